What follows belongs to an exercise in optimizing a design on an open flow for small area, a short achievable clock period and few clock cycles; a production flow would make more cautious choices.
RTL that was checked went through simulation tests only; none was proved equivalent to the original.
Runs are listed by start time; runs that overlapped did not see each other's results, and the first one shown may already differ from the original design.
Not every run is shown, and edits may drop behaviour that the tests do not exercise.
For runs 3 to 8, 10, 12, 15, 17, 24 to 26 and 28, only the layout was checked, not whether the RTL still works.
No activity file was given, so power comes from the tool's default toggle rates.

==> design.v <==
package hpd_pkg;
	typedef enum logic [1:0] {
		REG_LOCAL_THR    = 2'd0,
		REG_GLOBAL_THR   = 2'd1,
		REG_MIN_INTERVAL = 2'd2
	} cfg_reg_t;
	localparam int unsigned CFG_INDEX_BITS = 2;
	localparam int unsigned INTERVAL_BITS  = 24;
	typedef struct packed {
		logic valid;     
		logic advance;   
	} pipe_ctrl_t;
endpackage
module hpd_in_stage #(
	parameter int unsigned SAMPLE_BITS = 16,
	parameter int unsigned TIME_BITS   = 32
) (
	input  logic                          clk,
	input  logic                          arst_n,
	input  logic                          in_valid,
	output logic                          in_ready,
	input  logic signed [SAMPLE_BITS-1:0] sample_value,
	input  logic        [TIME_BITS-1:0]   sample_time,
	input  logic                          restart,
	input  logic                          advance,
	output hpd_pkg::pipe_ctrl_t           ctrl,
	output logic signed [SAMPLE_BITS-1:0] value_s1,
	output logic        [TIME_BITS-1:0]   time_s1,
	output logic                          restart_s1
);
	logic valid_s1;
	assign in_ready = !valid_s1 || advance;
	always_ff @(posedge clk or negedge arst_n) begin
		if (!arst_n) begin
			valid_s1 <= 1'b0;
		end else if (in_ready) begin
			valid_s1 <= in_valid;
		end
	end
	always_ff @(posedge clk) begin
		if (in_ready && in_valid) begin
			value_s1   <= sample_value;
			time_s1    <= sample_time;
			restart_s1 <= restart;
		end
	end
	assign ctrl.valid   = valid_s1;
	assign ctrl.advance = advance;
endmodule
module hpd_out_reg #(
	parameter int unsigned SAMPLE_BITS = 16,
	parameter int unsigned TIME_BITS   = 32
) (
	input  logic                          clk,
	input  logic                          arst_n,
	input  logic                          valid_s1,
	input  logic                          fire,
	input  logic signed [SAMPLE_BITS-1:0] peak_val,
	input  logic        [TIME_BITS-1:0]   peak_tim,
	output logic                          advance,
	output logic                          out_valid,
	input  logic                          out_ready,
	output logic        [TIME_BITS-1:0]   peak_time,
	output logic signed [SAMPLE_BITS-1:0] peak_value
);
	logic out_valid_q;
	assign advance   = !out_valid_q || out_ready;
	assign out_valid = out_valid_q;
	always_ff @(posedge clk or negedge arst_n) begin
		if (!arst_n) begin
			out_valid_q <= 1'b0;
		end else if (advance) begin
			out_valid_q <= valid_s1 && fire;
		end
	end
	always_ff @(posedge clk) begin
		if (advance && valid_s1 && fire) begin
			peak_time  <= peak_tim;
			peak_value <= peak_val;
		end
	end
endmodule
module hpd_tracker #(
	parameter int unsigned SAMPLE_BITS = 16,
	parameter int unsigned TIME_BITS   = 32
) (
	input  logic                                   clk,
	input  logic                                   arst_n,
	input  hpd_pkg::pipe_ctrl_t                    ctrl,
	input  logic signed [SAMPLE_BITS-1:0]          value_s1,
	input  logic        [TIME_BITS-1:0]            time_s1,
	input  logic                                   restart_s1,
	input  logic        [SAMPLE_BITS-2:0]          local_thr,
	input  logic signed [SAMPLE_BITS-1:0]          global_thr,
	input  logic        [hpd_pkg::INTERVAL_BITS-1:0] min_interval,
	output logic                                   fire,
	output logic signed [SAMPLE_BITS-1:0]          peak_val,
	output logic        [TIME_BITS-1:0]            peak_tim
);
	localparam int unsigned WB = SAMPLE_BITS + 1;
	localparam int unsigned DW =
		((TIME_BITS > hpd_pkg::INTERVAL_BITS) ? TIME_BITS : hpd_pkg::INTERVAL_BITS) + 1;
	logic signed [SAMPLE_BITS-1:0] max_q, min_q;
	logic        [TIME_BITS-1:0]   max_time_q, last_time_q;
	logic                          seek_max_q, have_last_q;
	logic signed [SAMPLE_BITS-1:0] base_max, base_min, max1, min1;
	logic        [TIME_BITS-1:0]   base_time, base_last, time1;
	logic                          base_seek, base_have;
	logic signed [WB-1:0]          cur_w, thr_lo, thr_hi;
	logic signed [DW-1:0]          gap;
	logic                          drop, rise, spaced, above;
	logic                          process;
	assign process = ctrl.valid && ctrl.advance;
	always_comb begin
		base_max  = restart_s1 ? value_s1 : max_q;
		base_min  = restart_s1 ? value_s1 : min_q;
		base_time = restart_s1 ? time_s1 : max_time_q;
		base_seek = restart_s1 || seek_max_q;
		base_have = !restart_s1 && have_last_q;
		base_last = restart_s1 ? '0 : last_time_q;
		max1  = (value_s1 > base_max) ? value_s1 : base_max;
		time1 = (value_s1 > base_max) ? time_s1 : max_time_q;
		if (!(value_s1 > base_max)) begin
			time1 = base_time;
		end
		min1  = (value_s1 < base_min) ? value_s1 : base_min;
		cur_w  = WB'(value_s1);
		thr_lo = WB'(max1) - $signed({2'b00, local_thr});
		thr_hi = WB'(min1) + $signed({2'b00, local_thr});
		drop   = cur_w < thr_lo;
		rise   = cur_w > thr_hi;
		gap    = $signed({{(DW-TIME_BITS){1'b0}}, time1})
		       - $signed({{(DW-TIME_BITS){1'b0}}, base_last});
		spaced = !base_have
		      || (gap > $signed({{(DW-hpd_pkg::INTERVAL_BITS){1'b0}}, min_interval}));
		above  = max1 > global_thr;
		fire = base_seek && drop && above && spaced;
	end
	assign peak_val = max1;
	assign peak_tim = time1;
	always_ff @(posedge clk or negedge arst_n) begin
		if (!arst_n) begin
			max_q       <= '0;
			min_q       <= '0;
			max_time_q  <= '0;
			last_time_q <= '0;
			seek_max_q  <= 1'b1;
			have_last_q <= 1'b0;
		end else if (process) begin
			max_q       <= max1;
			min_q       <= min1;
			max_time_q  <= time1;
			seek_max_q  <= base_seek;
			have_last_q <= base_have;
			last_time_q <= base_last;
			if (base_seek) begin
				if (drop) begin
					min_q      <= value_s1;
					seek_max_q <= 1'b0;
					if (fire) begin
						last_time_q <= time1;
						have_last_q <= 1'b1;
					end
				end
			end else if (rise) begin
				max_q      <= value_s1;
				max_time_q <= time_s1;
				seek_max_q <= 1'b1;
			end
		end
	end
endmodule
module hysteresis_peak_detector #(
	parameter int unsigned SAMPLE_BITS = 16,
	parameter int unsigned TIME_BITS   = 32
) (
	input  logic                          clk,
	input  logic                          arst_n,
	input  logic                          in_valid,
	output logic                          in_ready,
	input  logic signed [SAMPLE_BITS-1:0] sample_value,
	input  logic        [TIME_BITS-1:0]   sample_time,
	input  logic                          restart,
	output logic                          out_valid,
	input  logic                          out_ready,
	output logic        [TIME_BITS-1:0]   peak_time,
	output logic signed [SAMPLE_BITS-1:0] peak_value,
	input  logic                          cfg_valid,
	output logic                          cfg_ready,
	input  logic [hpd_pkg::CFG_INDEX_BITS-1:0] cfg_index,
	input  logic [((SAMPLE_BITS > hpd_pkg::INTERVAL_BITS) ?
	               SAMPLE_BITS : hpd_pkg::INTERVAL_BITS)-1:0] cfg_data
);
	logic        [SAMPLE_BITS-2:0]            local_thr_q;
	logic signed [SAMPLE_BITS-1:0]            global_thr_q;
	logic        [hpd_pkg::INTERVAL_BITS-1:0] min_interval_q;
	hpd_pkg::pipe_ctrl_t           ctrl;
	logic                          advance, fire, restart_s1;
	logic signed [SAMPLE_BITS-1:0] value_s1, peak_val;
	logic        [TIME_BITS-1:0]   time_s1, peak_tim;
	assign cfg_ready = 1'b1;
	always_ff @(posedge clk or negedge arst_n) begin
		if (!arst_n) begin
			local_thr_q    <= '0;
			global_thr_q   <= '0;
			min_interval_q <= '0;
		end else if (cfg_valid) begin
			unique case (cfg_index)
				hpd_pkg::REG_LOCAL_THR: begin
					local_thr_q <= cfg_data[SAMPLE_BITS-2:0];
				end
				hpd_pkg::REG_GLOBAL_THR: begin
					global_thr_q <= $signed(cfg_data[SAMPLE_BITS-1:0]);
				end
				hpd_pkg::REG_MIN_INTERVAL: begin
					min_interval_q <= cfg_data[hpd_pkg::INTERVAL_BITS-1:0];
				end
				default: begin
				end
			endcase
		end
	end
	hpd_in_stage #(
		.SAMPLE_BITS(SAMPLE_BITS),
		.TIME_BITS  (TIME_BITS)
	) u_in (
		.clk         (clk),
		.arst_n      (arst_n),
		.in_valid    (in_valid),
		.in_ready    (in_ready),
		.sample_value(sample_value),
		.sample_time (sample_time),
		.restart     (restart),
		.advance     (advance),
		.ctrl        (ctrl),
		.value_s1    (value_s1),
		.time_s1     (time_s1),
		.restart_s1  (restart_s1)
	);
	hpd_tracker #(
		.SAMPLE_BITS(SAMPLE_BITS),
		.TIME_BITS  (TIME_BITS)
	) u_trk (
		.clk         (clk),
		.arst_n      (arst_n),
		.ctrl        (ctrl),
		.value_s1    (value_s1),
		.time_s1     (time_s1),
		.restart_s1  (restart_s1),
		.local_thr   (local_thr_q),
		.global_thr  (global_thr_q),
		.min_interval(min_interval_q),
		.fire        (fire),
		.peak_val    (peak_val),
		.peak_tim    (peak_tim)
	);
	hpd_out_reg #(
		.SAMPLE_BITS(SAMPLE_BITS),
		.TIME_BITS  (TIME_BITS)
	) u_out (
		.clk       (clk),
		.arst_n    (arst_n),
		.valid_s1  (ctrl.valid),
		.fire      (fire),
		.peak_val  (peak_val),
		.peak_tim  (peak_tim),
		.advance   (advance),
		.out_valid (out_valid),
		.out_ready (out_ready),
		.peak_time (peak_time),
		.peak_value(peak_value)
	);
endmodule
==> run.sh <==
#!/bin/bash
# synth_recipe.tcl (not shown) runs the flow's synth.tcl, then flattens the netlist and writes it again
# the make line also repeats each setting of config.mk as NAME=value (left out here)
make -C /OpenROAD-flow-scripts/flow DESIGN_CONFIG=/design/flow/config.mk WORK_HOME=/design/flow/orfs CLKGATE_MAP_FILE= SYNTH_SCRIPT=/design/flow/synth_recipe.tcl finish
==> config.mk <==
export PLATFORM = sky130hd
export DESIGN_NAME = hysteresis_peak_detector
export DESIGN_NICKNAME = hysteresis_peak_detector
export VERILOG_FILES = /design/flow/design.v
export SDC_FILE = /design/flow/constraint.sdc
export NUM_CORES = 4
export LEC_CHECK = 0
export CAP_MARGIN = 20
export CORE_MARGIN = 2
export CORE_UTILIZATION = 40
export SLEW_MARGIN = 20
==> constraint.sdc <==
create_clock -name core_clock -period 8.5 [get_ports {clk}]
set_input_delay 1.7000 -clock core_clock [delete_from_list [all_inputs] [get_ports {clk}]]
set_output_delay 1.7000 -clock core_clock [all_outputs]
set_load 0.01 [all_outputs]
==> results of run 1 <==
## path summary, 6_finish.rpt
kind | to | slack [ps] | depth (start not counted)
hold reg to reg | u_trk.max_time_q[11] | 480 | 1
min in group asynchronous | u_trk.max_time_q[22] | 1190 | 1
hold / removal | u_trk.max_time_q[11] | 480 | 1
setup / recovery | u_out.peak_value[11] | 870 | 33
max in group asynchronous | min_interval_q[11] | 5830 | 2
setup reg to reg | u_out.peak_value[11] | 870 | 33
## flip-flops by register name, summed over array words and instances (netlist names), 15 cells and up
signal             count
local_thr_q           15
u_trk.min_q           16
u_in.time_s1          32
u_in.value_s1         16
min_interval_q        24
global_thr_q          16
u_trk.max_time_q      32
u_trk.max_q           16
u_trk.last_time_q     32
u_out.peak_time       32
u_out.peak_value      16
## where the power goes
group	leakage [nW]	switching, mW	internal [mW]
clock	0.471	0.562	0.729
combinational	4.87	1.86	1.55
sequential	2.81	0.190	1.65
## synthesized netlist by cell type, types with 34 or more instances
cell type	instances
mux2_2	106
ha_1	166
nor2_1	50
a21o_1	34
nand2_1	87
nand2b_1	51
a21oi_1	72
o21ai_0	86
mux2i_1	88
edfxtp_1	97
dfrtp_1	154
inv_1	96
## stage by stage
stage          std cells  cell area [um^2]  util (%)  setup slack [ps]
3_3_place_gp        2089             17900      45.4              1030
2_1_floorplan       1460             16000         -               397
4_1_cts             2145             18900      47.9               882
6_report            2145             18900      47.9               867
3_5_place_dp        2089             17900      45.4               925
5_1_grt             2145             18900      47.9               208
## critical path: cells and delay by family (launching register included)
family,cells,cell delay (ps)
buffers and inverters,5,1070
multiplexers,2,530
AND/OR/NAND/NOR,9,1420
flip-flops,1,410
adder cells (fa/ha/maj),3,810
AO/OA/AOI/OAI,14,3030
## metal layers
| metal | GRT usage, % | part of all wire, % | up-vias |
|---|---|---|---|
| met5 | 0 | 0 | - |
| li1 | - | - | 5670 |
| met2 | 30.0 | 44 | 282 |
| met3 | 2.18 | 4.7 | 55 |
| met4 | 5.45 | 2.4 | 0 |
| met1 | 27.8 | 49 | 5614 |
## logic make-up after synthesis
logic type	Yosys count	share of synthesized area, %
fa+ha+maj	169	13.4
other cells	1	0.0235
xor+xnor	47	2.58
mux	197	13.2
flops	252	42.5
simple gates	315	10.4
buf+inv	151	4.05
compound gates	328	13.9
## placed cells by master, fill, tap and decap left out, drive strengths merged, types with 40 or more instances in the layout
cell	synthesis	routed
nor2	51	51
clkdlybuf4s50	0	128
a21oi	77	77
dfrtp	154	154
clkbuf	29	40
edfxtp	97	97
ha	166	166
o21ai	91	91
nand2	90	90
mux2	109	109
inv	96	100
nand2b	51	51
mux2i	88	88
## cell type report
type / instances / area (um^2) / area share [%]
multi-input combinational: 1057 / 8570 / 45.3
inverter: 96 / 360 / 1.90
clock inverter: 16 / 169 / 0.892
sequential: 252 / 6790 / 35.9
tap: 525 / 657 / 3.47
clock buffer: 40 / 830 / 4.38
timing repair buffer: 159 / 1560 / 8.21
==> impl_metrics.py, run 1 <==
metrics = {
    "floorplan": {
        "fp.dieW_um": 204,
        "pin_count": 131,
        "core_area_um2": 39500,
        "rows": 73,
        "initial_utilization_pct": 40.4,
        "die_h_um": 204,
        "fp.dieArea_um2": 41600,
    },
    "synth": {
        "seq_area_frac_synth_pct": 42.5,
        "synth_seq_cells": 252,
        "syn-num-nets": 1709,
        "synth.largest_area_cell": "dfrtp_1",
        "yosysWarnings": 4,
        "synth_area_leaders": "dfrtp_1, edfxtp_1, ha_1",
        "syn_area_um2": 16000,
        "synthFlopType": "dfrtp_1",
        "ys_types": 85,
        "synth_enable_flop_cells": 97,
        "async_flop_share_pct": 61.5,
        "synth_top_cell_area_share_pct": 24.1,
        "synth.avg_cell_area_um2": 10.9,
        "synthCells": 1460,
    },
    "clock_tree": {
        "cts_hold_buf": 0,
        "post-cts-setup-buffer-count": 0,
        "h-tree-depth": 1,
        "clkSlewWorstSetupHoldPaths_ps": 60,
        "cts.sinks": 252,
        "root_buffer": "clkbuf_16",
        "cts_tree": "done",
        "clk_latency_ps": 600,
        "cts.repair.resized": 0,
        "clockBufferDepth": 3,
        "numCtsBuffers": 30,
    },
    "placed_design": {
        "io_buffers": 129,
        "place_congestion": 0.876,
        "dp_hpwl_um": 29000,
    },
    "worst_setup_path": {
        "crit-reg2reg-launch": "u_in.restart_s1",
        "endpoint_kind": "register",
        "critPathKind": "reg2reg",
        "crit_slowest_cell": "o311ai_0",
        "required_ps": 8770,
        "cp.arrival_ps": 7900,
        "critPathMaxStageDelay_ps": 550,
        "crit_start": "u_in.restart_s1",
        "start_kind": "register",
        "cp_max_fo": 72,
    },
    "route": {
        "wirelength_um": 39500,
        "wl_per_cell_um": 18.4,
        "vias_per_cell": 5.42,
        "dr_total_vias": 11600,
        "drtAntennaViolNets": 0,
        "dr.pass1.iters": 5,
        "drc": 0,
        "first_iter_violations": 728,
    },
    "power": {
        "p_leak_nw": 8.16,
        "vdd_drop_max_v": 0.000178,
        "powerDensity_nw_per_um2": 346,
        "power_mw": 6.55,
    },
    "timing": {
        "tightest_slew_ps": 950,
        "final_hold_viol_count": 0,
        "setup_viol": 0,
        "layout_min_cycle_time_ps": 7630,
        "tns_ps": 0,
        "fmax_mhz": 131,
        "slew_headroom_pct": 36.7,
        "hold_ws_ps": 480,
        "drv_slew": 0,
        "finalClockSkew_ps": 20.8,
        "finalCritPeriodShare_pct": 89.8,
        "rsz0062_at_grt": "false",
    },
    "global_route": {
        "grt_max_degree": 85,
        "grt_pass1_wl_um": 63200,
        "grt.overflow.total": 0,
        "antenna_found_initial": 0,
        "grt_pass1_vias": 11600,
        "grtUsageTotal_pct": 19.1,
    },
    "layout": {
        "area_delta_synth_final_pct": 18.5,
        "drive_gt1_share_pct": 13.8,
        "fill_cells": 3629,
        "diodes": 0,
        "final_nets": 1845,
    },
    "worst_hold_path": {
        "hp-class": "reg2reg",
        "min_from": "u_trk.max_time_q[11]",
    },
    "status": {
        "outcome": "finished clean",
    },
    "job": {
        "max-cap-violations": 0,
    },
}
Testbench counts, summed over its fixed seeds: cycles 17,524.
==> run 2, diff against run 1 <==
==> design.v (replaced) <==
package hpd_pkg;
	typedef enum logic [1:0] {
		REG_LOCAL_THR    = 2'd0,
		REG_GLOBAL_THR   = 2'd1,
		REG_MIN_INTERVAL = 2'd2
	} cfg_reg_t;
	localparam int unsigned CFG_INDEX_BITS = 2;
	localparam int unsigned INTERVAL_BITS  = 24;
	typedef struct packed {
		logic valid;     
		logic advance;   
	} pipe_ctrl_t;
endpackage
module hysteresis_peak_detector #(
	parameter int unsigned SAMPLE_BITS = 16,
	parameter int unsigned TIME_BITS   = 32
) (
	input  logic                          clk,
	input  logic                          arst_n,
	input  logic                          in_valid,
	output logic                          in_ready,
	input  logic signed [SAMPLE_BITS-1:0] sample_value,
	input  logic        [TIME_BITS-1:0]   sample_time,
	input  logic                          restart,
	output logic                          out_valid,
	input  logic                          out_ready,
	output logic        [TIME_BITS-1:0]   peak_time,
	output logic signed [SAMPLE_BITS-1:0] peak_value,
	input  logic                          cfg_valid,
	output logic                          cfg_ready,
	input  logic [hpd_pkg::CFG_INDEX_BITS-1:0] cfg_index,
	input  logic [((SAMPLE_BITS > hpd_pkg::INTERVAL_BITS) ?
	               SAMPLE_BITS : hpd_pkg::INTERVAL_BITS)-1:0] cfg_data
);
	localparam int unsigned WB = SAMPLE_BITS + 1;
	localparam int unsigned IB = hpd_pkg::INTERVAL_BITS;
	localparam int unsigned DW = ((TIME_BITS > IB) ? TIME_BITS : IB) + 1;
	logic        [SAMPLE_BITS-2:0] local_thr_q;
	logic signed [SAMPLE_BITS-1:0] global_thr_q;
	logic        [IB-1:0]          min_interval_q;
	assign cfg_ready = 1'b1;
	always_ff @(posedge clk or negedge arst_n) begin
		if (!arst_n) begin
			local_thr_q    <= '0;
			global_thr_q   <= '0;
			min_interval_q <= '0;
		end else if (cfg_valid) begin
			case (cfg_index)
				2'd0: local_thr_q    <= cfg_data[SAMPLE_BITS-2:0];
				2'd1: global_thr_q   <= $signed(cfg_data[SAMPLE_BITS-1:0]);
				2'd2: min_interval_q <= cfg_data[IB-1:0];
				default: ;
			endcase
		end
	end
	logic signed [SAMPLE_BITS-1:0] max_q, min_q;
	logic        [TIME_BITS-1:0]   max_t_q, prev_t_q;
	logic                          rising_q, seen_q, out_valid_q;
	logic signed [WB-1:0] base, sum, thr_x, thr_y;
	logic signed [DW-1:0] gap;
	logic                 ok;
	assign base  = rising_q ? WB'(max_q) : WB'(min_q);
	assign sum   = rising_q ? base - $signed({2'b00, local_thr_q})
	                        : base + $signed({2'b00, local_thr_q});
	assign thr_x = rising_q ? WB'(max_q) : sum;    
	assign thr_y = rising_q ? sum : WB'(min_q);    
	assign gap = $signed({{(DW-TIME_BITS){1'b0}}, max_t_q})
	           - $signed({{(DW-TIME_BITS){1'b0}}, prev_t_q});
	assign ok  = (max_q > global_thr_q)
	          && (!seen_q || (gap > $signed({{(DW-IB){1'b0}}, min_interval_q})));
	logic acc, gt, lt, fire;
	assign in_ready = !out_valid_q || out_ready;
	assign acc      = in_valid && in_ready;
	assign gt       = WB'(sample_value) > thr_x;
	assign lt       = WB'(sample_value) < thr_y;
	assign fire     = acc && !restart && rising_q && lt && ok;
	always_ff @(posedge clk or negedge arst_n) begin
		if (!arst_n) begin
			max_q       <= '0;
			max_t_q     <= '0;
			rising_q    <= 1'b1;
			seen_q      <= 1'b0;
			out_valid_q <= 1'b0;
		end else begin
			out_valid_q <= fire || (out_valid_q && !out_ready);
			if (acc) begin
				if (restart || gt) begin
					max_q   <= sample_value;
					max_t_q <= sample_time;
				end
				rising_q <= restart || (rising_q ? !lt : gt);
				if (restart)
					seen_q <= 1'b0;
				else if (fire)
					seen_q <= 1'b1;
			end
		end
	end
	always_ff @(posedge clk) begin
		if (acc && lt)
			min_q <= sample_value;
		if (fire)
			prev_t_q <= max_t_q;
	end
	assign out_valid  = out_valid_q;
	assign peak_time  = max_t_q;
	assign peak_value = max_q;
endmodule
==> impl_metrics.py, run 2 <==
metrics = {
    "clock_tree": {
        "cts_tree": "done",
        "h-tree-depth": 4,
        "clkSlewWorstSetupHoldPaths_ps": 60,
        "cts.repair.resized": 0,
        "root_buffer": "clkbuf_16",
        "cts_hold_buf": 0,
        "cts.sinks": 154,
        "numCtsBuffers": 17,
        "clockBufferDepth": 2,
        "clk_latency_ps": 440,
        "post-cts-setup-buffer-count": 0,
    },
    "placed_design": {
        "place_congestion": 0.845,
        "dp_slack_ps": 2260,
        "io_buffers": 129,
        "dp_hpwl_um": 18800,
    },
    "timing": {
        "finalCritPeriodShare_pct": 72.4,
        "layout_min_cycle_time_ps": 6160,
        "slew_headroom_pct": 44.5,
        "tightest_slew_ps": 833,
        "tns_ps": 0,
        "finalClockSkew_ps": 16.3,
        "fmax_mhz": 162,
        "setup_viol": 0,
        "final_hold_viol_count": 0,
        "rsz0062_at_grt": "false",
        "drv_slew": 0,
        "hold_ws_ps": 502,
        "setup_ws_ps": 2340,
    },
    "route": {
        "dr_total_vias": 7750,
        "wl_per_cell_um": 16.5,
        "drc": 0,
        "vias_per_cell": 5.23,
        "drtAntennaViolNets": 0,
        "dr.pass1.iters": 4,
        "first_iter_violations": 461,
        "wirelength_um": 24500,
    },
    "worst_setup_path": {
        "critPathKind": "reg2reg",
        "cp.arrival_ps": 6470,
        "required_ps": 8810,
        "start_kind": "register",
        "cp_max_fo": 31,
        "ff2ff_setup_slack_ps": 2340,
        "crit-reg2reg-launch": "rising_q",
        "crit_chain": "buf_4 -> mux2_2 -> ha_1 -> o21ai_0 -> a21boi_0 -> o211ai_1 -> a21oi_1 -> nor3_1 -> o311ai_0 -> a21oi_1 -> xnor2_1 -> mux2i_1 -> ha_1 -> nor4b_1 -> o21ai_0 -> a31oi_1 -> a41oi_1 -> nand3_2 -> buf_4 -> mux2_2",
        "critPathMaxStageDelay_ps": 860,
        "endpoint_kind": "register",
        "crit_slowest_cell": "dfstp_2",
        "crit_start": "rising_q",
    },
    "synth": {
        "syn_area_um2": 10500,
        "synth.avg_cell_area_um2": 10.5,
        "synthCells": 1003,
        "synthMostInstantiatedCell": "ha_1",
        "seq_area_frac_synth_pct": 38.9,
        "synth_enable_flop_cells": 48,
        "synthTopCellsByCount": "ha_1, mux2_2, dfrtp_1",
        "synth_seq_cells": 154,
        "ys_types": 72,
        "synth.largest_area_cell": "dfrtp_1",
        "synth_top_cell_area_share_pct": 24.9,
        "yosysWarnings": 1,
        "async_flop_share_pct": 68.8,
        "synth_area_leaders": "dfrtp_1, ha_1, edfxtp_1",
        "synthFlopType": "dfrtp_1",
        "syn-num-nets": 1207,
    },
    "floorplan": {
        "fp.dieW_um": 166,
        "initial_utilization_pct": 40.5,
        "core_area_um2": 26000,
        "fp.dieArea_um2": 27700,
        "die_h_um": 166,
        "pin_count": 131,
        "rows": 59,
    },
    "layout": {
        "final_nets": 1339,
        "multiInputGateArea_um2": 5950,
        "layout_common_cells": "clkdlybuf4s50_1, ha_1, mux2_2, dfrtp_1, inv_1",
        "area_delta_synth_final_pct": 21.5,
        "drive_gt1_share_pct": 14.5,
        "reg_top3": "max_t_q: 32 flops, prev_t_q: 32 flops, min_interval_q: 24 flops",
        "final_util_pct": 49.3,
        "register_area_um2": 4100,
        "final_common_cell": "clkdlybuf4s50_1",
        "diodes": 0,
        "fill_cells": 2412,
    },
    "global_route": {
        "grt_pass1_vias": 7844,
        "grt_max_degree": 62,
        "grt.overflow.total": 0,
        "antenna_found_initial": 0,
        "grtUsageTotal_pct": 18.2,
        "grt_pass1_wl_um": 40200,
    },
    "job": {
        "max-cap-violations": 0,
    },
    "power": {
        "vdd_drop_max_v": 0.000233,
        "p_leak_nw": 5.69,
        "powerDensity_nw_per_um2": 480,
    },
    "worst_hold_path": {
        "hp-class": "reg2reg",
        "min_from": "global_thr_q[15]",
    },
    "status": {
        "outcome": "finished clean",
    },
}
run 2: power by group:
group	switching [mW]	total, mW	internal, mW
registers	0.250	1.33	1.08
clock network	0.342	0.784	0.442
logic	2.12	4.04	1.92
total	2.71	6.15	3.44
run 2: area by class of cell:
cell class / instances / share of cell area (%)
multi-input combinational: 720 / 46.5
sequential: 154 / 32.0
timing repair buffer: 138 / 10.6
clock buffer: 19 / 3.38
tap: 335 / 3.27
inverter: 104 / 3.05
clock inverter: 13 / 1.22
run 2: layer usage:
layer	share of wire, %	global-route usage [%]	vias up	wire length (um)
met5	0	0	-	0
met4	1.3	4.50	0	325
met3	3.5	3.72	16	866
met2	47	30.3	132	11500
met1	48	24.3	3695	11700
li1	-	-	3907	-
run 2: kinds of logic (layout without fill, tap and decap cells):
group           after synthesis  count (layout)  share of synthesized area (%)
other cells                   1               1                         0.0356
compound gates              223             223                           14.0
simple gates                181             181                           8.61
buf+inv                     129             274                           4.77
flops                       154             154                           38.9
xor+xnor                     49              49                           4.07
mux                         142             142                           14.8
fa+ha+maj                   124             124                           14.9
run 2: worst max-delay path: cells and delay by family (launching register included):
family	cells	cell delay, ps
AO/OA/AOI/OAI	9	1760
multiplexers	3	880
buffers and inverters	2	870
flip-flops	1	860
AND/OR/NAND/NOR	3	820
adder cells (fa/ha/maj)	2	620
XOR/XNOR	1	190
run 2: final timing paths:
path                                         end  cells past startpoint
worst min register to register  global_thr_q[15]                      1
min in group asynchronous               max_q[4]                      1
worst min-delay path            global_thr_q[15]                      1
worst max register to register         max_q[14]                     20
max in group asynchronous         local_thr_q[5]                      2
worst max-delay path                   max_q[14]                     20
run 2: stage by stage:
stage	cells	instance area, um^2	power, mW
5_1_grt	1483	12800	6.73
6_report	1483	12800	6.15
2_1_floorplan	1003	10500	4.22
4_1_cts	1483	12800	6.20
3_5_place_dp	1451	12200	5.38
3_3_place_gp	1451	12200	5.34
Testbench counts for the RTL of run 2, summed over its fixed seeds: cycles 17,523.
==> run 3, diff against run 2 <==
--- a/design.v
+++ b/design.v
@@ -11,6 +11,35 @@
 		logic advance;   
 	} pipe_ctrl_t;
 endpackage
+module hpd_carry #(
+	parameter int unsigned N = 17
+) (
+	input  logic [N-1:0] x,
+	input  logic [N-1:0] y,
+	input  logic         cin,
+	output logic         cout
+);
+	localparam int unsigned L = $clog2(N + 1);
+	localparam int unsigned M = 1 << L;
+	logic [(L+1)*M-1:0] g, p;
+	assign g[0] = cin;
+	assign p[0] = 1'b0;
+	assign g[N:1] = x & y;
+	assign p[N:1] = x | y;
+	if (M > N + 1) begin : g_pad
+		assign g[M-1:N+1] = '0;
+		assign p[M-1:N+1] = '1;
+	end
+	for (genvar l = 0; l < L; l++) begin : g_lvl
+		for (genvar i = 0; i < (M >> (l + 1)); i++) begin : g_node
+			assign g[(l+1)*M + i] = g[l*M + 2*i + 1] | (p[l*M + 2*i + 1] & g[l*M + 2*i]);
+			assign p[(l+1)*M + i] = p[l*M + 2*i + 1] & p[l*M + 2*i];
+		end
+		assign g[(l+1)*M + (M >> (l + 1)) +: (M - (M >> (l + 1)))] = '0;
+		assign p[(l+1)*M + (M >> (l + 1)) +: (M - (M >> (l + 1)))] = '0;
+	end
+	assign cout = g[L*M];
+endmodule
 module hysteresis_peak_detector #(
 	parameter int unsigned SAMPLE_BITS = 16,
 	parameter int unsigned TIME_BITS   = 32
@@ -56,24 +85,52 @@
 	logic signed [SAMPLE_BITS-1:0] max_q, min_q;
 	logic        [TIME_BITS-1:0]   max_t_q, prev_t_q;
 	logic                          rising_q, seen_q, out_valid_q;
-	logic signed [WB-1:0] base, sum, thr_x, thr_y;
-	logic signed [DW-1:0] gap;
+	logic signed [WB-1:0] ref_m, ref_h;
 	logic                 ok;
-	assign base  = rising_q ? WB'(max_q) : WB'(min_q);
-	assign sum   = rising_q ? base - $signed({2'b00, local_thr_q})
-	                        : base + $signed({2'b00, local_thr_q});
-	assign thr_x = rising_q ? WB'(max_q) : sum;    
-	assign thr_y = rising_q ? sum : WB'(min_q);    
-	assign gap = $signed({{(DW-TIME_BITS){1'b0}}, max_t_q})
-	           - $signed({{(DW-TIME_BITS){1'b0}}, prev_t_q});
-	assign ok  = (max_q > global_thr_q)
-	          && (!seen_q || (gap > $signed({{(DW-IB){1'b0}}, min_interval_q})));
+	assign ref_m = rising_q ? {max_q[SAMPLE_BITS-1], max_q} : ~{min_q[SAMPLE_BITS-1], min_q};
+	assign ref_h = ref_m - $signed({2'b00, local_thr_q});
+	logic [TIME_BITS:0] cs_s, cs_k;
+	logic               spaced, above;
+	for (genvar i = 0; i < TIME_BITS; i++) begin : g_csa
+		logic zb;
+		assign zb = (i < IB) ? !min_interval_q[i] : 1'b1;
+		assign cs_s[i]   = max_t_q[i] ^ !prev_t_q[i] ^ zb;
+		assign cs_k[i+1] = (max_t_q[i] & !prev_t_q[i]) | (max_t_q[i] & zb) | (!prev_t_q[i] & zb);
+	end
+	assign cs_s[TIME_BITS] = 1'b0;
+	assign cs_k[0]         = 1'b0;
+	hpd_carry #(.N(TIME_BITS + 1)) u_spaced (
+		.x   (cs_s),
+		.y   (cs_k),
+		.cin (1'b1),
+		.cout(spaced)
+	);
+	hpd_carry #(.N(SAMPLE_BITS)) u_above (
+		.x   ({!max_q[SAMPLE_BITS-1], max_q[SAMPLE_BITS-2:0]}),
+		.y   (~{!global_thr_q[SAMPLE_BITS-1], global_thr_q[SAMPLE_BITS-2:0]}),
+		.cin (1'b0),
+		.cout(above)
+	);
+	assign ok = above && (!seen_q || spaced);
+	logic signed [WB-1:0] v_c;
 	logic acc, gt, lt, fire;
 	assign in_ready = !out_valid_q || out_ready;
 	assign acc      = in_valid && in_ready;
-	assign gt       = WB'(sample_value) > thr_x;
-	assign lt       = WB'(sample_value) < thr_y;
-	assign fire     = acc && !restart && rising_q && lt && ok;
+	assign v_c      = rising_q ? {sample_value[SAMPLE_BITS-1], sample_value}
+	                         : ~{sample_value[SAMPLE_BITS-1], sample_value};
+	hpd_carry #(.N(WB)) u_gt (
+		.x   ({!v_c[WB-1], v_c[WB-2:0]}),
+		.y   (~{!ref_m[WB-1], ref_m[WB-2:0]}),
+		.cin (1'b0),
+		.cout(gt)
+	);
+	hpd_carry #(.N(WB)) u_lt (
+		.x   ({!ref_h[WB-1], ref_h[WB-2:0]}),
+		.y   (~{!v_c[WB-1], v_c[WB-2:0]}),
+		.cin (1'b0),
+		.cout(lt)
+	);
+	assign fire = acc && !restart && rising_q && lt && ok;
 	always_ff @(posedge clk or negedge arst_n) begin
 		if (!arst_n) begin
 			max_q       <= '0;
@@ -84,11 +141,11 @@
 		end else begin
 			out_valid_q <= fire || (out_valid_q && !out_ready);
 			if (acc) begin
-				if (restart || gt) begin
+				if (restart || (rising_q ? gt : lt)) begin
 					max_q   <= sample_value;
 					max_t_q <= sample_time;
 				end
-				rising_q <= restart || (rising_q ? !lt : gt);
+				rising_q <= restart || (rising_q ? !lt : lt);
 				if (restart)
 					seen_q <= 1'b0;
 				else if (fire)
@@ -97,7 +154,7 @@
 		end
 	end
 	always_ff @(posedge clk) begin
-		if (acc && lt)
+		if (acc && (rising_q ? lt : gt))
 			min_q <= sample_value;
 		if (fire)
 			prev_t_q <= max_t_q;
==> impl_metrics.py, run 3 <==
metrics = {
    "synth": {
        "synth_seq_cells": 154,
        "seq_area_frac_synth_pct": 40.6,
        "ys_types": 71,
        "yosysWarnings": 1,
        "syn_area_um2": 10100,
        "synthFlopType": "dfrtp_1",
        "synthMostInstantiatedCell": "inv_1",
        "synth.largest_area_cell": "dfrtp_1",
        "synthCells": 992,
        "synth_top_cell_area_share_pct": 26.0,
        "synthTopCellsByCount": "inv_1, dfrtp_1, o21ai_0",
        "synth_enable_flop_cells": 48,
        "async_flop_share_pct": 68.8,
        "synth_area_leaders": "dfrtp_1, edfxtp_1, a221o_1",
        "syn-num-nets": 1121,
        "synth.avg_cell_area_um2": 10.2,
    },
    "floorplan": {
        "die_h_um": 163,
        "core_area_um2": 25000,
        "rows": 58,
        "initial_utilization_pct": 40.4,
        "fp.dieW_um": 163,
        "pin_count": 131,
        "fp.dieArea_um2": 26500,
    },
    "clock_tree": {
        "cts.repair.resized": 0,
        "root_buffer": "clkbuf_16",
        "cts.sinks": 154,
        "clkSlewWorstSetupHoldPaths_ps": 70,
        "numCtsBuffers": 17,
        "clk_latency_ps": 430,
        "cts_hold_buf": 0,
        "post-cts-setup-buffer-count": 0,
        "clockBufferDepth": 2,
        "cts_tree": "done",
        "h-tree-depth": 4,
    },
    "power": {
        "powerDensity_nw_per_um2": 417,
        "p_leak_nw": 4.80,
        "vdd_drop_max_v": 0.000271,
    },
    "global_route": {
        "grt_pass1_vias": 8336,
        "antenna_found_initial": 0,
        "grtUsageTotal_pct": 22.5,
        "grt_max_degree": 60,
        "grt_pass1_wl_um": 46300,
        "grt.overflow.total": 0,
    },
    "route": {
        "first_iter_violations": 712,
        "vias_per_cell": 6.03,
        "wirelength_um": 29500,
        "dr_total_vias": 8616,
        "met2_length_um": 14300,
        "dr.pass1.iters": 5,
        "route.met3.wl_um": 1370,
        "m1WireLength_um": 13500,
        "drc": 0,
        "highest_layer": "met4",
        "wl_per_cell_um": 20.7,
        "drtAntennaViolNets": 0,
    },
    "timing": {
        "layout_min_cycle_time_ps": 6070,
        "finalClockSkew_ps": 14.7,
        "final_hold_viol_count": 0,
        "drv_slew": 0,
        "setup_viol": 0,
        "slew_headroom_pct": 21.7,
        "tns_ps": 0,
        "tightest_slew_ps": 1170,
        "rsz0062_at_grt": "false",
        "fmax_mhz": 165,
        "finalCritPeriodShare_pct": 71.4,
    },
    "placed_design": {
        "dp_hpwl_um": 20700,
        "place_congestion": 0.882,
        "placedCellCount": 1398,
        "io_buffers": 129,
    },
    "layout": {
        "multiInputGateArea_um2": 5320,
        "final_nets": 1216,
        "reg_top3": "max_t_q: 32 flops, prev_t_q: 32 flops, min_interval_q: 24 flops",
        "drive_gt1_share_pct": 9.82,
        "layout_common_cells": "clkdlybuf4s50_1, inv_1, dfrtp_1, o21ai_0, a22oi_1",
        "register_area_um2": 4100,
        "diodes": 0,
        "final_common_cell": "clkdlybuf4s50_1",
        "fill_cells": 2344,
        "area_delta_synth_final_pct": 21.2,
        "fin_cells": 1430,
    },
    "worst_setup_path": {
        "cp.arrival_ps": 6440,
        "crit-reg2reg-launch": "rising_q",
        "cp_max_fo": 34,
        "critPathMaxStageDelay_ps": 780,
        "endpoint_kind": "register",
        "start_kind": "register",
        "cpMostUsedCell": "buf_4",
        "crit_chain": "inv_2 -> buf_4 -> mux2i_1 -> ha_1 -> and3_1 -> or3b_4 -> o311a_4 -> a21boi_1 -> xnor2_1 -> o221ai_1 -> a32oi_1 -> a2111oi_2 -> or3_4 -> nor3_4 -> buf_4 -> a221o_1",
        "required_ps": 8870,
        "worst_r2r_endpoint": "max_t_q[2]",
        "crit_slowest_cell": "nor3_4",
        "ff2ff_path_depth": 16,
        "critPathKind": "reg2reg",
        "ff2ff_setup_slack_ps": 2430,
    },
    "worst_hold_path": {
        "holdPathEnd": "global_thr_q[0]",
        "hp-class": "reg2reg",
        "min_from": "global_thr_q[0]",
        "min_path_cells": 1,
    },
    "job": {
        "max-cap-violations": 0,
    },
    "status": {
        "outcome": "finished clean",
    },
}
[run 3: per-stage QoR]
stage | power (mW) | setup WS (ps) | hold slack [ps] | util (%) | instance area, um^2
global route | 5.51 | 2110 | 519 | 49.0 | 12200
finish | 5.10 | 2430 | 511 | 49.0 | 12200
detailed placement | 4.30 | 2480 | 490 | 46.6 | 11600
CTS | 5.11 | 2460 | 507 | 49.0 | 12200
global placement | 4.26 | 2610 | 485 | 46.6 | 11600
floorplan | 3.36 | 628 | 470 | - | 10100
[run 3: layout make-up]
cell class                      count  area share (%)
Clock inverter                     14            1.38
Sequential cell                   154            33.5
Inverter                          108            3.31
Multi-Input combinational cell    662            43.5
Timing Repair Buffer              144            11.5
Tap cell                          330            3.37
Clock buffer                       18            3.51
[run 3: logic make-up after synthesis]
group	share of synthesized area [%]
DFF	40.6
and+or+nand+nor	6.81
muxes	5.78
adders and majority gates	9.32
AOI/OAI and AO/OA	28.8
other	0.0372
buffers and inverters	7.15
xor gates and xnor gates	1.56
[run 3: where the power goes]
part / switching (mW) / internal, mW / total [mW] / leakage, nW
combinational: 1.61 / 1.31 / 2.92 / 2.81
clock: 0.320 / 0.464 / 0.785 / 0.293
sequential: 0.338 / 1.06 / 1.40 / 1.70
total: 2.27 / 2.84 / 5.10 / 4.80
[run 3: worst max path at each step]
stage | start | cells past startpoint | slack (ps) | end
final | rising_q | 16 | 2430 | max_t_q[2]
after global routing | rising_q | 16 | 2110 | max_t_q[15]
after CTS | rising_q | 16 | 2460 | max_t_q[6]
after detailed placement | rising_q | 16 | 2480 | max_t_q[6]
after global placement | rising_q | 16 | 2610 | max_t_q[21]
after floorplan | rising_q | 20 | 630 | prev_t_q[0]
[run 3: metal layers]
metal | GRT usage [%] | vias to the layer above
met2 | 37.6 | 267
met4 | 5.27 | 0
met5 | 0 | -
li1 | - | 4015
met1 | 31.0 | 4307
met3 | 3.49 | 27
[run 3: critical path, delay by kind of cell, from the launching register on]
kind,cells,cell delay [ps]
XOR/XNOR,1,190
flip-flops,1,760
multiplexers,1,150
AND/OR/NAND/NOR,4,1820
buffers and inverters,3,1230
adder cells (fa/ha/maj),1,380
AO/OA/AOI/OAI,6,1440
==> run 4, diff against run 3 <==
--- a/config.mk
+++ b/config.mk
@@ -8,4 +8,5 @@
 export CAP_MARGIN = 20
 export CORE_MARGIN = 2
 export CORE_UTILIZATION = 40
+export SETUP_SLACK_MARGIN = 4
 export SLEW_MARGIN = 20
==> impl_metrics.py, run 4 <==
metrics = {
    "power": {
        "p_leak_nw": 5.19,
        "vdd_drop_max_v": 0.000228,
        "powerDensity_nw_per_um2": 446,
        "power_mw": 5.89,
    },
    "floorplan": {
        "initial_utilization_pct": 40.4,
        "pin_count": 131,
        "die_h_um": 163,
        "fp.dieArea_um2": 26500,
        "fp.dieW_um": 163,
        "rows": 58,
        "core_area_um2": 25000,
    },
    "global_route": {
        "grtUsageTotal_pct": 24.9,
        "grt_max_degree": 73,
        "grt.overflow.total": 0,
        "grt_pass1_vias": 8771,
        "grt_pass1_wl_um": 50500,
        "antenna_found_initial": 0,
    },
    "route": {
        "vias_per_cell": 6.23,
        "dr.pass1.iters": 6,
        "dr_total_vias": 9193,
        "drtAntennaViolNets": 0,
        "first_iter_violations": 779,
        "wirelength_um": 33800,
        "wl_per_cell_um": 22.9,
        "drc": 0,
    },
    "synth": {
        "syn-num-nets": 1121,
        "synth.avg_cell_area_um2": 10.2,
        "synthMostInstantiatedCell": "inv_1",
        "synth_top_cell_area_share_pct": 26.0,
        "synthCells": 992,
        "ys_types": 71,
        "syn_area_um2": 10100,
        "synthFlopType": "dfrtp_1",
        "synth_enable_flop_cells": 48,
        "seq_area_frac_synth_pct": 40.6,
        "synthTopCellsByCount": "inv_1, dfrtp_1, o21ai_0",
        "synth_area_leaders": "dfrtp_1, edfxtp_1, a221o_1",
        "yosysWarnings": 1,
        "async_flop_share_pct": 68.8,
        "synth.largest_area_cell": "dfrtp_1",
        "synth_seq_cells": 154,
    },
    "status": {
        "outcome": "finished clean",
    },
    "timing": {
        "fmax_mhz": 202,
        "rsz0062_at_grt": "true",
        "final_hold_viol_count": 0,
        "finalCritPeriodShare_pct": 58.3,
        "finalClockSkew_ps": 15.4,
        "setup_ws_ps": 3550,
        "drv_slew": 0,
        "tns_ps": 0,
        "layout_min_cycle_time_ps": 4950,
        "hold_ws_ps": 507,
        "tightest_slew_ps": 949,
        "setup_viol": 0,
        "slew_headroom_pct": 36.8,
    },
    "worst_setup_path": {
        "critPathKind": "reg2reg",
        "cp.arrival_ps": 5120,
        "endpoint_kind": "register",
        "required_ps": 8660,
        "ff2ff_setup_slack_ps": 3550,
        "cp_max_fo": 8,
        "crit_start": "rising_q",
        "start_kind": "register",
        "crit-reg2reg-launch": "rising_q",
    },
    "layout": {
        "final_common_cell": "clkdlybuf4s50_1",
        "layout_common_cells": "clkdlybuf4s50_1, dfrtp_1, inv_1, o21ai_0, a22oi_1",
        "diodes": 0,
        "reg_top3": "max_t_q: 32 flops, prev_t_q: 32 flops, min_interval_q: 24 flops",
        "fill_cells": 2267,
        "final_util_pct": 52.9,
        "drive_gt1_share_pct": 16.3,
        "area_delta_synth_final_pct": 30.8,
        "final_nets": 1261,
    },
    "clock_tree": {
        "cts.sinks": 154,
        "numCtsBuffers": 17,
        "clkSlewWorstSetupHoldPaths_ps": 70,
        "clockBufferDepth": 2,
        "root_buffer": "clkbuf_16",
        "clk_latency_ps": 440,
        "cts_tree": "done",
        "cts_hold_buf": 0,
        "h-tree-depth": 4,
    },
    "worst_hold_path": {
        "min_from": "global_thr_q[12]",
        "hp-class": "reg2reg",
    },
    "placed_design": {
        "io_buffers": 129,
        "dp_slack_ps": 2640,
        "place_congestion": 0.921,
        "dp_hpwl_um": 19800,
    },
    "job": {
        "max-cap-violations": 0,
    },
}
## run 4: worst max-delay path, stage by stage (launching register included)
cell and delay [ps]:
dfstp_4 770, nor2_4 80, a21oi_4 140, ha_2 200
inv_2 40, fa_2 360, buf_4 160, xor2_4 250
buf_4 160, a21oi_1 50, a21oi_1 180, o21ai_1 100
a211oi_2 220, a311oi_1 90, o211ai_1 320, a2111oi_4 120
or3_4 420, or4_4 470, nor3_4 170, buf_12 170
clkbuf_16 170
## run 4: cells by family after synthesis
group,share of synthesized area (%)
AO/OA/AOI/OAI,28.8
XOR/XNOR,1.56
adder cells (fa/ha/maj),9.32
buffers and inverters,7.15
flip-flops,40.6
multiplexers,5.78
other,0.0372
AND/OR/NAND/NOR,6.81
## run 4: layer usage
metal  wire length (um)  global-route usage (%)
met5                  0                       0
met4                644                    6.96
met3               2420                    4.48
met2              16300                    42.1
met1              14400                    32.8
## run 4: area by class of cell
cell class	count	area (um^2)	area share [%]
Clock inverter	14	148	1.12
Timing Repair inverter	4	60.1	0.455
Sequential cell	154	4100	31.1
Multi-Input combinational cell	669	5670	42.9
Inverter	108	432	3.27
Timing Repair Buffer	178	1940	14.7
Tap cell	330	413	3.13
Clock buffer	18	439	3.33
## run 4: where the power goes
| group | internal (mW) | total, mW | switching [mW] |
|---|---|---|---|
| combinational | 1.74 | 3.72 | 1.99 |
| sequential | 1.06 | 1.40 | 0.338 |
| clock | 0.400 | 0.768 | 0.368 |
## run 4: worst paths after layout
check | end | cells after the start
worst max-delay path | prev_t_q[18] | 20
worst min-delay path | global_thr_q[12] | 1
worst max register to register | prev_t_q[18] | 20
worst min register to register | global_thr_q[12] | 1
max in group asynchronous | max_q[6] | 2
min in group asynchronous | min_interval_q[16] | 1
## run 4: repair_timing
| action | in CTS | in global routing |
|---|---|---|
| gates resized for setup | 65 | 20 |
| setup buffers | 23 | 8 |
| endpoints found under the setup margin | 100 | 99 |
| gates cloned | 14 | 3 |
| pin swaps | 16 | 19 |
## run 4: metrics by stage
step                cell area, um^2  instances
floorplan                     10200        992
finish                        13200       1475
global placement              11600       1395
detailed placement            11600       1395
CTS                           12900       1464
global route                  13200       1475
==> run 5, diff against run 4 <==
==> design.v (replaced) <==
package hpd_pkg;
	typedef enum logic [1:0] {
		REG_LOCAL_THR    = 2'd0,
		REG_GLOBAL_THR   = 2'd1,
		REG_MIN_INTERVAL = 2'd2
	} cfg_reg_t;
	localparam int unsigned CFG_INDEX_BITS = 2;
	localparam int unsigned INTERVAL_BITS  = 24;
	typedef struct packed {
		logic valid;     
		logic advance;   
	} pipe_ctrl_t;
endpackage
module hpd_carry #(
	parameter int unsigned N = 17
) (
	input  logic [N-1:0] x,
	input  logic [N-1:0] y,
	input  logic         cin,
	output logic         cout
);
	localparam int unsigned L = $clog2(N + 1);
	localparam int unsigned M = 1 << L;
	logic [(L+1)*M-1:0] g, p;
	assign g[0] = cin;
	assign p[0] = 1'b0;
	assign g[N:1] = x & y;
	assign p[N:1] = x | y;
	if (M > N + 1) begin : g_pad
		assign g[M-1:N+1] = '0;
		assign p[M-1:N+1] = '1;
	end
	for (genvar l = 0; l < L; l++) begin : g_lvl
		for (genvar i = 0; i < (M >> (l + 1)); i++) begin : g_node
			assign g[(l+1)*M + i] = g[l*M + 2*i + 1] | (p[l*M + 2*i + 1] & g[l*M + 2*i]);
			assign p[(l+1)*M + i] = p[l*M + 2*i + 1] & p[l*M + 2*i];
		end
		assign g[(l+1)*M + (M >> (l + 1)) +: (M - (M >> (l + 1)))] = '0;
		assign p[(l+1)*M + (M >> (l + 1)) +: (M - (M >> (l + 1)))] = '0;
	end
	assign cout = g[L*M];
endmodule
module hysteresis_peak_detector #(
	parameter int unsigned SAMPLE_BITS = 16,
	parameter int unsigned TIME_BITS   = 32
) (
	input  logic                          clk,
	input  logic                          arst_n,
	input  logic                          in_valid,
	output logic                          in_ready,
	input  logic signed [SAMPLE_BITS-1:0] sample_value,
	input  logic        [TIME_BITS-1:0]   sample_time,
	input  logic                          restart,
	output logic                          out_valid,
	input  logic                          out_ready,
	output logic        [TIME_BITS-1:0]   peak_time,
	output logic signed [SAMPLE_BITS-1:0] peak_value,
	input  logic                          cfg_valid,
	output logic                          cfg_ready,
	input  logic [hpd_pkg::CFG_INDEX_BITS-1:0] cfg_index,
	input  logic [((SAMPLE_BITS > hpd_pkg::INTERVAL_BITS) ?
	               SAMPLE_BITS : hpd_pkg::INTERVAL_BITS)-1:0] cfg_data
);
	localparam int unsigned SB = SAMPLE_BITS;
	localparam int unsigned TB = TIME_BITS;
	localparam int unsigned IB = hpd_pkg::INTERVAL_BITS;
	localparam int unsigned HB = SB + 2;    
	logic        [SB-2:0] local_thr_q;
	logic signed [SB-1:0] global_thr_q;
	logic        [IB-1:0] min_interval_q;
	assign cfg_ready = 1'b1;
	always_ff @(posedge clk or negedge arst_n) begin
		if (!arst_n) begin
			local_thr_q    <= '0;
			global_thr_q   <= '0;
			min_interval_q <= '0;
		end else if (cfg_valid) begin
			case (cfg_index)
				2'd0: local_thr_q    <= cfg_data[SB-2:0];
				2'd1: global_thr_q   <= $signed(cfg_data[SB-1:0]);
				2'd2: min_interval_q <= cfg_data[IB-1:0];
				default: ;
			endcase
		end
	end
	logic signed [SB-1:0] v1_q;
	logic        [TB-1:0] t1_q;
	logic                 r1_q, s1_valid_q, in_ready_q;
	logic signed [SB-1:0] ref_q;      
	logic signed [SB-1:0] max_q;
	logic        [TB-1:0] max_t_q, prev_t_q;
	logic                 rising_q, seen_q, out_valid_q;
	logic [TB:0] sp_s, sp_k;
	logic        spaced, above, ok;
	for (genvar i = 0; i < TB; i++) begin : g_sp
		logic zb;
		assign zb = (i < IB) ? !min_interval_q[i] : 1'b1;
		assign sp_s[i]   = max_t_q[i] ^ !prev_t_q[i] ^ zb;
		assign sp_k[i+1] = (max_t_q[i] & !prev_t_q[i]) | (max_t_q[i] & zb) | (!prev_t_q[i] & zb);
	end
	assign sp_s[TB] = 1'b0;
	assign sp_k[0]  = 1'b0;
	hpd_carry #(.N(TB + 1)) u_spaced (
		.x   (sp_s),
		.y   (sp_k),
		.cin (1'b1),
		.cout(spaced)
	);
	hpd_carry #(.N(SB)) u_above (
		.x   ({!max_q[SB-1], max_q[SB-2:0]}),
		.y   (~{!global_thr_q[SB-1], global_thr_q[SB-2:0]}),
		.cin (1'b0),
		.cout(above)
	);
	assign ok = above && (!seen_q || spaced);
	logic ext;
	hpd_carry #(.N(SB)) u_ext (
		.x   ({!v1_q[SB-1], v1_q[SB-2:0]}),
		.y   (~{!ref_q[SB-1], ref_q[SB-2:0]}),
		.cin (!rising_q),
		.cout(ext)
	);
	logic [HB-1:0] cr_a, cr_b, cr_c, cr_s, cr_k;
	logic          cr_carry, cr_sign, xing;
	assign cr_a = {{(HB-SB){v1_q[SB-1]}}, v1_q};
	assign cr_b = rising_q ? {{(HB-SB+1){1'b0}}, local_thr_q}
	                       : ~{{(HB-SB+1){1'b0}}, local_thr_q};
	assign cr_c = ~{{(HB-SB){ref_q[SB-1]}}, ref_q};
	assign cr_s = cr_a ^ cr_b ^ cr_c;
	assign cr_k = {(cr_a[HB-2:0] & cr_b[HB-2:0]) | (cr_a[HB-2:0] & cr_c[HB-2:0])
	               | (cr_b[HB-2:0] & cr_c[HB-2:0]), 1'b0};
	hpd_carry #(.N(HB - 1)) u_cross (
		.x   (cr_s[HB-2:0]),
		.y   (cr_k[HB-2:0]),
		.cin (1'b1),
		.cout(cr_carry)
	);
	assign cr_sign = cr_s[HB-1] ^ cr_k[HB-1] ^ cr_carry;
	assign xing   = rising_q ? cr_sign : !cr_sign;
	logic process, fire, ld_max, ld_ref, s1_valid_d, out_valid_d;
	assign process = s1_valid_q && !out_valid_q;
	assign ld_max  = process && (r1_q || (rising_q ? ext : xing));
	assign ld_ref  = process && (r1_q || ext != !rising_q || xing);
	assign fire    = process && !r1_q && rising_q && xing && ok;
	assign s1_valid_d  = in_ready_q ? in_valid : (s1_valid_q && !process);
	assign out_valid_d = fire || (out_valid_q && !out_ready);
	always_ff @(posedge clk) begin
		if (in_ready_q) begin
			v1_q <= sample_value;
			t1_q <= sample_time;
			r1_q <= restart;
		end
		if (fire)
			prev_t_q <= max_t_q;
	end
	always_ff @(posedge clk or negedge arst_n) begin
		if (!arst_n) begin
			s1_valid_q  <= 1'b0;
			in_ready_q  <= 1'b1;
			out_valid_q <= 1'b0;
			ref_q       <= '0;
			max_q       <= '0;
			max_t_q     <= '0;
			rising_q    <= 1'b1;
			seen_q      <= 1'b0;
		end else begin
			s1_valid_q  <= s1_valid_d;
			out_valid_q <= out_valid_d;
			in_ready_q  <= !(s1_valid_d && out_valid_d);
			if (ld_ref)
				ref_q <= v1_q;
			if (ld_max) begin
				max_q   <= v1_q;
				max_t_q <= t1_q;
			end
			if (process) begin
				rising_q <= r1_q || (rising_q ? !xing : xing);
				if (r1_q)
					seen_q <= 1'b0;
				else if (fire)
					seen_q <= 1'b1;
			end
		end
	end
	assign in_ready   = in_ready_q;
	assign out_valid  = out_valid_q;
	assign peak_time  = max_t_q;
	assign peak_value = max_q;
endmodule
--- a/config.mk
+++ b/config.mk
@@ -8,5 +8,5 @@
 export CAP_MARGIN = 20
 export CORE_MARGIN = 2
 export CORE_UTILIZATION = 40
-export SETUP_SLACK_MARGIN = 4
+export SETUP_SLACK_MARGIN = 3
 export SLEW_MARGIN = 20
==> impl_metrics.py, run 5 <==
metrics = {
    "worst_setup_path": {
        "crit-reg2reg-launch": "rising_q",
        "ff2ff_setup_slack_ps": 3830,
        "cp.arrival_ps": 5060,
        "endpoint_kind": "register",
        "start_kind": "register",
        "ff2ff_path_depth": 11,
        "critPathKind": "reg2reg",
        "worst_r2r_endpoint": "max_t_q[16]",
        "required_ps": 8890,
        "cp_max_fo": 33,
    },
    "clock_tree": {
        "cts.sinks": 205,
        "clk_latency_ps": 530,
        "clkSlewWorstSetupHoldPaths_ps": 60,
        "h-tree-depth": 1,
        "root_buffer": "clkbuf_16",
        "numCtsBuffers": 24,
        "cts.repair.resized": 0,
        "clockBufferDepth": 3,
        "cts_hold_buf": 0,
        "post-cts-setup-buffer-count": 0,
        "cts_tree": "done",
    },
    "route": {
        "dr.pass1.iters": 5,
        "wirelength_um": 21600,
        "drtAntennaViolNets": 0,
        "vias_per_cell": 5.12,
        "first_iter_violations": 316,
        "dr_total_vias": 5960,
        "wl_per_cell_um": 18.5,
        "drc": 0,
    },
    "worst_hold_path": {
        "hp-class": "reg2reg",
        "holdPathEnd": "max_t_q[28]",
        "min_path_cells": 1,
        "min_from": "t1_q[28]",
    },
    "placed_design": {
        "placed_area_um2": 11300,
        "place_congestion": 0.854,
        "placedCellCount": 1119,
        "io_buffers": 129,
        "dp_hpwl_um": 15600,
    },
    "timing": {
        "layout_min_cycle_time_ps": 4670,
        "fmax_mhz": 214,
        "tightest_slew_ps": 1040,
        "rsz0062_at_grt": "false",
        "drv_slew": 0,
        "setup_viol": 0,
        "finalClockSkew_ps": 18.0,
        "finalCritPeriodShare_pct": 55.0,
        "final_hold_viol_count": 0,
        "slew_headroom_pct": 30.2,
        "tns_ps": 0,
    },
    "job": {
        "max-cap-violations": 0,
    },
    "synth": {
        "synth.avg_cell_area_um2": 14.2,
        "seq_area_frac_synth_pct": 57.5,
        "synth_enable_flop_cells": 81,
        "synthCells": 679,
        "ys_types": 65,
        "synth_top_cell_area_share_pct": 31.7,
        "synth_seq_cells": 205,
        "synth.largest_area_cell": "dfrtp_1",
        "syn-num-nets": 809,
        "synth_area_leaders": "dfrtp_1, edfxtp_1, mux2_2",
        "synthFlopType": "dfrtp_1",
        "async_flop_share_pct": 60.5,
        "synthMostInstantiatedCell": "dfrtp_1",
        "yosysWarnings": 1,
        "synthTopCellsByCount": "dfrtp_1, mux2_2, inv_1",
        "syn_area_um2": 9620,
    },
    "power": {
        "p_leak_nw": 4.99,
        "vdd_drop_max_v": 0.000205,
        "powerDensity_nw_per_um2": 406,
    },
    "floorplan": {
        "pin_count": 131,
        "initial_utilization_pct": 40.9,
        "core_area_um2": 23500,
        "rows": 56,
        "fp.dieW_um": 159,
        "die_h_um": 159,
        "fp.dieArea_um2": 25300,
    },
    "global_route": {
        "grt_pass1_wl_um": 35500,
        "grt.overflow.total": 0,
        "grtUsageTotal_pct": 17.3,
        "grt_max_degree": 67,
        "grt_pass1_vias": 6701,
        "antenna_found_initial": 0,
    },
    "layout": {
        "diodes": 0,
        "fin_cells": 1164,
        "reg_top3": "max_t_q: 32 flops, prev_t_q: 32 flops, t1_q: 32 flops",
        "final_common_cell": "clkdlybuf4s50_1",
        "area_delta_synth_final_pct": 25.8,
        "final_nets": 957,
        "layout_common_cells": "clkdlybuf4s50_1, dfrtp_1, mux2_2, inv_1, edfxtp_1",
        "fin_area_um2": 12100,
        "drive_gt1_share_pct": 19.1,
        "fill_cells": 2056,
    },
    "status": {
        "outcome": "finished clean",
    },
}
run 5: cell count changes in the layout (fill, tap and decap cells not counted), moves of 16 or more:
cell,delta
o21ai_0,-77
mux2_2,+57
a221o_1,-50
a32oi_1,-48
a22oi_1,-47
edfxtp_1,+33
nand2_1,-23
buf_4,-18
dfrtp_1,+17
fa_1,+16
run 5: metrics by stage:
stage | utilization, % | power, mW | hold WS (ps) | setup slack, ps
floorplan | - | 3.13 | 432 | 4120
finish | 51.4 | 4.92 | 455 | 3830
global placement | 47.9 | 3.79 | 447 | 4070
global route | 51.4 | 5.27 | 483 | 3440
CTS | 51.4 | 4.96 | 462 | 3790
detailed placement | 47.9 | 3.88 | 447 | 3820
run 5: cell families after synthesis:
family                   after synthesis  synth area share, %
buffers and inverters                103                 4.37
XOR/XNOR                              15                 1.37
other                                  1               0.0390
multiplexers                         119                 13.8
flip-flops                           205                 57.5
adder cells (fa/ha/maj)               64                 11.1
AND/OR/NAND/NOR                       67                 3.76
AO/OA/AOI/OAI                        105                 8.01
run 5: worst max-delay path, cell delays in order, from the launching register on:
cell and delay [ps]:
dfstp_2 900, xor2_1 240, fa_1 480, a222oi_1 480, o2111ai_1 220, a21oi_2 200
a211oi_2 110, nor4_1 280, a31oi_1 110, o21ai_4 540, buf_4 530, mux2_2 400
run 5: routing by layer:
layer	vias up	routed length, um	global-route usage [%]
met1	3043	9340	22.3
met5	-	0	0
met4	0	435	4.88
li1	2733	-	-
met3	29	1210	3.67
met2	155	10600	29.7
run 5: worst max-delay path by stage:
stage	startpoint	to	slack [ps]	cells past startpoint
2_1_floorplan	rising_q	prev_t_q[0]	4120	11
3_3_place_gp	rising_q	max_q[9]	4070	11
3_5_place_dp	rising_q	max_t_q[14]	3820	11
4_1_cts	rising_q	max_t_q[16]	3790	11
5_1_grt	rising_q	max_t_q[16]	3440	11
6_report	rising_q	max_t_q[16]	3830	11
run 5: area by class of cell:
class / count / area, um^2 / share of cell area (%)
inverter: 90 / 338 / 2.79
tap: 319 / 399 / 3.30
multi-input combinational: 371 / 3690 / 30.5
sequential: 205 / 5540 / 45.7
timing repair buffer: 135 / 1340 / 11.0
clock buffer: 31 / 647 / 5.34
clock inverter: 13 / 160 / 1.32
run 5: where the power goes:
group	total [mW]	switching [mW]	leakage, nW	internal (mW)
clock network	1.04	0.411	0.385	0.631
registers	1.67	0.285	2.26	1.38
logic	2.21	1.10	2.34	1.11
==> run 6, diff against run 5 <==
--- a/config.mk
+++ b/config.mk
@@ -8,5 +8,5 @@
 export CAP_MARGIN = 20
 export CORE_MARGIN = 2
 export CORE_UTILIZATION = 40
-export SETUP_SLACK_MARGIN = 3
+export SETUP_SLACK_MARGIN = 5
 export SLEW_MARGIN = 20
==> impl_metrics.py, run 6 <==
metrics = {
    "synth": {
        "syn-num-nets": 809,
        "yosysWarnings": 1,
        "synth_top_cell_area_share_pct": 31.7,
        "synth_compound_area_share_pct": 8.01,
        "synthCells": 679,
        "syn_area_um2": 9620,
        "seq_area_frac_synth_pct": 57.5,
        "ys_types": 65,
        "synth_enable_flop_cells": 81,
        "async_flop_share_pct": 60.5,
        "synth.avg_cell_area_um2": 14.2,
        "synth_seq_cells": 205,
        "synthMostInstantiatedCell": "dfrtp_1",
        "synth_xor_area_share_pct": 1.37,
        "synth_area_leaders": "dfrtp_1, edfxtp_1, mux2_2",
        "synth_fa_ha_area_share_pct": 11.1,
        "synth_comb_area_leader": "multiplexers",
        "synthTopCellsByCount": "dfrtp_1, mux2_2, inv_1",
        "synthFlopType": "dfrtp_1",
        "synth.largest_area_cell": "dfrtp_1",
        "synthMuxAreaShare_pct": 13.8,
        "synth-simple-area-share_pct": 3.76,
    },
    "timing": {
        "fmax_mhz": 264,
        "finalCritPeriodShare_pct": 44.5,
        "tightest_slew_ps": 1090,
        "layout_min_cycle_time_ps": 3780,
        "setup_viol": 0,
        "finalClockSkew_ps": 10.2,
        "final_hold_viol_count": 0,
        "slew_headroom_pct": 27.3,
        "rsz0062_at_grt": "true",
        "tns_ps": 0,
        "drv_slew": 0,
    },
    "route": {
        "first_iter_violations": 276,
        "dr.pass1.iters": 5,
        "wl_per_cell_um": 19.4,
        "wirelength_um": 23100,
        "drc": 0,
        "drtAntennaViolNets": 0,
        "vias_per_cell": 5.15,
        "dr_total_vias": 6140,
    },
    "layout": {
        "fin_area_um2": 12600,
        "diodes": 0,
        "drive_gt1_share_pct": 23.0,
        "reg_top3": "max_t_q: 32 flops, prev_t_q: 32 flops, t1_q: 32 flops",
        "fill_cells": 2041,
        "layout_common_cells": "clkdlybuf4s50_1, dfrtp_1, mux2_2, inv_1, edfxtp_1",
        "final_nets": 986,
        "final_common_cell": "clkdlybuf4s50_1",
        "area_delta_synth_final_pct": 30.7,
    },
    "worst_setup_path": {
        "critPathKind": "reg2reg",
        "crit_chain": "buf_6 -> xor2_2 -> fa_1 -> o22ai_1 -> a221oi_1 -> nor3_1 -> a211o_2 -> nor4_2 -> a31oi_2 -> buf_4 -> o21ai_4 -> buf_6 -> buf_12 -> mux2_2",
        "worst_r2r_endpoint": "max_t_q[1]",
        "ff2ff_setup_slack_ps": 4720,
        "required_ps": 8910,
        "crit_slowest_cell": "dfstp_4",
        "cp_max_fo": 13,
        "cp.arrival_ps": 4190,
        "cpMostUsedCell": "buf_6",
        "critPathMaxStageDelay_ps": 640,
        "ff2ff_path_depth": 14,
        "start_kind": "register",
        "crit-reg2reg-launch": "rising_q",
        "endpoint_kind": "register",
    },
    "worst_hold_path": {
        "min_from": "t1_q[28]",
        "holdPathEnd": "max_t_q[28]",
        "hp-class": "reg2reg",
        "min_path_cells": 1,
    },
    "global_route": {
        "grtUsageTotal_pct": 18.0,
        "grt_pass1_vias": 6570,
        "antenna_found_initial": 0,
        "grt.overflow.total": 0,
        "grt_pass1_wl_um": 36100,
        "grt_max_degree": 68,
    },
    "clock_tree": {
        "clockBufferDepth": 3,
        "root_buffer": "clkbuf_16",
        "cts.sinks": 205,
        "cts_tree": "done",
        "clk_latency_ps": 530,
        "clkSlewWorstSetupHoldPaths_ps": 60,
        "cts_hold_buf": 0,
        "numCtsBuffers": 23,
        "h-tree-depth": 1,
    },
    "placed_design": {
        "dp_hpwl_um": 15400,
        "placed_area_um2": 11300,
        "place_congestion": 0.835,
        "io_buffers": 129,
    },
    "power": {
        "vdd_drop_max_v": 0.000181,
        "seq_power_share_pct": 31.3,
        "p_leak_nw": 5.24,
        "p_int_mw": 3.34,
        "powerDensity_nw_per_um2": 419,
        "power_switching_mw": 1.93,
        "combPwrFrac_pct": 50.6,
        "clockPowerShare_pct": 18.1,
        "swShare_pct": 36.6,
    },
    "floorplan": {
        "fp.dieArea_um2": 25300,
        "die_h_um": 159,
        "rows": 56,
        "pin_count": 131,
        "core_area_um2": 23500,
        "fp.dieW_um": 159,
        "initial_utilization_pct": 40.9,
    },
    "status": {
        "outcome": "finished clean",
    },
    "job": {
        "max-cap-violations": 0,
    },
}
==> run 6: cell count changes in the layout (fill, tap and decap cells not counted), moves of 3 or more <==
cell	previous run	this run
xor2_2	0	4
mux2_2	99	96
buf_6	1	7
bufinv_16	3	0
xor2_1	13	9
clkbuf_8	2	6
buf_12	0	8
mux2_4	2	7
buf_4	6	15
==> run 6: critical path, delay by kind of cell, from the launching register on <==
kind / cells / cell delay, ps
simple gates: 2 / 400
mux: 1 / 340
xor+xnor: 1 / 70
buf+inv: 4 / 610
flops: 1 / 640
fa+ha+maj: 1 / 560
compound gates: 5 / 1020
==> run 6: worst max path at each step <==
stage | cells after the start | from | endpoint
after floorplan | 13 | rising_q | ref_q[10]
after global placement | 13 | rising_q | max_q[2]
after detailed placement | 13 | rising_q | max_q[9]
after CTS | 12 | rising_q | ref_q[3]
after global routing | 15 | rising_q | max_t_q[24]
final | 14 | rising_q | max_t_q[1]
==> run 6: cell families (layout without fill, tap and decap cells) <==
kind of cell / Yosys count / in the layout
compound gates: 105 / 106
xor+xnor: 15 / 15
fa+ha+maj: 64 / 64
buf+inv: 103 / 296
flops: 205 / 205
mux: 119 / 119
other cells: 1 / 1
simple gates: 67 / 67
==> run 6: through the flow <==
step / setup WS (ps) / util (%) / hold WS (ps) / std cells / total power, mW
6_report: 4720 / 53.4 / 454 / 1192 / 5.27
5_1_grt: 4560 / 53.4 / 485 / 1192 / 5.62
4_1_cts: 4760 / 52.5 / 462 / 1183 / 5.11
3_5_place_dp: 3630 / 48.0 / 449 / 1119 / 3.89
3_3_place_gp: 3760 / 48.0 / 446 / 1119 / 3.82
2_1_floorplan: 4810 / - / 432 / 679 / 3.17
==> run 6: per-layer routing <==
metal / routed length [um] / GRT usage [%]
met5: 0 / 0
met4: 739 / 5.04
met3: 1330 / 3.78
met2: 10900 / 30.2
met1: 10100 / 23.9
==> run 6: repair_timing <==
item | 4_1_cts | 5_1_grt
pin swaps | 4 | 8
gates cloned | 4 | 3
setup endpoints to repair | 100 | 98
setup buffers | 18 | 6
resized for setup | 22 | 14
==> run 6: final cells by class <==
cell class | count | area, um^2 | area share (%)
timing repair inverter | 1 | 7.51 | 0.0597
timing repair buffer | 163 | 1770 | 14.1
clock buffer | 35 | 681 | 5.41
clock inverter | 7 | 48.8 | 0.388
inverter | 90 | 338 | 2.69
sequential | 205 | 5540 | 44.1
multi-input combinational | 372 | 3790 | 30.1
tap | 319 | 399 | 3.17
==> run 6: power groups by stage <==
stage | combinational [mW] | clock (mW) | sequential (mW)
global route | 2.91 | 1.02 | 1.70
global placement | 2.14 | 0 | 1.68
finish | 2.67 | 0.951 | 1.65
CTS | 2.49 | 0.975 | 1.65
floorplan | 1.52 | 0 | 1.65
detailed placement | 2.21 | 0 | 1.69
==> run 7, diff against run 6 <==
--- a/design.v
+++ b/design.v
@@ -65,49 +65,54 @@
 	localparam int unsigned TB = TIME_BITS;
 	localparam int unsigned IB = hpd_pkg::INTERVAL_BITS;
 	localparam int unsigned HB = SB + 2;    
-	logic        [SB-2:0] local_thr_q;
+	logic        [SB-2:0] hx_q;
 	logic signed [SB-1:0] global_thr_q;
 	logic        [IB-1:0] min_interval_q;
+	logic                 toggle;    
 	assign cfg_ready = 1'b1;
-	always_ff @(posedge clk or negedge arst_n) begin
-		if (!arst_n) begin
-			local_thr_q    <= '0;
-			global_thr_q   <= '0;
-			min_interval_q <= '0;
-		end else if (cfg_valid) begin
-			case (cfg_index)
-				2'd0: local_thr_q    <= cfg_data[SB-2:0];
-				2'd1: global_thr_q   <= $signed(cfg_data[SB-1:0]);
-				2'd2: min_interval_q <= cfg_data[IB-1:0];
-				default: ;
-			endcase
-		end
-	end
 	logic signed [SB-1:0] v1_q;
 	logic        [TB-1:0] t1_q;
 	logic                 r1_q, s1_valid_q, in_ready_q;
 	logic signed [SB-1:0] ref_q;      
-	logic signed [SB-1:0] max_q;
+	logic signed [SB-1:0] peak_v_q;   
 	logic        [TB-1:0] max_t_q, prev_t_q;
 	logic                 rising_q, seen_q, out_valid_q;
+	always_ff @(posedge clk or negedge arst_n) begin
+		if (!arst_n) begin
+			hx_q           <= '0;
+			global_thr_q   <= '0;
+			min_interval_q <= '0;
+		end else begin
+			if (cfg_valid && cfg_index == 2'd0)
+				hx_q <= rising_q ? cfg_data[SB-2:0] : ~cfg_data[SB-2:0];
+			else if (toggle)
+				hx_q <= ~hx_q;
+			if (cfg_valid && cfg_index == 2'd1)
+				global_thr_q <= $signed(cfg_data[SB-1:0]);
+			if (cfg_valid && cfg_index == 2'd2)
+				min_interval_q <= cfg_data[IB-1:0];
+		end
+	end
 	logic [TB:0] sp_s, sp_k;
-	logic        spaced, above, ok;
+	logic        sp_carry, spaced, above, ok;
 	for (genvar i = 0; i < TB; i++) begin : g_sp
-		logic zb;
-		assign zb = (i < IB) ? !min_interval_q[i] : 1'b1;
-		assign sp_s[i]   = max_t_q[i] ^ !prev_t_q[i] ^ zb;
-		assign sp_k[i+1] = (max_t_q[i] & !prev_t_q[i]) | (max_t_q[i] & zb) | (!prev_t_q[i] & zb);
+		logic ma, zb;
+		assign ma = !max_t_q[i];
+		assign zb = (i < IB) ? min_interval_q[i] : 1'b0;
+		assign sp_s[i]   = ma ^ prev_t_q[i] ^ zb;
+		assign sp_k[i+1] = (ma & prev_t_q[i]) | (ma & zb) | (prev_t_q[i] & zb);
 	end
-	assign sp_s[TB] = 1'b0;
+	assign sp_s[TB] = 1'b1;
 	assign sp_k[0]  = 1'b0;
 	hpd_carry #(.N(TB + 1)) u_spaced (
 		.x   (sp_s),
 		.y   (sp_k),
 		.cin (1'b1),
-		.cout(spaced)
+		.cout(sp_carry)
 	);
+	assign spaced = !sp_carry;
 	hpd_carry #(.N(SB)) u_above (
-		.x   ({!max_q[SB-1], max_q[SB-2:0]}),
+		.x   ({!ref_q[SB-1], ref_q[SB-2:0]}),
 		.y   (~{!global_thr_q[SB-1], global_thr_q[SB-2:0]}),
 		.cin (1'b0),
 		.cout(above)
@@ -123,8 +128,7 @@
 	logic [HB-1:0] cr_a, cr_b, cr_c, cr_s, cr_k;
 	logic          cr_carry, cr_sign, xing;
 	assign cr_a = {{(HB-SB){v1_q[SB-1]}}, v1_q};
-	assign cr_b = rising_q ? {{(HB-SB+1){1'b0}}, local_thr_q}
-	                       : ~{{(HB-SB+1){1'b0}}, local_thr_q};
+	assign cr_b = {{(HB-SB+1){!rising_q}}, hx_q};
 	assign cr_c = ~{{(HB-SB){ref_q[SB-1]}}, ref_q};
 	assign cr_s = cr_a ^ cr_b ^ cr_c;
 	assign cr_k = {(cr_a[HB-2:0] & cr_b[HB-2:0]) | (cr_a[HB-2:0] & cr_c[HB-2:0])
@@ -142,6 +146,7 @@
 	assign ld_max  = process && (r1_q || (rising_q ? ext : xing));
 	assign ld_ref  = process && (r1_q || ext != !rising_q || xing);
 	assign fire    = process && !r1_q && rising_q && xing && ok;
+	assign toggle  = process && (r1_q ? !rising_q : xing);
 	assign s1_valid_d  = in_ready_q ? in_valid : (s1_valid_q && !process);
 	assign out_valid_d = fire || (out_valid_q && !out_ready);
 	always_ff @(posedge clk) begin
@@ -150,8 +155,10 @@
 			t1_q <= sample_time;
 			r1_q <= restart;
 		end
-		if (fire)
+		if (fire) begin
 			prev_t_q <= max_t_q;
+			peak_v_q <= ref_q;
+		end
 	end
 	always_ff @(posedge clk or negedge arst_n) begin
 		if (!arst_n) begin
@@ -159,7 +166,6 @@
 			in_ready_q  <= 1'b1;
 			out_valid_q <= 1'b0;
 			ref_q       <= '0;
-			max_q       <= '0;
 			max_t_q     <= '0;
 			rising_q    <= 1'b1;
 			seen_q      <= 1'b0;
@@ -169,10 +175,8 @@
 			in_ready_q  <= !(s1_valid_d && out_valid_d);
 			if (ld_ref)
 				ref_q <= v1_q;
-			if (ld_max) begin
-				max_q   <= v1_q;
+			if (ld_max)
 				max_t_q <= t1_q;
-			end
 			if (process) begin
 				rising_q <= r1_q || (rising_q ? !xing : xing);
 				if (r1_q)
@@ -185,5 +189,5 @@
 	assign in_ready   = in_ready_q;
 	assign out_valid  = out_valid_q;
 	assign peak_time  = max_t_q;
-	assign peak_value = max_q;
+	assign peak_value = peak_v_q;
 endmodule
==> impl_metrics.py, run 7 <==
metrics = {
    "clock_tree": {
        "clk_latency_ps": 510,
        "cts_hold_buf": 0,
        "cts_tree": "done",
        "cts.sinks": 205,
        "numCtsBuffers": 24,
        "h-tree-depth": 1,
        "clockBufferDepth": 3,
        "root_buffer": "clkbuf_16",
        "clkSlewWorstSetupHoldPaths_ps": 60,
    },
    "timing": {
        "drv_slew": 0,
        "final_hold_viol_count": 0,
        "slew_headroom_pct": 39.4,
        "rsz0062_at_grt": "true",
        "layout_min_cycle_time_ps": 3540,
        "tightest_slew_ps": 906,
        "tns_ps": 0,
        "fmax_mhz": 283,
        "setup_viol": 0,
        "finalClockSkew_ps": 13.6,
        "finalCritPeriodShare_pct": 41.6,
    },
    "worst_setup_path": {
        "crit_slowest_cell": "fa_1",
        "cp.arrival_ps": 3920,
        "start_kind": "register",
        "crit-reg2reg-launch": "ref_q[1]",
        "critPathKind": "reg2reg",
        "cp_max_fo": 8,
        "required_ps": 8890,
        "critPathMaxStageDelay_ps": 540,
        "endpoint_kind": "register",
        "crit_buf_inv": 4,
        "crit_chain": "inv_2 -> fa_1 -> maj3_2 -> a2111oi_2 -> or4_4 -> a21oi_4 -> mux2i_2 -> buf_4 -> nor3_2 -> o21bai_4 -> a21oi_4 -> buf_12 -> buf_12 -> mux2_4",
        "cp_top_family": "adder cells",
        "crit_start": "ref_q[1]",
    },
    "synth": {
        "yosysWarnings": 1,
        "synth_area_leaders": "edfxtp_1, dfrtp_1, fa_1",
        "synth_seq_cells": 205,
        "synth_enable_flop_cells": 97,
        "synth.largest_area_cell": "edfxtp_1",
        "seq_area_frac_synth_pct": 57.5,
        "synthTopCellsByCount": "dfrtp_1, edfxtp_1, inv_1",
        "synth.avg_cell_area_um2": 13.8,
        "async_flop_share_pct": 52.7,
        "syn_area_um2": 9760,
        "ys_types": 63,
        "synthCells": 705,
        "synth_top_cell_area_share_pct": 29.8,
        "syn-num-nets": 835,
        "synthFlopType": "dfrtp_1",
        "synthMostInstantiatedCell": "dfrtp_1",
    },
    "placed_design": {
        "dp_hpwl_um": 14100,
        "io_buffers": 129,
        "place_congestion": 0.810,
        "placedCellCount": 1150,
    },
    "floorplan": {
        "pin_count": 131,
        "rows": 57,
        "die_h_um": 160,
        "initial_utilization_pct": 40.5,
        "fp.dieW_um": 160,
        "fp.dieArea_um2": 25700,
        "core_area_um2": 24100,
    },
    "global_route": {
        "grtUsageTotal_pct": 17.1,
        "grt.overflow.total": 0,
        "grt_max_degree": 62,
        "grt_pass1_vias": 6290,
        "antenna_found_initial": 1,
        "grt_pass1_wl_um": 34500,
    },
    "route": {
        "dr.pass1.iters": 4,
        "drtAntennaViolNets": 0,
        "highest_layer": "met4",
        "m1WireLength_um": 10000,
        "wirelength_um": 21800,
        "wl_per_cell_um": 17.6,
        "met2_length_um": 10300,
        "route.met3.wl_um": 1010,
        "drc": 0,
        "dr_total_vias": 6094,
        "vias_per_cell": 4.91,
        "first_iter_violations": 262,
    },
    "layout": {
        "area_delta_synth_final_pct": 33.6,
        "fill_cells": 2098,
        "final_util_pct": 54.1,
        "fin_cells": 1240,
        "final_common_cell": "clkdlybuf4s50_1",
        "final_nets": 1027,
        "reg_top3": "max_t_q: 32 flops, prev_t_q: 32 flops, t1_q: 32 flops",
        "layout_common_cells": "clkdlybuf4s50_1, dfrtp_1, edfxtp_1, inv_1, mux2_4",
        "drive_gt1_share_pct": 22.7,
    },
    "power": {
        "clockPowerShare_pct": 19.2,
        "combPwrFrac_pct": 49.9,
        "vdd_drop_max_v": 0.000199,
        "p_int_mw": 3.53,
        "swShare_pct": 35.3,
        "p_leak_nw": 5.33,
        "powerDensity_nw_per_um2": 418,
        "seq_power_share_pct": 30.9,
        "power_switching_mw": 1.92,
    },
    "job": {
        "max-cap-violations": 0,
    },
    "worst_hold_path": {
        "min_from": "t1_q[0]",
        "hp-class": "reg2reg",
    },
    "status": {
        "outcome": "finished clean",
    },
}
## run 7: cell types whose count changed after synthesis, sizes merged, moves of 6 or more
| cell | before | now |
|---|---|---|
| mux2 | 104 | 81 |
| nand2 | 15 | 33 |
| nor2 | 11 | 29 |
| dfrtp | 122 | 106 |
| edfxtp | 81 | 97 |
| xnor2 | 2 | 17 |
| inv | 90 | 79 |
| o21ai | 21 | 30 |
| a222oi | 8 | 2 |
| mux2i | 15 | 9 |
## run 7: per-stage QoR
stage / cell area [um^2] / hold slack (ps) / power, mW / setup WS (ps)
global route: 13000 / 485 / 5.82 / 4850
CTS: 12900 / 472 / 5.36 / 4900
detailed placement: 11400 / 458 / 3.77 / 3810
finish: 13000 / 476 / 5.45 / 4960
floorplan: 9780 / 439 / 3.14 / 4700
global placement: 11400 / 453 / 3.71 / 3980
## run 7: layer usage
layer / global-route usage [%] / up-vias
met5: 0 / -
met3: 3.09 / 37
met4: 4.71 / 0
met1: 23.7 / 3020
met2: 27.8 / 135
li1: - / 2902
## run 7: cell type report
type	instances	area (um^2)	share of cell area, %
well taps	324	405	3.11
repair buffers	179	1910	14.7
multi-input cells	407	3960	30.4
diodes	1	2.50	0.0192
inverters	80	315	2.42
flip-flops and latches	205	5620	43.1
clock inverters	4	72.6	0.556
clock buffers	40	753	5.77
## run 7: worst paths after layout
check                                    to  slack [ps]  depth (start not counted)
worst max-delay path            max_t_q[15]        4960                         14
min in group asynchronous        max_t_q[4]        1210                          1
max in group asynchronous          ref_q[3]        6050                          2
worst min-delay path             max_t_q[0]         480                          1
worst min register to register   max_t_q[0]         480                          1
worst max register to register  max_t_q[15]        4960                         14
## run 7: cells by family (layout without fill, tap and decap cells)
group | after synthesis | in the layout | share of synthesized area [%]
XOR/XNOR | 30 | 30 | 2.69
multiplexers | 90 | 90 | 11.5
other | 1 | 2 | 0.0384
AND/OR/NAND/NOR | 114 | 115 | 5.86
AO/OA/AOI/OAI | 108 | 108 | 7.30
flip-flops | 205 | 205 | 57.5
adder cells (fa/ha/maj) | 63 | 63 | 10.9
buffers and inverters | 94 | 303 | 4.20
## run 7: timing repair
action | CTS | global route
setup buffers | 35 | 2
gates resized for setup | 60 | 16
setup endpoints to repair | 114 | 113
pin swaps | 14 | 12
cloned | 5 | 3
## run 7: power groups by stage
stage	registers (mW)	logic, mW	clock network (mW)
global route	1.73	2.97	1.12
floorplan	1.69	1.45	0
CTS	1.69	2.60	1.08
detailed placement	1.72	2.05	0
finish	1.68	2.72	1.05
global placement	1.71	2.00	0
==> run 8, diff against run 7 <==
--- a/config.mk
+++ b/config.mk
@@ -8,5 +8,6 @@
 export CAP_MARGIN = 20
 export CORE_MARGIN = 2
 export CORE_UTILIZATION = 40
+export CTS_BUF_LIST = sky130_fd_sc_hd__clkbuf_4
 export SETUP_SLACK_MARGIN = 5
 export SLEW_MARGIN = 20
==> impl_metrics.py, run 8 <==
metrics = {
    "clock_tree": {
        "clockBufferDepth": 3,
        "cts.sinks": 205,
        "cts_tree": "done",
        "clk_latency_ps": 690,
        "cts_hold_buf": 0,
        "h-tree-depth": 2,
        "numCtsBuffers": 55,
        "clkSlewWorstSetupHoldPaths_ps": 60,
        "root_buffer": "clkbuf_4",
    },
    "power": {
        "powerDensity_nw_per_um2": 403,
        "power_mw": 5.21,
        "seq_power_share_pct": 32.2,
        "swShare_pct": 36.8,
        "combPwrFrac_pct": 50.3,
        "p_int_mw": 3.29,
        "p_leak_nw": 5.34,
        "vdd_drop_max_v": 0.000161,
        "power_switching_mw": 1.92,
        "clockPowerShare_pct": 17.5,
    },
    "global_route": {
        "antenna_found_initial": 2,
        "grt.overflow.total": 0,
        "grt_pass1_vias": 6565,
        "grt_max_degree": 62,
        "grtUsageTotal_pct": 17.1,
        "grt_pass1_wl_um": 34600,
    },
    "worst_setup_path": {
        "start_kind": "register",
        "ff2ff_setup_slack_ps": 4940,
        "cp.arrival_ps": 4090,
        "required_ps": 9040,
        "crit-reg2reg-launch": "rising_q",
        "cp_max_fo": 8,
        "ff2ff_path_depth": 14,
        "worst_r2r_endpoint": "max_t_q[4]",
        "endpoint_kind": "register",
        "critPathKind": "reg2reg",
    },
    "floorplan": {
        "pin_count": 131,
        "rows": 57,
        "die_h_um": 160,
        "core_area_um2": 24100,
        "initial_utilization_pct": 40.5,
        "fp.dieArea_um2": 25700,
        "fp.dieW_um": 160,
    },
    "route": {
        "dr_total_vias": 6242,
        "drc": 0,
        "wirelength_um": 21900,
        "m1WireLength_um": 9920,
        "met2_length_um": 10300,
        "first_iter_violations": 335,
        "drtAntennaViolNets": 0,
        "highest_layer": "met4",
        "route.met3.wl_um": 1200,
        "vias_per_cell": 4.82,
        "dr.pass1.iters": 4,
        "wl_per_cell_um": 16.9,
    },
    "placed_design": {
        "dp_hpwl_um": 14100,
        "place_congestion": 0.810,
        "placed_area_um2": 11400,
        "io_buffers": 129,
        "placedCellCount": 1150,
    },
    "layout": {
        "layout_common_cells": "clkdlybuf4s50_1, dfrtp_1, edfxtp_1, clkbuf_4, inv_1",
        "fin_area_um2": 12900,
        "area_delta_synth_final_pct": 32.3,
        "fin_cells": 1295,
        "final_nets": 1053,
        "final_common_cell": "clkdlybuf4s50_1",
        "reg_top3": "max_t_q: 32 flops, prev_t_q: 32 flops, t1_q: 32 flops",
        "final_util_pct": 53.6,
        "drive_gt1_share_pct": 27.3,
    },
    "timing": {
        "tightest_slew_ps": 907,
        "slew_headroom_pct": 39.4,
        "rsz0062_at_grt": "true",
        "finalCritPeriodShare_pct": 41.8,
        "tns_ps": 0,
        "layout_min_cycle_time_ps": 3560,
        "finalClockSkew_ps": 57.4,
        "setup_viol": 0,
        "drv_slew": 0,
        "final_hold_viol_count": 0,
        "fmax_mhz": 281,
    },
    "synth": {
        "ys_types": 63,
        "syn-num-nets": 835,
        "synth_area_leaders": "edfxtp_1, dfrtp_1, fa_1",
        "syn_area_um2": 9760,
        "synth.largest_area_cell": "edfxtp_1",
        "synthMostInstantiatedCell": "dfrtp_1",
        "synth.avg_cell_area_um2": 13.8,
        "synth_seq_cells": 205,
        "synthCells": 705,
        "synthTopCellsByCount": "dfrtp_1, edfxtp_1, inv_1",
        "yosysWarnings": 1,
        "synth_enable_flop_cells": 97,
        "async_flop_share_pct": 52.7,
        "synthFlopType": "dfrtp_1",
        "synth_top_cell_area_share_pct": 29.8,
        "seq_area_frac_synth_pct": 57.5,
    },
    "job": {
        "max-cap-violations": 0,
    },
    "worst_hold_path": {
        "min_from": "t1_q[19]",
        "min_path_cells": 1,
        "hp-class": "reg2reg",
        "holdPathEnd": "max_t_q[19]",
    },
    "status": {
        "outcome": "finished clean",
    },
}
==> run 8: cell counts after synthesis <==
Identical to the previous run, type by type.
==> run 8: layer usage <==
metal	vias to the layer above	track usage (%)
li1	2990	-
met1	3037	22.9
met2	165	27.2
met3	50	4.44
met4	0	6.10
met5	-	0
==> run 8: what timing repair did <==
item | 4_1_cts | 5_1_grt
pin swaps | 7 | 6
setup endpoints to repair | 115 | 115
setup buffers | 26 | 7
resized for setup | 40 | 30
gates cloned | 4 | 3
==> run 8: worst max-delay path, cell delays in order, from the launching register on <==
cell and delay [ps]:
dfstp_4 670, clkinv_8 70, fa_2 560, inv_2 50, ha_4 170, inv_4 60, a31oi_4 80, mux2_4 310
a311o_2 410, nor3_1 210, o21bai_4 180, a21oi_4 100, buf_6 140, clkbuf_16 170, mux2_4 290
==> run 8: worst max path at each step <==
stage                          start           end  slack, ps  depth (start not counted)
final                       rising_q    max_t_q[4]       4940                         14
after global routing      max_t_q[0]   peak_v_q[4]       4840                         12
after CTS                   rising_q  peak_v_q[10]       4970                         13
after detailed placement    rising_q  prev_t_q[26]       3810                         12
after global placement      rising_q  prev_t_q[28]       3980                         12
after floorplan             rising_q   peak_v_q[0]       4700                         12
==> run 8: kinds of logic after synthesis <==
kind of cell               after synthesis  share of synthesized area (%)
buffers and inverters                   94                           4.20
muxes                                   90                           11.5
adders and majority gates               63                           10.9
xor gates and xnor gates                30                           2.69
and+or+nand+nor                        114                           5.86
other                                    1                         0.0384
AOI/OAI and AO/OA                      108                           7.30
DFF                                    205                           57.5
==> run 8: cell type report <==
cell class	instances	area (um^2)
antenna	2	5.00
clock buffer	95	713
clock inverter	8	40.0
fill	2137	11200
inverter	80	315
multi-input combinational	407	3960
sequential	205	5620
tap	324	405
timing repair buffer	174	1860
==> run 8: through the flow <==
stage,hold slack [ps],worst slack (ps)
detailed placement,458,3810
finish,472,4940
global placement,453,3980
CTS,474,4970
floorplan,439,4700
global route,482,4840
==> run 8: power groups by stage <==
stage | Combinational (mW) | Clock, mW | Sequential (mW)
4_1_cts | 2.44 | 0.946 | 1.69
3_5_place_dp | 2.05 | 0 | 1.72
6_report | 2.62 | 0.911 | 1.68
2_1_floorplan | 1.45 | 0 | 1.69
3_3_place_gp | 2.00 | 0 | 1.71
5_1_grt | 2.87 | 1.00 | 1.73
==> run 9, diff against run 8 <==
--- a/design.v
+++ b/design.v
@@ -19,7 +19,9 @@
 	input  logic         cin,
 	output logic         cout
 );
-	localparam int unsigned L = $clog2(N + 1);
+	localparam int unsigned L = (N + 1 <= 2)  ? 1 : (N + 1 <= 4)  ? 2 :
+	                            (N + 1 <= 8)  ? 3 : (N + 1 <= 16) ? 4 :
+	                            (N + 1 <= 32) ? 5 : (N + 1 <= 64) ? 6 : 7;
 	localparam int unsigned M = 1 << L;
 	logic [(L+1)*M-1:0] g, p;
 	assign g[0] = cin;
@@ -76,7 +78,7 @@
 	logic signed [SB-1:0] ref_q;      
 	logic signed [SB-1:0] peak_v_q;   
 	logic        [TB-1:0] max_t_q, prev_t_q;
-	logic                 rising_q, seen_q, out_valid_q;
+	logic                 falling_q, seen_q, out_valid_q;
 	always_ff @(posedge clk or negedge arst_n) begin
 		if (!arst_n) begin
 			hx_q           <= '0;
@@ -84,7 +86,7 @@
 			min_interval_q <= '0;
 		end else begin
 			if (cfg_valid && cfg_index == 2'd0)
-				hx_q <= rising_q ? cfg_data[SB-2:0] : ~cfg_data[SB-2:0];
+				hx_q <= falling_q ? ~cfg_data[SB-2:0] : cfg_data[SB-2:0];
 			else if (toggle)
 				hx_q <= ~hx_q;
 			if (cfg_valid && cfg_index == 2'd1)
@@ -122,13 +124,13 @@
 	hpd_carry #(.N(SB)) u_ext (
 		.x   ({!v1_q[SB-1], v1_q[SB-2:0]}),
 		.y   (~{!ref_q[SB-1], ref_q[SB-2:0]}),
-		.cin (!rising_q),
+		.cin (falling_q),
 		.cout(ext)
 	);
 	logic [HB-1:0] cr_a, cr_b, cr_c, cr_s, cr_k;
 	logic          cr_carry, cr_sign, xing;
 	assign cr_a = {{(HB-SB){v1_q[SB-1]}}, v1_q};
-	assign cr_b = {{(HB-SB+1){!rising_q}}, hx_q};
+	assign cr_b = {{(HB-SB+1){falling_q}}, hx_q};
 	assign cr_c = ~{{(HB-SB){ref_q[SB-1]}}, ref_q};
 	assign cr_s = cr_a ^ cr_b ^ cr_c;
 	assign cr_k = {(cr_a[HB-2:0] & cr_b[HB-2:0]) | (cr_a[HB-2:0] & cr_c[HB-2:0])
@@ -140,13 +142,13 @@
 		.cout(cr_carry)
 	);
 	assign cr_sign = cr_s[HB-1] ^ cr_k[HB-1] ^ cr_carry;
-	assign xing   = rising_q ? cr_sign : !cr_sign;
+	assign xing   = cr_sign ^ falling_q;
 	logic process, fire, ld_max, ld_ref, s1_valid_d, out_valid_d;
 	assign process = s1_valid_q && !out_valid_q;
-	assign ld_max  = process && (r1_q || (rising_q ? ext : xing));
-	assign ld_ref  = process && (r1_q || ext != !rising_q || xing);
-	assign fire    = process && !r1_q && rising_q && xing && ok;
-	assign toggle  = process && (r1_q ? !rising_q : xing);
+	assign ld_max  = process && (r1_q || (falling_q ? xing : ext));
+	assign ld_ref  = process && (r1_q || ext != falling_q || xing);
+	assign fire    = process && !r1_q && !falling_q && xing && ok;
+	assign toggle  = process && (r1_q ? falling_q : xing);
 	assign s1_valid_d  = in_ready_q ? in_valid : (s1_valid_q && !process);
 	assign out_valid_d = fire || (out_valid_q && !out_ready);
 	always_ff @(posedge clk) begin
@@ -167,7 +169,7 @@
 			out_valid_q <= 1'b0;
 			ref_q       <= '0;
 			max_t_q     <= '0;
-			rising_q    <= 1'b1;
+			falling_q   <= 1'b0;
 			seen_q      <= 1'b0;
 		end else begin
 			s1_valid_q  <= s1_valid_d;
@@ -178,7 +180,7 @@
 			if (ld_max)
 				max_t_q <= t1_q;
 			if (process) begin
-				rising_q <= r1_q || (rising_q ? !xing : xing);
+				falling_q <= !r1_q && (falling_q ^ xing);
 				if (r1_q)
 					seen_q <= 1'b0;
 				else if (fire)
==> impl_metrics.py, run 9 <==
metrics = {
    "synth": {
        "synthCells": 822,
        "synth.avg_cell_area_um2": 12.5,
        "synth_seq_cells": 205,
        "synth.largest_area_cell": "edfxtp_1",
        "synth_top_cell_area_share_pct": 28.3,
        "synth_enable_flop_cells": 97,
        "syn-num-nets": 952,
        "synth_area_leaders": "edfxtp_1, dfrtp_1, mux2_2",
        "synthMostInstantiatedCell": "dfrtp_1",
        "seq_area_frac_synth_pct": 54.5,
        "synthTopCellsByCount": "dfrtp_1, edfxtp_1, inv_1",
        "syn_area_um2": 10300,
        "yosysWarnings": 1,
        "async_flop_share_pct": 52.7,
        "ys_types": 64,
        "synthFlopType": "dfrtp_1",
    },
    "layout": {
        "area_delta_synth_final_pct": 32.0,
        "final_nets": 1163,
        "final_common_cell": "clkdlybuf4s50_1",
        "layout_common_cells": "clkdlybuf4s50_1, dfrtp_1, clkbuf_4, edfxtp_1, inv_1",
        "reg_top3": "max_t_q: 32 flops, prev_t_q: 32 flops, t1_q: 32 flops",
        "drive_gt1_share_pct": 28.0,
    },
    "route": {
        "first_iter_violations": 523,
        "drtAntennaViolNets": 0,
        "m1WireLength_um": 11900,
        "vias_per_cell": 5.27,
        "dr.pass1.iters": 7,
        "route.met3.wl_um": 1460,
        "met2_length_um": 12300,
        "drc": 0,
        "wl_per_cell_um": 18.5,
        "highest_layer": "met4",
        "dr_total_vias": 7446,
        "wirelength_um": 26100,
    },
    "placed_design": {
        "io_buffers": 129,
        "dp_hpwl_um": 15400,
        "place_congestion": 0.816,
    },
    "timing": {
        "finalClockSkew_ps": 59.0,
        "rsz0062_at_grt": "true",
        "slew_headroom_pct": 25.5,
        "setup_viol": 0,
        "tightest_slew_ps": 1120,
        "final_hold_viol_count": 0,
        "fmax_mhz": 265,
        "drv_slew": 0,
        "layout_min_cycle_time_ps": 3770,
        "tns_ps": 0,
        "finalCritPeriodShare_pct": 44.4,
    },
    "worst_setup_path": {
        "cp_max_fo": 8,
        "start_kind": "register",
        "critPathKind": "reg2reg",
        "endpoint_kind": "register",
        "required_ps": 8880,
        "cp.arrival_ps": 4160,
    },
    "power": {
        "power_mw": 6.01,
        "swShare_pct": 39.8,
        "seq_power_share_pct": 28.7,
        "powerDensity_nw_per_um2": 442,
        "power_switching_mw": 2.39,
        "combPwrFrac_pct": 55.7,
        "vdd_drop_max_v": 0.000258,
        "p_int_mw": 3.62,
        "p_leak_nw": 5.58,
        "clockPowerShare_pct": 15.6,
    },
    "clock_tree": {
        "cts_hold_buf": 0,
        "numCtsBuffers": 57,
        "cts.sinks": 205,
        "clk_latency_ps": 710,
        "cts_tree": "done",
        "root_buffer": "clkbuf_4",
        "clockBufferDepth": 3,
        "h-tree-depth": 2,
        "clkSlewWorstSetupHoldPaths_ps": 60,
    },
    "floorplan": {
        "fp.dieW_um": 165,
        "core_area_um2": 25300,
        "fp.dieArea_um2": 27100,
        "rows": 58,
        "pin_count": 131,
        "die_h_um": 165,
        "initial_utilization_pct": 40.8,
    },
    "global_route": {
        "grt_pass1_wl_um": 40500,
        "grt_max_degree": 78,
        "grtUsageTotal_pct": 19.5,
        "antenna_found_initial": 2,
        "grt.overflow.total": 0,
        "grt_pass1_vias": 7499,
    },
    "job": {
        "max-cap-violations": 0,
    },
    "status": {
        "outcome": "finished clean",
    },
    "worst_hold_path": {
        "hp-class": "reg2reg",
    },
}
run 9: cell types whose count changed in the layout (fill, tap and decap cells not counted), moves of 11 or more:
| cell | change |
|---|---|
| mux2_4 | -11 |
| nor2_1 | +22 |
| nand2_1 | +20 |
| or3_1 | +13 |
| nor3_1 | +15 |
| buf_4 | +13 |
| xor2_1 | -11 |
| a2111oi_0 | +13 |
| o21ai_0 | -17 |
| o221a_2 | +14 |
run 9: stage by stage:
| stage | setup slack, ps | util [%] | hold WS, ps | area [um^2] | std cells |
|---|---|---|---|---|---|
| 2_1_floorplan | 4820 | - | 440 | 10400 | 822 |
| 3_5_place_dp | 3710 | 47.3 | 462 | 11900 | 1252 |
| 3_3_place_gp | 3810 | 47.3 | 458 | 11900 | 1252 |
| 4_1_cts | 4590 | 52.7 | 468 | 13300 | 1398 |
| 5_1_grt | 4580 | 53.9 | 481 | 13600 | 1414 |
| 6_report | 4730 | 53.9 | 466 | 13600 | 1414 |
run 9: kinds of logic after synthesis:
| kind of cell | synth area share (%) |
|---|---|
| DFF | 54.5 |
| and+or+nand+nor | 8.79 |
| AOI/OAI and AO/OA | 10.9 |
| buffers and inverters | 4.48 |
| muxes | 9.49 |
| adders and majority gates | 10.5 |
| xor gates and xnor gates | 1.27 |
| other | 0.0364 |
run 9: what timing repair did:
item                       CTS  global route
pin swaps                   20             7
gates resized for setup     40            51
setup buffers               28            11
gates cloned                11             2
setup endpoints to repair  116           120
run 9: worst paths after layout:
check | from | end | slack (ps) | cells after the start
max | max_t_q[1] | peak_v_q[12] | 4730 | 12
min | t1_q[22] | max_t_q[22] | 470 | 1
max reg2reg | max_t_q[1] | peak_v_q[12] | 4730 | 12
min reg2reg | t1_q[22] | max_t_q[22] | 470 | 1
max in group asynchronous | arst_n | ref_q[12] | 6410 | 2
min in group asynchronous | arst_n | max_t_q[0] | 910 | 1
run 9: final cells by class:
type	instances	area (um^2)
timing repair inverter	1	5.00
clock buffer	98	736
multi-input combinational	511	4650
tap	330	413
inverter	79	300
antenna	3	7.51
sequential	205	5630
clock inverter	9	52.6
timing repair buffer	178	1810
fill	2213	11600
run 9: power by group through the flow:
| stage | registers, mW | logic, mW | clock network, mW |
|---|---|---|---|
| after floorplan | 1.71 | 1.78 | 0 |
| after detailed placement | 1.75 | 2.46 | 0 |
| final | 1.73 | 3.35 | 0.940 |
| after CTS | 1.72 | 3.12 | 0.979 |
| after global placement | 1.74 | 2.41 | 0 |
| after global routing | 1.78 | 3.64 | 1.03 |
run 9: routing by layer:
metal / vias to the layer above / GRT usage (%)
met1: 3695 / 27.2
met5: - / 0
met2: 221 / 30.8
met3: 37 / 4.17
li1: 3493 / -
met4: 0 / 5.85
run 9: critical path, cell delays in order, from the launching register on:
cell      delay, ps
dfrtp_1         390
inv_2            60
fa_1            410
maj3_2          320
maj3_2          300
maj3_2          300
maj3_2          300
maj3_2          300
maj3_2          340
a311oi_4        270
buf_4           170
o31a_4          140
buf_12          150
Testbench counts for the RTL of run 9, summed over its fixed seeds: cycles 17,921.
==> run 10, diff against run 9 <==
--- a/design.v
+++ b/design.v
@@ -143,11 +143,12 @@
 	);
 	assign cr_sign = cr_s[HB-1] ^ cr_k[HB-1] ^ cr_carry;
 	assign xing   = cr_sign ^ falling_q;
-	logic process, fire, ld_max, ld_ref, s1_valid_d, out_valid_d;
+	logic process, drop, fire, ld_max, ld_ref, s1_valid_d, out_valid_d;
 	assign process = s1_valid_q && !out_valid_q;
 	assign ld_max  = process && (r1_q || (falling_q ? xing : ext));
 	assign ld_ref  = process && (r1_q || ext != falling_q || xing);
-	assign fire    = process && !r1_q && !falling_q && xing && ok;
+	assign drop    = process && !r1_q && !falling_q && xing;
+	assign fire    = drop && ok;
 	assign toggle  = process && (r1_q ? falling_q : xing);
 	assign s1_valid_d  = in_ready_q ? in_valid : (s1_valid_q && !process);
 	assign out_valid_d = fire || (out_valid_q && !out_ready);
@@ -157,10 +158,10 @@
 			t1_q <= sample_time;
 			r1_q <= restart;
 		end
-		if (fire) begin
+		if (drop)
+			peak_v_q <= ref_q;
+		if (out_valid_q)
 			prev_t_q <= max_t_q;
-			peak_v_q <= ref_q;
-		end
 	end
 	always_ff @(posedge clk or negedge arst_n) begin
 		if (!arst_n) begin
@@ -179,13 +180,12 @@
 				ref_q <= v1_q;
 			if (ld_max)
 				max_t_q <= t1_q;
-			if (process) begin
+			if (process)
 				falling_q <= !r1_q && (falling_q ^ xing);
-				if (r1_q)
-					seen_q <= 1'b0;
-				else if (fire)
-					seen_q <= 1'b1;
-			end
+			if (out_valid_q)
+				seen_q <= 1'b1;
+			else if (process && r1_q)
+				seen_q <= 1'b0;
 		end
 	end
 	assign in_ready   = in_ready_q;
==> flow/run.sh (new file) <==
#!/bin/bash
# Standard layout with two changes: port buffers are buf_1 cells instead of
# the resizer's default pick, and clock tree synthesis inserts no dummy loads.
# Every tool's output goes to a log file here.
set -e
{
	echo 'export BUFFER_PORTS_ARGS = -buffer_cell sky130_fd_sc_hd__buf_1'
	echo 'export CTS_ARGS = -sink_clustering_enable -repair_clock_nets -buf_list sky130_fd_sc_hd__clkbuf_4 -dont_use_dummy_load'
} >> config.mk
bash standard.sh > standard.log 2>&1
==> standard.sh (new file) <==
#!/bin/bash
# synth_recipe.tcl (not shown) runs the flow's synth.tcl, then flattens the netlist and writes it again
# the make line also repeats each setting of config.mk as NAME=value (left out here)
make -C /OpenROAD-flow-scripts/flow DESIGN_CONFIG=/design/flow/config.mk WORK_HOME=/design/flow/orfs CLKGATE_MAP_FILE= SYNTH_SCRIPT=/design/flow/synth_recipe.tcl "${@:-finish}"
--- a/config.mk
+++ b/config.mk
@@ -11,3 +11,5 @@
 export CTS_BUF_LIST = sky130_fd_sc_hd__clkbuf_4
 export SETUP_SLACK_MARGIN = 5
 export SLEW_MARGIN = 20
+export BUFFER_PORTS_ARGS = -buffer_cell sky130_fd_sc_hd__buf_1
+export CTS_ARGS = -sink_clustering_enable -repair_clock_nets -buf_list sky130_fd_sc_hd__clkbuf_4 -dont_use_dummy_load
removed: run.sh
==> impl_metrics.py, run 10 <==
metrics = {
    "route": {
        "wl_per_cell_um": 17.1,
        "dr_total_vias": 6777,
        "drc": 0,
        "vias_per_cell": 5.16,
        "first_iter_violations": 358,
        "drtAntennaViolNets": 0,
        "dr.pass1.iters": 4,
        "wirelength_um": 22400,
    },
    "synth": {
        "synth.largest_area_cell": "edfxtp_1",
        "synthFlopType": "dfrtp_1",
        "synthTopCellsByCount": "dfrtp_1, edfxtp_1, inv_1",
        "ys_types": 67,
        "yosysWarnings": 1,
        "syn-num-nets": 912,
        "synth_seq_cells": 205,
        "synthCells": 782,
        "synthMostInstantiatedCell": "dfrtp_1",
        "syn_area_um2": 10300,
        "synth_top_cell_area_share_pct": 28.4,
        "synth_area_leaders": "edfxtp_1, dfrtp_1, fa_1",
        "synth_enable_flop_cells": 97,
        "synth.avg_cell_area_um2": 13.1,
        "async_flop_share_pct": 52.7,
        "seq_area_frac_synth_pct": 54.7,
    },
    "floorplan": {
        "die_h_um": 164,
        "initial_utilization_pct": 40.8,
        "fp.dieArea_um2": 27000,
        "pin_count": 131,
        "core_area_um2": 25200,
        "rows": 58,
        "fp.dieW_um": 164,
    },
    "worst_setup_path": {
        "cp.arrival_ps": 4120,
        "critPathKind": "reg2reg",
        "required_ps": 9030,
        "worst_r2r_endpoint": "ref_q[9]",
        "ff2ff_setup_slack_ps": 4910,
        "start_kind": "register",
        "endpoint_kind": "register",
        "ff2ff_path_depth": 13,
        "crit-reg2reg-launch": "v1_q[1]",
        "cp_max_fo": 6,
    },
    "timing": {
        "rsz0062_at_grt": "true",
        "slew_headroom_pct": 38.4,
        "final_hold_viol_count": 0,
        "hold_ws_ps": 460,
        "tns_ps": 0,
        "finalCritPeriodShare_pct": 42.2,
        "setup_viol": 0,
        "drv_slew": 0,
        "fmax_mhz": 279,
        "layout_min_cycle_time_ps": 3590,
        "setup_ws_ps": 4910,
        "finalClockSkew_ps": 53.4,
        "tightest_slew_ps": 924,
    },
    "status": {
        "outcome": "finished clean",
    },
    "layout": {
        "area_delta_synth_final_pct": 18.4,
        "reg_top3": "max_t_q: 32 flops, prev_t_q: 32 flops, t1_q: 32 flops",
        "final_nets": 1114,
        "register_area_um2": 5620,
        "final_util_pct": 48.3,
        "fin_area_um2": 12200,
        "drive_gt1_share_pct": 23.7,
        "final_common_cell": "buf_1",
        "fin_cells": 1313,
        "multiInputGateArea_um2": 4400,
        "fill_cells": 2258,
        "layout_common_cells": "buf_1, dfrtp_1, edfxtp_1, inv_1, clkbuf_4",
    },
    "placed_design": {
        "place_congestion": 0.819,
        "placed_area_um2": 11100,
        "dp_hpwl_um": 14400,
        "dp_slack_ps": 4200,
        "placedCellCount": 1221,
        "io_buffers": 129,
    },
    "clock_tree": {
        "numCtsBuffers": 57,
        "root_buffer": "clkbuf_4",
        "clkSlewWorstSetupHoldPaths_ps": 60,
        "cts.sinks": 205,
        "cts_tree": "done",
        "h-tree-depth": 2,
        "clockBufferDepth": 3,
        "clk_latency_ps": 680,
    },
    "power": {
        "vdd_drop_max_v": 0.000198,
        "power_mw": 5.10,
        "powerDensity_nw_per_um2": 420,
        "p_leak_nw": 4.97,
    },
    "job": {
        "max-cap-violations": 0,
    },
    "worst_hold_path": {
        "min_path_cells": 1,
        "hp-class": "reg2reg",
        "min_from": "t1_q[1]",
        "holdPathEnd": "max_t_q[1]",
    },
    "global_route": {
        "antenna_found_initial": 1,
        "grt_pass1_vias": 6815,
        "grt_pass1_wl_um": 35000,
        "grtUsageTotal_pct": 16.6,
        "grt_max_degree": 72,
        "grt.overflow.total": 0,
    },
}
-- run 10: changes by cell type after synthesis, moves of 14 or more --
| cell | before | now |
|---|---|---|
| mux2_4 | 0 | 30 |
| nand2_1 | 53 | 34 |
| a2111oi_0 | 17 | 0 |
| nor3_1 | 24 | 7 |
| a32oi_1 | 0 | 15 |
| o221a_2 | 15 | 0 |
| o21ai_0 | 12 | 26 |
| o41ai_1 | 1 | 15 |
| or3_1 | 16 | 2 |
-- run 10: final cells by class --
type | instances | area share (%)
diodes | 1 | 0.0206
inverters | 76 | 2.38
multi-input cells | 473 | 36.2
clock buffers | 57 | 3.52
repair buffers | 171 | 8.27
flip-flops and latches | 205 | 46.2
well taps | 330 | 3.40
-- run 10: metal layers --
metal / share of wire, % / global-route usage [%] / vias to the layer above
li1: - / - / 3248
met1: 46 / 22.8 / 3316
met2: 47 / 26.3 / 175
met3: 5.2 / 3.38 / 38
met4: 2.0 / 5.74 / 0
met5: 0 / 0 / -
-- run 10: what timing repair did --
item | 4_1_cts | 5_1_grt
hold buffers | 0 | 0
setup buffers | 16 | 11
resized for setup | 20 | 32
gates cloned | 3 | 3
pin swaps | 3 | 25
endpoints found under the setup margin | 81 | 80
-- run 10: kinds of logic (layout without fill, tap and decap cells) --
| group | Yosys count | count (layout) | share of synthesized area [%] |
|---|---|---|---|
| other | 1 | 2 | 0.0365 |
| XOR/XNOR | 15 | 15 | 1.28 |
| AO/OA/AOI/OAI | 147 | 147 | 10.5 |
| buffers and inverters | 104 | 304 | 4.18 |
| AND/OR/NAND/NOR | 141 | 141 | 6.33 |
| multiplexers | 103 | 103 | 12.3 |
| flip-flops | 205 | 205 | 54.7 |
| adder cells (fa/ha/maj) | 66 | 66 | 10.6 |
-- run 10: worst max-delay path by stage --
stage                    from  slack, ps  cells past startpoint   endpoint
finish                v1_q[1]       4910                     13   ref_q[9]
global route          v1_q[0]       4790                     13  ref_q[12]
CTS                  ref_q[0]       4930                     14  ref_q[12]
detailed placement  ref_q[10]       4200                     12   ref_q[9]
global placement    ref_q[10]       4270                     12   ref_q[0]
floorplan           ref_q[10]       5100                     12  ref_q[10]
-- run 10: worst max-delay path, cell delays in order (launching register included) --
cell      delay [ps]
edfxtp_1         440
fa_1             490
maj3_2           320
o221ai_2         150
a21bo_2          180
a21oi_4           60
or3_4            430
a211oi_4         300
buf_12           140
a21bo_1          220
o211ai_4         180
buf_6            150
buf_16           120
mux2_4           290
-- run 10: where the power goes --
group	switching, mW	leakage, nW	internal [mW]
logic	1.37	2.47	1.39
registers	0.265	2.24	1.42
clock network	0.357	0.262	0.301
total	1.99	4.97	3.11
==> run 11, diff against run 10 <==
--- a/design.v
+++ b/design.v
@@ -78,7 +78,7 @@
 	logic signed [SB-1:0] ref_q;      
 	logic signed [SB-1:0] peak_v_q;   
 	logic        [TB-1:0] max_t_q, prev_t_q;
-	logic                 falling_q, seen_q, out_valid_q;
+	logic                 rising_q, seen_q, out_valid_q;
 	always_ff @(posedge clk or negedge arst_n) begin
 		if (!arst_n) begin
 			hx_q           <= '0;
@@ -86,7 +86,7 @@
 			min_interval_q <= '0;
 		end else begin
 			if (cfg_valid && cfg_index == 2'd0)
-				hx_q <= falling_q ? ~cfg_data[SB-2:0] : cfg_data[SB-2:0];
+				hx_q <= rising_q ? cfg_data[SB-2:0] : ~cfg_data[SB-2:0];
 			else if (toggle)
 				hx_q <= ~hx_q;
 			if (cfg_valid && cfg_index == 2'd1)
@@ -124,13 +124,13 @@
 	hpd_carry #(.N(SB)) u_ext (
 		.x   ({!v1_q[SB-1], v1_q[SB-2:0]}),
 		.y   (~{!ref_q[SB-1], ref_q[SB-2:0]}),
-		.cin (falling_q),
+		.cin (!rising_q),
 		.cout(ext)
 	);
 	logic [HB-1:0] cr_a, cr_b, cr_c, cr_s, cr_k;
 	logic          cr_carry, cr_sign, xing;
 	assign cr_a = {{(HB-SB){v1_q[SB-1]}}, v1_q};
-	assign cr_b = {{(HB-SB+1){falling_q}}, hx_q};
+	assign cr_b = {{(HB-SB+1){!rising_q}}, hx_q};
 	assign cr_c = ~{{(HB-SB){ref_q[SB-1]}}, ref_q};
 	assign cr_s = cr_a ^ cr_b ^ cr_c;
 	assign cr_k = {(cr_a[HB-2:0] & cr_b[HB-2:0]) | (cr_a[HB-2:0] & cr_c[HB-2:0])
@@ -142,14 +142,13 @@
 		.cout(cr_carry)
 	);
 	assign cr_sign = cr_s[HB-1] ^ cr_k[HB-1] ^ cr_carry;
-	assign xing   = cr_sign ^ falling_q;
-	logic process, drop, fire, ld_max, ld_ref, s1_valid_d, out_valid_d;
+	assign xing   = rising_q ? cr_sign : !cr_sign;
+	logic process, fire, ld_max, ld_ref, s1_valid_d, out_valid_d;
 	assign process = s1_valid_q && !out_valid_q;
-	assign ld_max  = process && (r1_q || (falling_q ? xing : ext));
-	assign ld_ref  = process && (r1_q || ext != falling_q || xing);
-	assign drop    = process && !r1_q && !falling_q && xing;
-	assign fire    = drop && ok;
-	assign toggle  = process && (r1_q ? falling_q : xing);
+	assign ld_max  = process && (r1_q || (rising_q ? ext : xing));
+	assign ld_ref  = process && (r1_q || ext != !rising_q || xing);
+	assign fire    = process && !r1_q && rising_q && xing && ok;
+	assign toggle  = process && (r1_q ? !rising_q : xing);
 	assign s1_valid_d  = in_ready_q ? in_valid : (s1_valid_q && !process);
 	assign out_valid_d = fire || (out_valid_q && !out_ready);
 	always_ff @(posedge clk) begin
@@ -158,10 +157,10 @@
 			t1_q <= sample_time;
 			r1_q <= restart;
 		end
-		if (drop)
+		if (fire) begin
+			prev_t_q <= max_t_q;
 			peak_v_q <= ref_q;
-		if (out_valid_q)
-			prev_t_q <= max_t_q;
+		end
 	end
 	always_ff @(posedge clk or negedge arst_n) begin
 		if (!arst_n) begin
@@ -170,7 +169,7 @@
 			out_valid_q <= 1'b0;
 			ref_q       <= '0;
 			max_t_q     <= '0;
-			falling_q   <= 1'b0;
+			rising_q    <= 1'b1;
 			seen_q      <= 1'b0;
 		end else begin
 			s1_valid_q  <= s1_valid_d;
@@ -180,12 +179,13 @@
 				ref_q <= v1_q;
 			if (ld_max)
 				max_t_q <= t1_q;
-			if (process)
-				falling_q <= !r1_q && (falling_q ^ xing);
-			if (out_valid_q)
-				seen_q <= 1'b1;
-			else if (process && r1_q)
-				seen_q <= 1'b0;
+			if (process) begin
+				rising_q <= r1_q || (rising_q ? !xing : xing);
+				if (r1_q)
+					seen_q <= 1'b0;
+				else if (fire)
+					seen_q <= 1'b1;
+			end
 		end
 	end
 	assign in_ready   = in_ready_q;
==> impl_metrics.py, run 11 <==
metrics = {
    "synth": {
        "synth_area_leaders": "edfxtp_1, dfrtp_1, fa_1",
        "synth_enable_flop_cells": 97,
        "synthTopCellsByCount": "dfrtp_1, edfxtp_1, inv_1",
        "synthCells": 705,
        "syn-num-nets": 835,
        "yosysWarnings": 1,
        "async_flop_share_pct": 52.7,
        "synthFlopType": "dfrtp_1",
        "seq_area_frac_synth_pct": 57.5,
        "synth.largest_area_cell": "edfxtp_1",
        "synth_seq_cells": 205,
        "synthMostInstantiatedCell": "dfrtp_1",
        "synth_top_cell_area_share_pct": 29.8,
        "syn_area_um2": 9760,
        "synth.avg_cell_area_um2": 13.8,
        "ys_types": 63,
    },
    "clock_tree": {
        "clockBufferDepth": 3,
        "numCtsBuffers": 57,
        "cts_tree": "done",
        "h-tree-depth": 2,
        "cts.sinks": 205,
        "cts_hold_buf": 0,
        "root_buffer": "clkbuf_4",
        "clk_latency_ps": 670,
        "clkSlewWorstSetupHoldPaths_ps": 60,
    },
    "floorplan": {
        "fp.dieW_um": 160,
        "rows": 57,
        "pin_count": 131,
        "fp.dieArea_um2": 25700,
        "core_area_um2": 24100,
        "die_h_um": 160,
        "initial_utilization_pct": 40.5,
    },
    "worst_setup_path": {
        "required_ps": 8850,
        "ff2ff_path_depth": 14,
        "cp.arrival_ps": 3960,
        "critPathKind": "reg2reg",
        "ff2ff_setup_slack_ps": 4880,
        "start_kind": "register",
        "endpoint_kind": "register",
        "cp_max_fo": 8,
        "worst_r2r_endpoint": "prev_t_q[0]",
        "crit-reg2reg-launch": "rising_q",
    },
    "route": {
        "dr.pass1.iters": 4,
        "vias_per_cell": 4.91,
        "wl_per_cell_um": 17.2,
        "dr_total_vias": 6149,
        "wirelength_um": 21600,
        "drtAntennaViolNets": 0,
        "drc": 0,
        "first_iter_violations": 355,
    },
    "power": {
        "vdd_drop_max_v": 0.000179,
        "swShare_pct": 38.2,
        "combPwrFrac_pct": 50.7,
        "powerDensity_nw_per_um2": 402,
        "seq_power_share_pct": 35.5,
        "p_int_mw": 2.92,
        "clockPowerShare_pct": 13.7,
        "p_leak_nw": 4.80,
        "power_switching_mw": 1.80,
    },
    "global_route": {
        "antenna_found_initial": 1,
        "grtUsageTotal_pct": 17.1,
        "grt_max_degree": 64,
        "grt_pass1_vias": 6573,
        "grt.overflow.total": 0,
        "grt_pass1_wl_um": 34500,
    },
    "timing": {
        "finalClockSkew_ps": 110,
        "setup_viol": 0,
        "tightest_slew_ps": 929,
        "layout_min_cycle_time_ps": 3620,
        "finalCritPeriodShare_pct": 42.5,
        "rsz0062_at_grt": "true",
        "slew_headroom_pct": 37.9,
        "tns_ps": 0,
        "drv_slew": 0,
        "final_hold_viol_count": 0,
        "fmax_mhz": 277,
    },
    "placed_design": {
        "dp_hpwl_um": 14100,
        "placedCellCount": 1150,
        "io_buffers": 129,
        "place_congestion": 0.826,
    },
    "layout": {
        "final_nets": 1058,
        "final_common_cell": "buf_1",
        "fin_cells": 1252,
        "area_delta_synth_final_pct": 20.2,
        "fill_cells": 2223,
        "reg_top3": "max_t_q: 32 flops, prev_t_q: 32 flops, t1_q: 32 flops",
        "layout_common_cells": "buf_1, dfrtp_1, edfxtp_1, inv_1, clkbuf_4",
        "drive_gt1_share_pct": 24.2,
    },
    "status": {
        "outcome": "finished clean",
    },
    "worst_hold_path": {
        "min_from": "t1_q[3]",
        "hp-class": "reg2reg",
        "min_path_cells": 1,
        "holdPathEnd": "max_t_q[3]",
    },
    "job": {
        "max-cap-violations": 0,
    },
}
-- run 11: changes by cell type in the layout (fill, tap and decap cells not counted), sizes merged, moves of 4 or more --
cell	delta
o41ai	-15
a211oi	-4
mux2	-14
xnor2	+17
nor2	-24
nand3	-12
inv	+4
buf	+6
nor4	+4
a32oi	-15
-- run 11: kinds of logic after synthesis --
logic type | Yosys count | share of synthesized area [%]
AO/OA/AOI/OAI | 108 | 7.30
XOR/XNOR | 30 | 2.69
adder cells (fa/ha/maj) | 63 | 10.9
buffers and inverters | 94 | 4.20
flip-flops | 205 | 57.5
multiplexers | 90 | 11.5
other | 1 | 0.0384
AND/OR/NAND/NOR | 114 | 5.86
-- run 11: final cells by class --
class	instances	area (um^2)	area share, %
Antenna cell	2	5.00	0.0426
Tap cell	324	405	3.45
Clock buffer	57	428	3.65
Multi-Input combinational cell	407	3910	33.3
Timing Repair Buffer	177	1060	9.03
Inverter	80	313	2.66
Sequential cell	205	5620	47.9
-- run 11: routing by layer --
metal  up-vias  global-route usage, %  part of all wire (%)
met5         -                      0                     0
met4         0                   5.86                   2.3
met3        42                   3.74                   5.2
met2       178                   27.7                    47
met1      2971                   23.0                    45
li1       2958                      -                     -
-- run 11: worst max-delay path: stages, from the launching register on --
cell and delay, ps:
dfstp_4 660, clkinv_8 60, fa_2 560, inv_2 60, ha_4 160, inv_2 70, a31oi_4 100, mux2_4 310
a311o_2 370, nor2_4 160, nand4b_1 220, nor2_4 180, buf_4 160, buf_12 100, buf_16 130
-- run 11: what timing repair did --
action | CTS | global route
endpoints found under the setup margin | 113 | 111
gates resized for setup | 39 | 16
pin swaps | 6 | 7
gates cloned | 5 | 2
setup buffers | 27 | 9
endpoints found under the hold margin | 0 | 0
-- run 11: worst max-delay path by stage --
stage,to,slack (ps),cells past startpoint,from
after floorplan,peak_v_q[0],4700,12,rising_q
after global placement,prev_t_q[26],4000,12,rising_q
after detailed placement,prev_t_q[24],3860,12,rising_q
after CTS,hx_q[12],4950,13,hx_q[0]
after global routing,peak_v_q[12],4760,13,rising_q
final,prev_t_q[0],4880,14,rising_q
-- run 11: stage by stage --
step	worst slack [ps]	cell area, um^2	total power [mW]	utilization (%)	hold WS, ps
after floorplan	4700	9780	3.14	-	439
after global placement	4000	10600	3.57	44.1	450
after detailed placement	3860	10600	3.62	44.1	458
after CTS	4950	11600	4.64	48.0	426
after global routing	4760	11700	5.13	48.7	431
final	4880	11700	4.72	48.7	447
-- run 11: power groups by stage --
stage	logic, mW	clock network (mW)	registers [mW]
after floorplan	1.45	0	1.69
after CTS	2.27	0.686	1.68
final	2.39	0.649	1.68
after global placement	1.86	0	1.71
after detailed placement	1.90	0	1.71
after global routing	2.67	0.734	1.73
Testbench counts for the RTL of run 11, summed over its fixed seeds: cycles 17,921.
==> run 12, diff against run 11 <==
==> design.v: back to that of run 10 <==
==> flow/run.sh (replaced) <==
#!/bin/bash
# Standard layout with two changes: port buffers are buf_1 cells instead of
# the resizer's default pick, and clock tree synthesis inserts no dummy loads
# and clusters up to 12 flip-flops per leaf buffer. Every tool's output goes
# to a log file here.
set -e
{
	echo 'export BUFFER_PORTS_ARGS = -buffer_cell sky130_fd_sc_hd__buf_1'
	echo 'export CTS_ARGS = -sink_clustering_enable -repair_clock_nets -buf_list "sky130_fd_sc_hd__clkbuf_4 sky130_fd_sc_hd__clkbuf_8" -sink_clustering_size 12 -sink_clustering_max_diameter 60 -dont_use_dummy_load'
} >> config.mk
bash standard.sh > standard.log 2>&1
==> config.mk (replaced) <==
export PLATFORM = sky130hd
export DESIGN_NAME = hysteresis_peak_detector
export DESIGN_NICKNAME = hysteresis_peak_detector
export VERILOG_FILES = /design/flow/design.v
export SDC_FILE = /design/flow/constraint.sdc
export NUM_CORES = 4
export LEC_CHECK = 0
export CAP_MARGIN = 20
export CORE_MARGIN = 2
export CORE_UTILIZATION = 55
export SETUP_SLACK_MARGIN = 5
export SLEW_MARGIN = 20
export BUFFER_PORTS_ARGS = -buffer_cell sky130_fd_sc_hd__buf_1
export CTS_ARGS = -sink_clustering_enable -repair_clock_nets -buf_list "sky130_fd_sc_hd__clkbuf_4 sky130_fd_sc_hd__clkbuf_8" -sink_clustering_size 12 -sink_clustering_max_diameter 60 -dont_use_dummy_load
==> impl_metrics.py, run 12 <==
metrics = {
    "status": {
        "outcome": "finished clean",
    },
    "synth": {
        "yosysWarnings": 1,
        "synth_top_cell_area_share_pct": 28.4,
        "synthTopCellsByCount": "dfrtp_1, edfxtp_1, inv_1",
        "synthFlopType": "dfrtp_1",
        "synth.avg_cell_area_um2": 13.1,
        "synth_seq_cells": 205,
        "ys_types": 67,
        "synth_area_leaders": "edfxtp_1, dfrtp_1, fa_1",
        "syn-num-nets": 912,
        "async_flop_share_pct": 52.7,
        "syn_area_um2": 10300,
        "seq_area_frac_synth_pct": 54.7,
        "synth.largest_area_cell": "edfxtp_1",
        "synthCells": 782,
        "synthMostInstantiatedCell": "dfrtp_1",
        "synth_enable_flop_cells": 97,
    },
    "worst_setup_path": {
        "critPathMaxStageDelay_ps": 550,
        "critPathKind": "reg2reg",
        "worst_r2r_endpoint": "ref_q[12]",
        "cpMostUsedCell": "buf_12",
        "cp.arrival_ps": 4060,
        "crit_slowest_cell": "fa_1",
        "required_ps": 8930,
        "ff2ff_setup_slack_ps": 4870,
        "crit_cells": 14,
        "cp_max_fo": 13,
        "start_kind": "register",
        "cp_top_family": "adder cells",
        "crit-reg2reg-launch": "falling_q",
        "ff2ff_path_depth": 14,
        "endpoint_kind": "register",
        "crit_chain": "buf_12 -> clkinvlp_4 -> fa_1 -> inv_1 -> ha_4 -> nor3_1 -> or3_4 -> a211oi_4 -> buf_12 -> a21bo_1 -> o211ai_4 -> buf_12 -> buf_8 -> mux2_4",
        "crit_buf_inv": 6,
    },
    "layout": {
        "drive_gt1_share_pct": 23.2,
        "reg_top3": "max_t_q: 32 flops, prev_t_q: 32 flops, t1_q: 32 flops",
        "register_area_um2": 5620,
        "final_nets": 1086,
        "layout_common_cells": "buf_1, dfrtp_1, edfxtp_1, inv_1, mux2_2",
        "final_common_cell": "buf_1",
        "fin_cells": 1183,
        "area_delta_synth_final_pct": 17.9,
        "diodes": 0,
        "fill_cells": 1381,
        "multiInputGateArea_um2": 4470,
        "fin_area_um2": 12100,
    },
    "placed_design": {
        "io_buffers": 129,
        "dp_hpwl_um": 14300,
        "placed_area_um2": 11000,
        "placedCellCount": 1120,
        "place_congestion": 0.854,
        "dp_slack_ps": 3880,
    },
    "power": {
        "clockPowerShare_pct": 10.5,
        "power_switching_mw": 2.02,
        "powerDensity_nw_per_um2": 428,
        "p_int_mw": 3.15,
        "p_leak_nw": 4.93,
        "seq_power_share_pct": 32.6,
        "swShare_pct": 39.1,
        "combPwrFrac_pct": 56.9,
        "vdd_drop_max_v": 0.000203,
    },
    "worst_hold_path": {
        "hp-class": "reg2reg",
        "holdPathEnd": "peak_v_q[7]",
        "min_from": "ref_q[7]",
        "min_path_cells": 0,
    },
    "global_route": {
        "grtUsageMet1_pct": 31.7,
        "globalRouteMet2Util_pct": 34.8,
        "grt_pass1_wl_um": 34300,
        "grtUsageTotal_pct": 21.8,
        "antenna_found_initial": 0,
        "grt_max_degree": 56,
        "grt_pass1_vias": 6745,
        "grt_busiest_layer": "met2",
        "grt_use_met3_pct": 3.33,
        "grt.overflow.total": 0,
    },
    "timing": {
        "setup_viol": 0,
        "slew_headroom_pct": 45.1,
        "finalCritPeriodShare_pct": 42.7,
        "setup_ws_ps": 4870,
        "drv_slew": 0,
        "tns_ps": 0,
        "hold_ws_ps": 480,
        "finalClockSkew_ps": 23.0,
        "tightest_slew_ps": 820,
        "rsz0062_at_grt": "true",
        "layout_min_cycle_time_ps": 3630,
        "final_hold_viol_count": 0,
        "fmax_mhz": 275,
    },
    "floorplan": {
        "pin_count": 131,
        "rows": 49,
        "initial_utilization_pct": 56.5,
        "core_area_um2": 18100,
        "die_h_um": 141,
        "fp.dieArea_um2": 19800,
        "fp.dieW_um": 141,
    },
    "job": {
        "max-cap-violations": 0,
    },
    "clock_tree": {
        "numCtsBuffers": 21,
        "h-tree-depth": 1,
        "root_buffer": "clkbuf_8",
        "clockBufferDepth": 3,
        "clk_latency_ps": 540,
        "cts.sinks": 205,
        "clkSlewWorstSetupHoldPaths_ps": 90,
        "cts_tree": "done",
    },
    "route": {
        "first_iter_violations": 382,
        "drc": 0,
        "dr.pass1.iters": 6,
        "wirelength_um": 22400,
        "wl_per_cell_um": 18.9,
        "drtAntennaViolNets": 0,
        "vias_per_cell": 5.76,
        "dr_total_vias": 6818,
    },
}
-- run 12: cell count changes after synthesis, sizes merged, moves of 4 or more --
cell / previous run / this run
a211oi: 2 / 6
a32oi: 0 / 15
buf: 7 / 11
clkbuf: 7 / 17
mux2: 81 / 95
nand3: 3 / 15
nor2: 29 / 53
nor4: 4 / 0
o41ai: 0 / 15
xnor2: 17 / 0
-- run 12: layout make-up --
cell class | count | share of cell area, %
well taps | 229 | 2.37
inverters | 76 | 2.42
repair buffers | 179 | 9.36
multi-input cells | 473 | 37.0
clock buffers | 21 | 2.39
flip-flops and latches | 205 | 46.5
-- run 12: stage by stage --
stage	power, mW	utilization [%]
2_1_floorplan	3.37	-
3_3_place_gp	3.79	60.5
3_5_place_dp	3.91	60.5
4_1_cts	4.78	64.0
5_1_grt	5.53	66.7
6_report	5.17	66.7
-- run 12: kinds of logic after synthesis --
| logic type | after synthesis | synth area share, % |
|---|---|---|
| flip-flops | 205 | 54.7 |
| XOR/XNOR | 15 | 1.28 |
| adder cells (fa/ha/maj) | 66 | 10.6 |
| AND/OR/NAND/NOR | 141 | 6.33 |
| buffers and inverters | 104 | 4.18 |
| other | 1 | 0.0365 |
| AO/OA/AOI/OAI | 147 | 10.5 |
| multiplexers | 103 | 12.3 |
-- run 12: power by group through the flow --
stage / logic, mW / registers [mW] / clock network, mW
after floorplan: 1.67 / 1.71 / 0
after global placement: 2.11 / 1.68 / 0
after detailed placement: 2.20 / 1.70 / 0
after CTS: 2.54 / 1.68 / 0.558
after global routing: 3.20 / 1.74 / 0.585
final: 2.94 / 1.69 / 0.541
-- run 12: worst reg2reg max path, delay by kind of cell, from the launching register on --
kind                     cells  cell delay (ps)
AND/OR/NAND/NOR              2              440
adder cells (fa/ha/maj)      2              850
AO/OA/AOI/OAI                3              740
buffers and inverters        6              800
multiplexers                 1              300
flip-flops                   1              400
-- run 12: per-layer routing --
| layer | routed length, um | share of wire (%) |
|---|---|---|
| met1 | 10200 | 46 |
| met2 | 10500 | 47 |
| met3 | 1120 | 5.0 |
| met4 | 524 | 2.3 |
| met5 | 0 | 0 |
-- run 12: worst max path at each step --
| stage | startpoint | to | slack, ps |
|---|---|---|---|
| floorplan | ref_q[10] | ref_q[10] | 5100 |
| global placement | falling_q | ref_q[3] | 3980 |
| detailed placement | falling_q | ref_q[9] | 3880 |
| CTS | v1_q[10] | ref_q[0] | 4950 |
| global route | ref_q[8] | ref_q[12] | 4790 |
| finish | falling_q | ref_q[12] | 4870 |
-- run 12: repair_timing --
action | CTS | global route
hold buffers | 0 | 0
pin swaps | 7 | 16
setup buffers | 18 | 15
endpoints found under the hold margin | 0 | 0
endpoints found under the setup margin | 83 | 79
gates resized for setup | 21 | 49
cloned | 4 | 4
==> run 13, diff against run 12 <==
==> design.v: back to that of run 11 <==
--- a/config.mk
+++ b/config.mk
@@ -7,7 +7,7 @@
 export LEC_CHECK = 0
 export CAP_MARGIN = 20
 export CORE_MARGIN = 2
-export CORE_UTILIZATION = 55
+export CORE_UTILIZATION = 40
 export SETUP_SLACK_MARGIN = 5
 export SLEW_MARGIN = 20
 export BUFFER_PORTS_ARGS = -buffer_cell sky130_fd_sc_hd__buf_1
==> impl_metrics.py, run 13 <==
metrics = {
    "synth": {
        "synth_enable_flop_cells": 97,
        "synth.largest_area_cell": "edfxtp_1",
        "synth_seq_cells": 205,
        "syn_area_um2": 9760,
        "ys_types": 63,
        "synthMuxAreaShare_pct": 11.5,
        "synth_area_leaders": "edfxtp_1, dfrtp_1, fa_1",
        "yosysWarnings": 1,
        "synth_xor_area_share_pct": 2.69,
        "synth_top_cell_area_share_pct": 29.8,
        "async_flop_share_pct": 52.7,
        "synthFlopType": "dfrtp_1",
        "syn-num-nets": 835,
        "synthMostInstantiatedCell": "dfrtp_1",
        "synth_compound_area_share_pct": 7.30,
        "seq_area_frac_synth_pct": 57.5,
        "synthTopCellsByCount": "dfrtp_1, edfxtp_1, inv_1",
        "synthCells": 705,
        "synth_comb_area_leader": "multiplexers",
        "synth_fa_ha_area_share_pct": 10.9,
        "synth.avg_cell_area_um2": 13.8,
        "synth-simple-area-share_pct": 5.86,
    },
    "worst_setup_path": {
        "crit_buf_inv": 4,
        "crit_cells": 13,
        "crit_chain": "clkinv_8 -> fa_2 -> inv_2 -> ha_4 -> inv_4 -> a31oi_4 -> mux2_4 -> a311o_2 -> o31a_1 -> o21ai_4 -> clkbuf_16 -> xor2_1 -> o21ai_1",
        "endpoint_kind": "register",
        "ff2ff_path_depth": 13,
        "cp_max_fo": 5,
        "critPathMaxStageDelay_ps": 670,
        "crit_slowest_cell": "dfstp_4",
        "cp_top_family": "compound AO/OA/AOI/OAI gates",
        "crit-reg2reg-launch": "rising_q",
        "worst_r2r_endpoint": "hx_q[7]",
        "required_ps": 8890,
        "start_kind": "register",
        "ff2ff_setup_slack_ps": 4890,
        "critPathKind": "reg2reg",
        "cp.arrival_ps": 4010,
    },
    "status": {
        "outcome": "finished clean",
    },
    "floorplan": {
        "rows": 57,
        "fp.dieArea_um2": 25700,
        "die_h_um": 160,
        "pin_count": 131,
        "core_area_um2": 24100,
        "fp.dieW_um": 160,
        "initial_utilization_pct": 40.5,
    },
    "timing": {
        "setup_ws_ps": 4890,
        "layout_min_cycle_time_ps": 3610,
        "fmax_mhz": 277,
        "rsz0062_at_grt": "true",
        "drv_slew": 0,
        "final_hold_viol_count": 0,
        "finalClockSkew_ps": 77.5,
        "finalCritPeriodShare_pct": 42.5,
        "tns_ps": 0,
        "tightest_slew_ps": 890,
        "hold_ws_ps": 466,
        "slew_headroom_pct": 40.5,
        "setup_viol": 0,
    },
    "power": {
        "power_mw": 4.81,
        "p_leak_nw": 4.75,
        "powerDensity_nw_per_um2": 409,
        "vdd_drop_max_v": 0.000189,
    },
    "layout": {
        "reg_top3": "max_t_q: 32 flops, prev_t_q: 32 flops, t1_q: 32 flops",
        "drive_gt1_share_pct": 21.7,
        "layout_common_cells": "buf_1, dfrtp_1, edfxtp_1, inv_1, mux2_2",
        "final_common_cell": "buf_1",
        "diodes": 0,
        "register_area_um2": 5620,
        "final_nets": 1024,
        "multiInputGateArea_um2": 3990,
        "area_delta_synth_final_pct": 20.5,
        "fill_cells": 2175,
    },
    "worst_hold_path": {
        "holdPathEnd": "peak_v_q[10]",
        "min_from": "ref_q[10]",
        "hp-class": "reg2reg",
        "min_path_cells": 0,
    },
    "clock_tree": {
        "clkSlewWorstSetupHoldPaths_ps": 80,
        "h-tree-depth": 1,
        "cts_tree": "done",
        "clk_latency_ps": 560,
        "cts_hold_buf": 0,
        "clockBufferDepth": 3,
        "root_buffer": "clkbuf_8",
        "cts.sinks": 205,
        "numCtsBuffers": 23,
    },
    "route": {
        "met2_length_um": 10600,
        "highest_layer": "met4",
        "dr_total_vias": 6033,
        "m1WireLength_um": 10100,
        "wirelength_um": 22000,
        "route.met3.wl_um": 894,
        "dr.pass1.iters": 4,
        "wl_per_cell_um": 18.1,
        "drc": 0,
        "first_iter_violations": 311,
        "drtAntennaViolNets": 0,
        "vias_per_cell": 4.96,
    },
    "global_route": {
        "antenna_found_initial": 0,
        "grt_pass1_vias": 6296,
        "grtUsageTotal_pct": 16.9,
        "grt_max_degree": 64,
        "grt_pass1_wl_um": 34300,
        "grt.overflow.total": 0,
    },
    "placed_design": {
        "place_congestion": 0.826,
        "io_buffers": 129,
        "dp_hpwl_um": 14100,
        "dp_slack_ps": 3860,
    },
    "job": {
        "max-cap-violations": 0,
    },
}
[run 13: cell count changes in the layout (fill, tap and decap cells not counted), sizes merged, moves of 4 or more]
cell | previous run | this run
nand3 | 15 | 3
a211oi | 6 | 2
mux2 | 95 | 81
nor2 | 53 | 29
nor4 | 0 | 4
xnor2 | 0 | 17
inv | 74 | 79
o41ai | 15 | 0
a32oi | 15 | 0
[run 13: per-stage QoR]
step / area [um^2] / cells / util, %
floorplan: 9780 / 705 / -
global placement: 10600 / 1150 / 44.1
detailed placement: 10600 / 1150 / 44.1
CTS: 11400 / 1202 / 47.4
global route: 11800 / 1216 / 48.8
finish: 11800 / 1216 / 48.8
[run 13: worst max path at each step]
stage	startpoint	to
6_report	rising_q	hx_q[7]
5_1_grt	rising_q	hx_q[4]
4_1_cts	rising_q	peak_v_q[15]
2_1_floorplan	rising_q	peak_v_q[0]
3_5_place_dp	rising_q	prev_t_q[24]
3_3_place_gp	rising_q	prev_t_q[26]
[run 13: area by class of cell]
cell class                      count  area share (%)
Sequential cell                   205            47.8
Multi-Input combinational cell    407            33.9
Timing Repair Buffer              177            9.50
Tap cell                          324            3.45
Clock buffer                       23            2.69
Inverter                           80            2.68
[run 13: layer usage]
layer | track usage, % | up-vias
met5 | 0 | -
met4 | 3.85 | 0
met3 | 2.73 | 35
met2 | 28.4 | 150
met1 | 23.2 | 2983
li1 | - | 2865
[run 13: kinds of logic (layout without fill, tap and decap cells)]
| logic type | Yosys count | count (layout) |
|---|---|---|
| buffers and inverters | 94 | 280 |
| and+or+nand+nor | 114 | 115 |
| other | 1 | 1 |
| muxes | 90 | 90 |
| DFF | 205 | 205 |
| xor gates and xnor gates | 30 | 30 |
| adders and majority gates | 63 | 63 |
| AOI/OAI and AO/OA | 108 | 108 |
[run 13: power by group]
part | internal, mW | switching [mW]
clock | 0.240 | 0.326
combinational | 1.28 | 1.29
sequential | 1.42 | 0.259
[run 13: timing repair]
action                                  4_1_cts  5_1_grt
endpoints found under the setup margin      113      112
pin swaps                                     9       14
cloned                                        5        4
setup buffers                                24       10
gates resized for setup                      36       48
endpoints found under the hold margin         0        0
Testbench counts for the RTL of run 13, summed over its fixed seeds: cycles 17,921.
==> run 14, diff against run 13 <==
==> flow/run.sh (replaced) <==
#!/bin/bash
# Standard layout with two changes: port buffers are buf_1 cells instead of
# the resizer's default pick, and clock tree synthesis inserts no dummy loads.
# Every tool's output goes to a log file here.
set -e
{
	echo 'export BUFFER_PORTS_ARGS = -buffer_cell sky130_fd_sc_hd__buf_1'
	echo 'export CTS_ARGS = -sink_clustering_enable -repair_clock_nets -buf_list sky130_fd_sc_hd__clkbuf_4 -dont_use_dummy_load'
} >> config.mk
bash standard.sh > standard.log 2>&1
==> config.mk (replaced) <==
export PLATFORM = sky130hd
export DESIGN_NAME = hysteresis_peak_detector
export DESIGN_NICKNAME = hysteresis_peak_detector
export VERILOG_FILES = /design/flow/design.v
export SDC_FILE = /design/flow/constraint.sdc
export NUM_CORES = 4
export LEC_CHECK = 0
export CAP_MARGIN = 20
export CORE_MARGIN = 2
export CORE_UTILIZATION = 55
export SETUP_SLACK_MARGIN = 5
export SLEW_MARGIN = 20
export BUFFER_PORTS_ARGS = -buffer_cell sky130_fd_sc_hd__buf_1
export CTS_ARGS = -sink_clustering_enable -repair_clock_nets -buf_list sky130_fd_sc_hd__clkbuf_4 -dont_use_dummy_load
==> impl_metrics.py, run 14 <==
metrics = {
    "route": {
        "dr.pass1.iters": 4,
        "drc": 0,
        "dr_total_vias": 6253,
        "drtAntennaViolNets": 0,
        "wirelength_um": 21200,
        "wl_per_cell_um": 18.5,
        "first_iter_violations": 284,
        "vias_per_cell": 5.47,
    },
    "synth": {
        "synthTopCellsByCount": "dfrtp_1, edfxtp_1, inv_1",
        "synthFlopType": "dfrtp_1",
        "synth_seq_cells": 205,
        "synth.avg_cell_area_um2": 13.8,
        "syn_area_um2": 9760,
        "synth_area_leaders": "edfxtp_1, dfrtp_1, fa_1",
        "synthMostInstantiatedCell": "dfrtp_1",
        "async_flop_share_pct": 52.7,
        "seq_area_frac_synth_pct": 57.5,
        "synth_top_cell_area_share_pct": 29.8,
        "yosysWarnings": 1,
        "ys_types": 63,
        "syn-num-nets": 835,
        "synthCells": 705,
        "synth_enable_flop_cells": 97,
        "synth.largest_area_cell": "edfxtp_1",
    },
    "timing": {
        "drv_slew": 0,
        "slew_headroom_pct": 39.0,
        "finalClockSkew_ps": 29.3,
        "tns_ps": 0,
        "setup_ws_ps": 4930,
        "setup_viol": 0,
        "layout_min_cycle_time_ps": 3570,
        "rsz0062_at_grt": "true",
        "fmax_mhz": 280,
        "final_hold_viol_count": 0,
        "tightest_slew_ps": 914,
        "finalCritPeriodShare_pct": 42.0,
    },
    "placed_design": {
        "io_buffers": 129,
        "dp_slack_ps": 4010,
        "placedCellCount": 1051,
        "placed_area_um2": 10500,
        "dp_hpwl_um": 13900,
        "place_congestion": 0.895,
    },
    "global_route": {
        "antenna_found_initial": 1,
        "grtUsageTotal_pct": 23.3,
        "grt.overflow.total": 0,
        "grtUsageMet1_pct": 29.9,
        "grt_pass1_vias": 6520,
        "grt_use_met3_pct": 4.75,
        "globalRouteMet2Util_pct": 38.8,
        "grt_busiest_layer": "met2",
        "grt_pass1_wl_um": 33300,
        "grt_max_degree": 66,
    },
    "floorplan": {
        "core_area_um2": 17300,
        "initial_utilization_pct": 56.4,
        "die_h_um": 137,
        "pin_count": 131,
        "fp.dieArea_um2": 18800,
        "rows": 48,
        "fp.dieW_um": 137,
    },
    "worst_setup_path": {
        "critPathKind": "reg2reg",
        "cp_top_family": "flip-flops",
        "critPathMaxStageDelay_ps": 650,
        "cp.arrival_ps": 3920,
        "cp_max_fo": 8,
        "crit_chain": "clkinv_8 -> fa_2 -> inv_2 -> ha_4 -> inv_2 -> a31oi_2 -> mux2_2 -> a311o_2 -> nor2_4 -> nand4b_1 -> nor2_4 -> buf_6 -> buf_12 -> buf_16",
        "crit_buf_inv": 6,
        "endpoint_kind": "register",
        "required_ps": 8850,
        "start_kind": "register",
        "crit_slowest_cell": "dfstp_4",
    },
    "layout": {
        "area_delta_synth_final_pct": 18.8,
        "final_common_cell": "buf_1",
        "fin_area_um2": 11600,
        "reg_top3": "max_t_q: 32 flops, prev_t_q: 32 flops, t1_q: 32 flops",
        "final_nets": 1049,
        "layout_common_cells": "buf_1, dfrtp_1, edfxtp_1, inv_1, clkbuf_4",
        "drive_gt1_share_pct": 23.9,
        "fin_cells": 1143,
    },
    "clock_tree": {
        "clkSlewWorstSetupHoldPaths_ps": 60,
        "clockBufferDepth": 3,
        "root_buffer": "clkbuf_4",
        "h-tree-depth": 2,
        "clk_latency_ps": 640,
        "cts.sinks": 205,
        "numCtsBuffers": 54,
        "cts_tree": "done",
        "cts_hold_buf": 0,
    },
    "power": {
        "powerDensity_nw_per_um2": 411,
        "vdd_drop_max_v": 0.000221,
        "power_mw": 4.77,
        "p_leak_nw": 4.78,
    },
    "job": {
        "max-cap-violations": 0,
    },
    "status": {
        "outcome": "finished clean",
    },
    "worst_hold_path": {
        "hp-class": "reg2reg",
    },
}
## run 14: cell counts after synthesis
No cell type changed its count.
## run 14: worst reg2reg max path, delay by kind of cell, from the launching register on
kind	cells	cell delay, ps
DFF	1	650
and+or+nand+nor	3	600
adders and majority gates	2	630
buffers and inverters	6	580
muxes	1	350
AOI/OAI and AO/OA	2	500
## run 14: worst paths after layout
path,slack [ps],depth (start not counted),endpoint,from
worst min-delay path,470,1,max_t_q[15],t1_q[15]
worst min register to register,470,1,max_t_q[15],t1_q[15]
min in group asynchronous,1090,1,max_t_q[0],arst_n
max in group asynchronous,6080,2,ref_q[11],arst_n
worst max-delay path,4930,14,prev_t_q[27],rising_q
worst max register to register,4930,14,prev_t_q[27],rising_q
## run 14: kinds of logic (layout without fill, tap and decap cells)
kind of cell | count (synthesis) | after routing | share of synthesized area (%)
fa+ha+maj | 63 | 63 | 10.9
other cells | 1 | 2 | 0.0384
compound gates | 108 | 108 | 7.30
xor+xnor | 30 | 30 | 2.69
simple gates | 114 | 115 | 5.86
flops | 205 | 205 | 57.5
buf+inv | 94 | 305 | 4.20
mux | 90 | 90 | 11.5
## run 14: timing repair
| item | 4_1_cts | 5_1_grt |
|---|---|---|
| gates cloned | 5 | 2 |
| pin swaps | 6 | 13 |
| endpoints found under the setup margin | 112 | 112 |
| gates resized for setup | 37 | 30 |
| setup buffers | 23 | 7 |
## run 14: metrics by stage
step           hold slack, ps  util (%)
2_1_floorplan             439         -
3_3_place_gp              456      60.7
3_5_place_dp              455      60.7
4_1_cts                   468      65.8
5_1_grt                   485      67.1
6_report                  474      67.1
## run 14: metal layers
metal  share of wire [%]  wire, um  up-vias
met5                   0         0        -
met4                 3.1       656        0
met3                 4.9      1050       49
met2                  50     10700      194
met1                  42      8830     3084
li1                    -         -     2926
## run 14: final cells by class
type | count | area, um^2
fill | 1303 | 5700
clock buffer | 54 | 405
sequential | 205 | 5620
antenna | 1 | 2.50
timing repair buffer | 171 | 1030
multi-input combinational | 407 | 3940
inverter | 80 | 313
tap | 225 | 282
## run 14: where the power goes
group / total [mW] / internal [mW] / switching, mW
Clock: 0.629 / 0.286 / 0.343
Combinational: 2.46 / 1.21 / 1.25
Sequential: 1.68 / 1.42 / 0.255
==> run 15, diff against run 14 <==
--- a/design.v
+++ b/design.v
@@ -78,7 +78,7 @@
 	logic signed [SB-1:0] ref_q;      
 	logic signed [SB-1:0] peak_v_q;   
 	logic        [TB-1:0] max_t_q, prev_t_q;
-	logic                 rising_q, seen_q, out_valid_q;
+	logic                 falling_q, seen_q, out_valid_q;
 	always_ff @(posedge clk or negedge arst_n) begin
 		if (!arst_n) begin
 			hx_q           <= '0;
@@ -86,7 +86,7 @@
 			min_interval_q <= '0;
 		end else begin
 			if (cfg_valid && cfg_index == 2'd0)
-				hx_q <= rising_q ? cfg_data[SB-2:0] : ~cfg_data[SB-2:0];
+				hx_q <= falling_q ? ~cfg_data[SB-2:0] : cfg_data[SB-2:0];
 			else if (toggle)
 				hx_q <= ~hx_q;
 			if (cfg_valid && cfg_index == 2'd1)
@@ -124,13 +124,13 @@
 	hpd_carry #(.N(SB)) u_ext (
 		.x   ({!v1_q[SB-1], v1_q[SB-2:0]}),
 		.y   (~{!ref_q[SB-1], ref_q[SB-2:0]}),
-		.cin (!rising_q),
+		.cin (falling_q),
 		.cout(ext)
 	);
 	logic [HB-1:0] cr_a, cr_b, cr_c, cr_s, cr_k;
 	logic          cr_carry, cr_sign, xing;
 	assign cr_a = {{(HB-SB){v1_q[SB-1]}}, v1_q};
-	assign cr_b = {{(HB-SB+1){!rising_q}}, hx_q};
+	assign cr_b = {{(HB-SB+1){falling_q}}, hx_q};
 	assign cr_c = ~{{(HB-SB){ref_q[SB-1]}}, ref_q};
 	assign cr_s = cr_a ^ cr_b ^ cr_c;
 	assign cr_k = {(cr_a[HB-2:0] & cr_b[HB-2:0]) | (cr_a[HB-2:0] & cr_c[HB-2:0])
@@ -142,13 +142,14 @@
 		.cout(cr_carry)
 	);
 	assign cr_sign = cr_s[HB-1] ^ cr_k[HB-1] ^ cr_carry;
-	assign xing   = rising_q ? cr_sign : !cr_sign;
-	logic process, fire, ld_max, ld_ref, s1_valid_d, out_valid_d;
+	assign xing   = cr_sign ^ falling_q;
+	logic process, drop, fire, ld_max, ld_ref, s1_valid_d, out_valid_d;
 	assign process = s1_valid_q && !out_valid_q;
-	assign ld_max  = process && (r1_q || (rising_q ? ext : xing));
-	assign ld_ref  = process && (r1_q || ext != !rising_q || xing);
-	assign fire    = process && !r1_q && rising_q && xing && ok;
-	assign toggle  = process && (r1_q ? !rising_q : xing);
+	assign ld_max  = process && (r1_q || (falling_q ? xing : ext));
+	assign ld_ref  = process && (r1_q || ext != falling_q || xing);
+	assign drop    = process && !r1_q && !falling_q && xing;
+	assign fire    = drop && ok;
+	assign toggle  = process && (r1_q ? falling_q : xing);
 	assign s1_valid_d  = in_ready_q ? in_valid : (s1_valid_q && !process);
 	assign out_valid_d = fire || (out_valid_q && !out_ready);
 	always_ff @(posedge clk) begin
@@ -157,10 +158,10 @@
 			t1_q <= sample_time;
 			r1_q <= restart;
 		end
-		if (fire) begin
+		if (process && !falling_q)
+			peak_v_q <= ref_q;
+		if (out_valid_q)
 			prev_t_q <= max_t_q;
-			peak_v_q <= ref_q;
-		end
 	end
 	always_ff @(posedge clk or negedge arst_n) begin
 		if (!arst_n) begin
@@ -169,7 +170,7 @@
 			out_valid_q <= 1'b0;
 			ref_q       <= '0;
 			max_t_q     <= '0;
-			rising_q    <= 1'b1;
+			falling_q   <= 1'b0;
 			seen_q      <= 1'b0;
 		end else begin
 			s1_valid_q  <= s1_valid_d;
@@ -179,13 +180,12 @@
 				ref_q <= v1_q;
 			if (ld_max)
 				max_t_q <= t1_q;
-			if (process) begin
-				rising_q <= r1_q || (rising_q ? !xing : xing);
-				if (r1_q)
-					seen_q <= 1'b0;
-				else if (fire)
-					seen_q <= 1'b1;
-			end
+			if (process)
+				falling_q <= !r1_q && (falling_q ^ xing);
+			if (out_valid_q)
+				seen_q <= 1'b1;
+			else if (process && r1_q)
+				seen_q <= 1'b0;
 		end
 	end
 	assign in_ready   = in_ready_q;
==> impl_metrics.py, run 15 <==
metrics = {
    "placed_design": {
        "dp_hpwl_um": 13800,
        "placedCellCount": 1064,
        "io_buffers": 129,
        "place_congestion": 0.812,
    },
    "timing": {
        "layout_min_cycle_time_ps": 3590,
        "tightest_slew_ps": 978,
        "tns_ps": 0,
        "final_hold_viol_count": 0,
        "drv_slew": 0,
        "fmax_mhz": 278,
        "finalClockSkew_ps": 72.5,
        "slew_headroom_pct": 34.8,
        "setup_viol": 0,
        "finalCritPeriodShare_pct": 42.2,
        "rsz0062_at_grt": "true",
    },
    "clock_tree": {
        "cts.sinks": 205,
        "cts_hold_buf": 0,
        "cts_tree": "done",
        "numCtsBuffers": 55,
        "clkSlewWorstSetupHoldPaths_ps": 60,
        "root_buffer": "clkbuf_4",
        "h-tree-depth": 2,
        "clk_latency_ps": 670,
        "clockBufferDepth": 3,
    },
    "floorplan": {
        "initial_utilization_pct": 56.2,
        "die_h_um": 137,
        "fp.dieArea_um2": 18700,
        "core_area_um2": 17200,
        "fp.dieW_um": 137,
        "rows": 48,
        "pin_count": 131,
    },
    "synth": {
        "yosysWarnings": 1,
        "synthTopCellsByCount": "dfrtp_1, edfxtp_1, inv_1",
        "synth_compound_area_share_pct": 8.80,
        "synth_seq_cells": 205,
        "synth.avg_cell_area_um2": 13.5,
        "synthFlopType": "dfrtp_1",
        "synth_area_leaders": "edfxtp_1, dfrtp_1, mux2_2",
        "syn_area_um2": 9690,
        "synth.largest_area_cell": "edfxtp_1",
        "synthMostInstantiatedCell": "dfrtp_1",
        "synth_comb_area_leader": "adder cells",
        "synthMuxAreaShare_pct": 10.3,
        "synth_xor_area_share_pct": 1.45,
        "async_flop_share_pct": 52.7,
        "synth-simple-area-share_pct": 6.60,
        "seq_area_frac_synth_pct": 58.0,
        "synth_enable_flop_cells": 97,
        "synth_top_cell_area_share_pct": 30.1,
        "ys_types": 68,
        "syn-num-nets": 850,
        "synthCells": 720,
        "synth_fa_ha_area_share_pct": 10.9,
    },
    "layout": {
        "reg_top3": "max_t_q: 32 flops, prev_t_q: 32 flops, t1_q: 32 flops",
        "final_nets": 1055,
        "fin_cells": 1150,
        "drive_gt1_share_pct": 22.3,
        "layout_common_cells": "buf_1, dfrtp_1, edfxtp_1, inv_1",
        "final_common_cell": "buf_1",
        "fill_cells": 1339,
        "area_delta_synth_final_pct": 18.2,
    },
    "route": {
        "drtAntennaViolNets": 0,
        "vias_per_cell": 5.53,
        "dr_total_vias": 6359,
        "drc": 0,
        "wirelength_um": 21100,
        "dr.pass1.iters": 5,
        "wl_per_cell_um": 18.4,
        "first_iter_violations": 231,
    },
    "worst_setup_path": {
        "endpoint_kind": "register",
        "crit_chain": "fa_1 -> maj3_2 -> a2111oi_4 -> nor4_2 -> o2111a_1 -> buf_4 -> o21ba_4 -> nor4_4 -> buf_4 -> xnor2_4 -> buf_4 -> or3_1 -> a31oi_1",
        "cp.arrival_ps": 4120,
        "critPathKind": "reg2reg",
        "cpMostUsedCell": "buf_4",
        "required_ps": 9030,
        "ff2ff_path_depth": 13,
        "worst_r2r_endpoint": "hx_q[14]",
        "crit_slowest_cell": "fa_1",
        "ff2ff_setup_slack_ps": 4910,
        "crit-reg2reg-launch": "v1_q[1]",
        "start_kind": "register",
        "cp_max_fo": 7,
        "critPathMaxStageDelay_ps": 500,
    },
    "global_route": {
        "grt_pass1_vias": 6732,
        "grt_max_degree": 76,
        "grtUsageTotal_pct": 23.4,
        "grt.overflow.total": 0,
        "grt_pass1_wl_um": 33500,
        "antenna_found_initial": 3,
    },
    "worst_hold_path": {
        "min_from": "t1_q[0]",
        "min_path_cells": 1,
        "hp-class": "reg2reg",
        "holdPathEnd": "max_t_q[0]",
    },
    "power": {
        "vdd_drop_max_v": 0.000204,
        "p_leak_nw": 4.75,
        "powerDensity_nw_per_um2": 430,
    },
    "job": {
        "max-cap-violations": 0,
    },
    "status": {
        "outcome": "finished clean",
    },
}
[run 15: report_power, final]
| part | internal (mW) | switching (mW) |
|---|---|---|
| sequential | 1.42 | 0.256 |
| clock | 0.291 | 0.346 |
| combinational | 1.27 | 1.34 |
| total | 2.98 | 1.95 |
[run 15: worst max-delay path, delay by kind of cell (launching register included)]
family	cells	cell delay, ps
xor gates and xnor gates	1	80
AOI/OAI and AO/OA	4	860
DFF	1	420
buffers and inverters	3	540
and+or+nand+nor	3	710
adders and majority gates	2	870
[run 15: through the flow]
stage | area (um^2) | total power [mW] | util (%) | hold WS [ps] | setup WS, ps
floorplan | 9690 | 3.11 | - | 432 | 5100
global placement | 10500 | 3.58 | 60.7 | 434 | 4400
detailed placement | 10500 | 3.66 | 60.7 | 446 | 4310
CTS | 11200 | 4.68 | 65.0 | 463 | 4940
global route | 11500 | 5.29 | 66.5 | 489 | 4780
finish | 11500 | 4.93 | 66.5 | 481 | 4910
[run 15: cell families (layout without fill, tap and decap cells)]
family	after synthesis	after routing
DFF	205	205
AOI/OAI and AO/OA	128	129
and+or+nand+nor	120	120
buffers and inverters	97	299
muxes	90	90
adders and majority gates	63	63
xor gates and xnor gates	16	16
other	1	3
[run 15: cell type report]
type                            instances  area (um^2)  area share (%)
Inverter                               78          293            2.56
Antenna cell                            2         5.00          0.0437
Sequential cell                       205         5620            49.0
Multi-Input combinational cell        419         3970            34.7
Clock buffer                           55          413            3.60
Tap cell                              225          282            2.46
Timing Repair Buffer                  166          875            7.63
[run 15: worst max-delay path by stage]
stage | end | depth (start not counted) | from | slack, ps
after detailed placement | max_t_q[10] | 11 | ref_q[1] | 4310
after global placement | max_t_q[29] | 11 | ref_q[1] | 4400
after global routing | hx_q[9] | 13 | v1_q[1] | 4780
final | hx_q[14] | 13 | v1_q[1] | 4910
after floorplan | ref_q[14] | 12 | ref_q[0] | 5100
after CTS | ref_q[2] | 12 | v1_q[1] | 4940
[run 15: what timing repair did]
item                                    CTS  global route
endpoints found under the setup margin   64            65
setup buffers                            16             8
resized for setup                        34            43
cloned                                    2             3
hold endpoints to repair                  0             0
pin swaps                                12            13
[run 15: routing by layer]
layer | vias up | routed length (um) | global-route usage [%]
met4 | 2 | 525 | 9.43
met3 | 42 | 1010 | 5.22
met1 | 3103 | 8870 | 29.4
li1 | 3007 | - | -
met2 | 205 | 10700 | 39.4
met5 | - | 7 | 0
==> run 16, diff against run 15 <==
==> design.v: back to that of run 11 <==
--- a/config.mk
+++ b/config.mk
@@ -5,6 +5,7 @@
 export SDC_FILE = /design/flow/constraint.sdc
 export NUM_CORES = 4
 export LEC_CHECK = 0
+export ABC_AREA = 1
 export CAP_MARGIN = 20
 export CORE_MARGIN = 2
 export CORE_UTILIZATION = 55
==> impl_metrics.py, run 16 <==
metrics = {
    "global_route": {
        "grt.overflow.total": 0,
        "grtUsageTotal_pct": 23.0,
        "grt_max_degree": 61,
        "grt_pass1_vias": 6964,
        "antenna_found_initial": 1,
        "grt_pass1_wl_um": 33500,
    },
    "synth": {
        "syn_area_um2": 9830,
        "synth.avg_cell_area_um2": 9.91,
        "async_flop_share_pct": 52.7,
        "synth.largest_area_cell": "edfxtp_1",
        "synth_enable_flop_cells": 97,
        "synth_top_cell_area_share_pct": 29.6,
        "seq_area_frac_synth_pct": 57.2,
        "synthFlopType": "dfrtp_1",
        "synth_seq_cells": 205,
        "ys_types": 38,
        "synthTopCellsByCount": "nand2_1, inv_1, o21ai_0",
        "synthMostInstantiatedCell": "nand2_1",
        "yosysWarnings": 1,
        "synth_area_leaders": "edfxtp_1, dfrtp_1, nand2_1",
        "synthCells": 991,
        "syn-num-nets": 1121,
    },
    "worst_setup_path": {
        "cpMostUsedCell": "nor2_1",
        "worst_r2r_endpoint": "peak_v_q[0]",
        "cp_top_family": "adder cells",
        "ff2ff_path_depth": 12,
        "start_kind": "register",
        "critPathMaxStageDelay_ps": 760,
        "ff2ff_setup_slack_ps": 5260,
        "required_ps": 8800,
        "cp.arrival_ps": 3540,
        "crit-reg2reg-launch": "rising_q",
        "crit_cells": 12,
        "crit_slowest_cell": "dfstp_4",
        "crit_chain": "inv_4 -> fa_1 -> inv_1 -> ha_1 -> nor2_1 -> nand2_2 -> nand3_1 -> nand4_1 -> nor2_1 -> nand2_1 -> clkinvlp_4 -> buf_12",
        "crit_buf_inv": 4,
        "critPathKind": "reg2reg",
        "cp_max_fo": 24,
        "endpoint_kind": "register",
    },
    "worst_hold_path": {
        "holdPathEnd": "max_t_q[1]",
        "hp-class": "reg2reg",
        "min_from": "t1_q[1]",
        "min_path_cells": 2,
    },
    "floorplan": {
        "pin_count": 131,
        "core_area_um2": 17400,
        "die_h_um": 138,
        "rows": 48,
        "initial_utilization_pct": 56.6,
        "fp.dieW_um": 138,
        "fp.dieArea_um2": 19000,
    },
    "layout": {
        "layout_common_cells": "nand2_1, buf_1, inv_1, o21ai_0, dfrtp_1",
        "fill_cells": 1508,
        "reg_top3": "max_t_q: 32 flops, prev_t_q: 32 flops, t1_q: 32 flops",
        "final_common_cell": "nand2_1",
        "fin_cells": 1383,
        "drive_gt1_share_pct": 8.04,
        "fin_area_um2": 11000,
        "final_nets": 1289,
        "final_util_pct": 63.3,
        "area_delta_synth_final_pct": 11.9,
    },
    "power": {
        "combPwrFrac_pct": 44.0,
        "vdd_drop_max_v": 0.000278,
        "p_leak_nw": 4.92,
        "powerDensity_nw_per_um2": 372,
        "seq_power_share_pct": 40.4,
        "clockPowerShare_pct": 15.5,
        "p_int_mw": 2.35,
        "power_switching_mw": 1.73,
        "swShare_pct": 42.4,
    },
    "clock_tree": {
        "numCtsBuffers": 54,
        "clk_latency_ps": 680,
        "root_buffer": "clkbuf_4",
        "clockBufferDepth": 3,
        "cts.sinks": 205,
        "h-tree-depth": 2,
        "clkSlewWorstSetupHoldPaths_ps": 60,
        "cts_tree": "done",
    },
    "route": {
        "vias_per_cell": 5.15,
        "wirelength_um": 20900,
        "wl_per_cell_um": 15.1,
        "drtAntennaViolNets": 0,
        "dr_total_vias": 7122,
        "drc": 0,
        "first_iter_violations": 385,
        "dr.pass1.iters": 5,
    },
    "placed_design": {
        "io_buffers": 129,
        "dp_hpwl_um": 14200,
        "place_congestion": 0.861,
        "placed_area_um2": 10500,
        "placedCellCount": 1324,
    },
    "timing": {
        "finalCritPeriodShare_pct": 38.2,
        "finalClockSkew_ps": 88.1,
        "fmax_mhz": 308,
        "setup_viol": 0,
        "layout_min_cycle_time_ps": 3240,
        "hold_ws_ps": 448,
        "final_hold_viol_count": 0,
        "rsz0062_at_grt": "false",
        "drv_slew": 0,
        "tightest_slew_ps": 800,
        "tns_ps": 0,
        "slew_headroom_pct": 46.6,
    },
    "status": {
        "outcome": "finished clean",
    },
    "job": {
        "max-cap-violations": 0,
    },
}
run 16: worst max path at each step:
stage          slack, ps  startpoint     endpoint
2_1_floorplan       5250    rising_q  peak_v_q[0]
3_3_place_gp        4860    rising_q  prev_t_q[4]
3_5_place_dp        4760    rising_q  prev_t_q[4]
4_1_cts             5040    rising_q  peak_v_q[2]
5_1_grt             5030    rising_q  peak_v_q[1]
6_report            5260    rising_q  peak_v_q[0]
run 16: area by class of cell:
class / instances / area [um^2] / share of cell area (%)
Tap cell: 225 / 282 / 2.56
Clock buffer: 54 / 405 / 3.69
Antenna cell: 1 / 2.50 / 0.0228
Sequential cell: 205 / 5620 / 51.1
Inverter: 124 / 472 / 4.29
Multi-Input combinational cell: 636 / 3620 / 32.9
Timing Repair Buffer: 138 / 593 / 5.39
run 16: cells by family (layout without fill, tap and decap cells):
| group | count (synthesis) | after routing | share of synthesized area (%) |
|---|---|---|---|
| buffers and inverters | 151 | 316 | 6.16 |
| multiplexers | 8 | 8 | 0.917 |
| adder cells (fa/ha/maj) | 50 | 50 | 9.42 |
| flip-flops | 205 | 205 | 57.2 |
| AND/OR/NAND/NOR | 427 | 427 | 18.2 |
| AO/OA/AOI/OAI | 149 | 150 | 8.05 |
| other | 1 | 2 | 0.0382 |
run 16: what timing repair did:
action | 4_1_cts | 5_1_grt
hold buffers | 0 | 0
gates resized for setup | 4 | 4
pin swaps | 1 | 0
setup buffers | 1 | 0
setup endpoints to repair | 67 | 95
cloned | 1 | 1
run 16: worst reg2reg max path: cells and delay by family (launching register included):
family                   cells  cell delay (ps)
adder cells (fa/ha/maj)      2              800
flip-flops                   1              760
AND/OR/NAND/NOR              6              740
buffers and inverters        4              590
run 16: metrics by stage:
stage	setup slack, ps	total power, mW
4_1_cts	5040	4.11
3_3_place_gp	4860	3.38
5_1_grt	5030	4.49
6_report	5260	4.08
2_1_floorplan	5250	2.96
3_5_place_dp	4760	3.43
run 16: power by group through the flow:
stage	combinational, mW	sequential [mW]	clock, mW
after floorplan	1.31	1.65	0
after detailed placement	1.76	1.67	0
final	1.80	1.65	0.634
after global placement	1.72	1.66	0
after global routing	2.10	1.69	0.699
after CTS	1.79	1.65	0.661
run 16: metal layers:
layer	vias up	wire, um	GRT usage (%)
li1	3564	-	-
met2	179	9970	37.2
met5	-	0	0
met4	0	396	7.96
met1	3348	9330	30.6
met3	31	1210	5.52
Testbench counts for the RTL of run 16, summed over its fixed seeds: cycles 17,921.
==> run 17, diff against run 16 <==
==> design.v: back to that of run 15 <==
==> impl_metrics.py, run 17 <==
metrics = {
    "synth": {
        "synth_area_leaders": "edfxtp_1, dfrtp_1, nand2_1",
        "synthTopCellsByCount": "nand2_1, inv_1, dfrtp_1",
        "synth.largest_area_cell": "edfxtp_1",
        "synthFlopType": "dfrtp_1",
        "synth_fa_ha_area_share_pct": 9.33,
        "synthCells": 987,
        "synth-simple-area-share_pct": 18.2,
        "synth_xor_area_share_pct": 0,
        "synth_top_cell_area_share_pct": 29.3,
        "syn_area_um2": 9930,
        "synth_compound_area_share_pct": 8.75,
        "yosysWarnings": 1,
        "synth_seq_cells": 205,
        "seq_area_frac_synth_pct": 56.6,
        "synth.avg_cell_area_um2": 10.1,
        "synth_enable_flop_cells": 97,
        "async_flop_share_pct": 52.7,
        "ys_types": 46,
        "synthMuxAreaShare_pct": 0.907,
        "syn-num-nets": 1117,
        "synth_comb_area_leader": "simple AND/OR/NAND/NOR gates",
        "synthMostInstantiatedCell": "nand2_1",
    },
    "timing": {
        "slew_headroom_pct": 41.7,
        "rsz0062_at_grt": "false",
        "final_hold_viol_count": 0,
        "setup_viol": 0,
        "layout_min_cycle_time_ps": 3350,
        "hold_ws_ps": 445,
        "fmax_mhz": 299,
        "tightest_slew_ps": 872,
        "drv_slew": 0,
        "finalClockSkew_ps": 60.0,
        "tns_ps": 0,
        "finalCritPeriodShare_pct": 39.4,
    },
    "global_route": {
        "grt_pass1_vias": 7031,
        "grt_max_degree": 79,
        "antenna_found_initial": 1,
        "grt_pass1_wl_um": 35600,
        "grtUsageTotal_pct": 23.5,
        "grt.overflow.total": 0,
    },
    "power": {
        "vdd_drop_max_v": 0.000232,
        "powerDensity_nw_per_um2": 388,
        "p_leak_nw": 4.94,
    },
    "layout": {
        "reg_top3": "max_t_q: 32 flops, prev_t_q: 32 flops, t1_q: 32 flops",
        "area_delta_synth_final_pct": 11.2,
        "final_common_cell": "nand2_1",
        "fin_cells": 1380,
        "drive_gt1_share_pct": 10.2,
        "final_util_pct": 61.9,
        "layout_common_cells": "nand2_1, buf_1, inv_1, dfrtp_1, edfxtp_1",
        "final_nets": 1282,
    },
    "worst_setup_path": {
        "crit_slowest_cell": "buf_4",
        "cp_max_fo": 34,
        "cp_top_family": "buffers and inverters",
        "crit_cells": 2,
        "start_kind": "register",
        "crit_buf_inv": 2,
        "critPathKind": "reg2out",
        "ff2ff_path_depth": 14,
        "endpoint_kind": "output port",
        "crit_chain": "buf_4 -> buf_1",
        "critPathMaxStageDelay_ps": 440,
        "required_ps": 6800,
        "cp.arrival_ps": 1650,
    },
    "placed_design": {
        "io_buffers": 129,
        "dp_hpwl_um": 15100,
        "place_congestion": 0.822,
        "placedCellCount": 1323,
    },
    "worst_hold_path": {
        "min_path_cells": 2,
        "hp-class": "reg2reg",
    },
    "route": {
        "vias_per_cell": 5.22,
        "wirelength_um": 21800,
        "wl_per_cell_um": 15.8,
        "drc": 0,
        "dr.pass1.iters": 5,
        "first_iter_violations": 343,
        "dr_total_vias": 7203,
        "drtAntennaViolNets": 0,
    },
    "floorplan": {
        "rows": 49,
        "pin_count": 131,
        "fp.dieW_um": 138,
        "core_area_um2": 17800,
        "fp.dieArea_um2": 19100,
        "die_h_um": 138,
        "initial_utilization_pct": 55.6,
    },
    "status": {
        "outcome": "finished clean",
    },
    "clock_tree": {
        "cts_tree": "done",
        "h-tree-depth": 2,
        "root_buffer": "clkbuf_4",
        "clk_latency_ps": 650,
        "clockBufferDepth": 3,
        "clkSlewWorstSetupHoldPaths_ps": 60,
        "cts.sinks": 205,
        "numCtsBuffers": 55,
        "cts_hold_buf": 0,
    },
    "job": {
        "max-cap-violations": 0,
    },
}
==> run 17: cell count changes in the layout (fill, tap and decap cells not counted), moves of 4 or more <==
cell and change:
a21oi_1 -4, nand2_1 -53, nand2_2 +20, nand3_1 -19
nor2_1 +28, o21ai_0 -22, o21ai_1 +29
==> run 17: worst min-delay path: cells and delay by family, from the launching register on <==
kind             cells  cell delay [ps]
flip-flops           1              310
AO/OA/AOI/OAI        1               60
AND/OR/NAND/NOR      1               50
==> run 17: cell type report <==
| type | instances | area (um^2) |
|---|---|---|
| multi-input combinational | 633 | 3720 |
| sequential | 205 | 5620 |
| tap | 229 | 287 |
| timing repair buffer | 135 | 537 |
| fill | 1557 | 6800 |
| antenna | 1 | 2.50 |
| clock buffer | 55 | 413 |
| inverter | 121 | 458 |
| timing repair inverter | 1 | 5.00 |
==> run 17: through the flow <==
stage | total power, mW | setup slack [ps] | area (um^2)
after floorplan | 3.14 | 5710 | 9930
after global placement | 3.60 | 4660 | 10600
after detailed placement | 3.66 | 4480 | 10600
after CTS | 4.32 | 5080 | 11000
after global routing | 4.71 | 5020 | 11000
final | 4.28 | 5150 | 11000
==> run 17: final timing paths <==
check                       startpoint          end  slack, ps
setup / recovery           out_valid_q    out_valid       5150
hold / removal                t1_q[29]  max_t_q[29]        450
setup reg to reg             falling_q     ref_q[4]       5220
hold reg to reg               t1_q[29]  max_t_q[29]        450
max in group asynchronous       arst_n    falling_q       6280
min in group asynchronous       arst_n  max_t_q[13]       1040
==> run 17: power breakdown <==
part	switching (mW)	internal, mW	total, mW
Sequential	0.252	1.42	1.67
Clock	0.345	0.291	0.636
Combinational	1.27	0.703	1.98
Total	1.87	2.41	4.28
==> run 17: timing repair <==
item | 4_1_cts | 5_1_grt
pin swaps | 0 | 0
setup buffers | 0 | 0
gates resized for setup | 3 | 2
hold endpoints to repair | 0 | 0
cloned | 1 | 0
endpoints found under the setup margin | 59 | 28
==> run 17: cell families after synthesis <==
logic type / Yosys count
AND/OR/NAND/NOR: 413
buffers and inverters: 149
adder cells (fa/ha/maj): 50
AO/OA/AOI/OAI: 161
multiplexers: 8
other: 1
flip-flops: 205
==> run 17: routing by layer <==
layer | vias to the layer above | GRT usage, % | routed length [um]
met3 | 30 | 4.57 | 1260
met2 | 199 | 36.8 | 10100
met1 | 3412 | 34.0 | 10100
li1 | 3562 | - | -
met4 | 0 | 6.82 | 373
met5 | - | 0 | 0
==> run 18, diff against run 17 <==
==> design.v: back to that of run 11 <==
--- a/config.mk
+++ b/config.mk
@@ -8,7 +8,7 @@
 export ABC_AREA = 1
 export CAP_MARGIN = 20
 export CORE_MARGIN = 2
-export CORE_UTILIZATION = 55
+export CORE_UTILIZATION = 70
 export SETUP_SLACK_MARGIN = 5
 export SLEW_MARGIN = 20
 export BUFFER_PORTS_ARGS = -buffer_cell sky130_fd_sc_hd__buf_1
==> impl_metrics.py, run 18 <==
metrics = {
    "layout": {
        "final_common_cell": "nand2_1",
        "area_delta_synth_final_pct": 11.1,
        "diodes": 0,
        "reg_top3": "max_t_q: 32 flops, prev_t_q: 32 flops, t1_q: 32 flops",
        "fill_cells": 937,
        "final_nets": 1287,
        "final_util_pct": 79.2,
        "layout_common_cells": "nand2_1, buf_1, inv_1, o21ai_0, dfrtp_1",
        "drive_gt1_share_pct": 7.97,
    },
    "floorplan": {
        "die_h_um": 122,
        "core_area_um2": 13800,
        "fp.dieW_um": 122,
        "initial_utilization_pct": 71.3,
        "pin_count": 131,
        "rows": 43,
        "fp.dieArea_um2": 15000,
    },
    "synth": {
        "yosysWarnings": 1,
        "synth_top_cell_area_share_pct": 29.6,
        "ys_types": 38,
        "synthMostInstantiatedCell": "nand2_1",
        "synthCells": 991,
        "synth_seq_cells": 205,
        "synth.avg_cell_area_um2": 9.91,
        "synthFlopType": "dfrtp_1",
        "async_flop_share_pct": 52.7,
        "synth_enable_flop_cells": 97,
        "synth_area_leaders": "edfxtp_1, dfrtp_1, nand2_1",
        "synth.largest_area_cell": "edfxtp_1",
        "syn_area_um2": 9830,
        "synthTopCellsByCount": "nand2_1, inv_1, o21ai_0",
        "syn-num-nets": 1121,
        "seq_area_frac_synth_pct": 57.2,
    },
    "worst_setup_path": {
        "crit_start": "in_ready_q",
        "critPathKind": "reg2out",
        "endpoint_kind": "output port",
        "ff2ff_setup_slack_ps": 5250,
        "worst_r2r_endpoint": "peak_v_q[7]",
        "required_ps": 6800,
        "start_kind": "register",
        "cp.arrival_ps": 1630,
        "crit-reg2reg-launch": "rising_q",
        "ff2ff_path_depth": 12,
        "cp_max_fo": 52,
    },
    "placed_design": {
        "place_congestion": 0.887,
        "dp_hpwl_um": 14400,
        "io_buffers": 129,
    },
    "route": {
        "wl_per_cell_um": 15.5,
        "wirelength_um": 20700,
        "first_iter_violations": 588,
        "dr_total_vias": 7293,
        "drtAntennaViolNets": 0,
        "dr.pass1.iters": 6,
        "drc": 0,
        "vias_per_cell": 5.46,
    },
    "clock_tree": {
        "cts_tree": "done",
        "cts_hold_buf": 0,
        "h-tree-depth": 2,
        "root_buffer": "clkbuf_4",
        "clockBufferDepth": 3,
        "cts.sinks": 205,
        "clkSlewWorstSetupHoldPaths_ps": 60,
        "numCtsBuffers": 52,
        "clk_latency_ps": 650,
    },
    "timing": {
        "final_hold_viol_count": 0,
        "tns_ps": 0,
        "rsz0062_at_grt": "false",
        "slew_headroom_pct": 40.6,
        "layout_min_cycle_time_ps": 3330,
        "fmax_mhz": 301,
        "tightest_slew_ps": 891,
        "finalClockSkew_ps": 60.6,
        "drv_slew": 0,
        "setup_viol": 0,
        "finalCritPeriodShare_pct": 39.1,
    },
    "global_route": {
        "grt_pass1_vias": 6943,
        "grt_pass1_wl_um": 33200,
        "grtUsageTotal_pct": 28.7,
        "grt.overflow.total": 0,
        "grt_max_degree": 67,
        "antenna_found_initial": 0,
    },
    "status": {
        "outcome": "finished clean",
    },
    "power": {
        "combPwrFrac_pct": 44.8,
        "powerDensity_nw_per_um2": 375,
        "seq_power_share_pct": 40.1,
        "vdd_drop_max_v": 0.000282,
        "swShare_pct": 42.7,
        "power_switching_mw": 1.75,
        "p_leak_nw": 4.91,
        "clockPowerShare_pct": 15.1,
        "p_int_mw": 2.35,
    },
    "worst_hold_path": {
        "hp-class": "reg2reg",
        "min_path_cells": 0,
        "holdPathEnd": "prev_t_q[8]",
        "min_from": "max_t_q[8]",
    },
    "job": {
        "max-cap-violations": 0,
    },
}
## run 18: changes by cell type after synthesis, moves of 4 or more
cell     delta
nand2_1    +53
nand3_1    +18
o21ai_1    -29
nand2_2    -21
o21ai_0    +22
a21oi_1     +4
nor2_1     -28
## run 18: what timing repair did
action,CTS,global route
endpoints found under the setup margin,49,112
setup buffers,1,1
gates resized for setup,4,8
gates cloned,1,0
## run 18: area by class of cell
class	instances	area, um^2	area share [%]
Sequential cell	205	5620	51.5
Clock buffer	52	390	3.58
Timing Repair Buffer	138	584	5.35
Timing Repair inverter	1	7.51	0.0688
Tap cell	180	225	2.06
Multi-Input combinational cell	635	3610	33.1
Inverter	124	472	4.32
## run 18: metal layers
metal  global-route usage, %  part of all wire (%)  wire length [um]  vias to the layer above
li1                        -                     -                 -                     3561
met1                    39.8                    43              9010                     3438
met2                    46.1                    48              9930                      254
met3                    5.62                   6.5              1350                       40
met4                    9.99                   2.2               455                        0
met5                       0                     0                 0                        -
## run 18: kinds of logic (layout without fill, tap and decap cells)
group	count (synthesis)	count (layout)	synth area share, %
adders and majority gates	50	50	9.42
AOI/OAI and AO/OA	149	149	8.05
other	1	1	0.0382
DFF	205	205	57.2
buffers and inverters	151	315	6.16
muxes	8	8	0.917
and+or+nand+nor	427	427	18.2
## run 18: worst max-delay path by stage
stage	end	slack, ps
final	in_ready	5170
after global placement	prev_t_q[9]	4700
after floorplan	peak_v_q[0]	5250
after detailed placement	prev_t_q[13]	4600
after global routing	peak_v_q[2]	5060
after CTS	prev_t_q[1]	4990
## run 18: worst max-delay path: stages, from the launching register on
cell and delay (ps):
dfstp_2 540, buf_12 290, buf_1 190
## run 18: per-stage QoR
step	std cells	cell area [um^2]	power, mW	hold slack [ps]	setup slack (ps)
5_1_grt	1335	10900	4.46	428	5060
3_3_place_gp	1280	10500	3.35	432	4700
4_1_cts	1334	10900	4.08	434	4990
6_report	1335	10900	4.09	439	5170
2_1_floorplan	991	9830	2.96	430	5250
3_5_place_dp	1280	10500	3.44	442	4600
## run 18: power groups by stage
stage                     Combinational [mW]  Clock (mW)  Sequential [mW]
after floorplan                         1.31           0             1.65
after CTS                               1.81       0.631             1.64
after detailed placement                1.78           0             1.66
after global routing                    2.10       0.682             1.68
after global placement                  1.71           0             1.65
final                                   1.83       0.617             1.64
Testbench counts for the RTL of run 18, summed over its fixed seeds: cycles 17,921.
==> run 19, diff against run 18 <==
--- a/config.mk
+++ b/config.mk
@@ -8,8 +8,8 @@
 export ABC_AREA = 1
 export CAP_MARGIN = 20
 export CORE_MARGIN = 2
-export CORE_UTILIZATION = 70
-export SETUP_SLACK_MARGIN = 5
+export CORE_UTILIZATION = 55
+export SETUP_SLACK_MARGIN = 4
 export SLEW_MARGIN = 20
 export BUFFER_PORTS_ARGS = -buffer_cell sky130_fd_sc_hd__buf_1
 export CTS_ARGS = -sink_clustering_enable -repair_clock_nets -buf_list sky130_fd_sc_hd__clkbuf_4 -dont_use_dummy_load
==> impl_metrics.py, run 19 <==
metrics = {
    "clock_tree": {
        "numCtsBuffers": 54,
        "cts_hold_buf": 0,
        "cts_tree": "done",
        "clk_latency_ps": 650,
        "h-tree-depth": 2,
        "cts.sinks": 205,
        "clkSlewWorstSetupHoldPaths_ps": 50,
        "root_buffer": "clkbuf_4",
        "post-cts-setup-buffer-count": 0,
        "clockBufferDepth": 3,
        "cts.repair.resized": 0,
    },
    "synth": {
        "ys_types": 38,
        "synth_area_leaders": "edfxtp_1, dfrtp_1, nand2_1",
        "synth.largest_area_cell": "edfxtp_1",
        "async_flop_share_pct": 52.7,
        "synth_seq_cells": 205,
        "seq_area_frac_synth_pct": 57.2,
        "synthMostInstantiatedCell": "nand2_1",
        "synth.avg_cell_area_um2": 9.91,
        "synthCells": 991,
        "synthFlopType": "dfrtp_1",
        "syn_area_um2": 9830,
        "synth_enable_flop_cells": 97,
        "yosysWarnings": 1,
        "synthTopCellsByCount": "nand2_1, inv_1, o21ai_0",
        "synth_top_cell_area_share_pct": 29.6,
        "syn-num-nets": 1121,
    },
    "job": {
        "max-cap-violations": 0,
    },
    "timing": {
        "slew_headroom_pct": 32.9,
        "rsz0062_at_grt": "false",
        "finalClockSkew_ps": 70.6,
        "setup_viol": 0,
        "layout_min_cycle_time_ps": 3870,
        "setup_ws_ps": 4630,
        "tightest_slew_ps": 1000,
        "drv_slew": 0,
        "finalCritPeriodShare_pct": 45.5,
        "final_hold_viol_count": 0,
        "fmax_mhz": 258,
        "tns_ps": 0,
    },
    "layout": {
        "drive_gt1_share_pct": 7.55,
        "layout_common_cells": "nand2_1, buf_1, inv_1, o21ai_0, dfrtp_1",
        "final_nets": 1284,
        "fin_area_um2": 10900,
        "reg_top3": "max_t_q: 32 flops, prev_t_q: 32 flops, t1_q: 32 flops",
        "area_delta_synth_final_pct": 11.0,
        "fill_cells": 1537,
        "final_common_cell": "nand2_1",
    },
    "global_route": {
        "grtUsageTotal_pct": 23.0,
        "antenna_found_initial": 1,
        "grt_pass1_wl_um": 33800,
        "grt_pass1_vias": 7133,
        "grt_max_degree": 65,
        "grt.overflow.total": 0,
    },
    "worst_setup_path": {
        "cp.arrival_ps": 3930,
        "endpoint_kind": "register",
        "cp_max_fo": 48,
        "critPathKind": "reg2reg",
        "start_kind": "register",
        "required_ps": 8560,
    },
    "floorplan": {
        "fp.dieW_um": 138,
        "initial_utilization_pct": 56.6,
        "core_area_um2": 17400,
        "pin_count": 131,
        "fp.dieArea_um2": 19000,
        "die_h_um": 138,
        "rows": 48,
    },
    "route": {
        "drc": 0,
        "drtAntennaViolNets": 0,
        "wl_per_cell_um": 14.9,
        "vias_per_cell": 5.14,
        "wirelength_um": 20500,
        "dr_total_vias": 7084,
        "dr.pass1.iters": 6,
        "first_iter_violations": 398,
    },
    "power": {
        "p_leak_nw": 4.90,
        "vdd_drop_max_v": 0.000263,
        "powerDensity_nw_per_um2": 369,
    },
    "status": {
        "outcome": "finished clean",
    },
    "placed_design": {
        "dp_hpwl_um": 14300,
        "dp_slack_ps": 4560,
        "io_buffers": 129,
        "placed_area_um2": 10500,
        "place_congestion": 0.853,
    },
    "worst_hold_path": {
        "hp-class": "reg2reg",
    },
}
[run 19: final cells by class]
cell class,count,area [um^2],area share [%]
Sequential cell,205,5620,51.5
Tap cell,225,282,2.58
Multi-Input combinational cell,635,3600,33.0
Clock buffer,54,405,3.72
Antenna cell,1,2.50,0.0230
Inverter,124,467,4.28
Timing Repair Buffer,134,526,4.82
[run 19: final timing paths]
check | from | to | slack (ps) | cells past startpoint
worst max-delay path | rising_q | peak_v_q[0] | 4630 | 11
worst min-delay path | t1_q[14] | max_t_q[14] | 450 | 2
worst max register to register | rising_q | peak_v_q[0] | 4630 | 11
worst min register to register | t1_q[14] | max_t_q[14] | 450 | 2
max in group asynchronous | arst_n | hx_q[6] | 6060 | 2
min in group asynchronous | arst_n | max_t_q[2] | 1120 | 1
[run 19: logic make-up after synthesis]
kind of cell	after synthesis	share of synthesized area [%]
compound gates	149	8.05
fa+ha+maj	50	9.42
flops	205	57.2
other cells	1	0.0382
mux	8	0.917
simple gates	427	18.2
buf+inv	151	6.16
[run 19: metal layers]
metal | vias up | routed length, um | global-route usage, %
li1 | 3552 | - | -
met1 | 3324 | 9100 | 30.4
met2 | 175 | 9890 | 37.8
met3 | 33 | 1130 | 4.89
met4 | 0 | 383 | 8.13
met5 | - | 0 | 0
[run 19: worst max-delay path, stage by stage, from the launching register on]
cell,delay [ps]
dfstp_2,770
inv_2,260
fa_1,570
inv_1,80
ha_1,150
inv_1,40
a31oi_1,250
nand3_1,170
nand4_1,130
nor2_1,70
nand2_1,110
clkinv_2,690
[run 19: through the flow]
stage	utilization, %	std cells	hold slack (ps)	power [mW]
2_1_floorplan	-	991	430	2.96
3_3_place_gp	60.5	1323	432	3.38
3_5_place_dp	60.5	1323	445	3.43
4_1_cts	62.8	1377	454	4.08
5_1_grt	62.8	1378	469	4.45
6_report	62.8	1378	449	4.03
[run 19: power breakdown]
part	switching (mW)	total (mW)	internal [mW]	leakage, nW
Clock	0.344	0.631	0.286	0.248
Combinational	1.11	1.75	0.637	2.37
Sequential	0.240	1.65	1.41	2.28
==> run 20, diff against run 19 <==
==> flow/run.sh (replaced) <==
#!/bin/bash
# Standard layout with three changes: port buffers are buf_1 cells instead of
# the resizer's default pick, clock tree synthesis inserts no dummy loads, and
# timing repair aims for 6 ns of setup slack. Every tool's output goes to a
# log file here.
set -e
{
	echo 'export BUFFER_PORTS_ARGS = -buffer_cell sky130_fd_sc_hd__buf_1'
	echo 'export CTS_ARGS = -sink_clustering_enable -repair_clock_nets -buf_list sky130_fd_sc_hd__clkbuf_4 -dont_use_dummy_load'
	echo 'export SETUP_SLACK_MARGIN = 6'
} >> config.mk
bash standard.sh > standard.log 2>&1
--- a/config.mk
+++ b/config.mk
@@ -9,7 +9,7 @@
 export CAP_MARGIN = 20
 export CORE_MARGIN = 2
 export CORE_UTILIZATION = 55
-export SETUP_SLACK_MARGIN = 4
 export SLEW_MARGIN = 20
 export BUFFER_PORTS_ARGS = -buffer_cell sky130_fd_sc_hd__buf_1
 export CTS_ARGS = -sink_clustering_enable -repair_clock_nets -buf_list sky130_fd_sc_hd__clkbuf_4 -dont_use_dummy_load
+export SETUP_SLACK_MARGIN = 6
==> impl_metrics.py, run 20 <==
metrics = {
    "route": {
        "wirelength_um": 26000,
        "first_iter_violations": 553,
        "met2_length_um": 12300,
        "dr_total_vias": 7907,
        "route.met3.wl_um": 1740,
        "drc": 0,
        "m1WireLength_um": 11400,
        "dr.pass1.iters": 5,
        "vias_per_cell": 5.32,
        "wl_per_cell_um": 17.5,
        "drtAntennaViolNets": 0,
        "highest_layer": "met4",
    },
    "floorplan": {
        "rows": 48,
        "fp.dieW_um": 138,
        "core_area_um2": 17400,
        "initial_utilization_pct": 56.6,
        "pin_count": 131,
        "die_h_um": 138,
        "fp.dieArea_um2": 19000,
    },
    "synth": {
        "synthCells": 991,
        "synth_seq_cells": 205,
        "synthTopCellsByCount": "nand2_1, inv_1, o21ai_0",
        "async_flop_share_pct": 52.7,
        "synthFlopType": "dfrtp_1",
        "ys_types": 38,
        "synth_top_cell_area_share_pct": 29.6,
        "synth.largest_area_cell": "edfxtp_1",
        "syn-num-nets": 1121,
        "synth.avg_cell_area_um2": 9.91,
        "syn_area_um2": 9830,
        "synthMostInstantiatedCell": "nand2_1",
        "synth_enable_flop_cells": 97,
        "yosysWarnings": 1,
        "synth_area_leaders": "edfxtp_1, dfrtp_1, nand2_1",
        "seq_area_frac_synth_pct": 57.2,
    },
    "clock_tree": {
        "clkSlewWorstSetupHoldPaths_ps": 60,
        "cts_hold_buf": 0,
        "root_buffer": "clkbuf_4",
        "clockBufferDepth": 3,
        "clk_latency_ps": 660,
        "cts.sinks": 205,
        "h-tree-depth": 2,
        "numCtsBuffers": 53,
        "cts_tree": "done",
    },
    "timing": {
        "setup_viol": 0,
        "layout_min_cycle_time_ps": 3160,
        "tns_ps": 0,
        "fmax_mhz": 316,
        "drv_slew": 0,
        "finalClockSkew_ps": 59.8,
        "tightest_slew_ps": 930,
        "rsz0062_at_grt": "true",
        "finalCritPeriodShare_pct": 37.2,
        "slew_headroom_pct": 38.0,
        "final_hold_viol_count": 0,
    },
    "power": {
        "p_leak_nw": 5.85,
        "powerDensity_nw_per_um2": 411,
        "vdd_drop_max_v": 0.000236,
    },
    "worst_setup_path": {
        "cp_max_fo": 6,
        "endpoint_kind": "register",
        "cpMostUsedCell": "nand2_2",
        "critPathMaxStageDelay_ps": 530,
        "crit_chain": "fa_1 -> nor2_2 -> nor2_1 -> a21oi_1 -> nand2_1 -> a21oi_2 -> nand2_2 -> nand2_2 -> nand2_2 -> nand2_2 -> nand4_1 -> nor2_2 -> nand2_2 -> clkinvlp_4 -> buf_12 -> buf_12 -> buf_12 -> buf_16",
        "ff2ff_setup_slack_ps": 5340,
        "critPathKind": "reg2reg",
        "ff2ff_path_depth": 18,
        "cp.arrival_ps": 3510,
        "worst_r2r_endpoint": "prev_t_q[26]",
        "crit_slowest_cell": "fa_1",
        "start_kind": "register",
        "crit-reg2reg-launch": "v1_q[14]",
        "required_ps": 8850,
    },
    "job": {
        "max-cap-violations": 0,
    },
    "worst_hold_path": {
        "hp-class": "reg2reg",
        "holdPathEnd": "max_t_q[9]",
        "min_from": "t1_q[9]",
        "min_path_cells": 2,
    },
    "layout": {
        "final_nets": 1391,
        "reg_top3": "max_t_q: 32 flops, prev_t_q: 32 flops, t1_q: 32 flops",
        "final_util_pct": 74.0,
        "area_delta_synth_final_pct": 30.7,
        "fill_cells": 1257,
        "drive_gt1_share_pct": 27.5,
        "layout_common_cells": "nand2_1, inv_1, dfrtp_1, edfxtp_1, buf_1",
        "final_common_cell": "nand2_1",
    },
    "global_route": {
        "grt.overflow.total": 0,
        "grt_max_degree": 57,
        "grtUsageTotal_pct": 28.6,
        "grt_pass1_wl_um": 40600,
        "grt_pass1_vias": 7884,
        "antenna_found_initial": 1,
    },
    "placed_design": {
        "dp_hpwl_um": 14300,
        "place_congestion": 0.853,
        "io_buffers": 129,
    },
    "status": {
        "outcome": "finished clean",
    },
}
run 20: worst max-delay path by stage:
| stage | from | to | slack, ps | cells after the start |
|---|---|---|---|---|
| floorplan | rising_q | peak_v_q[0] | 5350 | 13 |
| global placement | rising_q | peak_v_q[0] | 5020 | 12 |
| detailed placement | rising_q | prev_t_q[1] | 4920 | 12 |
| CTS | in_ready_q | in_ready | 5400 | 1 |
| global route | max_t_q[11] | prev_t_q[27] | 5190 | 19 |
| finish | v1_q[14] | prev_t_q[26] | 5340 | 18 |
run 20: power by group:
group | leakage (nW) | switching (mW) | internal [mW]
Combinational | 3.33 | 1.63 | 1.38
Clock | 0.244 | 0.348 | 0.281
Sequential | 2.28 | 0.226 | 1.41
run 20: per-layer routing:
| layer | vias up | global-route usage, % |
|---|---|---|
| met2 | 288 | 45.3 |
| met1 | 3768 | 40.0 |
| li1 | 3792 | - |
| met5 | - | 0 |
| met3 | 59 | 5.48 |
| met4 | 0 | 9.51 |
run 20: area by class of cell:
class | instances | area (um^2) | share of cell area (%)
flip-flops and latches | 205 | 5630 | 43.8
multi-input cells | 639 | 4060 | 31.6
repair buffers | 237 | 1980 | 15.4
inverters | 124 | 480 | 3.74
clock buffers | 53 | 398 | 3.10
well taps | 225 | 282 | 2.19
repair inverters | 1 | 7.51 | 0.0585
diodes | 1 | 2.50 | 0.0195
run 20: repair_timing:
item | in CTS | in global routing
pin swaps | 18 | 24
setup buffers | 66 | 22
endpoints found under the hold margin | 0 | 0
setup endpoints to repair | 195 | 165
cloned | 20 | 0
gates resized for setup | 117 | 135
run 20: cell families (layout without fill, tap and decap cells):
| group | Yosys count | in the layout | synth area share [%] |
|---|---|---|---|
| AND/OR/NAND/NOR | 427 | 431 | 18.2 |
| flip-flops | 205 | 205 | 57.2 |
| buffers and inverters | 151 | 415 | 6.16 |
| AO/OA/AOI/OAI | 149 | 149 | 8.05 |
| adder cells (fa/ha/maj) | 50 | 50 | 9.42 |
| multiplexers | 8 | 8 | 0.917 |
| other | 1 | 2 | 0.0382 |
run 20: through the flow:
stage	hold WS [ps]	setup slack [ps]	total power [mW]	instances	instance area [um^2]
finish	454	5340	5.28	1485	12800
global route	477	5190	5.69	1485	12800
CTS	455	5400	4.93	1462	12300
detailed placement	439	4920	3.48	1323	10500
global placement	431	5020	3.43	1323	10500
floorplan	430	5350	3.02	991	9920
run 20: worst max-delay path, delay by kind of cell, from the launching register on:
family	cells	cell delay, ps
fa+ha+maj	1	530
buf+inv	5	560
flops	1	450
compound gates	2	260
simple gates	10	1070
==> run 21, diff against run 20 <==
==> flow/run.sh (replaced) <==
#!/bin/bash
# Standard layout with two changes: port buffers are buf_1 cells instead of
# the resizer's default pick, and clock tree synthesis inserts no dummy loads.
# Every tool's output goes to a log file here.
set -e
{
	echo 'export BUFFER_PORTS_ARGS = -buffer_cell sky130_fd_sc_hd__buf_1'
	echo 'export CTS_ARGS = -sink_clustering_enable -repair_clock_nets -buf_list sky130_fd_sc_hd__clkbuf_4 -dont_use_dummy_load'
} >> config.mk
bash standard.sh > standard.log 2>&1
--- a/config.mk
+++ b/config.mk
@@ -6,10 +6,10 @@
 export NUM_CORES = 4
 export LEC_CHECK = 0
 export ABC_AREA = 1
-export CAP_MARGIN = 20
+export CAP_MARGIN = 0
 export CORE_MARGIN = 2
 export CORE_UTILIZATION = 55
-export SLEW_MARGIN = 20
+export SETUP_SLACK_MARGIN = 5
+export SLEW_MARGIN = 0
 export BUFFER_PORTS_ARGS = -buffer_cell sky130_fd_sc_hd__buf_1
 export CTS_ARGS = -sink_clustering_enable -repair_clock_nets -buf_list sky130_fd_sc_hd__clkbuf_4 -dont_use_dummy_load
-export SETUP_SLACK_MARGIN = 6
==> impl_metrics.py, run 21 <==
metrics = {
    "status": {
        "outcome": "finished clean",
    },
    "route": {
        "drtAntennaViolNets": 0,
        "wirelength_um": 20800,
        "wl_per_cell_um": 15.1,
        "dr.pass1.iters": 5,
        "vias_per_cell": 5.16,
        "first_iter_violations": 393,
        "drc": 0,
        "route.met3.wl_um": 1170,
        "met2_length_um": 9990,
        "m1WireLength_um": 9280,
        "highest_layer": "met4",
        "dr_total_vias": 7127,
    },
    "synth": {
        "syn_area_um2": 9830,
        "synth_comb_area_leader": "simple AND/OR/NAND/NOR gates",
        "synth_seq_cells": 205,
        "synth.avg_cell_area_um2": 9.91,
        "synth-simple-area-share_pct": 18.2,
        "synth_top_cell_area_share_pct": 29.6,
        "synth_area_leaders": "edfxtp_1, dfrtp_1, nand2_1",
        "synthMostInstantiatedCell": "nand2_1",
        "synth_fa_ha_area_share_pct": 9.42,
        "seq_area_frac_synth_pct": 57.2,
        "synth_enable_flop_cells": 97,
        "yosysWarnings": 1,
        "synth_xor_area_share_pct": 0,
        "synthFlopType": "dfrtp_1",
        "ys_types": 38,
        "synth_compound_area_share_pct": 8.05,
        "synth.largest_area_cell": "edfxtp_1",
        "synthMuxAreaShare_pct": 0.917,
        "synthTopCellsByCount": "nand2_1, inv_1, o21ai_0",
        "async_flop_share_pct": 52.7,
        "synthCells": 991,
        "syn-num-nets": 1121,
    },
    "floorplan": {
        "fp.dieW_um": 138,
        "initial_utilization_pct": 56.6,
        "die_h_um": 138,
        "rows": 48,
        "core_area_um2": 17400,
        "fp.dieArea_um2": 19000,
        "pin_count": 131,
    },
    "worst_setup_path": {
        "crit_chain": "inv_4 -> fa_1 -> inv_1 -> ha_1 -> nor2_1 -> nand2_2 -> nand3_1 -> nand4_1 -> nor2_1 -> nand2_1 -> clkinvlp_4 -> buf_12",
        "worst_r2r_endpoint": "peak_v_q[0]",
        "crit_slowest_cell": "dfstp_4",
        "crit_buf_inv": 4,
        "crit-reg2reg-launch": "rising_q",
        "cp_top_family": "adder cells",
        "cpMostUsedCell": "nor2_1",
        "required_ps": 8800,
        "ff2ff_setup_slack_ps": 5260,
        "cp_max_fo": 24,
        "critPathKind": "reg2reg",
        "endpoint_kind": "register",
        "critPathMaxStageDelay_ps": 760,
        "start_kind": "register",
        "cp.arrival_ps": 3540,
        "ff2ff_path_depth": 12,
    },
    "clock_tree": {
        "cts_hold_buf": 0,
        "clk_latency_ps": 680,
        "h-tree-depth": 2,
        "cts_tree": "done",
        "cts.sinks": 205,
        "root_buffer": "clkbuf_4",
        "clkSlewWorstSetupHoldPaths_ps": 60,
        "clockBufferDepth": 3,
        "numCtsBuffers": 54,
    },
    "timing": {
        "setup_viol": 0,
        "finalCritPeriodShare_pct": 38.1,
        "tightest_slew_ps": 1000,
        "rsz0062_at_grt": "false",
        "layout_min_cycle_time_ps": 3240,
        "fmax_mhz": 309,
        "hold_ws_ps": 448,
        "slew_headroom_pct": 33.2,
        "finalClockSkew_ps": 87.1,
        "drv_slew": 0,
        "tns_ps": 0,
        "final_hold_viol_count": 0,
    },
    "power": {
        "vdd_drop_max_v": 0.000277,
        "powerDensity_nw_per_um2": 372,
        "p_leak_nw": 4.92,
        "power_mw": 4.08,
    },
    "job": {
        "max-cap-violations": 0,
    },
    "layout": {
        "layout_common_cells": "nand2_1, buf_1, inv_1, o21ai_0, dfrtp_1",
        "area_delta_synth_final_pct": 11.8,
        "reg_top3": "max_t_q: 32 flops, prev_t_q: 32 flops, t1_q: 32 flops",
        "final_nets": 1288,
        "fin_area_um2": 11000,
        "drive_gt1_share_pct": 7.96,
        "final_common_cell": "nand2_1",
    },
    "global_route": {
        "grt.overflow.total": 0,
        "grt_max_degree": 61,
        "grtUsageTotal_pct": 23.0,
        "grt_pass1_wl_um": 33500,
        "antenna_found_initial": 1,
        "grt_pass1_vias": 6964,
    },
    "placed_design": {
        "dp_hpwl_um": 14200,
        "place_congestion": 0.861,
        "io_buffers": 129,
        "placed_area_um2": 10500,
    },
    "worst_hold_path": {
        "holdPathEnd": "max_t_q[1]",
        "hp-class": "reg2reg",
        "min_path_cells": 2,
        "min_from": "t1_q[1]",
    },
}
run 21: routing by layer:
layer  track usage, %  up-vias
li1                 -     3567
met1             30.6     3348
met2             37.2      179
met3             5.52       33
met4             7.96        0
met5                0        -
run 21: logic make-up (layout without fill, tap and decap cells):
group,after synthesis,count (layout)
simple gates,427,427
flops,205,205
buf+inv,151,315
compound gates,149,150
fa+ha+maj,50,50
mux,8,8
other cells,1,2
run 21: cell type report:
cell class                      count  area [um^2]
Clock buffer                       54          405
Fill cell                        1508         6370
Multi-Input combinational cell    636         3620
Tap cell                          225          282
Antenna cell                        1         2.50
Sequential cell                   205         5620
Inverter                          124          472
Timing Repair Buffer              137          582
run 21: power breakdown:
group	switching, mW	internal (mW)	total (mW)
sequential	0.244	1.41	1.65
clock	0.348	0.286	0.634
combinational	1.14	0.660	1.80
total	1.73	2.35	4.08
run 21: how the worst max path moves through the flow:
stage,startpoint,to,slack [ps],depth (start not counted)
5_1_grt,rising_q,peak_v_q[1],5030,13
6_report,rising_q,peak_v_q[0],5260,12
3_3_place_gp,rising_q,prev_t_q[4],4860,13
4_1_cts,rising_q,peak_v_q[2],5040,13
3_5_place_dp,rising_q,prev_t_q[4],4760,13
2_1_floorplan,rising_q,peak_v_q[0],5250,12
run 21: stage by stage:
step / util [%] / std cells / setup slack [ps]
global route: 63.3 / 1382 / 5030
global placement: 60.5 / 1324 / 4860
finish: 63.3 / 1382 / 5260
CTS: 63.0 / 1380 / 5040
detailed placement: 60.5 / 1324 / 4760
floorplan: - / 991 / 5250
run 21: what timing repair did:
| item | in CTS | in global routing |
|---|---|---|
| setup buffers | 1 | 0 |
| hold endpoints to repair | 0 | 0 |
| gates resized for setup | 4 | 4 |
| cloned | 1 | 1 |
| endpoints found under the setup margin | 67 | 95 |
| pin swaps | 1 | 0 |
run 21: worst min-delay path: stages (launching register included):
cell and delay (ps):
edfxtp_1 310, nand2_1 40, o21ai_0 60
==> run 22, diff against run 21 <==
==> flow/run.sh (replaced) <==
#!/bin/bash
# Standard layout with two changes: port buffers are buf_1 cells instead of
# the resizer's default pick, and clock tree synthesis inserts no dummy loads
# and clusters up to 12 flip-flops per leaf buffer. Every tool's output goes
# to a log file here.
set -e
{
	echo 'export BUFFER_PORTS_ARGS = -buffer_cell sky130_fd_sc_hd__buf_1'
	echo 'export CTS_ARGS = -sink_clustering_enable -repair_clock_nets -buf_list "sky130_fd_sc_hd__clkbuf_4 sky130_fd_sc_hd__clkbuf_8" -sink_clustering_size 12 -sink_clustering_max_diameter 60 -dont_use_dummy_load'
} >> config.mk
bash standard.sh > standard.log 2>&1
==> config.mk (replaced) <==
export PLATFORM = sky130hd
export DESIGN_NAME = hysteresis_peak_detector
export DESIGN_NICKNAME = hysteresis_peak_detector
export VERILOG_FILES = /design/flow/design.v
export SDC_FILE = /design/flow/constraint.sdc
export NUM_CORES = 4
export LEC_CHECK = 0
export ABC_AREA = 1
export CAP_MARGIN = 20
export CORE_MARGIN = 2
export CORE_UTILIZATION = 55
export SETUP_SLACK_MARGIN = 5
export SLEW_MARGIN = 20
export BUFFER_PORTS_ARGS = -buffer_cell sky130_fd_sc_hd__buf_1
export CTS_ARGS = -sink_clustering_enable -repair_clock_nets -buf_list "sky130_fd_sc_hd__clkbuf_4 sky130_fd_sc_hd__clkbuf_8" -sink_clustering_size 12 -sink_clustering_max_diameter 60 -dont_use_dummy_load
==> impl_metrics.py, run 22 <==
metrics = {
    "status": {
        "outcome": "finished clean",
    },
    "synth": {
        "async_flop_share_pct": 52.7,
        "synth_top_cell_area_share_pct": 29.6,
        "synthMostInstantiatedCell": "nand2_1",
        "synth.largest_area_cell": "edfxtp_1",
        "synth_area_leaders": "edfxtp_1, dfrtp_1, nand2_1",
        "yosysWarnings": 1,
        "ys_types": 38,
        "syn_area_um2": 9830,
        "synth_enable_flop_cells": 97,
        "synthCells": 991,
        "seq_area_frac_synth_pct": 57.2,
        "synth.avg_cell_area_um2": 9.91,
        "syn-num-nets": 1121,
        "synthTopCellsByCount": "nand2_1, inv_1, o21ai_0",
        "synthFlopType": "dfrtp_1",
        "synth_seq_cells": 205,
    },
    "timing": {
        "tightest_slew_ps": 827,
        "fmax_mhz": 316,
        "finalCritPeriodShare_pct": 37.2,
        "slew_headroom_pct": 44.8,
        "tns_ps": 0,
        "layout_min_cycle_time_ps": 3170,
        "setup_viol": 0,
        "rsz0062_at_grt": "false",
        "setup_ws_ps": 5330,
        "drv_slew": 0,
        "finalClockSkew_ps": 26.6,
        "final_hold_viol_count": 0,
    },
    "worst_hold_path": {
        "min_from": "t1_q[18]",
        "hp-class": "reg2reg",
        "holdPathEnd": "max_t_q[18]",
        "min_path_cells": 2,
    },
    "clock_tree": {
        "clockBufferDepth": 3,
        "cts_hold_buf": 0,
        "cts_tree": "done",
        "numCtsBuffers": 21,
        "clkSlewWorstSetupHoldPaths_ps": 80,
        "clk_latency_ps": 520,
        "root_buffer": "clkbuf_8",
        "cts.sinks": 205,
        "h-tree-depth": 1,
    },
    "worst_setup_path": {
        "start_kind": "register",
        "cp_top_family": "flip-flops",
        "crit_slowest_cell": "dfstp_4",
        "critPathKind": "reg2reg",
        "required_ps": 8700,
        "crit-reg2reg-launch": "rising_q",
        "crit_chain": "inv_4 -> fa_1 -> inv_1 -> ha_1 -> inv_1 -> a31oi_1 -> nand2_1 -> nand2_2 -> nand4_1 -> nor2_1 -> nand2_1 -> clkinvlp_4 -> buf_12",
        "critPathMaxStageDelay_ps": 720,
        "worst_r2r_endpoint": "prev_t_q[2]",
        "crit_buf_inv": 5,
        "ff2ff_path_depth": 13,
        "endpoint_kind": "register",
        "cp_max_fo": 24,
        "cp.arrival_ps": 3370,
        "ff2ff_setup_slack_ps": 5330,
    },
    "floorplan": {
        "fp.dieW_um": 138,
        "rows": 48,
        "fp.dieArea_um2": 19000,
        "initial_utilization_pct": 56.6,
        "core_area_um2": 17400,
        "die_h_um": 138,
        "pin_count": 131,
    },
    "layout": {
        "final_common_cell": "nand2_1",
        "drive_gt1_share_pct": 5.34,
        "diodes": 0,
        "layout_common_cells": "nand2_1, buf_1, inv_1, o21ai_0, dfrtp_1",
        "final_nets": 1256,
        "fill_cells": 1496,
        "reg_top3": "max_t_q: 32 flops, prev_t_q: 32 flops, t1_q: 32 flops",
        "area_delta_synth_final_pct": 10.7,
    },
    "route": {
        "drc": 0,
        "vias_per_cell": 5.18,
        "drtAntennaViolNets": 0,
        "dr_total_vias": 6991,
        "wirelength_um": 20400,
        "dr.pass1.iters": 5,
        "wl_per_cell_um": 15.1,
        "first_iter_violations": 399,
    },
    "placed_design": {
        "io_buffers": 129,
        "dp_hpwl_um": 14200,
        "place_congestion": 0.861,
        "dp_slack_ps": 4760,
    },
    "global_route": {
        "grt_max_degree": 61,
        "grtUsageTotal_pct": 22.3,
        "grt.overflow.total": 0,
        "grt_pass1_wl_um": 32900,
        "grt_pass1_vias": 6689,
        "antenna_found_initial": 0,
    },
    "job": {
        "max-cap-violations": 0,
    },
    "power": {
        "vdd_drop_max_v": 0.000330,
        "powerDensity_nw_per_um2": 366,
        "p_leak_nw": 4.83,
    },
}
-- run 22: worst max path at each step --
stage | start | to | slack [ps] | cells past startpoint
after floorplan | rising_q | peak_v_q[0] | 5250 | 12
after global placement | rising_q | prev_t_q[4] | 4860 | 13
after detailed placement | rising_q | prev_t_q[4] | 4760 | 13
after CTS | rising_q | prev_t_q[2] | 5040 | 13
after global routing | rising_q | prev_t_q[7] | 5080 | 13
final | rising_q | prev_t_q[2] | 5330 | 13
-- run 22: tightest hold or removal path, delay by kind of cell (launching register included) --
| kind | cells | cell delay (ps) |
|---|---|---|
| compound gates | 1 | 60 |
| flops | 1 | 320 |
| simple gates | 1 | 50 |
-- run 22: power by group --
| part | leakage [nW] | switching, mW | internal [mW] |
|---|---|---|---|
| Sequential | 2.28 | 0.238 | 1.40 |
| Combinational | 2.39 | 1.14 | 0.662 |
| Clock | 0.151 | 0.314 | 0.221 |
| Total | 4.83 | 1.69 | 2.29 |
-- run 22: kinds of logic after synthesis --
group	synth area share, %
other cells	0.0382
buf+inv	6.16
mux	0.917
simple gates	18.2
fa+ha+maj	9.42
compound gates	8.05
flops	57.2
-- run 22: layout make-up --
type,instances,area [um^2],share of cell area (%)
Sequential cell,205,5620,51.7
Multi-Input combinational cell,636,3620,33.3
Timing Repair Buffer,138,589,5.42
Inverter,124,472,4.34
Clock buffer,21,289,2.66
Tap cell,225,282,2.59
-- run 22: layer usage --
layer  part of all wire, %  wire length, um  track usage, %  vias up
met1                    45             9100            30.9     3288
met5                     0                0               0        -
li1                      -                -               -     3485
met4                   2.6              539            6.13        0
met3                   5.6             1150            3.46       35
met2                    47             9610            37.0      183
-- run 22: stage by stage --
stage / total power [mW] / instances / cell area (um^2) / util (%) / hold slack (ps)
2_1_floorplan: 2.96 / 991 / 9830 / - / 430
3_3_place_gp: 3.38 / 1324 / 10500 / 60.5 / 433
3_5_place_dp: 3.43 / 1324 / 10500 / 60.5 / 447
4_1_cts: 3.99 / 1347 / 10800 / 62.4 / 437
5_1_grt: 4.37 / 1349 / 10900 / 62.7 / 465
6_report: 3.98 / 1349 / 10900 / 62.7 / 436
-- run 22: repair_timing --
action                     in CTS  in global routing
pin swaps                       1                  0
cloned                          1                  1
resized for setup               4                  4
setup buffers                   1                  1
setup endpoints to repair      67                 95
==> run 23, diff against run 22 <==
==> flow/run.sh (replaced) <==
#!/bin/bash
# Standard layout with two changes: port buffers are buf_1 cells instead of
# the resizer's default pick, and clock tree synthesis inserts no dummy loads
# and clusters up to 16 flip-flops per leaf buffer. Every tool's output goes
# to a log file here.
set -e
{
	echo 'export BUFFER_PORTS_ARGS = -buffer_cell sky130_fd_sc_hd__buf_1'
	echo 'export CTS_ARGS = -sink_clustering_enable -repair_clock_nets -buf_list "sky130_fd_sc_hd__clkbuf_4 sky130_fd_sc_hd__clkbuf_8" -sink_clustering_size 16 -sink_clustering_max_diameter 70 -dont_use_dummy_load'
} >> config.mk
bash standard.sh > standard.log 2>&1
--- a/config.mk
+++ b/config.mk
@@ -12,4 +12,4 @@
 export SETUP_SLACK_MARGIN = 5
 export SLEW_MARGIN = 20
 export BUFFER_PORTS_ARGS = -buffer_cell sky130_fd_sc_hd__buf_1
-export CTS_ARGS = -sink_clustering_enable -repair_clock_nets -buf_list "sky130_fd_sc_hd__clkbuf_4 sky130_fd_sc_hd__clkbuf_8" -sink_clustering_size 12 -sink_clustering_max_diameter 60 -dont_use_dummy_load
+export CTS_ARGS = -sink_clustering_enable -repair_clock_nets -buf_list "sky130_fd_sc_hd__clkbuf_4 sky130_fd_sc_hd__clkbuf_8" -sink_clustering_size 16 -sink_clustering_max_diameter 70 -dont_use_dummy_load
==> impl_metrics.py, run 23 <==
metrics = {
    "synth": {
        "synth.avg_cell_area_um2": 9.91,
        "synth_area_leaders": "edfxtp_1, dfrtp_1, nand2_1",
        "synth_top_cell_area_share_pct": 29.6,
        "ys_types": 38,
        "synth_seq_cells": 205,
        "async_flop_share_pct": 52.7,
        "synthFlopType": "dfrtp_1",
        "syn-num-nets": 1121,
        "syn_area_um2": 9830,
        "synthCells": 991,
        "synth_enable_flop_cells": 97,
        "yosysWarnings": 1,
        "synth.largest_area_cell": "edfxtp_1",
        "synthMostInstantiatedCell": "nand2_1",
        "seq_area_frac_synth_pct": 57.2,
        "synthTopCellsByCount": "nand2_1, inv_1, o21ai_0",
    },
    "layout": {
        "reg_top3": "max_t_q: 32 flops, prev_t_q: 32 flops, t1_q: 32 flops",
        "final_nets": 1251,
        "diodes": 0,
        "fin_cells": 1344,
        "final_common_cell": "nand2_1",
        "final_util_pct": 62.2,
        "fill_cells": 1496,
        "area_delta_synth_final_pct": 9.92,
        "layout_common_cells": "nand2_1, buf_1, inv_1, o21ai_0, dfrtp_1",
        "drive_gt1_share_pct": 4.92,
    },
    "global_route": {
        "grt_pass1_wl_um": 32800,
        "grt_busiest_layer": "met2",
        "grt_use_met3_pct": 3.42,
        "grt_pass1_vias": 6661,
        "grtUsageTotal_pct": 22.2,
        "antenna_found_initial": 0,
        "grt_max_degree": 61,
        "grtUsageMet1_pct": 30.8,
        "globalRouteMet2Util_pct": 37.3,
        "grt.overflow.total": 0,
    },
    "route": {
        "wirelength_um": 20400,
        "dr.pass1.iters": 5,
        "drtAntennaViolNets": 0,
        "wl_per_cell_um": 15.2,
        "vias_per_cell": 5.18,
        "drc": 0,
        "dr_total_vias": 6956,
        "first_iter_violations": 392,
    },
    "floorplan": {
        "core_area_um2": 17400,
        "initial_utilization_pct": 56.6,
        "rows": 48,
        "fp.dieArea_um2": 19000,
        "pin_count": 131,
        "fp.dieW_um": 138,
        "die_h_um": 138,
    },
    "worst_setup_path": {
        "critPathKind": "reg2reg",
        "crit-reg2reg-launch": "rising_q",
        "ff2ff_setup_slack_ps": 5280,
        "cp.arrival_ps": 3420,
        "required_ps": 8700,
        "endpoint_kind": "register",
        "cp_max_fo": 24,
        "ff2ff_path_depth": 13,
        "worst_r2r_endpoint": "peak_v_q[14]",
        "start_kind": "register",
        "crit_start": "rising_q",
    },
    "worst_hold_path": {
        "hp-class": "reg2reg",
        "holdPathEnd": "max_t_q[11]",
        "min_from": "t1_q[11]",
        "min_path_cells": 2,
    },
    "timing": {
        "finalCritPeriodShare_pct": 37.9,
        "hold_ws_ps": 455,
        "layout_min_cycle_time_ps": 3220,
        "fmax_mhz": 311,
        "slew_headroom_pct": 46.3,
        "setup_viol": 0,
        "final_hold_viol_count": 0,
        "drv_slew": 0,
        "tightest_slew_ps": 805,
        "rsz0062_at_grt": "false",
        "tns_ps": 0,
        "finalClockSkew_ps": 22.1,
    },
    "clock_tree": {
        "h-tree-depth": 1,
        "clkSlewWorstSetupHoldPaths_ps": 100,
        "clk_latency_ps": 510,
        "cts_tree": "done",
        "numCtsBuffers": 16,
        "root_buffer": "clkbuf_8",
        "cts.sinks": 205,
        "clockBufferDepth": 3,
    },
    "power": {
        "p_leak_nw": 4.79,
        "powerDensity_nw_per_um2": 362,
        "vdd_drop_max_v": 0.000232,
    },
    "placed_design": {
        "io_buffers": 129,
        "placedCellCount": 1324,
        "place_congestion": 0.861,
        "dp_hpwl_um": 14200,
    },
    "status": {
        "outcome": "finished clean",
    },
    "job": {
        "max-cap-violations": 0,
    },
}
## run 23: cell counts after synthesis
No cell type changed its count.
## run 23: per-layer routing
metal  up-vias  routed length [um]  part of all wire (%)
met5         -                   0                     0
met4         0                 359                   1.8
met3        25                1090                   5.3
met2       166                9770                    48
met1      3293                9180                    45
li1       3472                   -                     -
## run 23: cell families (layout without fill, tap and decap cells)
logic type,Yosys count,in the layout,synth area share [%]
compound gates,149,150,8.05
fa+ha+maj,50,50,9.42
buf+inv,151,278,6.16
flops,205,205,57.2
mux,8,8,0.917
other cells,1,1,0.0382
simple gates,427,427,18.2
## run 23: worst max-delay path: stages, from the launching register on
cell        delay (ps)
dfstp_4            730
inv_4              130
fa_1               530
inv_1               90
ha_1               160
inv_1               50
a31oi_1            200
nand2_1            130
nand2_2             80
nand4_1             90
nor2_1             170
nand2_1            140
clkinvlp_4         160
clkbuf_16          250
## run 23: layout make-up
cell class | instances | area, um^2 | share of cell area (%)
clock buffers | 16 | 220 | 2.04
inverters | 124 | 472 | 4.37
multi-input cells | 636 | 3620 | 33.5
flip-flops and latches | 205 | 5620 | 52.1
well taps | 225 | 282 | 2.61
repair buffers | 138 | 589 | 5.46
## run 23: worst max-delay path by stage
stage                    to  cells after the start
3_3_place_gp    prev_t_q[4]                     13
4_1_cts        prev_t_q[21]                     13
2_1_floorplan   peak_v_q[0]                     12
5_1_grt        peak_v_q[14]                     13
3_5_place_dp    prev_t_q[4]                     13
6_report       peak_v_q[14]                     13
## run 23: what timing repair did
item / in CTS / in global routing
gates resized for setup: 4 / 3
setup buffers: 1 / 1
gates cloned: 1 / 1
hold endpoints to repair: 0 / 0
hold buffers: 0 / 0
endpoints found under the setup margin: 67 / 86
pin swaps: 1 / 0
## run 23: where the power goes
group	switching, mW	internal [mW]	total (mW)
clock network	0.295	0.171	0.466
logic	1.14	0.660	1.80
registers	0.238	1.40	1.64
total	1.68	2.23	3.91
## run 23: metrics by stage
stage               power (mW)  instance area, um^2  setup slack [ps]
floorplan                 2.96                 9830              5250
global placement          3.38                10500              4860
detailed placement        3.43                10500              4760
CTS                       3.93                10800              5060
global route              4.30                10800              5030
finish                    3.91                10800              5280
==> run 24, diff against run 23 <==
==> design.v: back to that of run 15 <==
==> flow/run.sh (replaced) <==
#!/bin/bash
# Standard layout with two changes: port buffers are buf_1 cells instead of
# the resizer's default pick, and clock tree synthesis inserts no dummy loads
# and clusters up to 12 flip-flops per leaf buffer. Every tool's output goes
# to a log file here.
set -e
{
	echo 'export BUFFER_PORTS_ARGS = -buffer_cell sky130_fd_sc_hd__buf_1'
	echo 'export CTS_ARGS = -sink_clustering_enable -repair_clock_nets -buf_list "sky130_fd_sc_hd__clkbuf_4 sky130_fd_sc_hd__clkbuf_8" -sink_clustering_size 12 -sink_clustering_max_diameter 60 -dont_use_dummy_load'
} >> config.mk
bash standard.sh > standard.log 2>&1
--- a/config.mk
+++ b/config.mk
@@ -12,4 +12,4 @@
 export SETUP_SLACK_MARGIN = 5
 export SLEW_MARGIN = 20
 export BUFFER_PORTS_ARGS = -buffer_cell sky130_fd_sc_hd__buf_1
-export CTS_ARGS = -sink_clustering_enable -repair_clock_nets -buf_list "sky130_fd_sc_hd__clkbuf_4 sky130_fd_sc_hd__clkbuf_8" -sink_clustering_size 16 -sink_clustering_max_diameter 70 -dont_use_dummy_load
+export CTS_ARGS = -sink_clustering_enable -repair_clock_nets -buf_list "sky130_fd_sc_hd__clkbuf_4 sky130_fd_sc_hd__clkbuf_8" -sink_clustering_size 12 -sink_clustering_max_diameter 60 -dont_use_dummy_load
==> impl_metrics.py, run 24 <==
metrics = {
    "status": {
        "outcome": "finished clean",
    },
    "clock_tree": {
        "clk_latency_ps": 530,
        "cts_tree": "done",
        "cts.sinks": 205,
        "clockBufferDepth": 3,
        "cts_hold_buf": 0,
        "root_buffer": "clkbuf_8",
        "h-tree-depth": 1,
        "clkSlewWorstSetupHoldPaths_ps": 90,
        "numCtsBuffers": 21,
    },
    "global_route": {
        "grt_pass1_wl_um": 35200,
        "grt_pass1_vias": 6789,
        "grt.overflow.total": 0,
        "grt_max_degree": 79,
        "grtUsageTotal_pct": 23.1,
        "antenna_found_initial": 0,
    },
    "placed_design": {
        "io_buffers": 129,
        "place_congestion": 0.822,
        "placedCellCount": 1323,
        "dp_hpwl_um": 15100,
    },
    "synth": {
        "seq_area_frac_synth_pct": 56.6,
        "synthCells": 987,
        "synth_top_cell_area_share_pct": 29.3,
        "synth_enable_flop_cells": 97,
        "syn_area_um2": 9930,
        "synthTopCellsByCount": "nand2_1, inv_1, dfrtp_1",
        "ys_types": 46,
        "yosysWarnings": 1,
        "synthMostInstantiatedCell": "nand2_1",
        "async_flop_share_pct": 52.7,
        "syn-num-nets": 1117,
        "synth.avg_cell_area_um2": 10.1,
        "synth.largest_area_cell": "edfxtp_1",
        "synth_seq_cells": 205,
        "synth_area_leaders": "edfxtp_1, dfrtp_1, nand2_1",
        "synthFlopType": "dfrtp_1",
    },
    "timing": {
        "slew_headroom_pct": 39.0,
        "setup_viol": 0,
        "layout_min_cycle_time_ps": 3340,
        "finalCritPeriodShare_pct": 39.2,
        "drv_slew": 0,
        "tightest_slew_ps": 912,
        "fmax_mhz": 300,
        "rsz0062_at_grt": "false",
        "tns_ps": 0,
        "final_hold_viol_count": 0,
        "finalClockSkew_ps": 36.5,
    },
    "floorplan": {
        "fp.dieW_um": 138,
        "pin_count": 131,
        "core_area_um2": 17800,
        "initial_utilization_pct": 55.6,
        "rows": 49,
        "die_h_um": 138,
        "fp.dieArea_um2": 19100,
    },
    "layout": {
        "drive_gt1_share_pct": 7.44,
        "final_nets": 1248,
        "area_delta_synth_final_pct": 9.94,
        "register_area_um2": 5620,
        "final_util_pct": 61.2,
        "fill_cells": 1537,
        "multiInputGateArea_um2": 3720,
        "diodes": 0,
        "layout_common_cells": "nand2_1, buf_1, inv_1, dfrtp_1, edfxtp_1",
        "fin_cells": 1345,
        "reg_top3": "max_t_q: 32 flops, prev_t_q: 32 flops, t1_q: 32 flops",
        "final_common_cell": "nand2_1",
    },
    "route": {
        "wirelength_um": 21600,
        "first_iter_violations": 484,
        "dr.pass1.iters": 5,
        "dr_total_vias": 7053,
        "drc": 0,
        "drtAntennaViolNets": 0,
        "vias_per_cell": 5.24,
        "wl_per_cell_um": 16.1,
    },
    "job": {
        "max-cap-violations": 0,
    },
    "worst_setup_path": {
        "cp_max_fo": 21,
        "endpoint_kind": "register",
        "crit_slowest_cell": "dfrtp_2",
        "cp.arrival_ps": 3770,
        "critPathMaxStageDelay_ps": 640,
        "required_ps": 8940,
        "critPathKind": "reg2reg",
        "crit_chain": "clkinvlp_4 -> fa_1 -> inv_1 -> ha_1 -> o21bai_1 -> inv_1 -> nand2_2 -> nand2_2 -> nand3_2 -> nand2_4 -> nand3_4 -> nand2_8 -> nand2_1 -> nand2_1",
        "start_kind": "register",
    },
    "power": {
        "powerDensity_nw_per_um2": 383,
        "vdd_drop_max_v": 0.000304,
        "p_leak_nw": 4.84,
    },
    "worst_hold_path": {
        "hp-class": "reg2reg",
    },
}
[run 24: critical path, delay by kind of cell, from the launching register on]
family | cells | cell delay [ps]
AND/OR/NAND/NOR | 8 | 1100
adder cells (fa/ha/maj) | 2 | 830
flip-flops | 1 | 640
buffers and inverters | 3 | 540
AO/OA/AOI/OAI | 1 | 150
[run 24: per-layer routing]
| layer | vias to the layer above | track usage, % | part of all wire [%] |
|---|---|---|---|
| met5 | - | 0 | 0 |
| met1 | 3368 | 34.4 | 46 |
| met3 | 26 | 3.33 | 5.5 |
| met4 | 0 | 4.73 | 1.6 |
| li1 | 3467 | - | - |
| met2 | 192 | 37.0 | 47 |
[run 24: final timing paths]
check	startpoint	to	slack [ps]	cells past startpoint
setup / recovery	falling_q	ref_q[2]	5160	14
hold / removal	t1_q[14]	max_t_q[14]	440	2
setup reg to reg	falling_q	ref_q[2]	5160	14
hold reg to reg	t1_q[14]	max_t_q[14]	440	2
max in group asynchronous	arst_n	falling_q	6200	2
min in group asynchronous	arst_n	max_t_q[17]	1150	1
[run 24: cells by family after synthesis]
group / after synthesis / synth area share, %
other: 1 / 0.0378
adders and majority gates: 50 / 9.33
DFF: 205 / 56.6
and+or+nand+nor: 413 / 18.2
muxes: 8 / 0.907
buffers and inverters: 149 / 6.21
AOI/OAI and AO/OA: 161 / 8.75
[run 24: power breakdown]
part	internal, mW	switching [mW]	total [mW]
logic	0.704	1.28	1.98
clock network	0.221	0.315	0.535
registers	1.41	0.251	1.66
[run 24: what timing repair did]
item,4_1_cts,5_1_grt
setup endpoints to repair,63,45
pin swaps,0,0
setup buffers,0,0
gates cloned,1,0
resized for setup,3,2
[run 24: area by class of cell]
| class | instances | area share, % |
|---|---|---|
| Clock buffer | 21 | 2.65 |
| Inverter | 121 | 4.20 |
| Multi-Input combinational cell | 633 | 34.1 |
| Sequential cell | 205 | 51.5 |
| Tap cell | 229 | 2.62 |
| Timing Repair Buffer | 135 | 4.92 |
| Timing Repair inverter | 1 | 0.0459 |
[run 24: per-stage QoR]
stage | area (um^2) | hold WS (ps) | power (mW) | setup WS (ps)
floorplan | 9930 | 418 | 3.14 | 5710
global placement | 10600 | 420 | 3.60 | 4660
detailed placement | 10600 | 425 | 3.66 | 4480
CTS | 10900 | 444 | 4.21 | 5130
global route | 10900 | 456 | 4.59 | 5000
finish | 10900 | 440 | 4.18 | 5160
==> run 25, diff against run 24 <==
--- a/design.v
+++ b/design.v
@@ -78,7 +78,8 @@
 	logic signed [SB-1:0] ref_q;      
 	logic signed [SB-1:0] peak_v_q;   
 	logic        [TB-1:0] max_t_q, prev_t_q;
-	logic                 falling_q, seen_q, out_valid_q;
+	logic                 rising_q, seen_q, out_valid_q;
+	logic                 hx_sign_q;   
 	always_ff @(posedge clk or negedge arst_n) begin
 		if (!arst_n) begin
 			hx_q           <= '0;
@@ -86,7 +87,7 @@
 			min_interval_q <= '0;
 		end else begin
 			if (cfg_valid && cfg_index == 2'd0)
-				hx_q <= falling_q ? ~cfg_data[SB-2:0] : cfg_data[SB-2:0];
+				hx_q <= rising_q ? cfg_data[SB-2:0] : ~cfg_data[SB-2:0];
 			else if (toggle)
 				hx_q <= ~hx_q;
 			if (cfg_valid && cfg_index == 2'd1)
@@ -124,13 +125,13 @@
 	hpd_carry #(.N(SB)) u_ext (
 		.x   ({!v1_q[SB-1], v1_q[SB-2:0]}),
 		.y   (~{!ref_q[SB-1], ref_q[SB-2:0]}),
-		.cin (falling_q),
+		.cin (!rising_q),
 		.cout(ext)
 	);
 	logic [HB-1:0] cr_a, cr_b, cr_c, cr_s, cr_k;
 	logic          cr_carry, cr_sign, xing;
 	assign cr_a = {{(HB-SB){v1_q[SB-1]}}, v1_q};
-	assign cr_b = {{(HB-SB+1){falling_q}}, hx_q};
+	assign cr_b = {{(HB-SB+1){hx_sign_q}}, hx_q};
 	assign cr_c = ~{{(HB-SB){ref_q[SB-1]}}, ref_q};
 	assign cr_s = cr_a ^ cr_b ^ cr_c;
 	assign cr_k = {(cr_a[HB-2:0] & cr_b[HB-2:0]) | (cr_a[HB-2:0] & cr_c[HB-2:0])
@@ -142,14 +143,13 @@
 		.cout(cr_carry)
 	);
 	assign cr_sign = cr_s[HB-1] ^ cr_k[HB-1] ^ cr_carry;
-	assign xing   = cr_sign ^ falling_q;
-	logic process, drop, fire, ld_max, ld_ref, s1_valid_d, out_valid_d;
+	assign xing   = rising_q ? cr_sign : !cr_sign;
+	logic process, fire, ld_max, ld_ref, s1_valid_d, out_valid_d;
 	assign process = s1_valid_q && !out_valid_q;
-	assign ld_max  = process && (r1_q || (falling_q ? xing : ext));
-	assign ld_ref  = process && (r1_q || ext != falling_q || xing);
-	assign drop    = process && !r1_q && !falling_q && xing;
-	assign fire    = drop && ok;
-	assign toggle  = process && (r1_q ? falling_q : xing);
+	assign ld_max  = process && (r1_q || (rising_q ? ext : xing));
+	assign ld_ref  = process && (r1_q || ext != !rising_q || xing);
+	assign fire    = process && !r1_q && rising_q && xing && ok;
+	assign toggle  = process && (r1_q ? !rising_q : xing);
 	assign s1_valid_d  = in_ready_q ? in_valid : (s1_valid_q && !process);
 	assign out_valid_d = fire || (out_valid_q && !out_ready);
 	always_ff @(posedge clk) begin
@@ -158,10 +158,10 @@
 			t1_q <= sample_time;
 			r1_q <= restart;
 		end
-		if (process && !falling_q)
+		if (fire) begin
+			prev_t_q <= max_t_q;
 			peak_v_q <= ref_q;
-		if (out_valid_q)
-			prev_t_q <= max_t_q;
+		end
 	end
 	always_ff @(posedge clk or negedge arst_n) begin
 		if (!arst_n) begin
@@ -170,7 +170,8 @@
 			out_valid_q <= 1'b0;
 			ref_q       <= '0;
 			max_t_q     <= '0;
-			falling_q   <= 1'b0;
+			rising_q    <= 1'b1;
+			hx_sign_q   <= 1'b0;
 			seen_q      <= 1'b0;
 		end else begin
 			s1_valid_q  <= s1_valid_d;
@@ -180,12 +181,15 @@
 				ref_q <= v1_q;
 			if (ld_max)
 				max_t_q <= t1_q;
-			if (process)
-				falling_q <= !r1_q && (falling_q ^ xing);
-			if (out_valid_q)
-				seen_q <= 1'b1;
-			else if (process && r1_q)
-				seen_q <= 1'b0;
+			if (toggle)
+				hx_sign_q <= !hx_sign_q;
+			if (process) begin
+				rising_q <= r1_q || (rising_q ? !xing : xing);
+				if (r1_q)
+					seen_q <= 1'b0;
+				else if (fire)
+					seen_q <= 1'b1;
+			end
 		end
 	end
 	assign in_ready   = in_ready_q;
==> impl_metrics.py, run 25 <==
metrics = {
    "status": {
        "outcome": "finished clean",
    },
    "placed_design": {
        "dp_slack_ps": 4750,
        "dp_hpwl_um": 14200,
        "place_congestion": 0.779,
        "placedCellCount": 1340,
        "io_buffers": 129,
        "placed_area_um2": 10600,
    },
    "clock_tree": {
        "numCtsBuffers": 21,
        "cts_tree": "done",
        "cts.sinks": 206,
        "cts_hold_buf": 0,
        "post-cts-setup-buffer-count": 0,
        "clkSlewWorstSetupHoldPaths_ps": 80,
        "clk_latency_ps": 530,
        "cts.repair.resized": 2,
        "clockBufferDepth": 3,
        "root_buffer": "clkbuf_8",
        "h-tree-depth": 1,
    },
    "floorplan": {
        "initial_utilization_pct": 55.6,
        "die_h_um": 138,
        "core_area_um2": 17800,
        "pin_count": 131,
        "rows": 49,
        "fp.dieArea_um2": 19100,
        "fp.dieW_um": 138,
    },
    "worst_setup_path": {
        "crit_chain": "clkbuf_8 -> buf_1",
        "cp_max_fo": 52,
        "endpoint_kind": "output port",
        "ff2ff_path_depth": 14,
        "crit_slowest_cell": "dfstp_2",
        "start_kind": "register",
        "cp.arrival_ps": 1680,
        "crit_buf_inv": 2,
        "cp_top_family": "buffers and inverters",
        "critPathKind": "reg2out",
        "crit_cells": 2,
        "required_ps": 6800,
        "ff2ff_setup_slack_ps": 5340,
        "critPathMaxStageDelay_ps": 530,
    },
    "timing": {
        "fmax_mhz": 296,
        "setup_ws_ps": 5120,
        "drv_slew": 0,
        "rsz0062_at_grt": "true",
        "finalCritPeriodShare_pct": 39.8,
        "hold_ws_ps": 433,
        "finalClockSkew_ps": 49.4,
        "tightest_slew_ps": 911,
        "setup_viol": 0,
        "final_hold_viol_count": 0,
        "layout_min_cycle_time_ps": 3380,
        "slew_headroom_pct": 39.1,
        "tns_ps": 0,
    },
    "route": {
        "dr.pass1.iters": 5,
        "drc": 0,
        "vias_per_cell": 5.12,
        "drtAntennaViolNets": 0,
        "wirelength_um": 20100,
        "dr_total_vias": 6972,
        "first_iter_violations": 450,
        "wl_per_cell_um": 14.7,
    },
    "synth": {
        "synthTopCellsByCount": "nand2_1, inv_1, o21ai_0",
        "syn_area_um2": 9890,
        "syn-num-nets": 1133,
        "synth_area_leaders": "edfxtp_1, dfrtp_1, nand2_1",
        "synthMostInstantiatedCell": "nand2_1",
        "yosysWarnings": 1,
        "synth_seq_cells": 206,
        "synth_top_cell_area_share_pct": 29.5,
        "synth.largest_area_cell": "edfxtp_1",
        "synth.avg_cell_area_um2": 9.86,
        "ys_types": 39,
        "async_flop_share_pct": 52.9,
        "synthFlopType": "dfrtp_1",
        "synth_enable_flop_cells": 97,
        "synthCells": 1003,
        "seq_area_frac_synth_pct": 57.1,
    },
    "layout": {
        "final_nets": 1264,
        "layout_common_cells": "nand2_1, inv_1, buf_1, o21ai_0, dfrtp_1",
        "final_util_pct": 61.2,
        "fill_cells": 1570,
        "reg_top3": "max_t_q: 32 flops, prev_t_q: 32 flops, t1_q: 32 flops",
        "fin_cells": 1361,
        "final_common_cell": "nand2_1",
        "fin_area_um2": 10900,
        "drive_gt1_share_pct": 5.21,
        "area_delta_synth_final_pct": 10.1,
        "diodes": 0,
    },
    "power": {
        "power_mw": 4.00,
        "combPwrFrac_pct": 45.3,
        "powerDensity_nw_per_um2": 367,
        "clockPowerShare_pct": 13.3,
        "p_leak_nw": 4.87,
        "power_switching_mw": 1.70,
        "vdd_drop_max_v": 0.000326,
        "swShare_pct": 42.5,
        "seq_power_share_pct": 41.4,
        "p_int_mw": 2.30,
    },
    "worst_hold_path": {
        "hp-class": "reg2reg",
        "min_path_cells": 2,
    },
    "global_route": {
        "grt_max_degree": 67,
        "grtUsageTotal_pct": 21.4,
        "antenna_found_initial": 0,
        "grt_pass1_vias": 6722,
        "grt.overflow.total": 0,
        "grt_pass1_wl_um": 33500,
    },
    "job": {
        "max-cap-violations": 0,
    },
}
run 25: cell count changes after synthesis, sizes merged, moves of 3 or more:
| cell | delta |
|---|---|
| nand2 | +41 |
| nand3 | +15 |
| inv | +10 |
| buf | -4 |
| clkbuf | +3 |
| o21ai | -7 |
| nor2 | -36 |
| o211ai | -3 |
run 25: power by group through the flow:
| stage | Clock [mW] | Sequential, mW | Combinational [mW] |
|---|---|---|---|
| final | 0.532 | 1.65 | 1.81 |
| after global routing | 0.585 | 1.70 | 2.12 |
| after CTS | 0.555 | 1.66 | 1.82 |
| after detailed placement | 0 | 1.68 | 1.81 |
| after global placement | 0 | 1.67 | 1.77 |
| after floorplan | 0 | 1.67 | 1.33 |
run 25: worst paths after layout:
kind	start	endpoint
max	in_ready_q	in_ready
min	t1_q[7]	max_t_q[7]
max reg2reg	ref_q[14]	prev_t_q[30]
min reg2reg	t1_q[7]	max_t_q[7]
max in group asynchronous	arst_n	ref_q[0]
min in group asynchronous	arst_n	max_t_q[22]
run 25: cell families after synthesis:
kind of cell | after synthesis | synth area share [%]
AOI/OAI and AO/OA | 148 | 7.96
adders and majority gates | 50 | 9.36
buffers and inverters | 158 | 6.40
DFF | 206 | 57.1
muxes | 8 | 0.911
other | 1 | 0.0379
and+or+nand+nor | 432 | 18.3
run 25: worst reg2reg max path: stages, from the launching register on:
cell,delay (ps)
dfrtp_1,410
inv_1,110
fa_1,560
nor2_1,60
nor2_1,170
nand3b_1,100
nor2_1,100
nand2_1,60
nand2_1,100
nand2_2,70
nand3_1,110
nand4_1,120
nand3b_1,310
inv_6,250
buf_12,250
run 25: area by class of cell:
cell class / instances / area [um^2] / share of cell area, %
well taps: 229 / 287 / 2.63
clock buffers: 21 / 289 / 2.65
inverters: 131 / 500 / 4.60
repair buffers: 135 / 552 / 5.07
multi-input cells: 639 / 3620 / 33.2
flip-flops and latches: 206 / 5640 / 51.8
run 25: routing by layer:
metal	track usage (%)	vias up	share of wire (%)
met5	0	-	0
met4	5.69	0	2.5
met3	3.29	30	4.8
met2	33.8	153	45
met1	31.6	3297	48
li1	-	3492	-
==> run 26, diff against run 25 <==
--- a/design.v
+++ b/design.v
@@ -78,7 +78,7 @@
 	logic signed [SB-1:0] ref_q;      
 	logic signed [SB-1:0] peak_v_q;   
 	logic        [TB-1:0] max_t_q, prev_t_q;
-	logic                 rising_q, seen_q, out_valid_q;
+	logic                 falling_q, seen_q, out_valid_q;
 	logic                 hx_sign_q;   
 	always_ff @(posedge clk or negedge arst_n) begin
 		if (!arst_n) begin
@@ -87,7 +87,7 @@
 			min_interval_q <= '0;
 		end else begin
 			if (cfg_valid && cfg_index == 2'd0)
-				hx_q <= rising_q ? cfg_data[SB-2:0] : ~cfg_data[SB-2:0];
+				hx_q <= falling_q ? ~cfg_data[SB-2:0] : cfg_data[SB-2:0];
 			else if (toggle)
 				hx_q <= ~hx_q;
 			if (cfg_valid && cfg_index == 2'd1)
@@ -125,7 +125,7 @@
 	hpd_carry #(.N(SB)) u_ext (
 		.x   ({!v1_q[SB-1], v1_q[SB-2:0]}),
 		.y   (~{!ref_q[SB-1], ref_q[SB-2:0]}),
-		.cin (!rising_q),
+		.cin (falling_q),
 		.cout(ext)
 	);
 	logic [HB-1:0] cr_a, cr_b, cr_c, cr_s, cr_k;
@@ -143,13 +143,14 @@
 		.cout(cr_carry)
 	);
 	assign cr_sign = cr_s[HB-1] ^ cr_k[HB-1] ^ cr_carry;
-	assign xing   = rising_q ? cr_sign : !cr_sign;
-	logic process, fire, ld_max, ld_ref, s1_valid_d, out_valid_d;
+	assign xing   = cr_sign ^ falling_q;
+	logic process, drop, fire, ld_max, ld_ref, s1_valid_d, out_valid_d;
 	assign process = s1_valid_q && !out_valid_q;
-	assign ld_max  = process && (r1_q || (rising_q ? ext : xing));
-	assign ld_ref  = process && (r1_q || ext != !rising_q || xing);
-	assign fire    = process && !r1_q && rising_q && xing && ok;
-	assign toggle  = process && (r1_q ? !rising_q : xing);
+	assign ld_max  = process && (r1_q || (falling_q ? xing : ext));
+	assign ld_ref  = process && (r1_q || ext != falling_q || xing);
+	assign drop    = process && !r1_q && !falling_q && xing;
+	assign fire    = drop && ok;
+	assign toggle  = process && (r1_q ? falling_q : xing);
 	assign s1_valid_d  = in_ready_q ? in_valid : (s1_valid_q && !process);
 	assign out_valid_d = fire || (out_valid_q && !out_ready);
 	always_ff @(posedge clk) begin
@@ -158,10 +159,10 @@
 			t1_q <= sample_time;
 			r1_q <= restart;
 		end
-		if (fire) begin
+		if (process && !falling_q)
+			peak_v_q <= ref_q;
+		if (out_valid_q)
 			prev_t_q <= max_t_q;
-			peak_v_q <= ref_q;
-		end
 	end
 	always_ff @(posedge clk or negedge arst_n) begin
 		if (!arst_n) begin
@@ -170,7 +171,7 @@
 			out_valid_q <= 1'b0;
 			ref_q       <= '0;
 			max_t_q     <= '0;
-			rising_q    <= 1'b1;
+			falling_q   <= 1'b0;
 			hx_sign_q   <= 1'b0;
 			seen_q      <= 1'b0;
 		end else begin
@@ -181,15 +182,14 @@
 				ref_q <= v1_q;
 			if (ld_max)
 				max_t_q <= t1_q;
+			if (process)
+				falling_q <= !r1_q && (falling_q ^ xing);
 			if (toggle)
 				hx_sign_q <= !hx_sign_q;
-			if (process) begin
-				rising_q <= r1_q || (rising_q ? !xing : xing);
-				if (r1_q)
-					seen_q <= 1'b0;
-				else if (fire)
-					seen_q <= 1'b1;
-			end
+			if (out_valid_q)
+				seen_q <= 1'b1;
+			else if (process && r1_q)
+				seen_q <= 1'b0;
 		end
 	end
 	assign in_ready   = in_ready_q;
==> impl_metrics.py, run 26 <==
metrics = {
    "floorplan": {
        "fp.dieW_um": 138,
        "fp.dieArea_um2": 19100,
        "core_area_um2": 17800,
        "die_h_um": 138,
        "initial_utilization_pct": 55.6,
        "rows": 49,
        "pin_count": 131,
    },
    "global_route": {
        "grtUsageTotal_pct": 23.2,
        "grt_pass1_wl_um": 35400,
        "grt.overflow.total": 0,
        "antenna_found_initial": 0,
        "grt_max_degree": 73,
        "grt_pass1_vias": 6946,
    },
    "timing": {
        "tns_ps": 0,
        "tightest_slew_ps": 1010,
        "slew_headroom_pct": 32.7,
        "fmax_mhz": 305,
        "rsz0062_at_grt": "false",
        "finalClockSkew_ps": 26.5,
        "layout_min_cycle_time_ps": 3280,
        "setup_viol": 0,
        "finalCritPeriodShare_pct": 38.6,
        "drv_slew": 0,
        "final_hold_viol_count": 0,
    },
    "clock_tree": {
        "clk_latency_ps": 530,
        "cts_hold_buf": 0,
        "h-tree-depth": 1,
        "post-cts-setup-buffer-count": 0,
        "clkSlewWorstSetupHoldPaths_ps": 80,
        "cts_tree": "done",
        "cts.sinks": 206,
        "clockBufferDepth": 3,
        "root_buffer": "clkbuf_8",
        "numCtsBuffers": 21,
    },
    "layout": {
        "area_delta_synth_final_pct": 10.1,
        "drive_gt1_share_pct": 5.52,
        "final_nets": 1256,
        "reg_top3": "max_t_q: 32 flops, prev_t_q: 32 flops, t1_q: 32 flops",
        "fill_cells": 1554,
        "layout_common_cells": "nand2_1, buf_1, inv_1, o21ai_0, dfrtp_1",
        "fin_cells": 1353,
        "diodes": 0,
        "final_common_cell": "nand2_1",
    },
    "placed_design": {
        "placedCellCount": 1332,
        "io_buffers": 129,
        "dp_hpwl_um": 15400,
        "place_congestion": 0.856,
    },
    "synth": {
        "yosysWarnings": 1,
        "synth_seq_cells": 206,
        "synth_top_cell_area_share_pct": 29.4,
        "seq_area_frac_synth_pct": 57.0,
        "synthMostInstantiatedCell": "nand2_1",
        "ys_types": 42,
        "synthTopCellsByCount": "nand2_1, inv_1, o21ai_0",
        "syn_area_um2": 9890,
        "synthCells": 994,
        "synth_enable_flop_cells": 97,
        "synth.largest_area_cell": "edfxtp_1",
        "async_flop_share_pct": 52.9,
        "synthFlopType": "dfrtp_1",
        "syn-num-nets": 1124,
        "synth.avg_cell_area_um2": 9.95,
        "synth_area_leaders": "edfxtp_1, dfrtp_1, nand2_1",
    },
    "worst_hold_path": {
        "hp-class": "reg2reg",
    },
    "route": {
        "dr_total_vias": 7030,
        "vias_per_cell": 5.20,
        "dr.pass1.iters": 5,
        "first_iter_violations": 502,
        "drtAntennaViolNets": 0,
        "drc": 0,
        "wl_per_cell_um": 16.0,
        "wirelength_um": 21700,
    },
    "worst_setup_path": {
        "critPathKind": "reg2out",
        "start_kind": "register",
        "cp.arrival_ps": 1580,
        "cp_max_fo": 27,
        "required_ps": 6800,
        "endpoint_kind": "output port",
    },
    "power": {
        "vdd_drop_max_v": 0.000186,
        "powerDensity_nw_per_um2": 382,
        "p_leak_nw": 4.87,
    },
    "status": {
        "outcome": "finished clean",
    },
    "job": {
        "max-cap-violations": 0,
    },
}
[run 26: cell type report]
class / instances / area (um^2) / area share (%)
clock buffer: 21 / 289 / 2.65
inverter: 124 / 465 / 4.27
multi-input combinational: 637 / 3660 / 33.6
sequential: 206 / 5640 / 51.8
tap: 229 / 287 / 2.63
timing repair buffer: 136 / 544 / 5.00
[run 26: logic make-up (layout without fill, tap and decap cells)]
family | count (synthesis) | in the layout | share of synthesized area [%]
other | 1 | 1 | 0.0379
AOI/OAI and AO/OA | 165 | 165 | 8.94
buffers and inverters | 151 | 281 | 6.08
muxes | 8 | 8 | 0.911
adders and majority gates | 50 | 50 | 9.36
and+or+nand+nor | 413 | 413 | 17.6
DFF | 206 | 206 | 57.0
[run 26: stage by stage]
stage	worst slack, ps	total power, mW	hold WS (ps)	utilization (%)	cell area, um^2
after global placement	5070	3.59	432	59.5	10600
after CTS	5000	4.20	449	61.2	10900
after global routing	5120	4.56	485	61.2	10900
after floorplan	5710	3.10	418	-	9890
after detailed placement	5040	3.65	436	59.6	10600
final	5220	4.16	447	61.2	10900
[run 26: critical path: stages (launching register included)]
cell and delay, ps:
dfrtp_2 530, buf_6 320, buf_1 190
[run 26: final timing paths]
path,startpoint,endpoint,slack (ps),depth (start not counted)
min reg2reg,t1_q[14],max_t_q[14],450,2
min in group asynchronous,arst_n,max_t_q[12],1450,2
max,out_valid_q,out_valid,5220,2
min,t1_q[14],max_t_q[14],450,2
max reg2reg,ref_q[14],ref_q[3],5510,16
max in group asynchronous,arst_n,out_valid_q,5940,3
[run 26: metal layers]
metal / global-route usage (%) / vias to the layer above / share of wire [%]
met4: 6.23 / 0 / 2.4
met1: 32.5 / 3283 / 44
li1: - / 3497 / -
met3: 4.23 / 39 / 6.4
met2: 37.8 / 211 / 47
met5: 0 / - / 0
[run 26: report_power, final]
part / switching [mW] / internal, mW
clock: 0.313 / 0.221
sequential: 0.252 / 1.42
combinational: 1.26 / 0.690
total: 1.82 / 2.33
[run 26: repair_timing]
action	in CTS	in global routing
gates resized for setup	1	2
hold endpoints to repair	0	0
setup endpoints to repair	1	33
==> run 27, diff against run 26 <==
--- a/design.v
+++ b/design.v
@@ -79,6 +79,7 @@
 	logic signed [SB-1:0] peak_v_q;   
 	logic        [TB-1:0] max_t_q, prev_t_q;
 	logic                 falling_q, seen_q, out_valid_q;
+	logic                 fired_q;     
 	logic                 hx_sign_q;   
 	always_ff @(posedge clk or negedge arst_n) begin
 		if (!arst_n) begin
@@ -161,7 +162,7 @@
 		end
 		if (process && !falling_q)
 			peak_v_q <= ref_q;
-		if (out_valid_q)
+		if (fired_q)
 			prev_t_q <= max_t_q;
 	end
 	always_ff @(posedge clk or negedge arst_n) begin
@@ -169,6 +170,7 @@
 			s1_valid_q  <= 1'b0;
 			in_ready_q  <= 1'b1;
 			out_valid_q <= 1'b0;
+			fired_q     <= 1'b0;
 			ref_q       <= '0;
 			max_t_q     <= '0;
 			falling_q   <= 1'b0;
@@ -177,6 +179,7 @@
 		end else begin
 			s1_valid_q  <= s1_valid_d;
 			out_valid_q <= out_valid_d;
+			fired_q     <= fire;
 			in_ready_q  <= !(s1_valid_d && out_valid_d);
 			if (ld_ref)
 				ref_q <= v1_q;
@@ -186,7 +189,7 @@
 				falling_q <= !r1_q && (falling_q ^ xing);
 			if (toggle)
 				hx_sign_q <= !hx_sign_q;
-			if (out_valid_q)
+			if (fired_q)
 				seen_q <= 1'b1;
 			else if (process && r1_q)
 				seen_q <= 1'b0;
==> impl_metrics.py, run 27 <==
metrics = {
    "status": {
        "outcome": "finished clean",
    },
    "route": {
        "drtAntennaViolNets": 0,
        "wirelength_um": 21200,
        "dr.pass1.iters": 4,
        "wl_per_cell_um": 15.7,
        "vias_per_cell": 5.13,
        "drc": 0,
        "first_iter_violations": 429,
        "dr_total_vias": 6948,
    },
    "layout": {
        "diodes": 0,
        "area_delta_synth_final_pct": 9.88,
        "drive_gt1_share_pct": 5.24,
        "multiInputGateArea_um2": 3640,
        "final_common_cell": "nand2_1",
        "register_area_um2": 5670,
        "layout_common_cells": "nand2_1, inv_1, buf_1, o21ai_0, dfrtp_1",
        "reg_top3": "max_t_q: 32 flops, prev_t_q: 32 flops, t1_q: 32 flops",
        "final_nets": 1258,
        "fill_cells": 1534,
    },
    "timing": {
        "finalClockSkew_ps": 15.0,
        "tightest_slew_ps": 801,
        "hold_ws_ps": 454,
        "finalCritPeriodShare_pct": 35.7,
        "layout_min_cycle_time_ps": 3030,
        "fmax_mhz": 330,
        "rsz0062_at_grt": "false",
        "drv_slew": 0,
        "setup_viol": 0,
        "tns_ps": 0,
        "setup_ws_ps": 5470,
        "final_hold_viol_count": 0,
        "slew_headroom_pct": 46.6,
    },
    "synth": {
        "synthMostInstantiatedCell": "nand2_1",
        "synthCells": 998,
        "ys_types": 40,
        "synthFlopType": "dfrtp_1",
        "synth_seq_cells": 207,
        "async_flop_share_pct": 53.1,
        "syn-num-nets": 1128,
        "seq_area_frac_synth_pct": 57.1,
        "synth_top_cell_area_share_pct": 29.4,
        "synth_area_leaders": "edfxtp_1, dfrtp_1, nand2_1",
        "synth_enable_flop_cells": 97,
        "synth.largest_area_cell": "edfxtp_1",
        "yosysWarnings": 1,
        "syn_area_um2": 9920,
        "synthTopCellsByCount": "nand2_1, inv_1, o21ai_0",
        "synth.avg_cell_area_um2": 9.94,
    },
    "power": {
        "powerDensity_nw_per_um2": 377,
        "clockPowerShare_pct": 13.1,
        "swShare_pct": 42.9,
        "p_int_mw": 2.34,
        "seq_power_share_pct": 41.2,
        "p_leak_nw": 4.90,
        "combPwrFrac_pct": 45.7,
        "vdd_drop_max_v": 0.000246,
        "power_switching_mw": 1.76,
    },
    "global_route": {
        "grt_pass1_wl_um": 34600,
        "grtUsageTotal_pct": 22.5,
        "grt_pass1_vias": 6744,
        "antenna_found_initial": 0,
        "grt.overflow.total": 0,
        "grt_max_degree": 62,
    },
    "worst_setup_path": {
        "start_kind": "register",
        "ff2ff_path_depth": 13,
        "ff2ff_setup_slack_ps": 5470,
        "crit_buf_inv": 1,
        "crit_slowest_cell": "dfrtp_1",
        "cp_max_fo": 61,
        "worst_r2r_endpoint": "max_t_q[19]",
        "required_ps": 8870,
        "cp_top_family": "simple AND/OR/NAND/NOR gates",
        "crit-reg2reg-launch": "falling_q",
        "crit_chain": "inv_1 -> o21ai_0 -> nand3_1 -> nand3_1 -> nand2_1 -> nand2_1 -> nand2_1 -> nand2_1 -> nand2_1 -> nand3_1 -> nand3_2 -> nand2_4 -> o21ai_0",
        "critPathKind": "reg2reg",
        "crit_cells": 13,
        "critPathMaxStageDelay_ps": 780,
        "cp.arrival_ps": 3400,
        "endpoint_kind": "register",
        "cpMostUsedCell": "nand2_1",
    },
    "clock_tree": {
        "cts.repair.resized": 0,
        "cts_tree": "done",
        "root_buffer": "clkbuf_8",
        "clk_latency_ps": 520,
        "clockBufferDepth": 3,
        "cts_hold_buf": 0,
        "numCtsBuffers": 21,
        "cts.sinks": 207,
        "post-cts-setup-buffer-count": 0,
        "h-tree-depth": 1,
        "clkSlewWorstSetupHoldPaths_ps": 80,
    },
    "floorplan": {
        "core_area_um2": 17800,
        "fp.dieW_um": 138,
        "die_h_um": 138,
        "fp.dieArea_um2": 19100,
        "initial_utilization_pct": 55.6,
        "rows": 49,
        "pin_count": 131,
    },
    "worst_hold_path": {
        "hp-class": "reg2reg",
        "holdPathEnd": "max_t_q[11]",
        "min_from": "t1_q[11]",
        "min_path_cells": 2,
    },
    "placed_design": {
        "dp_slack_ps": 5120,
        "place_congestion": 0.822,
        "dp_hpwl_um": 15300,
        "io_buffers": 129,
    },
    "job": {
        "max-cap-violations": 0,
    },
}
-- run 27: changes by cell type after synthesis, moves of 3 or more --
cell and change:
inv_1 +5, o21ai_0 -5, buf_2 +4, or2_2 +3
-- run 27: per-layer routing --
layer | share of wire [%] | up-vias | global-route usage, % | wire length (um)
met4 | 1.7 | 0 | 4.24 | 359
li1 | - | 3481 | - | -
met5 | 0 | - | 0 | 0
met2 | 47 | 147 | 35.6 | 9900
met1 | 47 | 3292 | 33.9 | 10000
met3 | 4.5 | 28 | 3.46 | 951
-- run 27: worst max-delay path by stage --
stage	start	to	slack (ps)
6_report	falling_q	max_t_q[19]	5470
5_1_grt	falling_q	max_t_q[18]	5120
4_1_cts	falling_q	max_t_q[19]	5140
3_5_place_dp	cfg_valid	hx_q[13]	5120
3_3_place_gp	cfg_index[0]	hx_q[4]	5140
2_1_floorplan	in_ready_q	in_ready	5710
-- run 27: power by group through the flow --
stage / logic (mW) / clock network (mW) / registers, mW
5_1_grt: 2.17 / 0.595 / 1.74
6_report: 1.88 / 0.539 / 1.69
3_3_place_gp: 1.84 / 0 / 1.71
2_1_floorplan: 1.36 / 0 / 1.72
4_1_cts: 1.90 / 0.562 / 1.70
3_5_place_dp: 1.89 / 0 / 1.72
-- run 27: cell type report --
| class | instances | share of cell area (%) |
|---|---|---|
| multi-input cells | 635 | 33.4 |
| well taps | 229 | 2.63 |
| repair buffers | 135 | 4.89 |
| clock buffers | 21 | 2.65 |
| flip-flops and latches | 207 | 52.0 |
| inverters | 128 | 4.41 |
-- run 27: logic make-up after synthesis --
group | synth area share (%)
AOI/OAI and AO/OA | 8.75
adders and majority gates | 9.34
buffers and inverters | 6.24
DFF | 57.1
muxes | 0.908
other | 0.0378
and+or+nand+nor | 17.6
-- run 27: worst min-delay path: stages (launching register included) --
cell	delay (ps)
edfxtp_1	320
nand2_1	50
o21ai_0	60
-- run 27: per-stage QoR --
step	total power, mW	area (um^2)	util, %	std cells
after floorplan	3.08	9920	-	998
after detailed placement	3.60	10600	59.4	1334
after global placement	3.56	10600	59.4	1334
after CTS	4.16	10900	61.0	1355
final	4.11	10900	61.1	1355
after global routing	4.50	10900	61.1	1355
Testbench counts for the RTL of run 27, summed over its fixed seeds: cycles 17,921.
==> run 28, diff against run 27 <==
--- a/design.v
+++ b/design.v
@@ -147,8 +147,8 @@
 	assign xing   = cr_sign ^ falling_q;
 	logic process, drop, fire, ld_max, ld_ref, s1_valid_d, out_valid_d;
 	assign process = s1_valid_q && !out_valid_q;
-	assign ld_max  = process && (r1_q || (falling_q ? xing : ext));
-	assign ld_ref  = process && (r1_q || ext != falling_q || xing);
+	assign ld_max  = process && (r1_q || (hx_sign_q ? xing : ext));
+	assign ld_ref  = process && (r1_q || ext != hx_sign_q || xing);
 	assign drop    = process && !r1_q && !falling_q && xing;
 	assign fire    = drop && ok;
 	assign toggle  = process && (r1_q ? falling_q : xing);
==> impl_metrics.py, run 28 <==
metrics = {
    "status": {
        "outcome": "finished clean",
    },
    "timing": {
        "finalClockSkew_ps": 36.2,
        "slew_headroom_pct": 28.4,
        "finalCritPeriodShare_pct": 39.3,
        "drv_slew": 0,
        "tns_ps": 0,
        "layout_min_cycle_time_ps": 3340,
        "fmax_mhz": 299,
        "rsz0062_at_grt": "false",
        "final_hold_viol_count": 0,
        "hold_ws_ps": 471,
        "setup_viol": 0,
        "tightest_slew_ps": 1070,
    },
    "layout": {
        "final_common_cell": "nand2_1",
        "drive_gt1_share_pct": 5.20,
        "diodes": 0,
        "layout_common_cells": "nand2_1, buf_1, inv_1, dfrtp_1, edfxtp_1",
        "area_delta_synth_final_pct": 9.94,
        "final_nets": 1285,
        "fill_cells": 1555,
        "reg_top3": "max_t_q: 32 flops, prev_t_q: 32 flops, t1_q: 32 flops",
        "final_util_pct": 61.5,
    },
    "global_route": {
        "grt_use_met3_pct": 2.94,
        "antenna_found_initial": 0,
        "grt_max_degree": 61,
        "grtUsageTotal_pct": 22.4,
        "globalRouteMet2Util_pct": 34.0,
        "grt_pass1_wl_um": 34700,
        "grt_busiest_layer": "met1",
        "grtUsageMet1_pct": 34.3,
        "grt.overflow.total": 0,
        "grt_pass1_vias": 6770,
    },
    "power": {
        "powerDensity_nw_per_um2": 375,
        "clockPowerShare_pct": 12.9,
        "swShare_pct": 43.3,
        "power_mw": 4.14,
        "p_int_mw": 2.35,
        "vdd_drop_max_v": 0.000244,
        "seq_power_share_pct": 41.4,
        "power_switching_mw": 1.79,
        "p_leak_nw": 5.02,
        "combPwrFrac_pct": 45.7,
    },
    "synth": {
        "syn-num-nets": 1157,
        "synthMostInstantiatedCell": "nand2_1",
        "synth.avg_cell_area_um2": 9.78,
        "synth.largest_area_cell": "edfxtp_1",
        "synthCells": 1027,
        "synth_seq_cells": 207,
        "synth_enable_flop_cells": 97,
        "ys_types": 44,
        "async_flop_share_pct": 53.1,
        "synth_top_cell_area_share_pct": 29.0,
        "syn_area_um2": 10000,
        "synthFlopType": "dfrtp_1",
        "synthTopCellsByCount": "nand2_1, inv_1, dfrtp_1",
        "yosysWarnings": 1,
        "synth_area_leaders": "edfxtp_1, dfrtp_1, nand2_1",
        "seq_area_frac_synth_pct": 56.4,
    },
    "clock_tree": {
        "clk_latency_ps": 530,
        "cts.sinks": 207,
        "clockBufferDepth": 3,
        "cts_tree": "done",
        "h-tree-depth": 1,
        "root_buffer": "clkbuf_8",
        "clkSlewWorstSetupHoldPaths_ps": 80,
        "numCtsBuffers": 21,
        "post-cts-setup-buffer-count": 0,
        "cts_hold_buf": 0,
    },
    "floorplan": {
        "fp.dieArea_um2": 19400,
        "core_area_um2": 18000,
        "die_h_um": 139,
        "fp.dieW_um": 139,
        "pin_count": 131,
        "initial_utilization_pct": 55.9,
        "rows": 49,
    },
    "route": {
        "drtAntennaViolNets": 0,
        "vias_per_cell": 5.16,
        "drc": 0,
        "wl_per_cell_um": 15.5,
        "first_iter_violations": 332,
        "wirelength_um": 21400,
        "dr_total_vias": 7128,
        "dr.pass1.iters": 5,
    },
    "worst_setup_path": {
        "cp_max_fo": 52,
        "critPathMaxStageDelay_ps": 530,
        "crit_chain": "buf_6 -> buf_1",
        "crit_slowest_cell": "dfstp_2",
        "critPathKind": "reg2out",
        "cp.arrival_ps": 1640,
        "endpoint_kind": "output port",
        "start_kind": "register",
        "required_ps": 6800,
    },
    "placed_design": {
        "dp_hpwl_um": 14900,
        "place_congestion": 0.889,
        "io_buffers": 129,
    },
    "worst_hold_path": {
        "hp-class": "reg2reg",
    },
    "job": {
        "max-cap-violations": 0,
    },
}
-- run 28: worst max-delay path, delay by kind of cell, from the launching register on --
family	cells	cell delay, ps
flip-flops	1	530
buffers and inverters	2	610
-- run 28: routing by layer --
metal	wire length, um	part of all wire (%)
met1	10500	49
met3	895	4.2
met5	0	0
met2	9350	44
met4	606	2.8
-- run 28: power by group through the flow --
stage	Sequential, mW	Clock (mW)	Combinational [mW]
global route	1.76	0.588	2.20
floorplan	1.73	0	1.38
finish	1.71	0.536	1.89
detailed placement	1.73	0	1.90
CTS	1.72	0.557	1.91
global placement	1.73	0	1.86
-- run 28: repair_timing --
item                       CTS  global route
resized for setup            3             3
setup endpoints to repair   33            15
cloned                       0             1
pin swaps                    0             0
-- run 28: path summary, 6_finish.rpt --
check	startpoint	end	slack (ps)	depth (start not counted)
setup / recovery	in_ready_q	in_ready	5160	2
hold / removal	t1_q[23]	max_t_q[23]	470	2
setup reg to reg	ref_q[14]	max_t_q[27]	5440	17
hold reg to reg	t1_q[23]	max_t_q[23]	470	2
max in group asynchronous	arst_n	max_t_q[27]	5930	2
min in group asynchronous	arst_n	max_t_q[7]	1270	1
-- run 28: through the flow --
stage	std cells	worst slack (ps)	area (um^2)
6_report	1382	5160	11000
5_1_grt	1382	5030	11000
4_1_cts	1381	5100	11000
3_5_place_dp	1360	4690	10700
3_3_place_gp	1360	4750	10700
2_1_floorplan	1027	5710	10000
-- run 28: logic make-up (layout without fill, tap and decap cells) --
kind of cell             Yosys count  count (layout)  synth area share [%]
AO/OA/AOI/OAI                    135             135                  7.30
adder cells (fa/ha/maj)           51              51                  9.31
buffers and inverters            158             284                  6.28
flip-flops                       207             207                  56.4
multiplexers                       8               8                 0.897
other                              1               1                0.0373
AND/OR/NAND/NOR                  467             467                  19.8
-- run 28: cell type report --
cell class | instances | area (um^2) | share of cell area [%]
multi-input cells | 662 | 3780 | 34.2
flip-flops and latches | 207 | 5670 | 51.3
repair buffers | 135 | 537 | 4.86
well taps | 229 | 287 | 2.59
repair inverters | 1 | 7.51 | 0.0680
inverters | 127 | 480 | 4.35
clock buffers | 21 | 289 | 2.62

what the ideal ports hide:
In the flow no input, the clock included, has a driving cell. The finished layouts below were timed again as built, in two steps. Step 1, drivers: a clkbuf_16 drives clk and a buf_2 each remaining input, both assumed. Step 2, shift: input delay + t, output delay - t, t = (earliest + latest rising clock arrival at the registers) / 2. This alone moves slack from input paths to output paths. a / b / c = ideal ports / drivers / drivers and shift; a / b = the first two.
run | t (ns) | slack for setup (ns) | worst setup path after step 2 | clock arrival spread, ns | pins driven straight from the clock port
run 1 | 0.637 | 0.867 / 0.867 / 0.867 | register to register | 0.021 / 0.021 | 1
run 2 | 0.478 | 2.342 / 2.342 / 2.342 | register to register | 0.017 / 0.017 | 1
run 3 | 0.471 | 2.431 / 2.431 / 2.431 | register to register | 0.015 / 0.014 | 1
run 4 | 0.481 | 3.547 / 3.547 / 3.213 | input to register | 0.016 / 0.016 | 1
run 5 | 0.562 | 3.829 / 3.829 / 3.829 | register to register | 0.018 / 0.018 | 1
run 6 | 0.568 | 4.718 / 4.718 / 4.718 | register to register | 0.011 / 0.010 | 1
run 7 | 0.546 | 4.961 / 4.961 / 4.946 | input to register | 0.014 / 0.014 | 1
run 8 | 0.698 | 4.944 / 4.944 / 4.919 | input to register | 0.058 / 0.058 | 1
run 9 | 0.730 | 4.728 / 4.728 / 4.728 | register to register | 0.059 / 0.059 | 1
run 10 | 0.696 | 4.914 / 4.914 / 4.914 | register to register | 0.054 / 0.054 | 1
run 11 | 0.659 | 4.885 / 4.885 / 4.885 | register to register | 0.109 / 0.109 | 1
run 12 | 0.568 | 4.869 / 4.869 / 4.869 | register to register | 0.024 / 0.024 | 1
run 13 | 0.561 | 4.886 / 4.886 / 4.886 | register to register | 0.078 / 0.077 | 1
run 14 | 0.667 | 4.932 / 4.932 / 4.932 | register to register | 0.030 / 0.029 | 1
run 15 | 0.675 | 4.909 / 4.909 / 4.909 | register to register | 0.073 / 0.072 | 1
run 16 | 0.672 | 5.256 / 5.256 / 5.030 | input to register | 0.089 / 0.089 | 1
run 17 | 0.666 | 5.154 / 5.109 / 4.906 | input to register | 0.060 / 0.060 | 1
run 18 | 0.652 | 5.173 / 5.136 / 4.972 | input to register | 0.060 / 0.060 | 1
run 19 | 0.657 | 4.630 / 4.630 / 4.630 | register to register | 0.071 / 0.071 | 1
run 20 | 0.670 | 5.335 / 5.335 / 5.321 | input to register | 0.060 / 0.060 | 1
run 21 | 0.672 | 5.259 / 5.259 / 5.016 | input to register | 0.087 / 0.087 | 1
run 22 | 0.551 | 5.334 / 5.334 / 5.009 | input to register | 0.027 / 0.027 | 1
run 23 | 0.535 | 5.282 / 5.282 / 5.028 | input to register | 0.022 / 0.022 | 1
run 24 | 0.559 | 5.164 / 5.164 / 4.930 | input to register | 0.036 / 0.036 | 1
run 25 | 0.548 | 5.120 / 5.081 / 4.650 | input to register | 0.050 / 0.049 | 1
run 26 | 0.555 | 5.217 / 5.178 / 5.044 | input to register | 0.027 / 0.027 | 1
run 27 | 0.552 | 5.470 / 5.470 / 5.037 | input to register | 0.015 / 0.015 | 1
run 28 | 0.549 | 5.158 / 5.117 / 4.700 | input to register | 0.036 / 0.037 | 1
After both steps every run listed still meets setup and hold. For run 25, which loses most, drivers alone change the setup slack by -0.039 ns; drivers and shift together by -0.470 ns.
